What follows belongs to an exercise in optimizing a design on an open flow for small area; a production flow would make more cautious choices.
Function was checked by simulation only, so behaviour that the tests miss may differ from the original.
Runs are listed by start time; runs that overlapped did not see each other's results, and the first one shown may already differ from the original design.
Not every run is shown, and edits may drop behaviour that the tests do not exercise.
No activity file was given, so power comes from the tool's default toggle rates.

### design.v
package matrix_accel_pkg;
  localparam int unsigned WORD_W     = 32;
  localparam int unsigned SIZE_W     = 16;
  localparam int unsigned DEF_ADDR_W = 14;
  localparam int unsigned DEF_A_BASE = 8;
  localparam int unsigned DEF_B_BASE = 4096;
  localparam int unsigned HDR0_ADDR = 0;
  localparam int unsigned HDR1_ADDR = 4;
  localparam logic [3:0] MM_BYTEEN_ALL = 4'hF;
  typedef logic [WORD_W-1:0] float32_t;
  localparam int unsigned ST_W = 3;
  typedef logic [ST_W-1:0] loader_state_t;
  localparam loader_state_t ST_IDLE      = 3'd0;
  localparam loader_state_t ST_HDR0      = 3'd1;
  localparam loader_state_t ST_HDR1      = 3'd2;
  localparam loader_state_t ST_LOAD_A    = 3'd3;
  localparam loader_state_t ST_LOAD_B    = 3'd4;
  localparam loader_state_t ST_START     = 3'd5;
  localparam loader_state_t ST_WAIT_DONE = 3'd6;
endpackage
module avm_write_port
#(
  parameter int unsigned ADDR_W = matrix_accel_pkg::DEF_ADDR_W
) (
  input  logic              clk,
  input  logic              rst,
  input  logic              req_i,
  input  logic [ADDR_W-1:0] addr_i,
  input  matrix_accel_pkg::float32_t          data_i,
  input  logic              waitrequest_i,
  output logic [ADDR_W-1:0] address_o,
  output logic              chipselect_o,
  output logic              write_o,
  output matrix_accel_pkg::float32_t          writedata_o,
  output logic [3:0]        byteenable_o,
  output logic              done_c_o,
  output logic              idle_o
);
  logic              write_q, write_d;
  logic [ADDR_W-1:0] addr_q, addr_d;
  matrix_accel_pkg::float32_t          data_q, data_d;
  always_comb begin
    write_d = write_q & waitrequest_i;
    addr_d  = addr_q;
    data_d  = data_q;
    if (req_i) begin
      write_d = 1'b1;
      addr_d  = addr_i;
      data_d  = data_i;
    end
  end
  always_ff @(posedge clk or posedge rst) begin
    if (rst) begin
      write_q <= 1'b0;
      addr_q  <= '0;
      data_q  <= '0;
    end else begin
      write_q <= write_d;
      addr_q  <= addr_d;
      data_q  <= data_d;
    end
  end
  assign address_o    = addr_q;
  assign writedata_o  = data_q;
  assign write_o      = write_q;
  assign chipselect_o = write_q;
  assign byteenable_o = write_q ? matrix_accel_pkg::MM_BYTEEN_ALL : 4'h0;
  assign done_c_o     = write_q & ~waitrequest_i;
  assign idle_o       = ~write_q;
endmodule
module matrix_sram_loader
#(
  parameter int unsigned ADDR_W = matrix_accel_pkg::DEF_ADDR_W,
  parameter int unsigned A_BASE = matrix_accel_pkg::DEF_A_BASE,
  parameter int unsigned B_BASE = matrix_accel_pkg::DEF_B_BASE
) (
  input  logic              clk,
  input  logic              rst,
  input  logic              cfg_valid,
  output logic              cfg_ready,
  input  logic [15:0]       cfg_size_a,
  input  logic [15:0]       cfg_size_b,
  input  logic [15:0]       cfg_size_c,
  input  logic [31:0]       s_data,
  input  logic              s_valid,
  output logic              s_ready,
  output logic [ADDR_W-1:0] avm_address,
  output logic              avm_chipselect,
  output logic              avm_write,
  output logic [31:0]       avm_writedata,
  output logic [3:0]        avm_byteenable,
  input  logic              avm_waitrequest,
  output logic              mult_start,
  input  logic              mult_valid,
  output logic              busy,
  output logic              error
);
  matrix_accel_pkg::loader_state_t     state_q, state_d;
  logic [matrix_accel_pkg::SIZE_W-1:0] size_a_q, size_a_d, size_b_q, size_b_d, size_c_q, size_c_d;
  logic [31:0]       n_a_q, n_a_d, n_b_q, n_b_d, idx_q, idx_d;
  logic              cfg_ready_q, cfg_ready_d, s_ready_q, s_ready_d;
  logic              busy_q, busy_d, mult_start_q, mult_start_d;
  logic              cfg_hs, s_hs, reject;
  logic              wr_req, wr_done, wr_idle, wr_hold;
  logic [ADDR_W-1:0] wr_addr;
  matrix_accel_pkg::float32_t          wr_data;
  logic [31:0]       prod_a, prod_b, n_cur, base_cur, addr_full;
  assign cfg_hs  = cfg_valid & cfg_ready_q;
  assign s_hs    = s_valid & s_ready_q;
  assign prod_a  = 32'(cfg_size_a) * 32'(cfg_size_b);
  assign prod_b  = 32'(cfg_size_b) * 32'(cfg_size_c);
  assign wr_hold = ~wr_idle & ~wr_done;
  localparam int unsigned A_CAP = (B_BASE - A_BASE) / 4;
  localparam int unsigned B_CAP = ((32'd1 << ADDR_W) - B_BASE) / 4;
  logic error_q;
  assign reject = (cfg_size_a == '0) | (cfg_size_b == '0) | (cfg_size_c == '0) |
                  (prod_a > A_CAP) | (prod_b > B_CAP);
  always_ff @(posedge clk or posedge rst) begin
    if (rst) error_q <= 1'b0;
    else     error_q <= cfg_hs & reject;
  end
  assign error = error_q;
  always_comb begin
    state_d   = state_q;
    size_a_d  = size_a_q;
    size_b_d  = size_b_q;
    size_c_d  = size_c_q;
    n_a_d     = n_a_q;
    n_b_d     = n_b_q;
    idx_d     = idx_q;
    wr_req    = 1'b0;
    wr_addr   = '0;
    wr_data   = '0;
    n_cur     = (state_q == matrix_accel_pkg::ST_LOAD_B) ? n_b_q : n_a_q;
    base_cur  = (state_q == matrix_accel_pkg::ST_LOAD_B) ? 32'(B_BASE) : 32'(A_BASE);
    addr_full = base_cur + (idx_q << 2);
    case (state_q)
      matrix_accel_pkg::ST_IDLE: begin
        if (cfg_hs && !reject) begin
          size_a_d = cfg_size_a;
          size_b_d = cfg_size_b;
          size_c_d = cfg_size_c;
          n_a_d    = prod_a;
          n_b_d    = prod_b;
          state_d  = matrix_accel_pkg::ST_HDR0;
        end
      end
      matrix_accel_pkg::ST_HDR0: begin
        if (wr_idle) begin
          wr_req  = 1'b1;
          wr_addr = ADDR_W'(matrix_accel_pkg::HDR0_ADDR);
          wr_data = {size_b_q, size_a_q};
        end else if (wr_done) begin
          wr_req  = 1'b1;
          wr_addr = ADDR_W'(matrix_accel_pkg::HDR1_ADDR);
          wr_data = {16'h0, size_c_q};
          state_d = matrix_accel_pkg::ST_HDR1;
        end
      end
      matrix_accel_pkg::ST_HDR1: begin
        if (wr_done) state_d = matrix_accel_pkg::ST_LOAD_A;
      end
      matrix_accel_pkg::ST_LOAD_A, matrix_accel_pkg::ST_LOAD_B: begin
        if (s_hs) begin
          wr_req  = 1'b1;
          wr_addr = ADDR_W'(addr_full);
          wr_data = s_data;
        end
        if (wr_done) idx_d = idx_q + 32'd1;
        if (!s_hs && !wr_hold && (idx_d == n_cur)) begin
          idx_d   = '0;
          state_d = (state_q == matrix_accel_pkg::ST_LOAD_A) ? matrix_accel_pkg::ST_LOAD_B : matrix_accel_pkg::ST_START;
        end
      end
      matrix_accel_pkg::ST_START:     state_d = matrix_accel_pkg::ST_WAIT_DONE;
      matrix_accel_pkg::ST_WAIT_DONE: if (mult_valid) state_d = matrix_accel_pkg::ST_IDLE;
      default:      state_d = matrix_accel_pkg::ST_IDLE;
    endcase
    cfg_ready_d  = (state_d == matrix_accel_pkg::ST_IDLE);
    busy_d       = (state_d != matrix_accel_pkg::ST_IDLE);
    mult_start_d = (state_d == matrix_accel_pkg::ST_START);
    s_ready_d    = ~(wr_req | wr_hold) &
                   (((state_d == matrix_accel_pkg::ST_LOAD_A) & (idx_d < n_a_q)) |
                    ((state_d == matrix_accel_pkg::ST_LOAD_B) & (idx_d < n_b_q)));
  end
  always_ff @(posedge clk or posedge rst) begin
    if (rst) begin
      state_q      <= matrix_accel_pkg::ST_IDLE;
      size_a_q     <= '0;
      size_b_q     <= '0;
      size_c_q     <= '0;
      n_a_q        <= '0;
      n_b_q        <= '0;
      idx_q        <= '0;
      cfg_ready_q  <= 1'b0;
      s_ready_q    <= 1'b0;
      busy_q       <= 1'b0;
      mult_start_q <= 1'b0;
    end else begin
      state_q      <= state_d;
      size_a_q     <= size_a_d;
      size_b_q     <= size_b_d;
      size_c_q     <= size_c_d;
      n_a_q        <= n_a_d;
      n_b_q        <= n_b_d;
      idx_q        <= idx_d;
      cfg_ready_q  <= cfg_ready_d;
      s_ready_q    <= s_ready_d;
      busy_q       <= busy_d;
      mult_start_q <= mult_start_d;
    end
  end
  assign cfg_ready  = cfg_ready_q;
  assign s_ready    = s_ready_q;
  assign busy       = busy_q;
  assign mult_start = mult_start_q;
  avm_write_port #(.ADDR_W(ADDR_W)) u_wr (
    .clk          (clk),
    .rst          (rst),
    .req_i        (wr_req),
    .addr_i       (wr_addr),
    .data_i       (wr_data),
    .waitrequest_i(avm_waitrequest),
    .address_o    (avm_address),
    .chipselect_o (avm_chipselect),
    .write_o      (avm_write),
    .writedata_o  (avm_writedata),
    .byteenable_o (avm_byteenable),
    .done_c_o     (wr_done),
    .idle_o       (wr_idle)
  );
endmodule
### run.sh
#!/bin/bash
# synth_recipe.tcl (not shown) runs the flow's synth.tcl, then flattens the netlist and writes it again
# the make line also repeats each setting of config.mk as NAME=value (left out here)
make -C /OpenROAD-flow-scripts/flow DESIGN_CONFIG=/design/flow/config.mk WORK_HOME=/design/flow/orfs CLKGATE_MAP_FILE= SYNTH_SCRIPT=/design/flow/synth_recipe.tcl finish
### constraint.sdc
create_clock -name core_clock -period 11.0 [get_ports {clk}]
set_input_delay 2.2000 -clock core_clock [delete_from_list [all_inputs] [get_ports {clk}]]
set_output_delay 2.2000 -clock core_clock [all_outputs]
set_load 0.01 [all_outputs]
### config.mk
export PLATFORM = sky130hd
export DESIGN_NAME = matrix_sram_loader
export DESIGN_NICKNAME = matrix_sram_loader
export VERILOG_FILES = /design/flow/design.v
export SDC_FILE = /design/flow/constraint.sdc
export NUM_CORES = 4
export LEC_CHECK = 0
export CAP_MARGIN = 20
export CORE_MARGIN = 2
export CORE_UTILIZATION = 40
export SLEW_MARGIN = 20
==> results.txt, run 1 <==
Status - timing/DRC/antenna clean
Most frequent cells in the layout - inv_1, nand2_1, fa_1
DRC viols - 0
Highest signal layer in the routed design - met4
CP Capture Type - flop
Cell Area, Placed - 31400 sq um
Area delta synth->final - 11.5%
Total track usage - 0.230
Number of global-route vias before repair - 23.3k
Top delay family on crit path - adder cells
Final GP Congestion - 0.959
Worst clock skew - 0.0264 ns
Diodes inserted - 0
Post-DR vias/cell - 5.32
CTS Buf Count - 17
R2r startpoint - state_q[2]$_DFF_PP0_
Yosys warns - 2
Worst hold path type - flop to flop
Drt wl/cell - 19.4 microns
Period Utilization, post-route - 0.926
Seq/Total Area, Yosys - 0.172
Vias - 22.7k
Met2 wire len - 40100 microns
Post-CTS Setup Bufs - 0
Sum of buffers and inverters on the critical path - 6
DP HPWL - 65400 microns
Grt ovf - 0
Largest area contributor in the netlist - fa_1
EDFF count, synth - 0
Kind of start point of the critical path - input pin
DR pass1 iterations - 8
Initial core utilization - 0.403
Die H - 272 microns
FMAX - 0.0981 GHz
Ranking of synthesized cells by area - fa_1, dfrtp_1, ha_1
Final slew viol count - 0
Critical path's slowest cell - clkdlybuf4s50_1
H-tree depth - 4
Setup TNS - 0 ns
CP Data Required Time - 11.38 ns
CTS hold repair buffers - 0
CP peak stage delay - 1.11 ns
Mapped cell area - 28700 sq um
Worst Setup Path Type - input pin to flop
Most used cell, CP - fa_1
Final setup viols - 0
Slew HR - 0.296
Crit path cell chain - clkdlybuf4s50_1 > buf_4 > nand2_1 > fa_1 > inv_1 > fa_1 > inv_1 > fa_1 > fa_1 > inv_1 > fa_1 > ha_1 > ha_1 > nand2_1 > nor3_1 > or4b_1 > a2bb2oi_1 > o211ai_1 > o311ai_0 > nor4b_1 > nand4_1 > nor4_4 > buf_12 > mux2_2
RSZ-0062 raised after global routing - no
Clk Latency, worst-skew pair - 0.50 ns
Row cnt - 98
Max-Cap Viols - 0
Die Footprint - 73900 sq um
Distinct cells, synth - 85
Antenna violations before repair - 1
PortBufs - 140
DR WL met3 - 3790 microns
CTS Sinks - 197
Synth Instances - 3216
Most common cell after layout, fill and taps aside - inv_1
Share of layout cells above drive strength 1 - 0.0572
Crit path time final - 10.19 ns
Clk buf depth - 2
Finished Layout Cells - 4255
Horiz. Die Dim - 272 microns
M1 wire length - 36400 microns
CP max FO - 91
Critical path launch point - cfg_size_a[8]
First-pass GRT wire length - 132000 microns
CTS root buf - clkbuf_16
Largest net degree at the start of global routing - 130
DRT Wirelength - 82600 microns
1st-iter DRT viols - 1500
Beginning of the worst hold path - u_wr.data_q[4]$_DFFE_PP0P_
Final Cell Area - 32000 sq um
Number of synthesized register bits - 197
CTS tree - done
Core Region - 71200 sq um
Syn avg cell area - 8.93 sq um
DRT antenna net count - 0
Async set-reset flop share out of synthesis - 1.00
Worst path arrival time - 10.57 ns
# IOs - 143
Slew at the pin closest to its max-slew limit - 1.05 ns
Placed cell count - 4223
Prevailing post-synth register cell - dfrtp_1
Hold Fails Final Rpt - 0
Synth top area share - 0.270
Final #Nets - 4040
Clock slew at reported path FFs - 0.08 ns
Post-CTS resize count - 0
per-stage QoR:
step,utilization,hold slack (ns),setup WS (ns)
2_1_floorplan,-,0.455,1.56
3_3_place_gp,0.441,0.461,0.408
3_5_place_dp,0.441,0.463,0.348
4_1_cts,0.449,0.489,0.877
5_1_grt,0.449,0.526,0.483
6_report,0.449,0.485,0.809
area by class of cell:
| class | count | area (sq um) |
|---|---|---|
| Clock buffer | 19 | 453 |
| Clock inverter | 13 | 119 |
| Fill cell | 6994 | 39200 |
| Inverter | 546 | 2060 |
| Multi-Input combinational cell | 2296 | 21000 |
| Sequential cell | 197 | 4930 |
| Tap cell | 950 | 1190 |
| Timing Repair Buffer | 234 | 2270 |
worst reg2reg max path, delay by kind of cell, from the launching register on:
family	cells	cell delay (ns)
adders and majority gates	1	0.36
and+or+nand+nor	9	2.56
buffers and inverters	2	1.24
muxes	1	0.57
AOI/OAI and AO/OA	11	2.15
DFF	1	0.56
layer usage:
metal  up-vias  GRT usage
met5         -          0
met4         0     0.0707
met3       107     0.0274
met2       551      0.387
met1     11500      0.309
li1      10500          -
flip-flops by register name, indices dropped and copies added (netlist names):
| signal | cells |
|---|---|
| idx_q | 32 |
| n_a_q | 32 |
| n_b_q | 32 |
| u_wr.data_q | 32 |
| size_a_q | 16 |
| size_b_q | 16 |
| size_c_q | 16 |
| u_wr.addr_q | 12 |
| state_q | 3 |
| busy_q | 1 |
| cfg_ready_q | 1 |
| error_q | 1 |
| mult_start_q | 1 |
| s_ready_q | 1 |
| u_wr.write_q | 1 |
synth_stat cells (29+ instances only):
library cell  instances
a21oi_1              93
a222oi_1             32
and2_1              259
clkbuf_1            140
dfrtp_1             197
fa_1                388
ha_1                274
inv_1               545
mux2_2               45
mux2i_1              42
nand2_1             415
nand3_1              36
nand4_1              41
nor2_1              124
nor3_1               29
o21ai_0             115
xnor2_1              70
worst paths after layout:
kind / slack, ns / end / depth (start not counted)
max: 0.81 / size_b_q[12]$_DFFE_PP0P_ / 24
min: 0.49 / u_wr.data_q[4]$_DFFE_PP0P_ / 2
max reg2reg: 3.51 / s_ready_q$_DFF_PP0_ / 24
min reg2reg: 0.49 / u_wr.data_q[4]$_DFFE_PP0P_ / 2
max in group asynchronous: 7.28 / n_b_q[5]$_DFFE_PP0P_ / 3
min in group asynchronous: 2.29 / n_a_q[17]$_DFFE_PP0P_ / 2
kinds of logic (layout without fill, tap and decap cells):
group	after synthesis	in the layout	share of synthesized area
flops	197	197	0.172
fa+ha+maj	662	662	0.390
other cells	1	2	0.000131
simple gates	1030	1030	0.179
mux	92	92	0.0342
compound gates	415	415	0.0965
buf+inv	724	812	0.0980
xor+xnor	95	95	0.0305
Power of run 1 is not shown: the default activity estimate is doubtful for this run.
==> inputs of run 2 (changes only) <==
==> design.v (replaced) <==
package matrix_accel_pkg;
  localparam int unsigned WORD_W     = 32;
  localparam int unsigned SIZE_W     = 16;
  localparam int unsigned DEF_ADDR_W = 14;
  localparam int unsigned SA_W = 10;
  localparam int unsigned SB_W = 10;
  localparam int unsigned SC_W = 12;
  localparam logic [11:0] B_BASE_W = 12'd1024;
endpackage
module mul_lo
#(
  parameter int unsigned NX  = 10,
  parameter int unsigned NY  = 10,
  parameter int unsigned K   = 10,
  parameter bit          CIN = 1'b0
) (
  input  logic [NX-1:0] x,
  input  logic [NY-1:0] y,
  output logic [K-1:0]  p,
  output logic          ovf
);
  logic [K-1:0]  acc [NX];
  logic [K:0]    cy  [NX];
  logic [NX-1:0] hi;     
  logic [NX-1:0] co;     
  for (genvar j = 0; j < K; j++) begin : g_row0
    if (j == 0 && CIN) begin : g_c
      assign acc[0][j] = ~(x[0] & y[0]);
    end else if (j < NY) begin : g_p
      assign acc[0][j] = x[0] & y[j];
    end else begin : g_z
      assign acc[0][j] = 1'b0;
    end
  end
  assign hi[0] = (NY > K) ? (x[0] & (|(y >> K))) : 1'b0;
  assign co[0] = 1'b0;
  for (genvar i = 1; i < NX; i++) begin : g_rows
    assign cy[i][i] = (i == 1 && CIN) ? (x[0] & y[0]) : 1'b0;
    for (genvar j = 0; j < K; j++) begin : g_col
      if (j < i) begin : g_keep
        assign acc[i][j] = acc[i-1][j];
      end else begin : g_add
        logic pp;
        assign pp = (j - i < NY) ? (x[i] & y[j-i]) : 1'b0;
        assign acc[i][j]  = acc[i-1][j] ^ pp ^ cy[i][j];
        assign cy[i][j+1] = (acc[i-1][j] & pp) | (acc[i-1][j] & cy[i][j]) | (pp & cy[i][j]);
      end
    end
    assign co[i] = (i < K) ? cy[i][K] : 1'b0;
    assign hi[i] = (NY + i > K) ? (x[i] & (|(y >> (K - i)))) : 1'b0;
  end
  assign p   = acc[NX-1];
  assign ovf = |{hi, co};
endmodule
module matrix_sram_loader
(
  input  logic              clk,
  input  logic              rst,
  input  logic              cfg_valid,
  output logic              cfg_ready,
  input  logic [15:0]       cfg_size_a,
  input  logic [15:0]       cfg_size_b,
  input  logic [15:0]       cfg_size_c,
  input  logic [31:0]       s_data,
  input  logic              s_valid,
  output logic              s_ready,
  output logic [13:0]       avm_address,
  output logic              avm_chipselect,
  output logic              avm_write,
  output logic [31:0]       avm_writedata,
  output logic [3:0]        avm_byteenable,
  input  logic              avm_waitrequest,
  output logic              mult_start,
  input  logic              mult_valid,
  output logic              busy,
  output logic              error
);
  localparam int unsigned SA_W = matrix_accel_pkg::SA_W;
  localparam int unsigned SB_W = matrix_accel_pkg::SB_W;
  localparam int unsigned SC_W = matrix_accel_pkg::SC_W;
  localparam logic [2:0] ST_IDLE0 = 3'b000;
  localparam logic [2:0] ST_IDLE  = 3'b001;
  localparam logic [2:0] ST_HDR   = 3'b010;
  localparam logic [2:0] ST_LOADA = 3'b110;
  localparam logic [2:0] ST_LOADB = 3'b111;
  localparam logic [2:0] ST_START = 3'b100;
  localparam logic [2:0] ST_WAIT  = 3'b101;
  logic [2:0]      st_q, st_d;
  logic [SA_W-1:0] sa_q;
  logic [SB_W-1:0] sb_q;
  logic [SC_W-1:0] sc_q;
  logic            error_q;
  logic            wr_q, wr_d;
  logic [11:0]     wa_q, wa_d;    
  logic [31:0]     wd_q, wd_d;
  logic            st_idle, st_busy, st_load, st_loadb;
  logic            wr_done, wr_req, reject, last;
  logic [SA_W-1:0] ma;
  logic [SB_W-1:0] mb;
  logic [SC_W-1:0] mc;
  logic [9:0]      pa;
  logic [11:0]     pb;
  logic            ovf_a, ovf_b;
  logic [12:0]     wa_inc;
  assign st_idle  = (st_q == ST_IDLE);
  assign st_busy  = st_q[2] | st_q[1];
  assign st_load  = st_q[2] & st_q[1];
  assign st_loadb = (st_q == ST_LOADB);
  assign wr_done  = wr_q & ~avm_waitrequest;
  assign wa_inc   = 13'(wa_q) + 13'd1;
  assign ma = st_busy ? sa_q : cfg_size_a[SA_W-1:0];
  assign mb = st_busy ? sb_q : cfg_size_b[SB_W-1:0];
  assign mc = st_busy ? sc_q : cfg_size_c[SC_W-1:0];
  mul_lo #(.NX(SB_W), .NY(SA_W), .K(10), .CIN(1'b1)) u_mul_a (
    .x(mb), .y(ma), .p(pa), .ovf(ovf_a)
  );
  mul_lo #(.NX(SB_W), .NY(SC_W), .K(12), .CIN(1'b0)) u_mul_b (
    .x(mb), .y(mc), .p(pb), .ovf(ovf_b)
  );
  assign reject = (cfg_size_a[SA_W-1:0] == '0) | (cfg_size_b[SB_W-1:0] == '0) |
                  (cfg_size_c[SC_W-1:0] == '0) |
                  (|cfg_size_a[15:SA_W]) | (|cfg_size_b[15:SB_W]) | (|cfg_size_c[15:SC_W]) |
                  ovf_a | ovf_b | (pb[11] & pb[10] & (|pb[9:0]));
  assign last = st_loadb ? ({wa_inc[12:10] - 3'd1, wa_inc[9:0]} == {1'b0, pb})
                         : (wa_q[9:0] == pa);
  always_comb begin
    st_d   = st_q;
    wr_req = 1'b0;
    wa_d   = wa_inc[11:0];
    wd_d   = s_data;
    case (st_q)
      ST_IDLE0: st_d = ST_IDLE;
      ST_IDLE:  if (cfg_valid && !reject) st_d = ST_HDR;
      ST_HDR: begin
        if (!wr_q) begin
          wr_req = 1'b1;
          wa_d   = '0;
          wd_d   = {{(16-SB_W){1'b0}}, sb_q, {(16-SA_W){1'b0}}, sa_q};
        end else if (wr_done) begin
          if (!wa_q[0]) begin
            wr_req = 1'b1;
            wd_d   = {{(32-SC_W){1'b0}}, sc_q};
          end else begin
            st_d = ST_LOADA;
          end
        end
      end
      ST_LOADA, ST_LOADB: begin
        wr_req = s_valid & ~wr_q;
        if (st_loadb && (wa_q[11:10] == 2'b00)) wa_d = matrix_accel_pkg::B_BASE_W;
        if (wr_done && last) st_d = st_loadb ? ST_START : ST_LOADB;
      end
      ST_START: st_d = ST_WAIT;
      ST_WAIT:  if (mult_valid) st_d = ST_IDLE;
      default:  st_d = ST_IDLE;
    endcase
    wr_d = wr_req | (wr_q & avm_waitrequest);
  end
  always_ff @(posedge clk or posedge rst) begin
    if (rst) begin
      st_q    <= ST_IDLE0;
      error_q <= 1'b0;
      wr_q    <= 1'b0;
      wa_q    <= '0;
      wd_q    <= '0;
    end else begin
      st_q    <= st_d;
      error_q <= st_idle & cfg_valid & reject;
      wr_q    <= wr_d;
      if (wr_req) begin
        wa_q <= wa_d;
        wd_q <= wd_d;
      end
    end
  end
  always_ff @(posedge clk) begin
    sa_q <= ma;
    sb_q <= mb;
    sc_q <= mc;
  end
  assign cfg_ready      = st_idle;
  assign busy           = st_busy;
  assign mult_start     = (st_q == ST_START);
  assign s_ready        = st_load & ~wr_q;
  assign error          = error_q;
  assign avm_address    = {wa_q, 2'b00};
  assign avm_write      = wr_q;
  assign avm_chipselect = wr_q;
  assign avm_writedata  = wd_q;
  assign avm_byteenable = {4{wr_q}};
endmodule
==> run 2 against run 1 <==
  * Now fails the layout checks on setup timing
  * Worst hold slack worse by 0.021 ns
  * Synthesized area down 74%
  * Critical path depth up 9
  * Synthesized cell count down 74%
  * Design area down 69%
  * Routed wire length down 71%
  * Clock-buffer cell count down 10
  * First-iteration DRC count down 70%
==> results.txt, run 2 <==
Status - finished with violations (was timing/DRC/antenna clean)
Layout check failures - setup timing
Die H - 141 microns (was 272 microns)
Slew HR - 0.258 (was 0.296)
Final #Nets - 1205 (was 4040)
Finished Layout Cells - 1243 (was 4255)
Largest net degree at the start of global routing - 50 (was 130)
Core Region - 18100 sq um (was 71200 sq um)
Regs by FF count - wd_q: 32 flops, sc_q: 12 flops, wa_q: 12 flops
First-pass GRT wire length - 37700 microns (was 132000 microns)
CTS Buf Count - 9 (was 17)
Worst Setup Path Type - input pin to flop (unchanged)
Max-Cap Viols - 0 (unchanged)
Horiz. Die Dim - 141 microns (was 272 microns)
Row cnt - 49 (was 98)
Kind of start point of the critical path - input pin (unchanged)
Most common cell after layout, fill and taps aside - nand2_1 (was inv_1)
CP Data Required Time - 11.20 ns (was 11.38 ns)
Cell Area, Placed - 9460 sq um (was 31400 sq um)
Final slew viol count - 0 (unchanged)
Syn avg cell area - 8.81 sq um (was 8.93 sq um)
RSZ-0062 raised after global routing - yes (was no)
CP max FO - 3 (was 91)
Synth top area share - 0.244 (was 0.270)
Worst hold path type - flop to flop (unchanged)
Yosys warns - 7 (was 2)
Antenna violations before repair - 0 (was 1)
Setup ws final - -0.808 ns (was 0.809 ns)
Diodes inserted - 0 (unchanged)
# fillers - 1728 (was 6994)
Register name with the most flops - wd_q
Final Cell Area - 9880 sq um (was 32000 sq um)
CP Capture Type - flop (unchanged)
DP HPWL - 19900 microns (was 65400 microns)
VDD IR-drop max - 0.0000769 V
PortBufs - 140 (unchanged)
Setup TNS - -2.21 ns (was 0 ns)
Synth cell count leaders - nand2_1, nor2_1, fa_1, inv_1, dfrtp_1 (was inv_1, nand2_1, fa_1, ha_1, and2_1)
Pwr dens - 114 nW/um^2
Most frequent cells in the layout - nand2_1, clkdlybuf4s50_1, nor2_1 (was inv_1, nand2_1, fa_1)
Critical path's slowest cell - fa_2 (was clkdlybuf4s50_1)
Mapped cell area - 7470 sq um (was 28700 sq um)
DR pass1 iterations - 6 (was 8)
Final setup viols - 3 (was 0)
Worst clock skew - 0.00806 ns (was 0.0264 ns)
Die Footprint - 19800 sq um (was 73900 sq um)
Clk buf depth - 2 (unchanged)
Worst path arrival time - 12.00 ns (was 10.57 ns)
Initial core utilization - 0.412 (was 0.403)
Area delta synth->final - 32.2% (was 11.5%)
Clk Latency, worst-skew pair - 0.35 ns (was 0.50 ns)
Prevailing post-synth register cell - dfrtp_1 (unchanged)
Leak - 0.00411 uW
CP peak stage delay - 0.60 ns (was 1.11 ns)
Count leader, synth - nand2_1 (was inv_1)
Number of flip-flops in the largest register - 32
Total track usage - 0.248 (was 0.230)
Most used cell, CP - fa_2 (was fa_1)
Synth Instances - 848 (was 3216)
CTS tree - done (unchanged)
FMAX - 0.0847 GHz (was 0.0981 GHz)
Async set-reset flop share out of synthesis - 0.605 (was 1.00)
Drt wl/cell - 19.3 microns (was 19.4 microns)
Hold WS - 0.464 ns (was 0.485 ns)
CTS root buf - clkbuf_16 (unchanged)
DRC viols - 0 (unchanged)
# IOs - 143 (unchanged)
Period Utilization, post-route - 1.07 (was 0.926)
DRT antenna net count - 0 (unchanged)
H-tree depth - 3 (was 4)
Hold Fails Final Rpt - 0 (unchanged)
Share of layout cells above drive strength 1 - 0.187 (was 0.0572)
Clock slew at reported path FFs - 0.07 ns (was 0.08 ns)
Final GP Congestion - 1.03 (was 0.959)
Ranking of synthesized cells by area - fa_1, dfrtp_1, dfxtp_1 (was fa_1, dfrtp_1, ha_1)
1st-iter DRT viols - 450 (was 1500)
Largest area contributor in the netlist - fa_1 (unchanged)
Slew at the pin closest to its max-slew limit - 1.11 ns (was 1.05 ns)
CTS Sinks - 81 (was 197)
Number of global-route vias before repair - 6691 (was 23.3k)
Distinct cells, synth - 65 (was 85)
Crit path time final - 11.81 ns (was 10.19 ns)
Placed cell count - 1223 (was 4223)
DRT Wirelength - 24000 microns (was 82600 microns)
Number of synthesized register bits - 81 (was 197)
Grt ovf - 0 (unchanged)
Seq/Total Area, Yosys - 0.250 (was 0.172)
Post-DR vias/cell - 5.38 (was 5.32)
EDFF count, synth - 0 (unchanged)
Vias - 6684 (was 22.7k)
-- run 2: changes by cell type after synthesis, sizes merged, moves of 62 or more --
cell / change
a21oi: -69
inv: -466
xnor2: -62
and2: -245
fa: -297
clkbuf: -115
o21ai: -63
dfrtp: -148
ha: -255
nand2: -271
-- run 2: per-stage QoR --
stage	util	setup slack [ns]	power [uW]
2_1_floorplan	-	-0.625	626
3_3_place_gp	0.522	-1.78	824
3_5_place_dp	0.522	-1.84	830
4_1_cts	0.542	-1.01	1140
5_1_grt	0.544	-1.21	1200
6_report	0.544	-0.808	1130
-- run 2: timing repair --
action	4_1_cts	5_1_grt
hold buffers	0	0
setup endpoints to repair	3	3
setup buffers	4	0
pin swaps	62	26
resized for setup	35	12
cloned	0	0
-- run 2: kinds of logic after synthesis --
| group | Yosys count | share of synthesized area |
|---|---|---|
| AOI/OAI and AO/OA | 134 | 0.114 |
| xor gates and xnor gates | 19 | 0.0223 |
| adders and majority gates | 110 | 0.276 |
| buffers and inverters | 127 | 0.0725 |
| DFF | 81 | 0.250 |
| muxes | 36 | 0.0571 |
| other | 1 | 0.000502 |
| and+or+nand+nor | 340 | 0.208 |
-- run 2: where the power goes --
part | total (uW) | leakage [uW] | internal (uW) | switching, uW
clock network | 292 | 0.000137 | 157 | 135
registers | 395 | 0.000869 | 340 | 54.5
logic | 439 | 0.00310 | 223 | 216
total | 1130 | 0.00411 | 721 | 406
-- run 2: final timing paths --
| path | from | to | depth (start not counted) | slack, ns |
|---|---|---|---|---|
| max in group asynchronous | rst | st_q[2]$_DFFE_PP0P_ | 2 | 8.15 |
| min reg2reg | sb_q[4]$_DFF_P_ | wd_q[20]$_DFFE_PP0P_ | 2 | 0.46 |
| max reg2reg | st_q[2]$_DFFE_PP0P_ | st_q[0]$_DFFE_PP0P_ | 32 | 0.35 |
| max | cfg_size_b[1] | st_q[0]$_DFFE_PP0P_ | 33 | -0.81 |
| min | sb_q[4]$_DFF_P_ | wd_q[20]$_DFFE_PP0P_ | 2 | 0.46 |
| min in group asynchronous | rst | wa_q[2]$_DFFE_PP0P_ | 2 | 2.34 |
-- run 2: worst max-delay path, delay by kind of cell --
family | cells | cell delay [ns]
AO/OA/AOI/OAI | 1 | 0.23
AND/OR/NAND/NOR | 9 | 1.86
buffers and inverters | 4 | 0.22
adder cells (fa/ha/maj) | 19 | 7.49
-- run 2: final cells by class --
| cell class | count | area (sq um) | share of cell area |
|---|---|---|---|
| well taps | 229 | 287 | 0.0290 |
| multi-input cells | 641 | 5320 | 0.538 |
| inverters | 81 | 310 | 0.0314 |
| flip-flops and latches | 81 | 1870 | 0.189 |
| clock inverters | 7 | 60.1 | 0.00608 |
| clock buffers | 9 | 225 | 0.0228 |
| repair buffers | 195 | 1810 | 0.184 |
-- run 2: layer usage --
layer,global-route usage,part of all wire,up-vias
met3,0.0448,0.061,43
li1,-,-,3135
met5,0,0,-
met2,0.404,0.47,246
met4,0.0726,0.027,0
met1,0.340,0.44,3260
==> inputs of run 3 (changes only) <==
--- a/design.v
+++ b/design.v
@@ -7,50 +7,455 @@
   localparam int unsigned SC_W = 12;
   localparam logic [11:0] B_BASE_W = 12'd1024;
 endpackage
-module mul_lo
-#(
-  parameter int unsigned NX  = 10,
-  parameter int unsigned NY  = 10,
-  parameter int unsigned K   = 10,
-  parameter bit          CIN = 1'b0
-) (
-  input  logic [NX-1:0] x,
-  input  logic [NY-1:0] y,
-  output logic [K-1:0]  p,
-  output logic          ovf
+module mul_a (
+  input  logic [9:0] x,
+  input  logic [9:0] y,
+  output logic [9:0] p,
+  output logic        ovf
 );
-  logic [K-1:0]  acc [NX];
-  logic [K:0]    cy  [NX];
-  logic [NX-1:0] hi;     
-  logic [NX-1:0] co;     
-  for (genvar j = 0; j < K; j++) begin : g_row0
-    if (j == 0 && CIN) begin : g_c
-      assign acc[0][j] = ~(x[0] & y[0]);
-    end else if (j < NY) begin : g_p
-      assign acc[0][j] = x[0] & y[j];
-    end else begin : g_z
-      assign acc[0][j] = 1'b0;
-    end
-  end
-  assign hi[0] = (NY > K) ? (x[0] & (|(y >> K))) : 1'b0;
-  assign co[0] = 1'b0;
-  for (genvar i = 1; i < NX; i++) begin : g_rows
-    assign cy[i][i] = (i == 1 && CIN) ? (x[0] & y[0]) : 1'b0;
-    for (genvar j = 0; j < K; j++) begin : g_col
-      if (j < i) begin : g_keep
-        assign acc[i][j] = acc[i-1][j];
-      end else begin : g_add
-        logic pp;
-        assign pp = (j - i < NY) ? (x[i] & y[j-i]) : 1'b0;
-        assign acc[i][j]  = acc[i-1][j] ^ pp ^ cy[i][j];
-        assign cy[i][j+1] = (acc[i-1][j] & pp) | (acc[i-1][j] & cy[i][j]) | (pp & cy[i][j]);
-      end
-    end
-    assign co[i] = (i < K) ? cy[i][K] : 1'b0;
-    assign hi[i] = (NY + i > K) ? (x[i] & (|(y >> (K - i)))) : 1'b0;
-  end
-  assign p   = acc[NX-1];
-  assign ovf = |{hi, co};
+  logic s1;
+  logic c2;
+  assign s1 = (x[0] & y[0]) ^ (x[0] & y[1]) ^ (x[1] & y[0]);
+  assign c2 = ((x[0] & y[0]) & (x[0] & y[1])) | ((x[0] & y[0]) & (x[1] & y[0])) | ((x[0] & y[1]) & (x[1] & y[0]));
+  logic s3;
+  logic c4;
+  assign s3 = (x[0] & y[2]) ^ (x[1] & y[1]) ^ (x[2] & y[0]);
+  assign c4 = ((x[0] & y[2]) & (x[1] & y[1])) | ((x[0] & y[2]) & (x[2] & y[0])) | ((x[1] & y[1]) & (x[2] & y[0]));
+  logic s5;
+  logic c6;
+  assign s5 = (x[0] & y[3]) ^ (x[1] & y[2]) ^ (x[2] & y[1]);
+  assign c6 = ((x[0] & y[3]) & (x[1] & y[2])) | ((x[0] & y[3]) & (x[2] & y[1])) | ((x[1] & y[2]) & (x[2] & y[1]));
+  logic s7;
+  logic c8;
+  assign s7 = (x[3] & y[0]) ^ c4 ^ s5;
+  assign c8 = ((x[3] & y[0]) & c4) | ((x[3] & y[0]) & s5) | (c4 & s5);
+  logic s9;
+  logic c10;
+  assign s9 = (x[0] & y[4]) ^ (x[1] & y[3]) ^ (x[2] & y[2]);
+  assign c10 = ((x[0] & y[4]) & (x[1] & y[3])) | ((x[0] & y[4]) & (x[2] & y[2])) | ((x[1] & y[3]) & (x[2] & y[2]));
+  logic s11;
+  logic c12;
+  assign s11 = (x[3] & y[1]) ^ (x[4] & y[0]) ^ c6;
+  assign c12 = ((x[3] & y[1]) & (x[4] & y[0])) | ((x[3] & y[1]) & c6) | ((x[4] & y[0]) & c6);
+  logic s13;
+  logic c14;
+  assign s13 = s9 ^ s11 ^ c8;
+  assign c14 = (s9 & s11) | (s9 & c8) | (s11 & c8);
+  logic s15;
+  logic c16;
+  assign s15 = (x[0] & y[5]) ^ (x[1] & y[4]) ^ (x[2] & y[3]);
+  assign c16 = ((x[0] & y[5]) & (x[1] & y[4])) | ((x[0] & y[5]) & (x[2] & y[3])) | ((x[1] & y[4]) & (x[2] & y[3]));
+  logic s17;
+  logic c18;
+  assign s17 = (x[3] & y[2]) ^ (x[4] & y[1]) ^ (x[5] & y[0]);
+  assign c18 = ((x[3] & y[2]) & (x[4] & y[1])) | ((x[3] & y[2]) & (x[5] & y[0])) | ((x[4] & y[1]) & (x[5] & y[0]));
+  logic s19;
+  logic c20;
+  assign s19 = c10 ^ s15 ^ s17;
+  assign c20 = (c10 & s15) | (c10 & s17) | (s15 & s17);
+  logic s21;
+  logic c22;
+  assign s21 = c12 ^ s19 ^ c14;
+  assign c22 = (c12 & s19) | (c12 & c14) | (s19 & c14);
+  logic s23;
+  logic c24;
+  assign s23 = (x[0] & y[6]) ^ (x[1] & y[5]) ^ (x[2] & y[4]);
+  assign c24 = ((x[0] & y[6]) & (x[1] & y[5])) | ((x[0] & y[6]) & (x[2] & y[4])) | ((x[1] & y[5]) & (x[2] & y[4]));
+  logic s25;
+  logic c26;
+  assign s25 = (x[3] & y[3]) ^ (x[4] & y[2]) ^ (x[5] & y[1]);
+  assign c26 = ((x[3] & y[3]) & (x[4] & y[2])) | ((x[3] & y[3]) & (x[5] & y[1])) | ((x[4] & y[2]) & (x[5] & y[1]));
+  logic s27;
+  logic c28;
+  assign s27 = (x[6] & y[0]) ^ c16 ^ c18;
+  assign c28 = ((x[6] & y[0]) & c16) | ((x[6] & y[0]) & c18) | (c16 & c18);
+  logic s29;
+  logic c30;
+  assign s29 = s23 ^ s25 ^ s27;
+  assign c30 = (s23 & s25) | (s23 & s27) | (s25 & s27);
+  logic s31;
+  logic c32;
+  assign s31 = c20 ^ s29 ^ c22;
+  assign c32 = (c20 & s29) | (c20 & c22) | (s29 & c22);
+  logic s33;
+  logic c34;
+  assign s33 = (x[0] & y[7]) ^ (x[1] & y[6]) ^ (x[2] & y[5]);
+  assign c34 = ((x[0] & y[7]) & (x[1] & y[6])) | ((x[0] & y[7]) & (x[2] & y[5])) | ((x[1] & y[6]) & (x[2] & y[5]));
+  logic s35;
+  logic c36;
+  assign s35 = (x[3] & y[4]) ^ (x[4] & y[3]) ^ (x[5] & y[2]);
+  assign c36 = ((x[3] & y[4]) & (x[4] & y[3])) | ((x[3] & y[4]) & (x[5] & y[2])) | ((x[4] & y[3]) & (x[5] & y[2]));
+  logic s37;
+  logic c38;
+  assign s37 = (x[6] & y[1]) ^ (x[7] & y[0]) ^ c24;
+  assign c38 = ((x[6] & y[1]) & (x[7] & y[0])) | ((x[6] & y[1]) & c24) | ((x[7] & y[0]) & c24);
+  logic s39;
+  logic c40;
+  assign s39 = c26 ^ s33 ^ s35;
+  assign c40 = (c26 & s33) | (c26 & s35) | (s33 & s35);
+  logic s41;
+  logic c42;
+  assign s41 = c28 ^ s37 ^ s39;
+  assign c42 = (c28 & s37) | (c28 & s39) | (s37 & s39);
+  logic s43;
+  logic c44;
+  assign s43 = c30 ^ s41 ^ c32;
+  assign c44 = (c30 & s41) | (c30 & c32) | (s41 & c32);
+  logic s45;
+  logic c46;
+  assign s45 = (x[0] & y[8]) ^ (x[1] & y[7]) ^ (x[2] & y[6]);
+  assign c46 = ((x[0] & y[8]) & (x[1] & y[7])) | ((x[0] & y[8]) & (x[2] & y[6])) | ((x[1] & y[7]) & (x[2] & y[6]));
+  logic s47;
+  logic c48;
+  assign s47 = (x[3] & y[5]) ^ (x[4] & y[4]) ^ (x[5] & y[3]);
+  assign c48 = ((x[3] & y[5]) & (x[4] & y[4])) | ((x[3] & y[5]) & (x[5] & y[3])) | ((x[4] & y[4]) & (x[5] & y[3]));
+  logic s49;
+  logic c50;
+  assign s49 = (x[6] & y[2]) ^ (x[7] & y[1]) ^ (x[8] & y[0]);
+  assign c50 = ((x[6] & y[2]) & (x[7] & y[1])) | ((x[6] & y[2]) & (x[8] & y[0])) | ((x[7] & y[1]) & (x[8] & y[0]));
+  logic s51;
+  logic c52;
+  assign s51 = c34 ^ c36 ^ s45;
+  assign c52 = (c34 & c36) | (c34 & s45) | (c36 & s45);
+  logic s53;
+  logic c54;
+  assign s53 = s47 ^ s49 ^ c38;
+  assign c54 = (s47 & s49) | (s47 & c38) | (s49 & c38);
+  logic s55;
+  logic c56;
+  assign s55 = c40 ^ s51 ^ s53;
+  assign c56 = (c40 & s51) | (c40 & s53) | (s51 & s53);
+  logic s57;
+  logic c58;
+  assign s57 = c42 ^ s55 ^ c44;
+  assign c58 = (c42 & s55) | (c42 & c44) | (s55 & c44);
+  logic s59;
+  logic c60;
+  assign s59 = (x[0] & y[9]) ^ (x[1] & y[8]) ^ (x[2] & y[7]);
+  assign c60 = ((x[0] & y[9]) & (x[1] & y[8])) | ((x[0] & y[9]) & (x[2] & y[7])) | ((x[1] & y[8]) & (x[2] & y[7]));
+  logic s61;
+  logic c62;
+  assign s61 = (x[3] & y[6]) ^ (x[4] & y[5]) ^ (x[5] & y[4]);
+  assign c62 = ((x[3] & y[6]) & (x[4] & y[5])) | ((x[3] & y[6]) & (x[5] & y[4])) | ((x[4] & y[5]) & (x[5] & y[4]));
+  logic s63;
+  logic c64;
+  assign s63 = (x[6] & y[3]) ^ (x[7] & y[2]) ^ (x[8] & y[1]);
+  assign c64 = ((x[6] & y[3]) & (x[7] & y[2])) | ((x[6] & y[3]) & (x[8] & y[1])) | ((x[7] & y[2]) & (x[8] & y[1]));
+  logic s65;
+  logic c66;
+  assign s65 = (x[9] & y[0]) ^ c46 ^ c48;
+  assign c66 = ((x[9] & y[0]) & c46) | ((x[9] & y[0]) & c48) | (c46 & c48);
+  logic s67;
+  logic c68;
+  assign s67 = c50 ^ s59 ^ s61;
+  assign c68 = (c50 & s59) | (c50 & s61) | (s59 & s61);
+  logic s69;
+  logic c70;
+  assign s69 = s63 ^ s65 ^ c52;
+  assign c70 = (s63 & s65) | (s63 & c52) | (s65 & c52);
+  logic s71;
+  logic c72;
+  assign s71 = s67 ^ c54 ^ s69;
+  assign c72 = (s67 & c54) | (s67 & s69) | (c54 & s69);
+  logic s73;
+  logic c74;
+  assign s73 = c56 ^ s71 ^ c58;
+  assign c74 = (c56 & s71) | (c56 & c58) | (s71 & c58);
+  logic s75;
+  logic c76;
+  assign s75 = c2 ^ s3;
+  assign c76 = c2 & s3;
+  logic s77;
+  logic c78;
+  assign s77 = s7 ^ c76;
+  assign c78 = s7 & c76;
+  logic s79;
+  logic c80;
+  assign s79 = s13 ^ c78;
+  assign c80 = s13 & c78;
+  logic s81;
+  logic c82;
+  assign s81 = s21 ^ c80;
+  assign c82 = s21 & c80;
+  logic s83;
+  logic c84;
+  assign s83 = s31 ^ c82;
+  assign c84 = s31 & c82;
+  logic s85;
+  logic c86;
+  assign s85 = s43 ^ c84;
+  assign c86 = s43 & c84;
+  logic s87;
+  logic c88;
+  assign s87 = s57 ^ c86;
+  assign c88 = s57 & c86;
+  logic s89;
+  logic c90;
+  assign s89 = s73 ^ c88;
+  assign c90 = s73 & c88;
+  assign p = {s89, s87, s85, s83, s81, s79, s77, s75, s1, ~(x[0] & y[0])};
+  assign ovf = (x[1] & (|y[9:9])) | (x[2] & (|y[9:8])) | (x[3] & (|y[9:7])) | (x[4] & (|y[9:6])) | (x[5] & (|y[9:5])) | (x[6] & (|y[9:4])) | (x[7] & (|y[9:3])) | (x[8] & (|y[9:2])) | (x[9] & (|y[9:1])) | c60 | c62 | c64 | c66 | c68 | c70 | c72 | c74 | c90;
+endmodule
+module mul_b (
+  input  logic [9:0] x,
+  input  logic [11:0] y,
+  output logic [11:0] p,
+  output logic        ovf
+);
+  logic s1;
+  logic c2;
+  assign s1 = (x[0] & y[2]) ^ (x[1] & y[1]) ^ (x[2] & y[0]);
+  assign c2 = ((x[0] & y[2]) & (x[1] & y[1])) | ((x[0] & y[2]) & (x[2] & y[0])) | ((x[1] & y[1]) & (x[2] & y[0]));
+  logic s3;
+  logic c4;
+  assign s3 = (x[0] & y[3]) ^ (x[1] & y[2]) ^ (x[2] & y[1]);
+  assign c4 = ((x[0] & y[3]) & (x[1] & y[2])) | ((x[0] & y[3]) & (x[2] & y[1])) | ((x[1] & y[2]) & (x[2] & y[1]));
+  logic s5;
+  logic c6;
+  assign s5 = (x[3] & y[0]) ^ c2 ^ s3;
+  assign c6 = ((x[3] & y[0]) & c2) | ((x[3] & y[0]) & s3) | (c2 & s3);
+  logic s7;
+  logic c8;
+  assign s7 = (x[0] & y[4]) ^ (x[1] & y[3]) ^ (x[2] & y[2]);
+  assign c8 = ((x[0] & y[4]) & (x[1] & y[3])) | ((x[0] & y[4]) & (x[2] & y[2])) | ((x[1] & y[3]) & (x[2] & y[2]));
+  logic s9;
+  logic c10;
+  assign s9 = (x[3] & y[1]) ^ (x[4] & y[0]) ^ c4;
+  assign c10 = ((x[3] & y[1]) & (x[4] & y[0])) | ((x[3] & y[1]) & c4) | ((x[4] & y[0]) & c4);
+  logic s11;
+  logic c12;
+  assign s11 = s7 ^ s9 ^ c6;
+  assign c12 = (s7 & s9) | (s7 & c6) | (s9 & c6);
+  logic s13;
+  logic c14;
+  assign s13 = (x[0] & y[5]) ^ (x[1] & y[4]) ^ (x[2] & y[3]);
+  assign c14 = ((x[0] & y[5]) & (x[1] & y[4])) | ((x[0] & y[5]) & (x[2] & y[3])) | ((x[1] & y[4]) & (x[2] & y[3]));
+  logic s15;
+  logic c16;
+  assign s15 = (x[3] & y[2]) ^ (x[4] & y[1]) ^ (x[5] & y[0]);
+  assign c16 = ((x[3] & y[2]) & (x[4] & y[1])) | ((x[3] & y[2]) & (x[5] & y[0])) | ((x[4] & y[1]) & (x[5] & y[0]));
+  logic s17;
+  logic c18;
+  assign s17 = c8 ^ s13 ^ s15;
+  assign c18 = (c8 & s13) | (c8 & s15) | (s13 & s15);
+  logic s19;
+  logic c20;
+  assign s19 = c10 ^ s17 ^ c12;
+  assign c20 = (c10 & s17) | (c10 & c12) | (s17 & c12);
+  logic s21;
+  logic c22;
+  assign s21 = (x[0] & y[6]) ^ (x[1] & y[5]) ^ (x[2] & y[4]);
+  assign c22 = ((x[0] & y[6]) & (x[1] & y[5])) | ((x[0] & y[6]) & (x[2] & y[4])) | ((x[1] & y[5]) & (x[2] & y[4]));
+  logic s23;
+  logic c24;
+  assign s23 = (x[3] & y[3]) ^ (x[4] & y[2]) ^ (x[5] & y[1]);
+  assign c24 = ((x[3] & y[3]) & (x[4] & y[2])) | ((x[3] & y[3]) & (x[5] & y[1])) | ((x[4] & y[2]) & (x[5] & y[1]));
+  logic s25;
+  logic c26;
+  assign s25 = (x[6] & y[0]) ^ c14 ^ c16;
+  assign c26 = ((x[6] & y[0]) & c14) | ((x[6] & y[0]) & c16) | (c14 & c16);
+  logic s27;
+  logic c28;
+  assign s27 = s21 ^ s23 ^ s25;
+  assign c28 = (s21 & s23) | (s21 & s25) | (s23 & s25);
+  logic s29;
+  logic c30;
+  assign s29 = c18 ^ s27 ^ c20;
+  assign c30 = (c18 & s27) | (c18 & c20) | (s27 & c20);
+  logic s31;
+  logic c32;
+  assign s31 = (x[0] & y[7]) ^ (x[1] & y[6]) ^ (x[2] & y[5]);
+  assign c32 = ((x[0] & y[7]) & (x[1] & y[6])) | ((x[0] & y[7]) & (x[2] & y[5])) | ((x[1] & y[6]) & (x[2] & y[5]));
+  logic s33;
+  logic c34;
+  assign s33 = (x[3] & y[4]) ^ (x[4] & y[3]) ^ (x[5] & y[2]);
+  assign c34 = ((x[3] & y[4]) & (x[4] & y[3])) | ((x[3] & y[4]) & (x[5] & y[2])) | ((x[4] & y[3]) & (x[5] & y[2]));
+  logic s35;
+  logic c36;
+  assign s35 = (x[6] & y[1]) ^ (x[7] & y[0]) ^ c22;
+  assign c36 = ((x[6] & y[1]) & (x[7] & y[0])) | ((x[6] & y[1]) & c22) | ((x[7] & y[0]) & c22);
+  logic s37;
+  logic c38;
+  assign s37 = c24 ^ s31 ^ s33;
+  assign c38 = (c24 & s31) | (c24 & s33) | (s31 & s33);
+  logic s39;
+  logic c40;
+  assign s39 = c26 ^ s35 ^ s37;
+  assign c40 = (c26 & s35) | (c26 & s37) | (s35 & s37);
+  logic s41;
+  logic c42;
+  assign s41 = c28 ^ s39 ^ c30;
+  assign c42 = (c28 & s39) | (c28 & c30) | (s39 & c30);
+  logic s43;
+  logic c44;
+  assign s43 = (x[0] & y[8]) ^ (x[1] & y[7]) ^ (x[2] & y[6]);
+  assign c44 = ((x[0] & y[8]) & (x[1] & y[7])) | ((x[0] & y[8]) & (x[2] & y[6])) | ((x[1] & y[7]) & (x[2] & y[6]));
+  logic s45;
+  logic c46;
+  assign s45 = (x[3] & y[5]) ^ (x[4] & y[4]) ^ (x[5] & y[3]);
+  assign c46 = ((x[3] & y[5]) & (x[4] & y[4])) | ((x[3] & y[5]) & (x[5] & y[3])) | ((x[4] & y[4]) & (x[5] & y[3]));
+  logic s47;
+  logic c48;
+  assign s47 = (x[6] & y[2]) ^ (x[7] & y[1]) ^ (x[8] & y[0]);
+  assign c48 = ((x[6] & y[2]) & (x[7] & y[1])) | ((x[6] & y[2]) & (x[8] & y[0])) | ((x[7] & y[1]) & (x[8] & y[0]));
+  logic s49;
+  logic c50;
+  assign s49 = c32 ^ c34 ^ s43;
+  assign c50 = (c32 & c34) | (c32 & s43) | (c34 & s43);
+  logic s51;
+  logic c52;
+  assign s51 = s45 ^ s47 ^ c36;
+  assign c52 = (s45 & s47) | (s45 & c36) | (s47 & c36);
+  logic s53;
+  logic c54;
+  assign s53 = c38 ^ s49 ^ s51;
+  assign c54 = (c38 & s49) | (c38 & s51) | (s49 & s51);
+  logic s55;
+  logic c56;
+  assign s55 = c40 ^ s53 ^ c42;
+  assign c56 = (c40 & s53) | (c40 & c42) | (s53 & c42);
+  logic s57;
+  logic c58;
+  assign s57 = (x[0] & y[9]) ^ (x[1] & y[8]) ^ (x[2] & y[7]);
+  assign c58 = ((x[0] & y[9]) & (x[1] & y[8])) | ((x[0] & y[9]) & (x[2] & y[7])) | ((x[1] & y[8]) & (x[2] & y[7]));
+  logic s59;
+  logic c60;
+  assign s59 = (x[3] & y[6]) ^ (x[4] & y[5]) ^ (x[5] & y[4]);
+  assign c60 = ((x[3] & y[6]) & (x[4] & y[5])) | ((x[3] & y[6]) & (x[5] & y[4])) | ((x[4] & y[5]) & (x[5] & y[4]));
+  logic s61;
+  logic c62;
+  assign s61 = (x[6] & y[3]) ^ (x[7] & y[2]) ^ (x[8] & y[1]);
+  assign c62 = ((x[6] & y[3]) & (x[7] & y[2])) | ((x[6] & y[3]) & (x[8] & y[1])) | ((x[7] & y[2]) & (x[8] & y[1]));
+  logic s63;
+  logic c64;
+  assign s63 = (x[9] & y[0]) ^ c44 ^ c46;
+  assign c64 = ((x[9] & y[0]) & c44) | ((x[9] & y[0]) & c46) | (c44 & c46);
+  logic s65;
+  logic c66;
+  assign s65 = c48 ^ s57 ^ s59;
+  assign c66 = (c48 & s57) | (c48 & s59) | (s57 & s59);
+  logic s67;
+  logic c68;
+  assign s67 = s61 ^ s63 ^ c50;
+  assign c68 = (s61 & s63) | (s61 & c50) | (s63 & c50);
+  logic s69;
+  logic c70;
+  assign s69 = s65 ^ c52 ^ s67;
+  assign c70 = (s65 & c52) | (s65 & s67) | (c52 & s67);
+  logic s71;
+  logic c72;
+  assign s71 = c54 ^ s69 ^ c56;
+  assign c72 = (c54 & s69) | (c54 & c56) | (s69 & c56);
+  logic s73;
+  logic c74;
+  assign s73 = (x[0] & y[10]) ^ (x[1] & y[9]) ^ (x[2] & y[8]);
+  assign c74 = ((x[0] & y[10]) & (x[1] & y[9])) | ((x[0] & y[10]) & (x[2] & y[8])) | ((x[1] & y[9]) & (x[2] & y[8]));
+  logic s75;
+  logic c76;
+  assign s75 = (x[3] & y[7]) ^ (x[4] & y[6]) ^ (x[5] & y[5]);
+  assign c76 = ((x[3] & y[7]) & (x[4] & y[6])) | ((x[3] & y[7]) & (x[5] & y[5])) | ((x[4] & y[6]) & (x[5] & y[5]));
+  logic s77;
+  logic c78;
+  assign s77 = (x[6] & y[4]) ^ (x[7] & y[3]) ^ (x[8] & y[2]);
+  assign c78 = ((x[6] & y[4]) & (x[7] & y[3])) | ((x[6] & y[4]) & (x[8] & y[2])) | ((x[7] & y[3]) & (x[8] & y[2]));
+  logic s79;
+  logic c80;
+  assign s79 = (x[9] & y[1]) ^ c58 ^ c60;
+  assign c80 = ((x[9] & y[1]) & c58) | ((x[9] & y[1]) & c60) | (c58 & c60);
+  logic s81;
+  logic c82;
+  assign s81 = c62 ^ s73 ^ s75;
+  assign c82 = (c62 & s73) | (c62 & s75) | (s73 & s75);
+  logic s83;
+  logic c84;
+  assign s83 = s77 ^ c64 ^ s79;
+  assign c84 = (s77 & c64) | (s77 & s79) | (c64 & s79);
+  logic s85;
+  logic c86;
+  assign s85 = c66 ^ s81 ^ c68;
+  assign c86 = (c66 & s81) | (c66 & c68) | (s81 & c68);
+  logic s87;
+  logic c88;
+  assign s87 = s83 ^ s85 ^ c70;
+  assign c88 = (s83 & s85) | (s83 & c70) | (s85 & c70);
+  logic s89;
+  logic c90;
+  assign s89 = (x[0] & y[11]) ^ (x[1] & y[10]) ^ (x[2] & y[9]);
+  assign c90 = ((x[0] & y[11]) & (x[1] & y[10])) | ((x[0] & y[11]) & (x[2] & y[9])) | ((x[1] & y[10]) & (x[2] & y[9]));
+  logic s91;
+  logic c92;
+  assign s91 = (x[3] & y[8]) ^ (x[4] & y[7]) ^ (x[5] & y[6]);
+  assign c92 = ((x[3] & y[8]) & (x[4] & y[7])) | ((x[3] & y[8]) & (x[5] & y[6])) | ((x[4] & y[7]) & (x[5] & y[6]));
+  logic s93;
+  logic c94;
+  assign s93 = (x[6] & y[5]) ^ (x[7] & y[4]) ^ (x[8] & y[3]);
+  assign c94 = ((x[6] & y[5]) & (x[7] & y[4])) | ((x[6] & y[5]) & (x[8] & y[3])) | ((x[7] & y[4]) & (x[8] & y[3]));
+  logic s95;
+  logic c96;
+  assign s95 = (x[9] & y[2]) ^ c74 ^ c76;
+  assign c96 = ((x[9] & y[2]) & c74) | ((x[9] & y[2]) & c76) | (c74 & c76);
+  logic s97;
+  logic c98;
+  assign s97 = c78 ^ s89 ^ s91;
+  assign c98 = (c78 & s89) | (c78 & s91) | (s89 & s91);
+  logic s99;
+  logic c100;
+  assign s99 = s93 ^ c80 ^ s95;
+  assign c100 = (s93 & c80) | (s93 & s95) | (c80 & s95);
+  logic s101;
+  logic c102;
+  assign s101 = c82 ^ s97 ^ c84;
+  assign c102 = (c82 & s97) | (c82 & c84) | (s97 & c84);
+  logic s103;
+  logic c104;
+  assign s103 = s99 ^ c86 ^ s101;
+  assign c104 = (s99 & c86) | (s99 & s101) | (c86 & s101);
+  logic s105;
+  logic c106;
+  assign s105 = (x[0] & y[1]) ^ (x[1] & y[0]);
+  assign c106 = (x[0] & y[1]) & (x[1] & y[0]);
+  logic s107;
+  logic c108;
+  assign s107 = s1 ^ c106;
+  assign c108 = s1 & c106;
+  logic s109;
+  logic c110;
+  assign s109 = s5 ^ c108;
+  assign c110 = s5 & c108;
+  logic s111;
+  logic c112;
+  assign s111 = s11 ^ c110;
+  assign c112 = s11 & c110;
+  logic s113;
+  logic c114;
+  assign s113 = s19 ^ c112;
+  assign c114 = s19 & c112;
+  logic s115;
+  logic c116;
+  assign s115 = s29 ^ c114;
+  assign c116 = s29 & c114;
+  logic s117;
+  logic c118;
+  assign s117 = s41 ^ c116;
+  assign c118 = s41 & c116;
+  logic s119;
+  logic c120;
+  assign s119 = s55 ^ c118;
+  assign c120 = s55 & c118;
+  logic s121;
+  logic c122;
+  assign s121 = s71 ^ c120;
+  assign c122 = s71 & c120;
+  logic s123;
+  logic c124;
+  assign s123 = c72 ^ s87 ^ c122;
+  assign c124 = (c72 & s87) | (c72 & c122) | (s87 & c122);
+  logic s125;
+  logic c126;
+  assign s125 = c88 ^ s103 ^ c124;
+  assign c126 = (c88 & s103) | (c88 & c124) | (s103 & c124);
+  assign p = {s125, s123, s121, s119, s117, s115, s113, s111, s109, s107, s105, (x[0] & y[0])};
+  assign ovf = (x[1] & (|y[11:11])) | (x[2] & (|y[11:10])) | (x[3] & (|y[11:9])) | (x[4] & (|y[11:8])) | (x[5] & (|y[11:7])) | (x[6] & (|y[11:6])) | (x[7] & (|y[11:5])) | (x[8] & (|y[11:4])) | (x[9] & (|y[11:3])) | c90 | c92 | c94 | c96 | c98 | c100 | c102 | c104 | c126;
 endmodule
 module matrix_sram_loader
 (
@@ -111,10 +516,10 @@
   assign ma = st_busy ? sa_q : cfg_size_a[SA_W-1:0];
   assign mb = st_busy ? sb_q : cfg_size_b[SB_W-1:0];
   assign mc = st_busy ? sc_q : cfg_size_c[SC_W-1:0];
-  mul_lo #(.NX(SB_W), .NY(SA_W), .K(10), .CIN(1'b1)) u_mul_a (
+  mul_a u_mul_a (
     .x(mb), .y(ma), .p(pa), .ovf(ovf_a)
   );
-  mul_lo #(.NX(SB_W), .NY(SC_W), .K(12), .CIN(1'b0)) u_mul_b (
+  mul_b u_mul_b (
     .x(mb), .y(mc), .p(pb), .ovf(ovf_b)
   );
   assign reject = (cfg_size_a[SA_W-1:0] == '0) | (cfg_size_b[SB_W-1:0] == '0) |
==> run 3 against run 2 <==
  * Now clean on timing, DRC and antenna
  * Fmax is 35% higher
  * Clock-buffer cell count unchanged
  * Non-clock buffer count decreased by 48
  * Critical path depth shrank 10
  * Global-route usage decreased by 0.74 points
  * Worst setup slack improved by 3.0 ns
  * Sequential cell count unchanged
  * Critical endpoint unchanged
==> results.txt, run 3 <==
Clk Latency, worst-skew pair - 0.35 ns (about the same)
GR peak layer - met2 (unchanged)
CTS Sinks - 81 (unchanged)
CTS root buf - clkbuf_16 (unchanged)
Die H - 139 microns (was 141 microns)
CP Capture Type - flop (unchanged)
Seq/Total Area, Yosys - 0.254 (was 0.250)
Setup ws final - 2.24 ns (was -0.808 ns)
Final slew viol count - 0 (unchanged)
Placed cell count - 1186 (was 1223)
DRC viols - 0 (unchanged)
Worst hold stages - 2 (unchanged)
Clock slew at reported path FFs - 0.06 ns (was 0.07 ns)
Crit path cell chain - clkdlybuf4s50_1 > mux2i_2 > nor2_1 > fa_1 > fa_1 > fa_1 > fa_1 > fa_1 > fa_1 > fa_1 > inv_1 > fa_1 > inv_1 > ha_1 > fa_1 > inv_1 > fa_1 > nor2b_1 > o21ai_0 > nand3_1 > nor4_2 > nand3_1 > and4_1
Worst path arrival time - 8.99 ns (was 12.00 ns)
Yosys warns - 1 (was 7)
Period Utilization, post-route - 0.796 (was 1.07)
Distinct cells, synth - 62 (was 65)
DP HPWL - 18400 microns (was 19900 microns)
Sum of buffers and inverters on the critical path - 4 (unchanged)
Prevailing post-synth register cell - dfrtp_1 (unchanged)
Final GP Congestion - 0.926 (was 1.03)
Synth cell count leaders - nand2_1, nor2_1, fa_1, inv_1, dfrtp_1 (unchanged)
Number of global-route vias before repair - 6177 (was 6691)
Row cnt - 49 (unchanged)
Most common cell after layout, fill and taps aside - clkdlybuf4s50_1 (was nand2_1)
Ranking of synthesized cells by area - fa_1, dfrtp_1, dfxtp_1 (unchanged)
Number of synthesized register bits - 81 (unchanged)
DR pass1 iterations - 5 (was 6)
Drt wl/cell - 19.1 microns (was 19.3 microns)
Hold Fails Final Rpt - 0 (unchanged)
Largest net degree at the start of global routing - 79 (was 50)
Kind of start point of the critical path - input pin (unchanged)
Slew at the pin closest to its max-slew limit - 0.996 ns (was 1.11 ns)
Reg-to-reg slack, setup - 3.18 ns (was 0.35 ns)
R2r startpoint - st_q[1]$_DFFE_PP0P_ (was st_q[2]$_DFFE_PP0P_)
H-tree depth - 3 (unchanged)
Met3 Track Usage GR - 0.0465 (was 0.0448)
Most frequent cells in the layout - clkdlybuf4s50_1, nand2_1, nor2_1 (was nand2_1, clkdlybuf4s50_1, nor2_1)
Count leader, synth - nand2_1 (unchanged)
Largest area contributor in the netlist - fa_1 (unchanged)
Horiz. Die Dim - 139 microns (was 141 microns)
Final #Nets - 1164 (was 1205)
Top delay family on crit path - adder cells (unchanged)
Finished Layout Cells - 1203 (was 1243)
Beginning of the worst hold path - wd_q[1]$_DFFE_PP0P_ (was sb_q[4]$_DFF_P_)
Slew HR - 0.323 (was 0.258)
PortBufs - 140 (unchanged)
DP Worst Slack - 1.89 ns (was -1.84 ns)
Grt ovf - 0 (unchanged)
CP peak stage delay - 0.80 ns (was 0.60 ns)
Hold WS - 0.477 ns (was 0.464 ns)
Post-CTS Setup Bufs - 0 (was 4)
Clk buf depth - 2 (unchanged)
Number of flip-flops in the largest register - 32 (unchanged)
Synth Instances - 856 (was 848)
Final setup viols - 0 (was 3)
CTS Buf Count - 9 (unchanged)
Critical path's slowest cell - mux2i_2 (was fa_2)
Register name with the most flops - wd_q (unchanged)
Async set-reset flop share out of synthesis - 0.605 (unchanged)
R2r worst-path depth - 25 (was 32)
Worst clock skew - 0.00410 ns (was 0.00806 ns)
Share of layout cells above drive strength 1 - 0.0576 (was 0.187)
Total track usage - 0.240 (was 0.248)
Core Region - 18000 sq um (was 18100 sq um)
Synth top area share - 0.248 (was 0.244)
DRT antenna net count - 0 (unchanged)
Worst Setup Path Type - input pin to flop (unchanged)
Crit path time final - 8.76 ns (was 11.81 ns)
EDFF count, synth - 0 (unchanged)
First-pass GRT wire length - 36000 microns (was 37700 microns)
Most used cell, CP - fa_1 (was fa_2)
RSZ-0062 raised after global routing - no (was yes)
Met2 usage - 0.377 (was 0.404)
Initial core utilization - 0.409 (was 0.412)
Antenna violations before repair - 1 (was 0)
# IOs - 143 (unchanged)
DRT Wirelength - 23000 microns (was 24000 microns)
Reg-to-reg endpoint - st_q[0]$_DFFE_PP0P_ (unchanged)
Die Footprint - 19400 sq um (was 19800 sq um)
FMAX - 0.114 GHz (was 0.0847 GHz)
M1 GR Usage - 0.342 (was 0.340)
Setup TNS - 0 ns (was -2.21 ns)
Area delta synth->final - 25.3% (was 32.2%)
1st-iter DRT viols - 589 (was 450)
Post-CTS resize count - 0 (was 35)
Worst hold path type - flop to flop (unchanged)
Vias - 6444 (was 6684)
Syn avg cell area - 8.57 sq um (was 8.81 sq um)
CP max FO - 15 (was 3)
Regs by FF count - wd_q: 32 flops, sc_q: 12 flops, wa_q: 12 flops (unchanged)
Post-DR vias/cell - 5.36 (was 5.38)
Hold EP - wd_q[1]$_DFFE_PP0P_ (was wd_q[20]$_DFFE_PP0P_)
Status - timing/DRC/antenna clean (was finished with violations)
CTS hold repair buffers - 0 (unchanged)
CP Data Required Time - 11.24 ns (was 11.20 ns)
CTS tree - done (unchanged)
Mapped cell area - 7340 sq um (was 7470 sq um)
Max-Cap Viols - 0 (unchanged)
run 3: routing by layer:
| layer | part of all wire | vias to the layer above |
|---|---|---|
| met3 | 0.080 | 38 |
| met4 | 0.024 | 0 |
| met5 | 0 | - |
| li1 | - | 2991 |
| met2 | 0.47 | 304 |
| met1 | 0.43 | 3111 |
run 3: cells by family (layout without fill, tap and decap cells):
group	count (synthesis)	count (layout)	share of synthesized area
AO/OA/AOI/OAI	118	118	0.0992
XOR/XNOR	31	31	0.0370
adder cells (fa/ha/maj)	110	110	0.281
buffers and inverters	155	271	0.0856
flip-flops	81	81	0.254
multiplexers	23	23	0.0370
other	1	3	0.000511
AND/OR/NAND/NOR	337	337	0.206
run 3: worst reg2reg max path: stages, from the launching register on:
cell	delay [ns]
dfrtp_1	0.32
buf_4	0.27
nor2_4	0.16
inv_4	0.49
mux2i_2	0.94
nor2_1	0.18
fa_1	0.52
fa_1	0.40
fa_1	0.42
fa_1	0.39
fa_1	0.39
fa_1	0.40
fa_1	0.38
inv_1	0.08
fa_1	0.40
inv_1	0.07
ha_1	0.15
fa_1	0.16
inv_1	0.05
fa_1	0.53
nor2b_1	0.06
o21ai_0	0.11
nand3_1	0.14
nor4_2	0.42
nand3_1	0.13
and4_1	0.18
run 3: worst max path at each step:
stage	from	end	depth (start not counted)
6_report	cfg_size_b[1]	st_q[0]$_DFFE_PP0P_	23
5_1_grt	cfg_size_b[0]	st_q[0]$_DFFE_PP0P_	24
4_1_cts	cfg_size_b[0]	st_q[1]$_DFFE_PP0P_	24
3_5_place_dp	cfg_size_b[0]	st_q[1]$_DFFE_PP0P_	24
3_3_place_gp	cfg_size_b[1]	st_q[1]$_DFFE_PP0P_	23
2_1_floorplan	cfg_size_b[0]	st_q[1]$_DFFE_PP0P_	25
run 3: cell type report:
cell class | count | area (sq um)
timing repair buffer | 147 | 1450
tap | 229 | 287
fill | 1778 | 8770
multi-input combinational | 621 | 4860
clock inverter | 7 | 93.8
antenna | 1 | 2.50
inverter | 108 | 408
clock buffer | 9 | 225
sequential | 81 | 1870
run 3: through the flow:
stage / utilization / cell area [sq um]
4_1_cts: 0.512 / 9190
2_1_floorplan: - / 7340
3_5_place_dp: 0.494 / 8870
5_1_grt: 0.512 / 9190
3_3_place_gp: 0.494 / 8870
6_report: 0.512 / 9200
Power of run 3 is not shown: default switching activity piles up to over one toggle a cycle in this logic, so the estimate is an artifact.
==> inputs of run 4 (changes only) <==
==> flow/run.sh (new file) <==
#!/bin/bash
# Standard layout (standard.sh), with three changes that only shrink
# cells: port buffers are buf_1 cells, clock tree synthesis adds no dummy
# loads, and the resizer's power recovery downsizes gates off the critical
# paths after global routing.
export BUFFER_PORTS_ARGS="-buffer_cell sky130_fd_sc_hd__buf_1"
export CTS_ARGS="-sink_clustering_enable -repair_clock_nets -dont_use_dummy_load"
export RECOVER_POWER=100
bash standard.sh > standard.log 2>&1
==> standard.sh (new file) <==
#!/bin/bash
# synth_recipe.tcl (not shown) runs the flow's synth.tcl, then flattens the netlist and writes it again
# the make line also repeats each setting of config.mk as NAME=value (left out here)
make -C /OpenROAD-flow-scripts/flow DESIGN_CONFIG=/design/flow/config.mk WORK_HOME=/design/flow/orfs CLKGATE_MAP_FILE= SYNTH_SCRIPT=/design/flow/synth_recipe.tcl "${@:-finish}"
--- a/config.mk
+++ b/config.mk
@@ -7,5 +7,5 @@
 export LEC_CHECK = 0
 export CAP_MARGIN = 20
 export CORE_MARGIN = 2
-export CORE_UTILIZATION = 40
+export CORE_UTILIZATION = 55
 export SLEW_MARGIN = 20
removed: run.sh
==> run 4 against run 3 <==
  * Worst hold slack lost 0.0017 ns
  * Die area down 27%
  * Sequential share of layout area increased by 2.8 points
  * Clock-buffer cell count stayed put
  * Global-route usage up 8.3 points
  * Final cell count decreased by 5.2%
  * Critical path depth increased by 1
  * Highest routed layer unchanged
  * Synthesized area is the same
  * Via count grew 2.4%
  * Core utilization grew 10 points
  * The layout now fails its checks (capacitance limit, slew limit)
  * Routed wire length fell by 2.2%
  * Sequential cell count unchanged
  * Critical endpoint unchanged
==> results.txt, run 4 <==
Share of layout cells above drive strength 1 - 0.0259 (was 0.0576)
Regs by FF count - wd_q: 32 flops, sc_q: 12 flops, wa_q: 12 flops (unchanged)
# IOs - 143 (unchanged)
RSZ-0062 raised after global routing - no (unchanged)
Number of synthesized register bits - 81 (unchanged)
Final slew viol count - 130 (was 0)
Ranking of synthesized cells by area - fa_1, dfrtp_1, dfxtp_1 (unchanged)
Clock slew at reported path FFs - 0.05 ns (was 0.06 ns)
Prevailing post-synth register cell - dfrtp_1 (unchanged)
Hold EP - wd_q[4]$_DFFE_PP0P_ (was wd_q[1]$_DFFE_PP0P_)
Reg-to-reg slack, setup - 2.37 ns (was 3.18 ns)
CTS Buf Count - 9 (unchanged)
Reg-to-reg endpoint - st_q[0]$_DFFE_PP0P_ (unchanged)
Synth cell count leaders - nand2_1, nor2_1, fa_1, inv_1, dfrtp_1 (unchanged)
Die H - 120 microns (was 139 microns)
Kind of start point of the critical path - input pin (unchanged)
Synth Instances - 856 (unchanged)
Count leader, synth - nand2_1 (unchanged)
EDFF count, synth - 0 (unchanged)
Post-CTS Setup Bufs - 0 (unchanged)
Slew HR - -0.853 (was 0.323)
Async set-reset flop share out of synthesis - 0.605 (unchanged)
Clk buf depth - 2 (unchanged)
FMAX - 0.114 GHz (about the same)
CTS tree - done (unchanged)
Max-Cap Viols - 2 (was 0)
Drt wl/cell - 19.7 microns (was 19.1 microns)
Post-DR vias/cell - 5.79 (was 5.36)
Seq/Total Area, Yosys - 0.254 (unchanged)
Most frequent cells in the layout - buf_1, nand2_1, nor2_1 (was clkdlybuf4s50_1, nand2_1, nor2_1)
R2r worst-path depth - 26 (was 25)
Clk Latency, worst-skew pair - 0.34 ns (was 0.35 ns)
Syn avg cell area - 8.57 sq um (unchanged)
Horiz. Die Dim - 120 microns (was 139 microns)
Main combinational cell family by area after synthesis - adder cells (unchanged)
Diodes inserted - 0 (was 1)
Worst clock skew - 0.0194 ns (was 0.00410 ns)
Worst path arrival time - 8.96 ns (was 8.99 ns)
First-pass GRT wire length - 34900 microns (was 36000 microns)
Worst hold stages - 2 (unchanged)
Row cnt - 42 (was 49)
R2r startpoint - st_q[2]$_DFFE_PP0P_ (was st_q[1]$_DFFE_PP0P_)
Area delta synth->final - 10.1% (was 25.3%)
Multiplexer share of the synthesized area - 0.0370 (unchanged)
Mapped cell area - 7340 sq um (unchanged)
XOR/XNOR Fraction of Synth Area - 0.0370 (unchanged)
Distinct cells, synth - 62 (unchanged)
Met2 wire len - 10600 microns (was 10700 microns)
Total track usage - 0.323 (was 0.240)
Beginning of the worst hold path - wd_q[4]$_DFFE_PP0P_ (was wd_q[1]$_DFFE_PP0P_)
Slew at the pin closest to its max-slew limit - 2.78 ns (was 0.996 ns)
Post-CTS resize count - 0 (unchanged)
Worst Setup Path Type - input pin to flop (unchanged)
Largest net degree at the start of global routing - 80 (was 79)
CTS root buf - clkbuf_16 (unchanged)
Register name with the most flops - wd_q (unchanged)
Status - finished with violations (was timing/DRC/antenna clean)
Layout check failures - capacitance limit, slew limit
CTS Sinks - 81 (unchanged)
Most common cell after layout, fill and taps aside - buf_1 (was clkdlybuf4s50_1)
CP Data Required Time - 11.21 ns (was 11.24 ns)
Yosys warns - 1 (unchanged)
DP HPWL - 18100 microns (was 18400 microns)
Final setup viols - 0 (unchanged)
Adder-cell share of the synthesized area - 0.281 (unchanged)
Die Footprint - 14300 sq um (was 19400 sq um)
Grt ovf - 0 (unchanged)
CP Capture Type - flop (unchanged)
Hold Fails Final Rpt - 0 (unchanged)
Simple-gate share of the synthesized area - 0.206 (unchanged)
DRC viols - 0 (unchanged)
Synth top area share - 0.248 (unchanged)
Highest signal layer in the routed design - met4 (unchanged)
Crit path time final - 8.75 ns (was 8.76 ns)
Setup TNS - 0 ns (unchanged)
Core Region - 13100 sq um (was 18000 sq um)
DRT Wirelength - 22500 microns (was 23000 microns)
Number of global-route vias before repair - 6469 (was 6177)
Vias - 6601 (was 6444)
Period Utilization, post-route - 0.796 (about the same)
CP max FO - 15 (unchanged)
Antenna violations before repair - 0 (was 1)
Worst hold path type - flop to flop (unchanged)
M1 wire length - 9370 microns (was 9910 microns)
DR pass1 iterations - 8 (was 5)
H-tree depth - 3 (unchanged)
Final GP Congestion - 1.02 (was 0.926)
Final #Nets - 1163 (was 1164)
DR WL met3 - 1830 microns (was 1840 microns)
Compound-Gate Fraction of Synth Area - 0.0992 (unchanged)
DRT antenna net count - 0 (unchanged)
Number of flip-flops in the largest register - 32 (unchanged)
Initial core utilization - 0.559 (was 0.409)
Largest area contributor in the netlist - fa_1 (unchanged)
PortBufs - 140 (unchanged)
1st-iter DRT viols - 751 (was 589)
CTS hold repair buffers - 0 (unchanged)
## run 4: kinds of logic (layout without fill, tap and decap cells)
logic type | after synthesis | count (layout)
flops | 81 | 81
simple gates | 337 | 337
compound gates | 118 | 118
xor+xnor | 31 | 31
buf+inv | 155 | 263
fa+ha+maj | 110 | 110
mux | 23 | 23
other cells | 1 | 2
## run 4: critical path, stage by stage
cell and delay [ns]:
buf_1 0.15, or3b_1 0.37, and2_0 0.52, nor2_1 0.33
fa_1 0.45, fa_1 0.39, fa_1 0.38, fa_1 0.39
fa_1 0.39, fa_1 0.40, fa_1 0.37, inv_1 0.08
fa_1 0.41, inv_1 0.07, ha_1 0.15, fa_1 0.16
inv_1 0.05, fa_1 0.52, nor2b_1 0.05, o21ai_0 0.15
nand3_1 0.12, nor4_1 0.49, nand3_1 0.16, and4_1 0.20
## run 4: per-stage QoR
step	area (sq um)	worst slack, ns	hold WS, ns	std cells	util
finish	8080	2.25	0.475	1141	0.615
global route	8080	1.94	0.500	1141	0.615
CTS	8150	2.52	0.479	1141	0.620
detailed placement	7930	2.19	0.467	1132	0.603
global placement	7930	2.41	0.458	1132	0.603
floorplan	7340	2.88	0.453	857	-
## run 4: per-layer routing
layer	vias up	track usage
li1	2988	-
met1	3219	0.449
met5	-	0
met4	0	0.107
met3	57	0.0485
met2	337	0.523
## run 4: layout make-up
cell class	instances	area [sq um]
tap	176	220
sequential	81	1870
clock buffer	9	225
multi-input combinational	621	4810
timing repair buffer	146	552
inverter	108	409
fill	1248	5050
## run 4: worst max-delay path by stage
| stage | from | endpoint | slack [ns] | cells past startpoint |
|---|---|---|---|---|
| 6_report | cfg_size_b[0] | st_q[0]$_DFFE_PP0P_ | 2.25 | 24 |
| 5_1_grt | cfg_size_b[0] | st_q[0]$_DFFE_PP0P_ | 1.94 | 24 |
| 3_3_place_gp | cfg_size_b[0] | st_q[1]$_DFFE_PP0P_ | 2.41 | 24 |
| 4_1_cts | cfg_size_b[0] | st_q[1]$_DFFE_PP0P_ | 2.52 | 24 |
| 3_5_place_dp | cfg_size_b[0] | st_q[1]$_DFFE_PP0P_ | 2.19 | 24 |
| 2_1_floorplan | cfg_size_b[0] | st_q[1]$_DFFE_PP0P_ | 2.88 | 25 |
Power of run 4 is left out for the same reason.
==> inputs of run 5 (changes only) <==
--- a/flow/run.sh
+++ b/flow/run.sh
@@ -4,6 +4,6 @@
 # loads, and the resizer's power recovery downsizes gates off the critical
 # paths after global routing.
 export BUFFER_PORTS_ARGS="-buffer_cell sky130_fd_sc_hd__buf_1"
-export CTS_ARGS="-sink_clustering_enable -repair_clock_nets -dont_use_dummy_load"
+export CTS_ARGS="-sink_clustering_enable -repair_clock_nets -dont_use_dummy_load -buf_list sky130_fd_sc_hd__clkbuf_8"
 export RECOVER_POWER=100
 bash standard.sh > standard.log 2>&1
==> run 5 against run 4 <==
  * Still fails the layout checks on capacitance limit, slew limit
  * Design area fell by 1.3%
  * Worst hold slack gained 0.0032 ns
  * Critical path depth unchanged
  * Core utilization down 0.77 points
  * Routed wire length decreased by 0.61%
  * Clock-buffer cell count stayed put
  * First-iteration DRC count down 1.7%
  * Non-clock buffer count stayed put
  * Synthesized area did not move
  * Sequential cell count unchanged
  * Sequential share of layout area grew 0.29 points
  * Worst setup slack gained 0.055 ns
  * Critical path type unchanged
==> results.txt, run 5 <==
Status - finished with violations (unchanged)
Layout check failures - capacitance limit, slew limit (unchanged)
CTS root buf - clkbuf_8 (was clkbuf_16)
Worst hold path type - flop to flop (unchanged)
Seq/Total Area, Yosys - 0.254 (unchanged)
Critical path's slowest cell - and2_0 (unchanged)
Top delay family on crit path - adder cells (unchanged)
Slew at the pin closest to its max-slew limit - 2.79 ns (was 2.78 ns)
Crit path cell chain - buf_1 > or3b_1 > and2_0 > nor2_1 > fa_1 > fa_1 > fa_1 > fa_1 > fa_1 > fa_1 > fa_1 > inv_1 > fa_1 > inv_1 > ha_1 > fa_1 > inv_1 > fa_1 > xor2_1 > nor4_1 > and4_1 > o2111ai_1 > a21oi_1 > o21ai_0 (was buf_1 > or3b_1 > and2_0 > nor2_1 > fa_1 > fa_1 > fa_1 > fa_1 > fa_1 > fa_1 > fa_1 > inv_1 > fa_1 > inv_1 > ha_1 > fa_1 > inv_1 > fa_1 > nor2b_1 > o21ai_0 > nand3_1 > nor4_1 > nand3_1 > and4_1)
Final setup viols - 0 (unchanged)
DP HPWL - 18100 microns (unchanged)
FMAX - 0.115 GHz (was 0.114 GHz)
Distinct cells, synth - 62 (unchanged)
Post-DR vias/cell - 5.77 (was 5.79)
Horiz. Die Dim - 120 microns (unchanged)
Post-CTS resize count - 0 (unchanged)
CP Capture Type - flop (unchanged)
Register name with the most flops - wd_q (unchanged)
Largest net degree at the start of global routing - 80 (unchanged)
CTS tree - done (unchanged)
Most frequent cells in the layout - buf_1, nand2_1, nor2_1 (unchanged)
Clock slew at reported path FFs - 0.06 ns (was 0.05 ns)
Sum of buffers and inverters on the critical path - 4 (unchanged)
Util after Layout - 0.608 (was 0.615)
Kind of start point of the critical path - input pin (unchanged)
Largest area contributor in the netlist - fa_1 (unchanged)
CTS Buf Count - 9 (unchanged)
Setup ws final - 2.30 ns (was 2.25 ns)
DP Worst Slack - 2.19 ns (unchanged)
Crit path time final - 8.70 ns (was 8.75 ns)
DRT Wirelength - 22400 microns (was 22500 microns)
EDFF count, synth - 0 (unchanged)
Syn avg cell area - 8.57 sq um (unchanged)
Die H - 120 microns (unchanged)
CP max FO - 15 (unchanged)
Final #Nets - 1163 (unchanged)
Hold Fails Final Rpt - 0 (unchanged)
Prevailing post-synth register cell - dfrtp_1 (unchanged)
H-tree depth - 3 (unchanged)
CTS Sinks - 81 (unchanged)
Worst Setup Path Type - input pin to flop (unchanged)
Yosys warns - 1 (unchanged)
Number of flip-flops in the largest register - 32 (unchanged)
Core Region - 13100 sq um (unchanged)
CP Data Required Time - 11.21 ns (about the same)
Max-Cap Viols - 2 (unchanged)
Initial core utilization - 0.559 (unchanged)
Drt wl/cell - 19.6 microns (was 19.7 microns)
Synth cell count leaders - nand2_1, nor2_1, fa_1, inv_1, dfrtp_1 (unchanged)
RSZ-0062 raised after global routing - no (unchanged)
Worst hold stages - 2 (unchanged)
Number of global-route vias before repair - 6452 (was 6469)
Final GP Congestion - 1.02 (unchanged)
Synth Instances - 856 (unchanged)
Die Footprint - 14300 sq um (unchanged)
Row cnt - 42 (unchanged)
1st-iter DRT viols - 738 (was 751)
Finished Layout Cells - 1141 (unchanged)
Clk buf depth - 2 (unchanged)
Antenna violations before repair - 0 (unchanged)
Count leader, synth - nand2_1 (unchanged)
Worst path arrival time - 8.90 ns (was 8.96 ns)
CP peak stage delay - 0.51 ns (was 0.52 ns)
Grt ovf - 0 (unchanged)
Synth top area share - 0.248 (unchanged)
Mapped cell area - 7340 sq um (unchanged)
Worst clock skew - 0.0235 ns (was 0.0194 ns)
Most common cell after layout, fill and taps aside - buf_1 (unchanged)
Period Utilization, post-route - 0.790 (was 0.796)
Most used cell, CP - fa_1 (unchanged)
First-pass GRT wire length - 34900 microns (about the same)
PortBufs - 140 (unchanged)
DRT antenna net count - 0 (unchanged)
CP Depth - 24 (unchanged)
Number of synthesized register bits - 81 (unchanged)
DR pass1 iterations - 6 (was 8)
Total track usage - 0.323 (about the same)
CTS hold repair buffers - 0 (unchanged)
Slew HR - -0.863 (was -0.853)
Diodes inserted - 0 (unchanged)
R2r worst-path depth - 26 (unchanged)
Share of layout cells above drive strength 1 - 0.0259 (unchanged)
Placed cell count - 1132 (unchanged)
Async set-reset flop share out of synthesis - 0.605 (unchanged)
Post-CTS Setup Bufs - 0 (unchanged)
Ranking of synthesized cells by area - fa_1, dfrtp_1, dfxtp_1 (unchanged)
Vias - 6580 (was 6601)
Setup TNS - 0 ns (unchanged)
Clk Latency, worst-skew pair - 0.36 ns (was 0.34 ns)
Final slew viol count - 130 (unchanged)
Regs by FF count - wd_q: 32 flops, sc_q: 12 flops, wa_q: 12 flops (unchanged)
DRC viols - 0 (unchanged)
# IOs - 143 (unchanged)
Area delta synth->final - 8.75% (was 10.1%)
run 5: final timing paths:
check,start,end,slack [ns]
max,cfg_size_b[0],st_q[1]$_DFFE_PP0P_,2.30
min,wd_q[4]$_DFFE_PP0P_,wd_q[4]$_DFFE_PP0P_,0.48
max reg2reg,st_q[2]$_DFFE_PP0P_,st_q[1]$_DFFE_PP0P_,2.40
min reg2reg,wd_q[4]$_DFFE_PP0P_,wd_q[4]$_DFFE_PP0P_,0.48
max in group asynchronous,rst,wr_q$_DFF_PP0_,7.68
min in group asynchronous,rst,wd_q[19]$_DFFE_PP0P_,2.36
run 5: cell type report:
cell class                      count  area, sq um
Tap cell                          176          220
Clock buffer                        9          124
Inverter                          108          409
Sequential cell                    81         1870
Multi-Input combinational cell    621         4810
Fill cell                        1259         5160
Timing Repair Buffer              146          552
run 5: worst register-to-register path: cells and delay by family, from the launching register on:
| kind | cells | cell delay [ns] |
|---|---|---|
| flip-flops | 1 | 0.36 |
| buffers and inverters | 8 | 2.23 |
| AND/OR/NAND/NOR | 4 | 1.48 |
| adder cells (fa/ha/maj) | 9 | 3.47 |
| multiplexers | 1 | 0.28 |
| AO/OA/AOI/OAI | 3 | 0.51 |
| XOR/XNOR | 1 | 0.18 |
run 5: kinds of logic (layout without fill, tap and decap cells):
kind of cell,Yosys count,in the layout,share of synthesized area
multiplexers,23,23,0.0370
AO/OA/AOI/OAI,118,118,0.0992
flip-flops,81,81,0.254
AND/OR/NAND/NOR,337,337,0.206
adder cells (fa/ha/maj),110,110,0.281
other,1,2,0.000511
buffers and inverters,155,263,0.0856
XOR/XNOR,31,31,0.0370
run 5: per-layer routing:
metal  up-vias  part of all wire  track usage
met1      3177              0.42        0.450
met4         0             0.031        0.106
met2       361              0.47        0.519
li1       2985                 -            -
met5         -                 0            0
met3        57             0.076       0.0509
run 5: stage by stage:
step	hold slack (ns)	instance area (sq um)
2_1_floorplan	0.453	7340
3_3_place_gp	0.458	7930
3_5_place_dp	0.467	7930
4_1_cts	0.483	8050
5_1_grt	0.505	7980
6_report	0.478	7980
Power of run 5 is left out for the same reason.
==> inputs of run 6 (changes only) <==
==> design.v (replaced) <==
package matrix_accel_pkg;
  localparam int unsigned WORD_W     = 32;
  localparam int unsigned SIZE_W     = 16;
  localparam int unsigned DEF_ADDR_W = 14;
  localparam int unsigned SA_W = 10;
  localparam int unsigned SB_W = 10;
  localparam int unsigned SC_W = 12;
  localparam logic [11:0] B_BASE_W = 12'd1024;
endpackage
module add_fa (input logic a, b, c, output logic s, co);
  assign s  = a ^ b ^ c;
  assign co = (a & b) | (a & c) | (b & c);
endmodule
module add_ha (input logic a, b, output logic s, co);
  assign s  = a ^ b;
  assign co = a & b;
endmodule
module mul_a (
  input  logic [9:0] xn,
  input  logic [9:0] yn,
  output logic [9:0] p,
  output logic        ovf
);
  logic s1;
  logic c2;
  add_fa u_s1 (.a(~(xn[0] | yn[0])), .b(~(xn[0] | yn[1])), .c(~(xn[1] | yn[0])), .s(s1), .co(c2));
  logic s3;
  logic c4;
  add_fa u_s3 (.a(~(xn[0] | yn[2])), .b(~(xn[1] | yn[1])), .c(~(xn[2] | yn[0])), .s(s3), .co(c4));
  logic s5;
  logic c6;
  add_fa u_s5 (.a(~(xn[0] | yn[3])), .b(~(xn[1] | yn[2])), .c(~(xn[2] | yn[1])), .s(s5), .co(c6));
  logic s7;
  logic c8;
  add_fa u_s7 (.a(~(xn[3] | yn[0])), .b(c4), .c(s5), .s(s7), .co(c8));
  logic s9;
  logic c10;
  add_fa u_s9 (.a(~(xn[0] | yn[4])), .b(~(xn[1] | yn[3])), .c(~(xn[2] | yn[2])), .s(s9), .co(c10));
  logic s11;
  logic c12;
  add_fa u_s11 (.a(~(xn[3] | yn[1])), .b(~(xn[4] | yn[0])), .c(c6), .s(s11), .co(c12));
  logic s13;
  logic c14;
  add_fa u_s13 (.a(s9), .b(s11), .c(c8), .s(s13), .co(c14));
  logic s15;
  logic c16;
  add_fa u_s15 (.a(~(xn[0] | yn[5])), .b(~(xn[1] | yn[4])), .c(~(xn[2] | yn[3])), .s(s15), .co(c16));
  logic s17;
  logic c18;
  add_fa u_s17 (.a(~(xn[3] | yn[2])), .b(~(xn[4] | yn[1])), .c(~(xn[5] | yn[0])), .s(s17), .co(c18));
  logic s19;
  logic c20;
  add_fa u_s19 (.a(c10), .b(s15), .c(s17), .s(s19), .co(c20));
  logic s21;
  logic c22;
  add_fa u_s21 (.a(c12), .b(s19), .c(c14), .s(s21), .co(c22));
  logic s23;
  logic c24;
  add_fa u_s23 (.a(~(xn[0] | yn[6])), .b(~(xn[1] | yn[5])), .c(~(xn[2] | yn[4])), .s(s23), .co(c24));
  logic s25;
  logic c26;
  add_fa u_s25 (.a(~(xn[3] | yn[3])), .b(~(xn[4] | yn[2])), .c(~(xn[5] | yn[1])), .s(s25), .co(c26));
  logic s27;
  logic c28;
  add_fa u_s27 (.a(~(xn[6] | yn[0])), .b(c16), .c(c18), .s(s27), .co(c28));
  logic s29;
  logic c30;
  add_fa u_s29 (.a(s23), .b(s25), .c(s27), .s(s29), .co(c30));
  logic s31;
  logic c32;
  add_fa u_s31 (.a(c20), .b(s29), .c(c22), .s(s31), .co(c32));
  logic s33;
  logic c34;
  add_fa u_s33 (.a(~(xn[0] | yn[7])), .b(~(xn[1] | yn[6])), .c(~(xn[2] | yn[5])), .s(s33), .co(c34));
  logic s35;
  logic c36;
  add_fa u_s35 (.a(~(xn[3] | yn[4])), .b(~(xn[4] | yn[3])), .c(~(xn[5] | yn[2])), .s(s35), .co(c36));
  logic s37;
  logic c38;
  add_fa u_s37 (.a(~(xn[6] | yn[1])), .b(~(xn[7] | yn[0])), .c(c24), .s(s37), .co(c38));
  logic s39;
  logic c40;
  add_fa u_s39 (.a(c26), .b(s33), .c(s35), .s(s39), .co(c40));
  logic s41;
  logic c42;
  add_fa u_s41 (.a(c28), .b(s37), .c(s39), .s(s41), .co(c42));
  logic s43;
  logic c44;
  add_fa u_s43 (.a(c30), .b(s41), .c(c32), .s(s43), .co(c44));
  logic s45;
  logic c46;
  add_fa u_s45 (.a(~(xn[0] | yn[8])), .b(~(xn[1] | yn[7])), .c(~(xn[2] | yn[6])), .s(s45), .co(c46));
  logic s47;
  logic c48;
  add_fa u_s47 (.a(~(xn[3] | yn[5])), .b(~(xn[4] | yn[4])), .c(~(xn[5] | yn[3])), .s(s47), .co(c48));
  logic s49;
  logic c50;
  add_fa u_s49 (.a(~(xn[6] | yn[2])), .b(~(xn[7] | yn[1])), .c(~(xn[8] | yn[0])), .s(s49), .co(c50));
  logic s51;
  logic c52;
  add_fa u_s51 (.a(c34), .b(c36), .c(s45), .s(s51), .co(c52));
  logic s53;
  logic c54;
  add_fa u_s53 (.a(s47), .b(s49), .c(c38), .s(s53), .co(c54));
  logic s55;
  logic c56;
  add_fa u_s55 (.a(c40), .b(s51), .c(s53), .s(s55), .co(c56));
  logic s57;
  logic c58;
  add_fa u_s57 (.a(c42), .b(s55), .c(c44), .s(s57), .co(c58));
  logic s59;
  logic c60;
  add_fa u_s59 (.a(~(xn[0] | yn[9])), .b(~(xn[1] | yn[8])), .c(~(xn[2] | yn[7])), .s(s59), .co(c60));
  logic s61;
  logic c62;
  add_fa u_s61 (.a(~(xn[3] | yn[6])), .b(~(xn[4] | yn[5])), .c(~(xn[5] | yn[4])), .s(s61), .co(c62));
  logic s63;
  logic c64;
  add_fa u_s63 (.a(~(xn[6] | yn[3])), .b(~(xn[7] | yn[2])), .c(~(xn[8] | yn[1])), .s(s63), .co(c64));
  logic s65;
  logic c66;
  add_fa u_s65 (.a(~(xn[9] | yn[0])), .b(c46), .c(c48), .s(s65), .co(c66));
  logic s67;
  logic c68;
  add_fa u_s67 (.a(c50), .b(s59), .c(s61), .s(s67), .co(c68));
  logic s69;
  logic c70;
  add_fa u_s69 (.a(s63), .b(s65), .c(c52), .s(s69), .co(c70));
  logic s71;
  logic c72;
  add_fa u_s71 (.a(s67), .b(c54), .c(s69), .s(s71), .co(c72));
  logic s73;
  logic c74;
  add_fa u_s73 (.a(c56), .b(s71), .c(c58), .s(s73), .co(c74));
  logic s75;
  logic c76;
  add_ha u_s75 (.a(c2), .b(s3), .s(s75), .co(c76));
  logic s77;
  logic c78;
  add_ha u_s77 (.a(s7), .b(c76), .s(s77), .co(c78));
  logic s79;
  logic c80;
  add_ha u_s79 (.a(s13), .b(c78), .s(s79), .co(c80));
  logic s81;
  logic c82;
  add_ha u_s81 (.a(s21), .b(c80), .s(s81), .co(c82));
  logic s83;
  logic c84;
  add_ha u_s83 (.a(s31), .b(c82), .s(s83), .co(c84));
  logic s85;
  logic c86;
  add_ha u_s85 (.a(s43), .b(c84), .s(s85), .co(c86));
  logic s87;
  logic c88;
  add_ha u_s87 (.a(s57), .b(c86), .s(s87), .co(c88));
  logic s89;
  logic c90;
  add_ha u_s89 (.a(s73), .b(c88), .s(s89), .co(c90));
  assign p = {s89, s87, s85, s83, s81, s79, s77, s75, s1, (xn[0] | yn[0])};
  assign ovf = ~(xn[1] | (&yn[9:9])) | ~(xn[2] | (&yn[9:8])) | ~(xn[3] | (&yn[9:7])) | ~(xn[4] | (&yn[9:6])) | ~(xn[5] | (&yn[9:5])) | ~(xn[6] | (&yn[9:4])) | ~(xn[7] | (&yn[9:3])) | ~(xn[8] | (&yn[9:2])) | ~(xn[9] | (&yn[9:1])) | c60 | c62 | c64 | c66 | c68 | c70 | c72 | c74 | c90;
endmodule
module mul_b (
  input  logic [9:0] xn,
  input  logic [11:0] yn,
  output logic [11:0] p,
  output logic        ovf
);
  logic s1;
  logic c2;
  add_fa u_s1 (.a(~(xn[0] | yn[2])), .b(~(xn[1] | yn[1])), .c(~(xn[2] | yn[0])), .s(s1), .co(c2));
  logic s3;
  logic c4;
  add_fa u_s3 (.a(~(xn[0] | yn[3])), .b(~(xn[1] | yn[2])), .c(~(xn[2] | yn[1])), .s(s3), .co(c4));
  logic s5;
  logic c6;
  add_fa u_s5 (.a(~(xn[3] | yn[0])), .b(c2), .c(s3), .s(s5), .co(c6));
  logic s7;
  logic c8;
  add_fa u_s7 (.a(~(xn[0] | yn[4])), .b(~(xn[1] | yn[3])), .c(~(xn[2] | yn[2])), .s(s7), .co(c8));
  logic s9;
  logic c10;
  add_fa u_s9 (.a(~(xn[3] | yn[1])), .b(~(xn[4] | yn[0])), .c(c4), .s(s9), .co(c10));
  logic s11;
  logic c12;
  add_fa u_s11 (.a(s7), .b(s9), .c(c6), .s(s11), .co(c12));
  logic s13;
  logic c14;
  add_fa u_s13 (.a(~(xn[0] | yn[5])), .b(~(xn[1] | yn[4])), .c(~(xn[2] | yn[3])), .s(s13), .co(c14));
  logic s15;
  logic c16;
  add_fa u_s15 (.a(~(xn[3] | yn[2])), .b(~(xn[4] | yn[1])), .c(~(xn[5] | yn[0])), .s(s15), .co(c16));
  logic s17;
  logic c18;
  add_fa u_s17 (.a(c8), .b(s13), .c(s15), .s(s17), .co(c18));
  logic s19;
  logic c20;
  add_fa u_s19 (.a(c10), .b(s17), .c(c12), .s(s19), .co(c20));
  logic s21;
  logic c22;
  add_fa u_s21 (.a(~(xn[0] | yn[6])), .b(~(xn[1] | yn[5])), .c(~(xn[2] | yn[4])), .s(s21), .co(c22));
  logic s23;
  logic c24;
  add_fa u_s23 (.a(~(xn[3] | yn[3])), .b(~(xn[4] | yn[2])), .c(~(xn[5] | yn[1])), .s(s23), .co(c24));
  logic s25;
  logic c26;
  add_fa u_s25 (.a(~(xn[6] | yn[0])), .b(c14), .c(c16), .s(s25), .co(c26));
  logic s27;
  logic c28;
  add_fa u_s27 (.a(s21), .b(s23), .c(s25), .s(s27), .co(c28));
  logic s29;
  logic c30;
  add_fa u_s29 (.a(c18), .b(s27), .c(c20), .s(s29), .co(c30));
  logic s31;
  logic c32;
  add_fa u_s31 (.a(~(xn[0] | yn[7])), .b(~(xn[1] | yn[6])), .c(~(xn[2] | yn[5])), .s(s31), .co(c32));
  logic s33;
  logic c34;
  add_fa u_s33 (.a(~(xn[3] | yn[4])), .b(~(xn[4] | yn[3])), .c(~(xn[5] | yn[2])), .s(s33), .co(c34));
  logic s35;
  logic c36;
  add_fa u_s35 (.a(~(xn[6] | yn[1])), .b(~(xn[7] | yn[0])), .c(c22), .s(s35), .co(c36));
  logic s37;
  logic c38;
  add_fa u_s37 (.a(c24), .b(s31), .c(s33), .s(s37), .co(c38));
  logic s39;
  logic c40;
  add_fa u_s39 (.a(c26), .b(s35), .c(s37), .s(s39), .co(c40));
  logic s41;
  logic c42;
  add_fa u_s41 (.a(c28), .b(s39), .c(c30), .s(s41), .co(c42));
  logic s43;
  logic c44;
  add_fa u_s43 (.a(~(xn[0] | yn[8])), .b(~(xn[1] | yn[7])), .c(~(xn[2] | yn[6])), .s(s43), .co(c44));
  logic s45;
  logic c46;
  add_fa u_s45 (.a(~(xn[3] | yn[5])), .b(~(xn[4] | yn[4])), .c(~(xn[5] | yn[3])), .s(s45), .co(c46));
  logic s47;
  logic c48;
  add_fa u_s47 (.a(~(xn[6] | yn[2])), .b(~(xn[7] | yn[1])), .c(~(xn[8] | yn[0])), .s(s47), .co(c48));
  logic s49;
  logic c50;
  add_fa u_s49 (.a(c32), .b(c34), .c(s43), .s(s49), .co(c50));
  logic s51;
  logic c52;
  add_fa u_s51 (.a(s45), .b(s47), .c(c36), .s(s51), .co(c52));
  logic s53;
  logic c54;
  add_fa u_s53 (.a(c38), .b(s49), .c(s51), .s(s53), .co(c54));
  logic s55;
  logic c56;
  add_fa u_s55 (.a(c40), .b(s53), .c(c42), .s(s55), .co(c56));
  logic s57;
  logic c58;
  add_fa u_s57 (.a(~(xn[0] | yn[9])), .b(~(xn[1] | yn[8])), .c(~(xn[2] | yn[7])), .s(s57), .co(c58));
  logic s59;
  logic c60;
  add_fa u_s59 (.a(~(xn[3] | yn[6])), .b(~(xn[4] | yn[5])), .c(~(xn[5] | yn[4])), .s(s59), .co(c60));
  logic s61;
  logic c62;
  add_fa u_s61 (.a(~(xn[6] | yn[3])), .b(~(xn[7] | yn[2])), .c(~(xn[8] | yn[1])), .s(s61), .co(c62));
  logic s63;
  logic c64;
  add_fa u_s63 (.a(~(xn[9] | yn[0])), .b(c44), .c(c46), .s(s63), .co(c64));
  logic s65;
  logic c66;
  add_fa u_s65 (.a(c48), .b(s57), .c(s59), .s(s65), .co(c66));
  logic s67;
  logic c68;
  add_fa u_s67 (.a(s61), .b(s63), .c(c50), .s(s67), .co(c68));
  logic s69;
  logic c70;
  add_fa u_s69 (.a(s65), .b(c52), .c(s67), .s(s69), .co(c70));
  logic s71;
  logic c72;
  add_fa u_s71 (.a(c54), .b(s69), .c(c56), .s(s71), .co(c72));
  logic s73;
  logic c74;
  add_fa u_s73 (.a(~(xn[0] | yn[10])), .b(~(xn[1] | yn[9])), .c(~(xn[2] | yn[8])), .s(s73), .co(c74));
  logic s75;
  logic c76;
  add_fa u_s75 (.a(~(xn[3] | yn[7])), .b(~(xn[4] | yn[6])), .c(~(xn[5] | yn[5])), .s(s75), .co(c76));
  logic s77;
  logic c78;
  add_fa u_s77 (.a(~(xn[6] | yn[4])), .b(~(xn[7] | yn[3])), .c(~(xn[8] | yn[2])), .s(s77), .co(c78));
  logic s79;
  logic c80;
  add_fa u_s79 (.a(~(xn[9] | yn[1])), .b(c58), .c(c60), .s(s79), .co(c80));
  logic s81;
  logic c82;
  add_fa u_s81 (.a(c62), .b(s73), .c(s75), .s(s81), .co(c82));
  logic s83;
  logic c84;
  add_fa u_s83 (.a(s77), .b(c64), .c(s79), .s(s83), .co(c84));
  logic s85;
  logic c86;
  add_fa u_s85 (.a(c66), .b(s81), .c(c68), .s(s85), .co(c86));
  logic s87;
  logic c88;
  add_fa u_s87 (.a(s83), .b(s85), .c(c70), .s(s87), .co(c88));
  logic s89;
  logic c90;
  add_fa u_s89 (.a(~(xn[0] | yn[11])), .b(~(xn[1] | yn[10])), .c(~(xn[2] | yn[9])), .s(s89), .co(c90));
  logic s91;
  logic c92;
  add_fa u_s91 (.a(~(xn[3] | yn[8])), .b(~(xn[4] | yn[7])), .c(~(xn[5] | yn[6])), .s(s91), .co(c92));
  logic s93;
  logic c94;
  add_fa u_s93 (.a(~(xn[6] | yn[5])), .b(~(xn[7] | yn[4])), .c(~(xn[8] | yn[3])), .s(s93), .co(c94));
  logic s95;
  logic c96;
  add_fa u_s95 (.a(~(xn[9] | yn[2])), .b(c74), .c(c76), .s(s95), .co(c96));
  logic s97;
  logic c98;
  add_fa u_s97 (.a(c78), .b(s89), .c(s91), .s(s97), .co(c98));
  logic s99;
  logic c100;
  add_fa u_s99 (.a(s93), .b(c80), .c(s95), .s(s99), .co(c100));
  logic s101;
  logic c102;
  add_fa u_s101 (.a(c82), .b(s97), .c(c84), .s(s101), .co(c102));
  logic s103;
  logic c104;
  add_fa u_s103 (.a(s99), .b(c86), .c(s101), .s(s103), .co(c104));
  logic s105;
  logic c106;
  add_ha u_s105 (.a(~(xn[0] | yn[1])), .b(~(xn[1] | yn[0])), .s(s105), .co(c106));
  logic s107;
  logic c108;
  add_ha u_s107 (.a(s1), .b(c106), .s(s107), .co(c108));
  logic s109;
  logic c110;
  add_ha u_s109 (.a(s5), .b(c108), .s(s109), .co(c110));
  logic s111;
  logic c112;
  add_ha u_s111 (.a(s11), .b(c110), .s(s111), .co(c112));
  logic s113;
  logic c114;
  add_ha u_s113 (.a(s19), .b(c112), .s(s113), .co(c114));
  logic s115;
  logic c116;
  add_ha u_s115 (.a(s29), .b(c114), .s(s115), .co(c116));
  logic s117;
  logic c118;
  add_ha u_s117 (.a(s41), .b(c116), .s(s117), .co(c118));
  logic s119;
  logic c120;
  add_ha u_s119 (.a(s55), .b(c118), .s(s119), .co(c120));
  logic s121;
  logic c122;
  add_ha u_s121 (.a(s71), .b(c120), .s(s121), .co(c122));
  logic s123;
  logic c124;
  add_fa u_s123 (.a(c72), .b(s87), .c(c122), .s(s123), .co(c124));
  logic s125;
  logic c126;
  add_fa u_s125 (.a(c88), .b(s103), .c(c124), .s(s125), .co(c126));
  assign p = {s125, s123, s121, s119, s117, s115, s113, s111, s109, s107, s105, ~(xn[0] | yn[0])};
  assign ovf = ~(xn[1] | (&yn[11:11])) | ~(xn[2] | (&yn[11:10])) | ~(xn[3] | (&yn[11:9])) | ~(xn[4] | (&yn[11:8])) | ~(xn[5] | (&yn[11:7])) | ~(xn[6] | (&yn[11:6])) | ~(xn[7] | (&yn[11:5])) | ~(xn[8] | (&yn[11:4])) | ~(xn[9] | (&yn[11:3])) | c90 | c92 | c94 | c96 | c98 | c100 | c102 | c104 | c126;
endmodule
module matrix_sram_loader
(
  input  logic              clk,
  input  logic              rst,
  input  logic              cfg_valid,
  output logic              cfg_ready,
  input  logic [15:0]       cfg_size_a,
  input  logic [15:0]       cfg_size_b,
  input  logic [15:0]       cfg_size_c,
  input  logic [31:0]       s_data,
  input  logic              s_valid,
  output logic              s_ready,
  output logic [13:0]       avm_address,
  output logic              avm_chipselect,
  output logic              avm_write,
  output logic [31:0]       avm_writedata,
  output logic [3:0]        avm_byteenable,
  input  logic              avm_waitrequest,
  output logic              mult_start,
  input  logic              mult_valid,
  output logic              busy,
  output logic              error
);
  localparam int unsigned SA_W = matrix_accel_pkg::SA_W;
  localparam int unsigned SB_W = matrix_accel_pkg::SB_W;
  localparam int unsigned SC_W = matrix_accel_pkg::SC_W;
  localparam logic [2:0] ST_IDLE0 = 3'b000;
  localparam logic [2:0] ST_IDLE  = 3'b001;
  localparam logic [2:0] ST_HDR   = 3'b010;
  localparam logic [2:0] ST_LOADA = 3'b110;
  localparam logic [2:0] ST_LOADB = 3'b111;
  localparam logic [2:0] ST_START = 3'b100;
  localparam logic [2:0] ST_WAIT  = 3'b101;
  logic [2:0]      st_q, st_d;
  logic [SA_W-1:0] sa_q;
  logic [SB_W-1:0] sb_q;
  logic [SC_W-1:0] sc_q;
  logic            error_q;
  logic            wr_q, wr_d;
  logic [11:0]     wa_q, wa_d;    
  logic [31:0]     wd_q, wd_d;
  logic            st_idle, st_busy, st_load, st_loadb;
  logic            wr_done, wr_req, reject, last;
  logic [SA_W-1:0] ma;
  logic [SB_W-1:0] mb;
  logic [SC_W-1:0] mc;
  logic [9:0]      pa;
  logic [11:0]     pb;
  logic            ovf_a, ovf_b;
  logic [12:0]     wa_inc;
  assign st_idle  = (st_q == ST_IDLE);
  assign st_busy  = st_q[2] | st_q[1];
  assign st_load  = st_q[2] & st_q[1];
  assign st_loadb = (st_q == ST_LOADB);
  assign wr_done  = wr_q & ~avm_waitrequest;
  assign wa_inc   = 13'(wa_q) + 13'd1;
  assign ma = st_busy ? sa_q : cfg_size_a[SA_W-1:0];
  assign mb = st_busy ? sb_q : cfg_size_b[SB_W-1:0];
  assign mc = st_busy ? sc_q : cfg_size_c[SC_W-1:0];
  mul_a u_mul_a (
    .xn(~mb), .yn(~ma), .p(pa), .ovf(ovf_a)
  );
  mul_b u_mul_b (
    .xn(~mb), .yn(~mc), .p(pb), .ovf(ovf_b)
  );
  assign reject = (cfg_size_a[SA_W-1:0] == '0) | (cfg_size_b[SB_W-1:0] == '0) |
                  (cfg_size_c[SC_W-1:0] == '0) |
                  (|cfg_size_a[15:SA_W]) | (|cfg_size_b[15:SB_W]) | (|cfg_size_c[15:SC_W]) |
                  ovf_a | ovf_b | (pb[11] & pb[10] & (|pb[9:0]));
  assign last = st_loadb ? ({wa_inc[12:10] - 3'd1, wa_inc[9:0]} == {1'b0, pb})
                         : (wa_q[9:0] == pa);
  always_comb begin
    st_d   = st_q;
    wr_req = 1'b0;
    wa_d   = wa_inc[11:0];
    wd_d   = s_data;
    case (st_q)
      ST_IDLE0: st_d = ST_IDLE;
      ST_IDLE:  if (cfg_valid && !reject) st_d = ST_HDR;
      ST_HDR: begin
        if (!wr_q) begin
          wr_req = 1'b1;
          wa_d   = '0;
          wd_d   = {{(16-SB_W){1'b0}}, sb_q, {(16-SA_W){1'b0}}, sa_q};
        end else if (wr_done) begin
          if (!wa_q[0]) begin
            wr_req = 1'b1;
            wd_d   = {{(32-SC_W){1'b0}}, sc_q};
          end else begin
            st_d = ST_LOADA;
          end
        end
      end
      ST_LOADA, ST_LOADB: begin
        wr_req = s_valid & ~wr_q;
        if (st_loadb && (wa_q[11:10] == 2'b00)) wa_d = matrix_accel_pkg::B_BASE_W;
        if (wr_done && last) st_d = st_loadb ? ST_START : ST_LOADB;
      end
      ST_START: st_d = ST_WAIT;
      ST_WAIT:  if (mult_valid) st_d = ST_IDLE;
      default:  st_d = ST_IDLE;
    endcase
    wr_d = wr_req | (wr_q & avm_waitrequest);
  end
  always_ff @(posedge clk or posedge rst) begin
    if (rst) begin
      st_q    <= ST_IDLE0;
      error_q <= 1'b0;
      wr_q    <= 1'b0;
      wa_q    <= '0;
      wd_q    <= '0;
    end else begin
      st_q    <= st_d;
      error_q <= st_idle & cfg_valid & reject;
      wr_q    <= wr_d;
      if (wr_req) begin
        wa_q <= wa_d;
        wd_q <= wd_d;
      end
    end
  end
  always_ff @(posedge clk) begin
    sa_q <= ma;
    sb_q <= mb;
    sc_q <= mc;
  end
  assign cfg_ready      = st_idle;
  assign busy           = st_busy;
  assign mult_start     = (st_q == ST_START);
  assign s_ready        = st_load & ~wr_q;
  assign error          = error_q;
  assign avm_address    = {wa_q, 2'b00};
  assign avm_write      = wr_q;
  assign avm_chipselect = wr_q;
  assign avm_writedata  = wd_q;
  assign avm_byteenable = {4{wr_q}};
endmodule
==> flow/run.sh (replaced) <==
#!/bin/bash
# The standard layout (standard.sh, standard synthesis unchanged) with
# two changes that only pick smaller cells: the port buffers are buf_1 cells,
# and clock tree synthesis uses clkbuf_8 cells and adds no dummy loads.
export BUFFER_PORTS_ARGS="-buffer_cell sky130_fd_sc_hd__buf_1"
export CTS_ARGS="-sink_clustering_enable -repair_clock_nets -dont_use_dummy_load -buf_list sky130_fd_sc_hd__clkbuf_8"
bash standard.sh > standard.log 2>&1
==> run 6 against run 5 <==
  * Now clean on timing, DRC and antenna
  * Critical path depth down 1
  * Sequential share of layout area down 0.22 points
  * Critical endpoint unchanged
  * Synthesized area up 0.48%
  * Highest routed layer unchanged
  * Clock skew up 0.012 ns
  * Largest cell class unchanged
  * Die area up 0.46%
  * Non-clock buffer count down 4
  * Global-route usage about the same
  * Worst setup slack better by 0.048 ns
  * Via count up 0.41%
  * Final cell count up 0.88%
==> results.txt, run 6 <==
Most used cell, CP - fa_1 (unchanged)
Setup ws final - 2.35 ns (was 2.30 ns)
Sum of buffers and inverters on the critical path - 4 (unchanged)
H-tree depth - 3 (unchanged)
Row cnt - 42 (unchanged)
Seq/Total Area, Yosys - 0.253 (was 0.254)
CTS root buf - clkbuf_8 (unchanged)
Async set-reset flop share out of synthesis - 0.605 (unchanged)
Final GP Congestion - 0.970 (was 1.02)
Share of layout cells above drive strength 1 - 0.0297 (was 0.0259)
DR pass1 iterations - 6 (unchanged)
CTS hold repair buffers - 0 (unchanged)
Count leader, synth - nand2_1 (unchanged)
Largest net degree at the start of global routing - 55 (was 80)
Worst Setup Path Type - flop to flop (was input pin to flop)
Hold EP - wd_q[31]$_DFFE_PP0P_ (was wd_q[4]$_DFFE_PP0P_)
FMAX - 0.116 GHz (was 0.115 GHz)
CTS Sinks - 81 (unchanged)
Register name with the most flops - wd_q (unchanged)
Hold Fails Final Rpt - 0 (unchanged)
Largest area contributor in the netlist - fa_1 (unchanged)
DP HPWL - 18400 microns (was 18100 microns)
Crit path cell chain - nor2_4 > inv_2 > mux2i_2 > nor2_1 > fa_1 > fa_1 > fa_1 > fa_1 > fa_1 > fa_1 > fa_1 > inv_1 > fa_1 > inv_1 > ha_1 > fa_1 > inv_1 > fa_1 > xor2_1 > nor4_1 > nand4_1 > nor4_1 > o221ai_1 (was buf_1 > or3b_1 > and2_0 > nor2_1 > fa_1 > fa_1 > fa_1 > fa_1 > fa_1 > fa_1 > fa_1 > inv_1 > fa_1 > inv_1 > ha_1 > fa_1 > inv_1 > fa_1 > xor2_1 > nor4_1 > and4_1 > o2111ai_1 > a21oi_1 > o21ai_0)
Core Region - 13200 sq um (was 13100 sq um)
DRC viols - 0 (unchanged)
Period Utilization, post-route - 0.786 (was 0.790)
Number of global-route vias before repair - 6499 (was 6452)
Ranking of synthesized cells by area - fa_1, dfrtp_1, dfxtp_1 (unchanged)
Diodes inserted - 0 (unchanged)
Grt ovf - 0 (unchanged)
Reg-to-reg endpoint - st_q[1]$_DFFE_PP0P_ (unchanged)
Antenna violations before repair - 0 (unchanged)
Clk buf depth - 2 (unchanged)
Top delay family on crit path - adder cells (unchanged)
Die H - 120 microns (about the same)
Post-DR vias/cell - 5.74 (was 5.77)
Post-CTS Setup Bufs - 0 (unchanged)
CP Capture Type - flop (unchanged)
Vias - 6607 (was 6580)
Distinct cells, synth - 60 (was 62)
Setup TNS - 0 ns (unchanged)
Synth Instances - 872 (was 856)
Worst hold path type - flop to flop (unchanged)
CP peak stage delay - 1.03 ns (was 0.51 ns)
Number of synthesized register bits - 81 (unchanged)
Final #Nets - 1173 (was 1163)
# IOs - 143 (unchanged)
Clk Latency, worst-skew pair - 0.38 ns (was 0.36 ns)
Worst hold stages - 2 (unchanged)
Kind of start point of the critical path - flop (was input pin)
Final setup viols - 0 (unchanged)
Area delta synth->final - 9.25% (was 8.75%)
Synth cell count leaders - nand2_1, nor2_1, inv_1, fa_1, dfrtp_1 (was nand2_1, nor2_1, fa_1, inv_1, dfrtp_1)
1st-iter DRT viols - 632 (was 738)
CTS tree - done (unchanged)
Yosys warns - 1 (unchanged)
Drt wl/cell - 19.7 microns (was 19.6 microns)
Worst path arrival time - 8.86 ns (was 8.90 ns)
CTS Buf Count - 9 (unchanged)
Final slew viol count - 0 (was 130)
R2r worst-path depth - 23 (was 26)
DRT antenna net count - 0 (unchanged)
First-pass GRT wire length - 34900 microns (about the same)
Slew HR - 0.308 (was -0.863)
Horiz. Die Dim - 120 microns (about the same)
Die Footprint - 14400 sq um (was 14300 sq um)
Clock slew at reported path FFs - 0.08 ns (was 0.06 ns)
Slew at the pin closest to its max-slew limit - 1.04 ns (was 2.79 ns)
CP Data Required Time - 11.22 ns (was 11.21 ns)
PortBufs - 140 (unchanged)
Status - timing/DRC/antenna clean (was finished with violations)
DRT Wirelength - 22600 microns (was 22400 microns)
Syn avg cell area - 8.46 sq um (was 8.57 sq um)
Mapped cell area - 7370 sq um (was 7340 sq um)
Critical path's slowest cell - dfrtp_1 (was and2_0)
R2r startpoint - st_q[2]$_DFFE_PP0P_ (unchanged)
Max-Cap Viols - 0 (was 2)
Reg-to-reg slack, setup - 2.35 ns (was 2.40 ns)
CP max FO - 42 (was 15)
Beginning of the worst hold path - wd_q[31]$_DFFE_PP0P_ (was wd_q[4]$_DFFE_PP0P_)
Most frequent cells in the layout - nand2_1, buf_1, nor2_1 (was buf_1, nand2_1, nor2_1)
Prevailing post-synth register cell - dfrtp_1 (unchanged)
Regs by FF count - wd_q: 32 flops, sc_q: 12 flops, wa_q: 12 flops (unchanged)
RSZ-0062 raised after global routing - no (unchanged)
Crit path time final - 8.65 ns (was 8.70 ns)
Worst clock skew - 0.0355 ns (was 0.0235 ns)
DP Worst Slack - 1.99 ns (was 2.19 ns)
Post-CTS resize count - 0 (unchanged)
Total track usage - 0.323 (about the same)
EDFF count, synth - 0 (unchanged)
Most common cell after layout, fill and taps aside - nand2_1 (was buf_1)
Synth top area share - 0.247 (was 0.248)
Number of flip-flops in the largest register - 32 (unchanged)
Initial core utilization - 0.559 (about the same)
run 6: cell types whose count changed in the layout (fill, tap and decap cells not counted), sizes merged, moves of 5 or more:
cell,previous run,this run
clkinv,6,1
xor2,5,16
and2,4,9
nand3,14,9
a21oi,29,19
o21ai,43,51
inv,101,108
clkbuf,14,9
xnor2,26,13
nand2,136,141
run 6: layout make-up:
class | instances | area [sq um]
Fill cell | 1247 | 5130
Multi-Input combinational cell | 634 | 4890
Sequential cell | 81 | 1870
Timing Repair Buffer | 142 | 541
Inverter | 109 | 410
Tap cell | 176 | 220
Clock buffer | 9 | 124
run 6: metrics by stage:
stage / instances / hold WS (ns) / cell area (sq um) / util
finish: 1151 / 0.484 / 8060 / 0.611
global placement: 1142 / 0.459 / 7930 / 0.601
global route: 1151 / 0.505 / 8060 / 0.611
floorplan: 873 / 0.465 / 7380 / -
detailed placement: 1142 / 0.470 / 7930 / 0.601
CTS: 1151 / 0.487 / 8060 / 0.611
run 6: cell families (layout without fill, tap and decap cells):
group / Yosys count / count (layout) / synth area share
buffers and inverters: 158 / 260 / 0.0852
flip-flops: 81 / 81 / 0.253
other: 1 / 2 / 0.000509
multiplexers: 20 / 20 / 0.0278
AO/OA/AOI/OAI: 120 / 120 / 0.0998
AND/OR/NAND/NOR: 353 / 353 / 0.220
XOR/XNOR: 29 / 29 / 0.0344
adder cells (fa/ha/maj): 110 / 110 / 0.279
run 6: worst register-to-register path, delay by kind of cell, from the launching register on:
kind | cells | cell delay [ns]
AND/OR/NAND/NOR | 5 | 1.14
multiplexers | 1 | 0.92
buffers and inverters | 4 | 0.93
AO/OA/AOI/OAI | 1 | 0.21
XOR/XNOR | 1 | 0.18
adder cells (fa/ha/maj) | 11 | 4.10
flip-flops | 1 | 1.03
run 6: worst max path at each step:
| stage | start | end | slack, ns | depth (start not counted) |
|---|---|---|---|---|
| 2_1_floorplan | cfg_size_b[0] | st_q[1]$_DFFE_PP0P_ | 2.63 | 24 |
| 3_3_place_gp | cfg_size_b[0] | st_q[1]$_DFFE_PP0P_ | 2.22 | 23 |
| 3_5_place_dp | cfg_size_b[0] | st_q[1]$_DFFE_PP0P_ | 1.99 | 23 |
| 4_1_cts | cfg_size_b[0] | st_q[1]$_DFFE_PP0P_ | 2.37 | 23 |
| 5_1_grt | st_q[2]$_DFFE_PP0P_ | st_q[1]$_DFFE_PP0P_ | 1.93 | 23 |
| 6_report | st_q[2]$_DFFE_PP0P_ | st_q[1]$_DFFE_PP0P_ | 2.35 | 23 |
run 6: per-layer routing:
metal	up-vias	global-route usage	wire length, microns
met5	-	0	0
met4	0	0.120	800
met3	53	0.0589	1460
met2	302	0.543	11200
met1	3220	0.417	9210
li1	3032	-	-
Power of run 6 is not shown: the default activity estimate is doubtful for this run.
==> inputs of run 7 (changes only) <==
--- a/config.mk
+++ b/config.mk
@@ -9,3 +9,4 @@
 export CORE_MARGIN = 2
 export CORE_UTILIZATION = 55
 export SLEW_MARGIN = 20
+export SYNTH_HIERARCHICAL = 1
==> run 7 against run 6 <==
  * Clock skew down 0.0049 ns
  * First-iteration DRC count down 17%
  * Fmax down 11%
  * Routed wire length down 11%
  * Final cell count down 7.8%
  * Design area down 2.6%
  * Clock-buffer cell count unchanged
  * Critical path depth up 1
  * Die area down 1.9%
  * Sequential cell count unchanged
  * Critical endpoint is now st_q[0]$_DFFE_PP0P_
  * Highest routed layer is now met5
==> results.txt, run 7 <==
Largest area contributor in the netlist - fa_1 (unchanged)
Seq/Total Area, Yosys - 0.258 (was 0.253)
Status - timing/DRC/antenna clean (unchanged)
DP Worst Slack - 1.01 ns (was 1.99 ns)
CTS root buf - clkbuf_8 (unchanged)
Largest net degree at the start of global routing - 79 (was 55)
Critical path's slowest cell - mux2i_2 (was dfrtp_1)
Hold Fails Final Rpt - 0 (unchanged)
Worst hold path type - flop to flop (unchanged)
Number of global-route vias before repair - 6278 (was 6499)
Clk buf depth - 2 (unchanged)
Synth top area share - 0.252 (was 0.247)
DRT Wirelength - 20100 microns (was 22600 microns)
Final setup viols - 0 (unchanged)
Register name with the most flops - wd_q (unchanged)
CP Data Required Time - 11.21 ns (was 11.22 ns)
Met2 wire len - 9560 microns (was 11200 microns)
Clock slew at reported path FFs - 0.08 ns (about the same)
DR pass1 iterations - 5 (was 6)
DP HPWL - 15600 microns (was 18400 microns)
Post-CTS resize count - 0 (unchanged)
RSZ-0062 raised after global routing - no (unchanged)
Row cnt - 41 (was 42)
DRC viols - 0 (unchanged)
Kind of start point of the critical path - input pin (was flop)
Hold WS - 0.488 ns (was 0.484 ns)
CTS Buf Count - 9 (unchanged)
Synth cell count leaders - nor2_1, fa_1, nand2_1, dfrtp_1, inv_1 (was nand2_1, nor2_1, inv_1, fa_1, dfrtp_1)
VDD IR-drop max - 0.000108 V
Core Region - 12700 sq um (was 13200 sq um)
Number of flip-flops in the largest register - 32 (unchanged)
Area delta synth->final - 8.51% (was 9.25%)
Antenna violations before repair - 1 (was 0)
Crit path cell chain - buf_1 > mux2i_2 > nor2_1 > fa_1 > fa_1 > fa_1 > fa_1 > fa_1 > fa_1 > fa_1 > fa_1 > ha_1 > fa_1 > fa_1 > or4_4 > nor4_2 > nand4_1 > or4_1 > nor4_1 > nand4_1 > a311oi_1 > nand3_1 > o21ai_0 > a211oi_1 (was nor2_4 > inv_2 > mux2i_2 > nor2_1 > fa_1 > fa_1 > fa_1 > fa_1 > fa_1 > fa_1 > fa_1 > inv_1 > fa_1 > inv_1 > ha_1 > fa_1 > inv_1 > fa_1 > xor2_1 > nor4_1 > nand4_1 > nor4_1 > o221ai_1)
PortBufs - 140 (unchanged)
Post-CTS Setup Bufs - 0 (unchanged)
EDFF count, synth - 0 (unchanged)
Vias - 6157 (was 6607)
Final GP Congestion - 0.909 (was 0.970)
M1 wire length - 8610 microns (was 9210 microns)
Synth Instances - 798 (was 872)
Setup ws final - 1.31 ns (was 2.35 ns)
CTS hold repair buffers - 0 (unchanged)
Worst path arrival time - 9.90 ns (was 8.86 ns)
CTS Sinks - 81 (unchanged)
# IOs - 143 (unchanged)
Initial core utilization - 0.568 (was 0.559)
FMAX - 0.103 GHz (was 0.116 GHz)
Highest signal layer in the routed design - met5 (was met4)
Post-DR vias/cell - 5.80 (was 5.74)
Regs by FF count - wd_q: 32 flops, sc_q: 12 flops, wa_q: 12 flops (unchanged)
Total track usage - 0.294 (was 0.323)
Crit path time final - 9.69 ns (was 8.65 ns)
# fillers - 1182 (was 1247)
Distinct cells, synth - 58 (was 60)
Worst clock skew - 0.0306 ns (was 0.0355 ns)
CP max FO - 13 (was 42)
Async set-reset flop share out of synthesis - 0.605 (unchanged)
Clk Latency, worst-skew pair - 0.37 ns (was 0.38 ns)
Drt wl/cell - 18.9 microns (was 19.7 microns)
First-pass GRT wire length - 32400 microns (was 34900 microns)
Mapped cell area - 7230 sq um (was 7370 sq um)
CP Capture Type - flop (unchanged)
Worst Setup Path Type - input pin to flop (was flop to flop)
Final #Nets - 1086 (was 1173)
CTS tree - done (unchanged)
Slew HR - 0.250 (was 0.308)
Most frequent cells in the layout - nor2_1, buf_1, fa_1 (was nand2_1, buf_1, nor2_1)
Ranking of synthesized cells by area - fa_1, dfrtp_1, dfxtp_1 (unchanged)
Slew at the pin closest to its max-slew limit - 1.09 ns (was 1.04 ns)
Syn avg cell area - 9.06 sq um (was 8.46 sq um)
Share of layout cells above drive strength 1 - 0.0586 (was 0.0297)
Pwr dens - 153 nW/um^2
CP peak stage delay - 0.65 ns (was 1.03 ns)
Grt ovf - 0 (unchanged)
Period Utilization, post-route - 0.881 (was 0.786)
Prevailing post-synth register cell - dfrtp_1 (unchanged)
Number of synthesized register bits - 81 (unchanged)
1st-iter DRT viols - 522 (was 632)
Die Footprint - 14100 sq um (was 14400 sq um)
Leak - 0.00376 uW
DRT antenna net count - 0 (unchanged)
Setup TNS - 0 ns (unchanged)
Most common cell after layout, fill and taps aside - nor2_1 (was nand2_1)
H-tree depth - 3 (unchanged)
Yosys warns - 7 (was 1)
Max-Cap Viols - 0 (unchanged)
Most used cell, CP - fa_1 (unchanged)
Count leader, synth - nor2_1 (was nand2_1)
Horiz. Die Dim - 119 microns (was 120 microns)
Final slew viol count - 0 (unchanged)
DR WL met3 - 1100 microns (was 1460 microns)
Die H - 119 microns (was 120 microns)
[run 7: path summary, 6_finish.rpt]
check,slack (ns),end,from,cells after the start
setup reg to reg,1.99,st_q[0]$_DFFE_PP0P_,st_q[1]$_DFFE_PP0P_,26
max in group asynchronous,8.49,wd_q[10]$_DFFE_PP0P_,rst,2
hold / removal,0.49,wd_q[23]$_DFFE_PP0P_,wd_q[23]$_DFFE_PP0P_,2
setup / recovery,1.31,st_q[0]$_DFFE_PP0P_,cfg_size_b[0],24
hold reg to reg,0.49,wd_q[23]$_DFFE_PP0P_,wd_q[23]$_DFFE_PP0P_,2
min in group asynchronous,1.98,wd_q[8]$_DFFE_PP0P_,rst,2
[run 7: logic make-up (layout without fill, tap and decap cells)]
family                   count (synthesis)  in the layout  synth area share
buffers and inverters                  126            215            0.0844
flip-flops                              81             81             0.258
AND/OR/NAND/NOR                        304            304             0.187
AO/OA/AOI/OAI                          117            117             0.108
other                                    1              3          0.000519
XOR/XNOR                                24             24            0.0291
adder cells (fa/ha/maj)                110            110             0.285
multiplexers                            35             35            0.0484
[run 7: modules after synthesis (local to each module, per instance)]
module	copies in the design	area (sq um)	cells inside	flip-flops and latches
mul_a	1	432	93	0
matrix_sram_loader	1	4240	482	81
add_ha	17	12.5	1	0
mul_b	1	527	115	0
add_fa	91	20.0	1	0
[run 7: layout make-up]
cell class                 count  area [sq um]  area share
multi-input combinational    592          4770       0.608
sequential                    81          1870       0.238
clock buffer                   9           124      0.0158
inverter                      42           159      0.0202
antenna                        1          2.50    0.000319
tap                          172           215      0.0274
timing repair buffer         164           706      0.0899
[run 7: metrics by stage]
stage          area, sq um  utilization  total power (uW)  std cells
5_1_grt               7850        0.617              1290       1060
3_5_place_dp          7720        0.607              1020       1051
6_report              7850        0.617              1200       1061
3_3_place_gp          7720        0.607              1010       1051
4_1_cts               7840        0.617              1200       1060
2_1_floorplan         7240            -               860        799
[run 7: layer usage]
layer | vias up | track usage
met1 | 3039 | 0.401
met2 | 259 | 0.471
met3 | 45 | 0.0299
met4 | 2 | 0.142
li1 | 2812 | -
met5 | - | 0
[run 7: worst max-delay path, delay by kind of cell]
family | cells | cell delay [ns]
compound gates | 3 | 0.51
fa+ha+maj | 11 | 4.41
buf+inv | 1 | 0.12
mux | 1 | 0.65
simple gates | 8 | 2.01
[run 7: power breakdown]
| part | switching, uW | internal [uW] |
|---|---|---|
| Clock | 104 | 73.4 |
| Sequential | 90.6 | 387 |
| Combinational | 357 | 189 |
==> inputs of run 8 (changes only) <==
==> flow/run.sh (replaced) <==
#!/bin/bash
# The standard layout (standard.sh, standard synthesis unchanged) with
# changes that only pick smaller cells: the port buffers are buf_1 cells;
# clock tree synthesis uses clkbuf_8 cells and adds no dummy loads; global
# placement is not timing driven (so it adds no buffers), but still starts by
# removing synthesis's buffers.
export BUFFER_PORTS_ARGS="-buffer_cell sky130_fd_sc_hd__buf_1"
export CTS_ARGS="-sink_clustering_enable -repair_clock_nets -dont_use_dummy_load -buf_list sky130_fd_sc_hd__clkbuf_8"
export PRE_GLOBAL_PLACE_TCL="$PWD/flow/pre_gp.tcl"
bash standard.sh > standard.log 2>&1
==> flow/pre_gp.tcl (new file) <==
# Before global placement: remove the buffers synthesis inserted, as the
# standard flow does when its placement is timing driven.
remove_buffers
--- a/config.mk
+++ b/config.mk
@@ -8,5 +8,6 @@
 export CAP_MARGIN = 20
 export CORE_MARGIN = 2
 export CORE_UTILIZATION = 55
+export GPL_TIMING_DRIVEN = 0
 export SLEW_MARGIN = 20
 export SYNTH_HIERARCHICAL = 1
==> run 8 against run 7 <==
  * Synthesized area is the same
  * Critical path depth did not move
  * Final cell count is 1.7% lower
  * Critical endpoint unchanged
  * Still clean
  * Critical path type unchanged
==> results.txt, run 8 <==
Status - timing/DRC/antenna clean (unchanged)
Diodes inserted - 0 (was 1)
Register name with the most flops - wd_q (unchanged)
Share of layout cells above drive strength 1 - 0.0517 (was 0.0586)
Worst clock skew - 0.0282 ns (was 0.0306 ns)
Slew HR - 0.238 (was 0.250)
Crit path cell chain - buf_1 > mux2i_1 > nor2_1 > fa_1 > fa_1 > fa_1 > fa_1 > fa_1 > fa_1 > fa_1 > fa_1 > ha_1 > fa_1 > fa_1 > or4_4 > nor4_2 > nand4_1 > or4_1 > nor4_1 > nand4_1 > a311oi_1 > nand3_1 > o21ai_0 > a211oi_1 (was buf_1 > mux2i_2 > nor2_1 > fa_1 > fa_1 > fa_1 > fa_1 > fa_1 > fa_1 > fa_1 > fa_1 > ha_1 > fa_1 > fa_1 > or4_4 > nor4_2 > nand4_1 > or4_1 > nor4_1 > nand4_1 > a311oi_1 > nand3_1 > o21ai_0 > a211oi_1)
Sum of buffers and inverters on the critical path - 1 (unchanged)
Largest net degree at the start of global routing - 80 (was 79)
Core Region - 12700 sq um (unchanged)
Ranking of synthesized cells by area - fa_1, dfrtp_1, dfxtp_1 (unchanged)
Internal power - 641 uW (was 649 uW)
Drt wl/cell - 18.8 microns (was 18.9 microns)
Vias - 6046 (was 6157)
Top delay family on crit path - adder cells (unchanged)
Cell Area, Placed - 7720 sq um (about the same)
Reg-to-reg endpoint - st_q[0]$_DFFE_PP0P_ (unchanged)
Placed cell count - 1033 (was 1051)
Grt ovf - 0 (unchanged)
DP HPWL - 15200 microns (was 15600 microns)
Final setup viols - 0 (unchanged)
Leak - 0.00372 uW (was 0.00376 uW)
FMAX - 0.102 GHz (was 0.103 GHz)
XOR/XNOR Fraction of Synth Area - 0.0291 (unchanged)
Antenna violations before repair - 0 (was 1)
Horiz. Die Dim - 119 microns (unchanged)
Regs by FF count - wd_q: 32 flops, sc_q: 12 flops, wa_q: 12 flops (unchanged)
DRT Wirelength - 19600 microns (was 20100 microns)
Most frequent cells in the layout - nor2_1, buf_1, fa_1 (unchanged)
Adder-cell share of the synthesized area - 0.285 (unchanged)
Final GP Congestion - 0.879 (was 0.909)
DR pass1 iterations - 5 (unchanged)
R2r startpoint - st_q[1]$_DFFE_PP0P_ (unchanged)
Clk buf depth - 2 (unchanged)
Simple-gate share of the synthesized area - 0.187 (unchanged)
Critical path's slowest cell - mux2i_1 (was mux2i_2)
Distinct cells, synth - 58 (unchanged)
Synth Instances - 798 (unchanged)
Slew at the pin closest to its max-slew limit - 1.11 ns (was 1.09 ns)
Critical path launch point - cfg_size_c[1] (was cfg_size_b[0])
Clk Latency, worst-skew pair - 0.38 ns (was 0.37 ns)
Worst path arrival time - 9.98 ns (was 9.90 ns)
Compound-Gate Fraction of Synth Area - 0.108 (unchanged)
H-tree depth - 3 (unchanged)
Post-CTS Setup Bufs - 0 (unchanged)
Reg power frac - 0.402 (was 0.398)
CP Capture Type - flop (unchanged)
Clock slew at reported path FFs - 0.09 ns (was 0.08 ns)
Final #Nets - 1069 (was 1086)
Hold WS - 0.490 ns (was 0.488 ns)
Setup TNS - 0 ns (unchanged)
Row cnt - 41 (unchanged)
CP max FO - 11 (was 13)
Hold Fails Final Rpt - 0 (unchanged)
CTS Sinks - 81 (unchanged)
Largest area contributor in the netlist - fa_1 (unchanged)
Pwr dens - 152 nW/um^2 (was 153 nW/um^2)
Kind of start point of the critical path - input pin (unchanged)
PortBufs - 140 (unchanged)
DRT antenna net count - 0 (unchanged)
Syn avg cell area - 9.06 sq um (unchanged)
CTS tree - done (unchanged)
Worst hold path type - flop to flop (unchanged)
CP peak stage delay - 0.82 ns (was 0.65 ns)
Total track usage - 0.292 (was 0.294)
Count leader, synth - nor2_1 (unchanged)
CP Data Required Time - 11.21 ns (about the same)
Main combinational cell family by area after synthesis - adder cells (unchanged)
Crit path time final - 9.77 ns (was 9.69 ns)
First-pass GRT wire length - 32200 microns (was 32400 microns)
Initial core utilization - 0.568 (unchanged)
Period Utilization, post-route - 0.888 (was 0.881)
CTS Buf Count - 9 (unchanged)
Finished Layout Cells - 1043 (was 1061)
Most used cell, CP - fa_1 (unchanged)
Number of synthesized register bits - 81 (unchanged)
Post-CTS resize count - 0 (unchanged)
Beginning of the worst hold path - wd_q[2]$_DFFE_PP0P_ (was wd_q[23]$_DFFE_PP0P_)
Post-DR vias/cell - 5.80 (about the same)
Mapped cell area - 7230 sq um (unchanged)
Number of flip-flops in the largest register - 32 (unchanged)
Synth cell count leaders - nor2_1, fa_1, nand2_1, dfrtp_1, inv_1 (unchanged)
Number of global-route vias before repair - 6140 (was 6278)
RSZ-0062 raised after global routing - no (unchanged)
Reg-to-reg slack, setup - 1.64 ns (was 1.99 ns)
Final Cell Area - 7850 sq um (about the same)
Yosys warns - 7 (unchanged)
CTS hold repair buffers - 0 (unchanged)
R2r worst-path depth - 26 (unchanged)
Part of the power in the clock network - 0.147 (was 0.148)
Comb power frac - 0.451 (was 0.454)
Worst hold stages - 2 (unchanged)
CTS root buf - clkbuf_8 (unchanged)
Setup ws final - 1.23 ns (was 1.31 ns)
Max-Cap Viols - 0 (unchanged)
# IOs - 143 (unchanged)
Worst Setup Path Type - input pin to flop (unchanged)
Seq/Total Area, Yosys - 0.258 (unchanged)
VDD IR-drop max - 0.0000982 V (was 0.000108 V)
Multiplexer share of the synthesized area - 0.0484 (unchanged)
Async set-reset flop share out of synthesis - 0.605 (unchanged)
DRC viols - 0 (unchanged)
Prevailing post-synth register cell - dfrtp_1 (unchanged)
Most common cell after layout, fill and taps aside - nor2_1 (unchanged)
Area delta synth->final - 8.56% (was 8.51%)
Final slew viol count - 0 (unchanged)
Die Footprint - 14100 sq um (unchanged)
1st-iter DRT viols - 445 (was 522)
Die H - 119 microns (unchanged)
DP Worst Slack - 0.632 ns (was 1.01 ns)
Synth top area share - 0.252 (unchanged)
Hold EP - wd_q[2]$_DFFE_PP0P_ (was wd_q[23]$_DFFE_PP0P_)
Switching power - 549 uW (was 552 uW)
Net Sw Frac - 0.461 (was 0.459)
EDFF count, synth - 0 (unchanged)
## run 8: cell families after synthesis
kind of cell    after synthesis
simple gates                304
buf+inv                     126
compound gates              117
fa+ha+maj                   110
flops                        81
mux                          35
xor+xnor                     24
other cells                   1
## run 8: layout make-up
class	instances	area, sq um
clock buffers	9	124
fillers	1180	4870
inverters	42	158
multi-input cells	592	4850
flip-flops and latches	81	1870
well taps	172	215
repair buffers	147	636
## run 8: modules after synthesis (local to each module, per instance)
module	flops+latches	area, sq um
matrix_sram_loader	81	4240
mul_b	0	527
add_ha	0	12.5
mul_a	0	432
add_fa	0	20.0
## run 8: metal layers
metal | vias to the layer above | part of all wire | track usage
li1 | 2780 | - | -
met3 | 33 | 0.043 | 0.0323
met4 | 0 | 0.022 | 0.0871
met2 | 192 | 0.49 | 0.486
met5 | - | 0 | 0
met1 | 3041 | 0.45 | 0.404
## run 8: power groups by stage
stage | registers (uW) | clock network, uW | logic [uW]
after detailed placement | 485 | 0 | 534
after CTS | 478 | 180 | 536
after global placement | 477 | 0 | 513
after floorplan | 474 | 0 | 385
after global routing | 493 | 193 | 598
final | 478 | 175 | 536
## run 8: how the worst max path moves through the flow
stage | end | depth (start not counted)
after floorplan | st_q[0]$_DFFE_PP0P_ | 24
after global placement | st_q[0]$_DFFE_PP0P_ | 24
after detailed placement | st_q[0]$_DFFE_PP0P_ | 24
after CTS | st_q[0]$_DFFE_PP0P_ | 24
after global routing | st_q[0]$_DFFE_PP0P_ | 24
final | st_q[0]$_DFFE_PP0P_ | 24
## run 8: tightest hold or removal path, cell delays in order (launching register included)
cell	delay, ns
dfrtp_1	0.35
nand2_1	0.06
o31ai_1	0.06
## run 8: per-stage QoR
step	util	total power, uW
after floorplan	-	860
after global placement	0.591	990
after detailed placement	0.607	1020
after CTS	0.616	1190
after global routing	0.617	1280
final	0.617	1190
==> inputs of run 9 (changes only) <==
==> flow/run.sh (replaced) <==
#!/bin/bash
# The standard layout (standard.sh, standard synthesis unchanged) with
# changes that only pick smaller cells: the port buffers are buf_1 cells;
# clock tree synthesis uses clkbuf_8 cells and adds no dummy loads; global
# placement is not timing driven (so it adds no buffers), but still starts by
# removing synthesis's buffers; before the resizer's repairs every cell gets
# the smallest drive strength of its function.
export BUFFER_PORTS_ARGS="-buffer_cell sky130_fd_sc_hd__buf_1"
export CTS_ARGS="-sink_clustering_enable -repair_clock_nets -dont_use_dummy_load -buf_list sky130_fd_sc_hd__clkbuf_8"
export PRE_GLOBAL_PLACE_TCL="$PWD/flow/pre_gp.tcl"
export PRE_RESIZE_TCL="$PWD/flow/pre_resize.tcl"
bash standard.sh > standard.log 2>&1
==> flow/pre_resize.tcl (new file) <==
# Before the resizer repairs slew, capacitance and fanout: give every cell
# the smallest drive strength of its own function (same base cell name), so
# that only the repairs that timing and electrical rules need remain.
set dont_use $::env(DONT_USE_CELLS)
set masters [dict create]
foreach lib [[ord::get_db] getLibs] {
  foreach master [$lib getMasters] {
    set name [$master getName]
    if {[lsearch -exact $dont_use $name] >= 0} { continue }
    if {[regexp {^(sky130_fd_sc_hd__[a-z0-9]+)_([0-9]+)$} $name -> base drive]} {
      if {![dict exists $masters $base] ||
          [$master getWidth] < [[dict get $masters $base] getWidth]} {
        dict set masters $base $master
      }
    }
  }
}
set swapped 0
foreach inst [[ord::get_db_block] getInsts] {
  set master [$inst getMaster]
  if {[$master getType] ne "CORE"} { continue }
  if {![regexp {^(sky130_fd_sc_hd__[a-z0-9]+)_([0-9]+)$} [$master getName] -> base drive]} { continue }
  if {![dict exists $masters $base]} { continue }
  set small [dict get $masters $base]
  if {[$small getWidth] < [$master getWidth]} {
    $inst swapMaster $small
    incr swapped
  }
}
puts "pre_resize: gave $swapped cells a smaller drive strength"
==> run 9 against run 8 <==
  * Largest power group unchanged
  * Highest routed layer unchanged
  * Largest cell class unchanged
  * Sequential power about the same
  * Critical path type unchanged
  * Still clean
  * Via count is 0.89% lower
  * First-iteration DRC count fell by 4.3%
==> results.txt, run 9 <==
Worst hold path type - flop to flop (unchanged)
Yosys warns - 7 (unchanged)
CP peak stage delay - 0.84 ns (was 0.82 ns)
Die H - 119 microns (unchanged)
Hold EP - wd_q[15]$_DFFE_PP0P_ (was wd_q[2]$_DFFE_PP0P_)
Final Cell Area - 7800 sq um (was 7850 sq um)
Prevailing post-synth register cell - dfrtp_1 (unchanged)
Syn avg cell area - 9.06 sq um (unchanged)
Finished Layout Cells - 1042 (was 1043)
VDD IR-drop max - 0.0000970 V (was 0.0000982 V)
Horiz. Die Dim - 119 microns (unchanged)
Slew at the pin closest to its max-slew limit - 1.15 ns (was 1.11 ns)
Cell Area, Placed - 7670 sq um (was 7720 sq um)
Row cnt - 41 (unchanged)
R2r startpoint - st_q[1]$_DFFE_PP0P_ (unchanged)
Core Region - 12700 sq um (unchanged)
H-tree depth - 3 (unchanged)
Post-CTS Setup Bufs - 0 (unchanged)
Synth Instances - 798 (unchanged)
Crit path time final - 10.01 ns (was 9.77 ns)
Count leader, synth - nor2_1 (unchanged)
Slew HR - 0.215 (was 0.238)
Ranking of synthesized cells by area - fa_1, dfrtp_1, dfxtp_1 (unchanged)
Vias - 5992 (was 6046)
Number of flip-flops in the largest register - 32 (unchanged)
Post-DR vias/cell - 5.75 (was 5.80)
Final slew viol count - 0 (unchanged)
# IOs - 143 (unchanged)
Final GP Congestion - 0.879 (unchanged)
Regs by FF count - wd_q: 32 flops, sc_q: 12 flops, wa_q: 12 flops (unchanged)
# fillers - 1204 (was 1180)
DR pass1 iterations - 5 (unchanged)
Most used cell, CP - fa_1 (unchanged)
DP Worst Slack - 0.572 ns (was 0.632 ns)
Final #Nets - 1068 (was 1069)
CTS Buf Count - 9 (unchanged)
R2r worst-path depth - 26 (unchanged)
Distinct cells, synth - 58 (unchanged)
Leak - 0.00371 uW (was 0.00372 uW)
DRT Wirelength - 19400 microns (was 19600 microns)
PortBufs - 140 (unchanged)
Reg-to-reg endpoint - st_q[0]$_DFFE_PP0P_ (unchanged)
Clock slew at reported path FFs - 0.07 ns (was 0.09 ns)
Worst clock skew - 0.0344 ns (was 0.0282 ns)
Worst path arrival time - 10.22 ns (was 9.98 ns)
Final setup viols - 0 (unchanged)
Largest area contributor in the netlist - fa_1 (unchanged)
Hold Fails Final Rpt - 0 (unchanged)
CP max FO - 11 (unchanged)
Top delay family on crit path - adder cells (unchanged)
Die Footprint - 14100 sq um (unchanged)
DP HPWL - 15100 microns (was 15200 microns)
Register name with the most flops - wd_q (unchanged)
Initial core utilization - 0.568 (unchanged)
Kind of start point of the critical path - input pin (unchanged)
Crit path cell chain - buf_1 > mux2i_1 > nor2_1 > fa_1 > fa_1 > fa_1 > fa_1 > fa_1 > fa_1 > fa_1 > fa_1 > ha_1 > fa_1 > fa_1 > or4_1 > nor4_1 > nand4_1 > or4_1 > nor4_1 > nand4_1 > a311oi_1 > nand3_1 > o21ai_0 > a211oi_1 (was buf_1 > mux2i_1 > nor2_1 > fa_1 > fa_1 > fa_1 > fa_1 > fa_1 > fa_1 > fa_1 > fa_1 > ha_1 > fa_1 > fa_1 > or4_4 > nor4_2 > nand4_1 > or4_1 > nor4_1 > nand4_1 > a311oi_1 > nand3_1 > o21ai_0 > a211oi_1)
Synth cell count leaders - nor2_1, fa_1, nand2_1, dfrtp_1, inv_1 (unchanged)
DRT antenna net count - 0 (unchanged)
1st-iter DRT viols - 426 (was 445)
Share of layout cells above drive strength 1 - 0.0391 (was 0.0517)
Period Utilization, post-route - 0.910 (was 0.888)
Clk buf depth - 2 (unchanged)
Pwr dens - 152 nW/um^2 (about the same)
CTS hold repair buffers - 0 (unchanged)
CTS root buf - clkbuf_8 (unchanged)
Placed cell count - 1033 (unchanged)
Critical path's slowest cell - mux2i_1 (unchanged)
Most frequent cells in the layout - nor2_1, buf_1, fa_1 (unchanged)
DRC viols - 0 (unchanged)
Sum of buffers and inverters on the critical path - 1 (unchanged)
Grt ovf - 0 (unchanged)
First-pass GRT wire length - 31800 microns (was 32200 microns)
Clk Latency, worst-skew pair - 0.37 ns (was 0.38 ns)
Setup TNS - 0 ns (unchanged)
Reg-to-reg slack, setup - 1.51 ns (was 1.64 ns)
Hold WS - 0.486 ns (was 0.490 ns)
Largest net degree at the start of global routing - 80 (unchanged)
CP Data Required Time - 11.20 ns (was 11.21 ns)
Synth top area share - 0.252 (unchanged)
Antenna violations before repair - 0 (unchanged)
Diodes inserted - 0 (unchanged)
Total track usage - 0.289 (was 0.292)
FMAX - 0.0999 GHz (was 0.102 GHz)
Seq/Total Area, Yosys - 0.258 (unchanged)
Area delta synth->final - 7.84% (was 8.56%)
Status - timing/DRC/antenna clean (unchanged)
RSZ-0062 raised after global routing - no (unchanged)
Setup ws final - 0.988 ns (was 1.23 ns)
Beginning of the worst hold path - wd_q[15]$_DFFE_PP0P_ (was wd_q[2]$_DFFE_PP0P_)
Most common cell after layout, fill and taps aside - nor2_1 (unchanged)
CP Capture Type - flop (unchanged)
Post-CTS resize count - 0 (unchanged)
Number of synthesized register bits - 81 (unchanged)
Worst Setup Path Type - input pin to flop (unchanged)
Drt wl/cell - 18.6 microns (was 18.8 microns)
CP Depth - 24 (unchanged)
Mapped cell area - 7230 sq um (unchanged)
Max-Cap Viols - 0 (unchanged)
CTS Sinks - 81 (unchanged)
Number of global-route vias before repair - 6153 (was 6140)
Async set-reset flop share out of synthesis - 0.605 (unchanged)
CTS tree - done (unchanged)
Worst hold stages - 2 (unchanged)
EDFF count, synth - 0 (unchanged)
## run 9: cell count changes in the layout (fill, tap and decap cells not counted), sizes merged
cell  previous run  this run
buf            147       146
## run 9: per-stage QoR
step                total power [uW]  utilization
floorplan                        860            -
global placement                 990        0.591
detailed placement              1010        0.603
CTS                             1190        0.613
global route                    1280        0.613
finish                          1180        0.613
## run 9: logic make-up after synthesis
| family | after synthesis | synth area share |
|---|---|---|
| AO/OA/AOI/OAI | 117 | 0.108 |
| XOR/XNOR | 24 | 0.0291 |
| adder cells (fa/ha/maj) | 110 | 0.285 |
| buffers and inverters | 126 | 0.0844 |
| flip-flops | 81 | 0.258 |
| multiplexers | 35 | 0.0484 |
| other | 1 | 0.000519 |
| AND/OR/NAND/NOR | 304 | 0.187 |
## run 9: layout make-up
| cell class | instances | area, sq um | share of cell area |
|---|---|---|---|
| repair buffers | 146 | 631 | 0.0809 |
| clock buffers | 9 | 124 | 0.0159 |
| well taps | 172 | 215 | 0.0276 |
| flip-flops and latches | 81 | 1870 | 0.239 |
| inverters | 42 | 158 | 0.0202 |
| multi-input cells | 592 | 4800 | 0.616 |
## run 9: worst max-delay path by stage
stage                                   start  slack (ns)             endpoint
after floorplan                 cfg_size_b[0]        1.86  st_q[0]$_DFFE_PP0P_
after global placement    st_q[1]$_DFFE_PP0P_       -1.08  st_q[0]$_DFFE_PP0P_
after detailed placement        cfg_size_c[3]        0.57  st_q[0]$_DFFE_PP0P_
after CTS                       cfg_size_c[3]        0.94  st_q[0]$_DFFE_PP0P_
after global routing            cfg_size_c[3]        0.50  st_q[0]$_DFFE_PP0P_
final                           cfg_size_c[3]        0.99  st_q[0]$_DFFE_PP0P_
## run 9: tightest hold or removal path, stage by stage, from the launching register on
cell and delay [ns]:
dfrtp_1 0.34, nand2_1 0.05, o21ai_0 0.06
## run 9: per-layer routing
layer	wire length (microns)	up-vias	GRT usage
li1	-	2766	-
met1	8290	2979	0.395
met3	1110	37	0.0487
met2	9340	210	0.463
met5	0	-	0
met4	630	0	0.110
## run 9: per-module statistics from Yosys (local to each module, per instance)
module / flip-flops and latches / cells
add_fa: 0 / 1
add_ha: 0 / 1
matrix_sram_loader: 81 / 482
mul_a: 0 / 93
mul_b: 0 / 115
## run 9: power by group
| part | total [uW] | leakage [uW] | internal, uW | switching, uW |
|---|---|---|---|---|
| Clock | 175 | 0.0000647 | 73.3 | 102 |
| Combinational | 531 | 0.00277 | 179 | 351 |
| Sequential | 477 | 0.000872 | 387 | 90.1 |
| Total | 1180 | 0.00371 | 640 | 543 |
==> inputs of run 10 (changes only) <==
--- a/flow/run.sh
+++ b/flow/run.sh
@@ -6,7 +6,7 @@
 # removing synthesis's buffers; before the resizer's repairs every cell gets
 # the smallest drive strength of its function.
 export BUFFER_PORTS_ARGS="-buffer_cell sky130_fd_sc_hd__buf_1"
-export CTS_ARGS="-sink_clustering_enable -repair_clock_nets -dont_use_dummy_load -buf_list sky130_fd_sc_hd__clkbuf_8"
+export CTS_ARGS="-sink_clustering_enable -repair_clock_nets -dont_use_dummy_load -buf_list sky130_fd_sc_hd__clkbuf_8 -sink_clustering_size 30 -sink_clustering_max_diameter 150"
 export PRE_GLOBAL_PLACE_TCL="$PWD/flow/pre_gp.tcl"
 export PRE_RESIZE_TCL="$PWD/flow/pre_resize.tcl"
 bash standard.sh > standard.log 2>&1
==> run 10 against run 9 <==
  * Fmax unchanged
  * Core utilization unchanged
  * Design area stayed put
  * Clock-buffer cell count unchanged
  * Critical path depth stayed put
  * Routed wire length did not move
  * Largest cell class unchanged
==> results.txt, run 10 <==
Placed cell count - 1033 (unchanged)
Post-CTS Setup Bufs - 0 (unchanged)
Main combinational cell family by area after synthesis - adder cells (unchanged)
Slew HR - 0.215 (unchanged)
Simple-gate share of the synthesized area - 0.187 (unchanged)
CTS root buf - clkbuf_8 (unchanged)
Adder-cell share of the synthesized area - 0.285 (unchanged)
1st-iter DRT viols - 426 (unchanged)
Count leader, synth - nor2_1 (unchanged)
Share of layout cells above drive strength 1 - 0.0391 (unchanged)
CTS Buf Count - 9 (unchanged)
CP peak stage delay - 0.84 ns (about the same)
Util after Layout - 0.613 (unchanged)
# IOs - 143 (unchanged)
Post-DR vias/cell - 5.75 (unchanged)
Die Footprint - 14100 sq um (unchanged)
Net Sw Frac - 0.459 (unchanged)
Finished Layout Cells - 1042 (unchanged)
H-tree depth - 3 (unchanged)
PortBufs - 140 (unchanged)
Mapped cell area - 7230 sq um (unchanged)
Clk Latency, worst-skew pair - 0.37 ns (about the same)
Period Utilization, post-route - 0.910 (unchanged)
Syn avg cell area - 9.06 sq um (unchanged)
Largest net degree at the start of global routing - 80 (unchanged)
Initial core utilization - 0.568 (unchanged)
Worst path arrival time - 10.22 ns (about the same)
Kind of start point of the critical path - input pin (unchanged)
Hold Fails Final Rpt - 0 (unchanged)
DP HPWL - 15100 microns (unchanged)
Final #Nets - 1068 (unchanged)
DRT Wirelength - 19400 microns (unchanged)
Crit path time final - 10.01 ns (unchanged)
Row cnt - 41 (unchanged)
Regs by FF count - wd_q: 32 flops, sc_q: 12 flops, wa_q: 12 flops (unchanged)
Async set-reset flop share out of synthesis - 0.605 (unchanged)
CTS tree - done (unchanged)
Multiplexer share of the synthesized area - 0.0484 (unchanged)
Seq/Total Area, Yosys - 0.258 (unchanged)
Ranking of synthesized cells by area - fa_1, dfrtp_1, dfxtp_1 (unchanged)
Vias - 5992 (unchanged)
Final slew viol count - 0 (unchanged)
Worst hold path type - flop to flop (unchanged)
Number of flip-flops in the largest register - 32 (unchanged)
Slew at the pin closest to its max-slew limit - 1.15 ns (unchanged)
Hold WS - 0.486 ns (unchanged)
Number of synthesized register bits - 81 (unchanged)
Final setup viols - 0 (unchanged)
Register name with the most flops - wd_q (unchanged)
Prevailing post-synth register cell - dfrtp_1 (unchanged)
RSZ-0062 raised after global routing - no (unchanged)
Crit path cell chain - buf_1 > mux2i_1 > nor2_1 > fa_1 > fa_1 > fa_1 > fa_1 > fa_1 > fa_1 > fa_1 > fa_1 > ha_1 > fa_1 > fa_1 > or4_1 > nor4_1 > nand4_1 > or4_1 > nor4_1 > nand4_1 > a311oi_1 > nand3_1 > o21ai_0 > a211oi_1 (unchanged)
CTS Sinks - 81 (unchanged)
Most frequent cells in the layout - nor2_1, buf_1, fa_1 (unchanged)
DRC viols - 0 (unchanged)
Status - timing/DRC/antenna clean (unchanged)
Comb power frac - 0.449 (about the same)
CP Capture Type - flop (unchanged)
EDFF count, synth - 0 (unchanged)
Switching power - 543 uW (unchanged)
Clk buf depth - 2 (unchanged)
Most common cell after layout, fill and taps aside - nor2_1 (unchanged)
DRT antenna net count - 0 (unchanged)
Compound-Gate Fraction of Synth Area - 0.108 (unchanged)
Number of global-route vias before repair - 6153 (unchanged)
Post-CTS resize count - 0 (unchanged)
Antenna violations before repair - 0 (unchanged)
Core Region - 12700 sq um (unchanged)
Horiz. Die Dim - 119 microns (unchanged)
CP Data Required Time - 11.20 ns (about the same)
Distinct cells, synth - 58 (unchanged)
Area delta synth->final - 7.84% (unchanged)
Synth cell count leaders - nor2_1, fa_1, nand2_1, dfrtp_1, inv_1 (unchanged)
Worst clock skew - 0.0344 ns (unchanged)
Pwr dens - 152 nW/um^2 (unchanged)
VDD IR-drop max - 0.0000970 V (unchanged)
Synth top area share - 0.252 (unchanged)
FMAX - 0.0999 GHz (unchanged)
XOR/XNOR Fraction of Synth Area - 0.0291 (unchanged)
Part of the power in the clock network - 0.148 (about the same)
First-pass GRT wire length - 31800 microns (unchanged)
Grt ovf - 0 (unchanged)
Drt wl/cell - 18.6 microns (unchanged)
Largest area contributor in the netlist - fa_1 (unchanged)
Critical path's slowest cell - mux2i_1 (unchanged)
Final GP Congestion - 0.879 (unchanged)
Yosys warns - 7 (unchanged)
Clock slew at reported path FFs - 0.07 ns (about the same)
Leak - 0.00371 uW (unchanged)
Total track usage - 0.289 (unchanged)
Internal power - 640 uW (unchanged)
DR pass1 iterations - 5 (unchanged)
Die H - 119 microns (unchanged)
Reg power frac - 0.403 (about the same)
Synth Instances - 798 (unchanged)
CTS hold repair buffers - 0 (unchanged)
CP max FO - 11 (unchanged)
Most used cell, CP - fa_1 (unchanged)
Worst Setup Path Type - input pin to flop (unchanged)
Diodes inserted - 0 (unchanged)
Max-Cap Viols - 0 (unchanged)
run 10: worst paths after layout:
path                                      startpoint                   end  slack (ns)  cells past startpoint
worst max-delay path                   cfg_size_c[3]   st_q[0]$_DFFE_PP0P_        0.99                     24
worst min register to register  wd_q[15]$_DFFE_PP0P_  wd_q[15]$_DFFE_PP0P_        0.49                      2
worst min-delay path            wd_q[15]$_DFFE_PP0P_  wd_q[15]$_DFFE_PP0P_        0.49                      2
min in group asynchronous                        rst   wa_q[5]$_DFFE_PP0P_        1.82                      2
max in group asynchronous                        rst   wd_q[1]$_DFFE_PP0P_        8.67                      3
worst max register to register   st_q[1]$_DFFE_PP0P_   st_q[0]$_DFFE_PP0P_        1.51                     26
run 10: cell families after synthesis:
kind of cell               after synthesis
muxes                                   35
DFF                                     81
other                                    1
adders and majority gates              110
buffers and inverters                  126
AOI/OAI and AO/OA                      117
and+or+nand+nor                        304
xor gates and xnor gates                24
run 10: critical path: cells and delay by family:
| kind | cells | cell delay, ns |
|---|---|---|
| adder cells (fa/ha/maj) | 11 | 4.40 |
| AND/OR/NAND/NOR | 8 | 2.15 |
| multiplexers | 1 | 0.84 |
| AO/OA/AOI/OAI | 3 | 0.50 |
| buffers and inverters | 1 | 0.14 |
run 10: per-module statistics from Yosys, one instance, submodules excluded:
module,copies in the design,cell area [sq um]
matrix_sram_loader,1,4240
add_fa,91,20.0
add_ha,17,12.5
mul_a,1,432
mul_b,1,527
run 10: layout make-up:
type	count	area [sq um]
clock buffer	9	124
fill	1204	4920
tap	172	215
sequential	81	1870
inverter	42	158
multi-input combinational	592	4800
timing repair buffer	146	631
run 10: per-stage QoR:
step	instance area (sq um)	setup TNS [ns]	power (uW)	worst slack, ns
after global placement	7520	-2.86	990	-1.08
after floorplan	7240	0	860	1.86
after detailed placement	7670	0	1010	0.572
after CTS	7800	0	1190	0.936
after global routing	7800	0	1280	0.497
final	7800	0	1180	0.988
run 10: metal layers:
layer,vias up,share of wire,wire [microns],GRT usage
met3,37,0.057,1110,0.0487
li1,2766,-,-,-
met4,0,0.033,630,0.110
met5,-,0,0,0
met1,2979,0.43,8290,0.395
met2,210,0.48,9340,0.463
run 10: power groups by stage:
stage / logic [uW] / clock network, uW / registers, uW
final: 531 / 175 / 477
after global routing: 594 / 193 / 491
after CTS: 530 / 181 / 477
after detailed placement: 528 / 0 / 484
after global placement: 513 / 0 / 477
after floorplan: 385 / 0 / 474
==> inputs of run 11 (changes only) <==
--- a/flow/run.sh
+++ b/flow/run.sh
@@ -6,7 +6,7 @@
 # removing synthesis's buffers; before the resizer's repairs every cell gets
 # the smallest drive strength of its function.
 export BUFFER_PORTS_ARGS="-buffer_cell sky130_fd_sc_hd__buf_1"
-export CTS_ARGS="-sink_clustering_enable -repair_clock_nets -dont_use_dummy_load -buf_list sky130_fd_sc_hd__clkbuf_8 -sink_clustering_size 30 -sink_clustering_max_diameter 150"
+export CTS_ARGS="-sink_clustering_enable -repair_clock_nets -dont_use_dummy_load -buf_list sky130_fd_sc_hd__clkbuf_8"
 export PRE_GLOBAL_PLACE_TCL="$PWD/flow/pre_gp.tcl"
 export PRE_RESIZE_TCL="$PWD/flow/pre_resize.tcl"
 bash standard.sh > standard.log 2>&1
--- a/config.mk
+++ b/config.mk
@@ -5,9 +5,9 @@
 export SDC_FILE = /design/flow/constraint.sdc
 export NUM_CORES = 4
 export LEC_CHECK = 0
-export CAP_MARGIN = 20
+export CAP_MARGIN = 0
 export CORE_MARGIN = 2
 export CORE_UTILIZATION = 55
 export GPL_TIMING_DRIVEN = 0
-export SLEW_MARGIN = 20
+export SLEW_MARGIN = 0
 export SYNTH_HIERARCHICAL = 1
==> run 11 against run 10 <==
  * Still clean
  * Synthesized area is the same
  * Core utilization shrank 0.059 points
  * Register-to-register slack lost 0.05 ns
  * Critical path type unchanged
  * Critical endpoint unchanged
==> results.txt, run 11 <==
Hold EP - wd_q[4]$_DFFE_PP0P_ (was wd_q[15]$_DFFE_PP0P_)
CP peak stage delay - 0.93 ns (was 0.84 ns)
Clk buf depth - 2 (unchanged)
Reg-to-reg endpoint - st_q[0]$_DFFE_PP0P_ (unchanged)
Vias - 6030 (was 5992)
Most common cell after layout, fill and taps aside - nor2_1 (unchanged)
CTS root buf - clkbuf_8 (unchanged)
CP Capture Type - flop (unchanged)
Crit path time final - 10.08 ns (was 10.01 ns)
Worst hold path type - flop to flop (unchanged)
Ranking of synthesized cells by area - fa_1, dfrtp_1, dfxtp_1 (unchanged)
DRT Wirelength - 19600 microns (was 19400 microns)
Post-CTS resize count - 0 (unchanged)
Core Region - 12700 sq um (unchanged)
Mapped cell area - 7230 sq um (unchanged)
Count leader, synth - nor2_1 (unchanged)
Number of global-route vias before repair - 6199 (was 6153)
Clock slew at reported path FFs - 0.09 ns (was 0.07 ns)
Slew at the pin closest to its max-slew limit - 1.21 ns (was 1.15 ns)
Pwr dens - 154 nW/um^2 (was 152 nW/um^2)
Final #Nets - 1072 (was 1068)
Clk Latency, worst-skew pair - 0.37 ns (about the same)
CTS Buf Count - 9 (unchanged)
Number of synthesized register bits - 81 (unchanged)
VDD IR-drop max - 0.0000798 V (was 0.0000970 V)
H-tree depth - 3 (unchanged)
R2r worst-path depth - 25 (was 26)
Grt ovf - 0 (unchanged)
CTS Sinks - 81 (unchanged)
DRC viols - 0 (unchanged)
Synth Instances - 798 (unchanged)
Most used cell, CP - fa_1 (unchanged)
Finished Layout Cells - 1046 (was 1042)
Critical path's slowest cell - mux2i_1 (unchanged)
FMAX - 0.0992 GHz (was 0.0999 GHz)
Cell Area, Placed - 7660 sq um (was 7670 sq um)
Slew HR - 0.172 (was 0.215)
First-pass GRT wire length - 32100 microns (was 31800 microns)
Placed cell count - 1037 (was 1033)
Met2 usage - 0.470 (was 0.463)
Kind of start point of the critical path - input pin (unchanged)
Final GP Congestion - 0.879 (unchanged)
CP Data Required Time - 11.22 ns (was 11.20 ns)
Worst Setup Path Type - input pin to flop (unchanged)
Synth top area share - 0.252 (unchanged)
Die H - 119 microns (unchanged)
Initial core utilization - 0.568 (unchanged)
Area delta synth->final - 7.73% (was 7.84%)
EDFF count, synth - 0 (unchanged)
Beginning of the worst hold path - wd_q[4]$_DFFE_PP0P_ (was wd_q[15]$_DFFE_PP0P_)
Post-CTS Setup Bufs - 0 (unchanged)
Max-Cap Viols - 0 (unchanged)
Total track usage - 0.291 (was 0.289)
# IOs - 143 (unchanged)
RSZ-0062 raised after global routing - no (unchanged)
Distinct cells, synth - 58 (unchanged)
Leak - 0.00372 uW (was 0.00371 uW)
Synth cell count leaders - nor2_1, fa_1, nand2_1, dfrtp_1, inv_1 (unchanged)
CP max FO - 11 (unchanged)
Largest net degree at the start of global routing - 43 (was 80)
Hold WS - 0.484 ns (was 0.486 ns)
Critical path launch point - cfg_size_c[2] (was cfg_size_c[3])
PortBufs - 140 (unchanged)
Worst path arrival time - 10.30 ns (was 10.22 ns)
Die Footprint - 14100 sq um (unchanged)
1st-iter DRT viols - 392 (was 426)
DRT antenna net count - 0 (unchanged)
Status - timing/DRC/antenna clean (unchanged)
Regs by FF count - wd_q: 32 flops, sc_q: 12 flops, wa_q: 12 flops (unchanged)
Post-DR vias/cell - 5.76 (was 5.75)
Setup TNS - 0 ns (unchanged)
Crit path cell chain - buf_1 > mux2i_1 > nor2_1 > fa_1 > fa_1 > fa_1 > fa_1 > fa_1 > fa_1 > fa_1 > fa_1 > ha_1 > fa_1 > fa_1 > or4_1 > nor4_1 > nand4_1 > or4_1 > nor4_1 > nand4_1 > a311oi_1 > nand3_1 > o21ai_0 > a211oi_1 (unchanged)
Final slew viol count - 0 (unchanged)
Diodes inserted - 0 (unchanged)
Row cnt - 41 (unchanged)
Number of flip-flops in the largest register - 32 (unchanged)
DP Worst Slack - 0.560 ns (was 0.572 ns)
Horiz. Die Dim - 119 microns (unchanged)
Largest area contributor in the netlist - fa_1 (unchanged)
Reg-to-reg slack, setup - 1.46 ns (was 1.51 ns)
Async set-reset flop share out of synthesis - 0.605 (unchanged)
Syn avg cell area - 9.06 sq um (unchanged)
Most frequent cells in the layout - nor2_1, buf_1, fa_1 (unchanged)
Final setup viols - 0 (unchanged)
DP HPWL - 15300 microns (was 15100 microns)
Antenna violations before repair - 0 (unchanged)
Share of layout cells above drive strength 1 - 0.0423 (was 0.0391)
Hold Fails Final Rpt - 0 (unchanged)
Register name with the most flops - wd_q (unchanged)
GR peak layer - met2 (unchanged)
Met3 Track Usage GR - 0.0338 (was 0.0487)
M1 GR Usage - 0.404 (was 0.395)
Worst clock skew - 0.0289 ns (was 0.0344 ns)
Seq/Total Area, Yosys - 0.258 (unchanged)
Setup ws final - 0.924 ns (was 0.988 ns)
Worst hold stages - 2 (unchanged)
DR pass1 iterations - 5 (unchanged)
Drt wl/cell - 18.7 microns (was 18.6 microns)
Period Utilization, post-route - 0.916 (was 0.910)
CTS tree - done (unchanged)
Final Cell Area - 7790 sq um (was 7800 sq um)
R2r startpoint - st_q[1]$_DFFE_PP0P_ (unchanged)
Yosys warns - 7 (unchanged)
CTS hold repair buffers - 0 (unchanged)
Prevailing post-synth register cell - dfrtp_1 (unchanged)
run 11: metal layers:
layer / wire length (microns) / vias to the layer above / part of all wire
li1: - / 2778 / -
met3: 1020 / 41 / 0.052
met4: 597 / 0 / 0.031
met5: 0 / - / 0
met1: 8570 / 2994 / 0.44
met2: 9370 / 217 / 0.48
run 11: cells by family after synthesis:
family / Yosys count / synth area share
xor+xnor: 24 / 0.0291
simple gates: 304 / 0.187
mux: 35 / 0.0484
other cells: 1 / 0.000519
buf+inv: 126 / 0.0844
flops: 81 / 0.258
compound gates: 117 / 0.108
fa+ha+maj: 110 / 0.285
run 11: modules after synthesis (local to each module, per instance):
module	flops+latches	cells
mul_b	0	115
mul_a	0	93
add_ha	0	1
matrix_sram_loader	81	482
add_fa	0	1
run 11: final cells by class:
cell class              instances  area (sq um)
fillers                      1186          4930
multi-input cells             592          4760
flip-flops and latches         81          1870
repair buffers                150           668
well taps                     172           215
inverters                      42           158
clock buffers                   9           124
run 11: through the flow:
step           utilization  total power [uW]
6_report             0.612              1200
3_3_place_gp         0.591               990
2_1_floorplan            -               860
3_5_place_dp         0.602              1020
5_1_grt              0.612              1290
4_1_cts              0.612              1200
run 11: power by group:
part | internal (uW) | switching, uW
clock | 73.4 | 105
sequential | 387 | 89.7
combinational | 189 | 354
total | 649 | 548
run 11: how the worst max path moves through the flow:
stage	to	cells after the start
floorplan	st_q[0]$_DFFE_PP0P_	24
global placement	st_q[0]$_DFFE_PP0P_	24
detailed placement	st_q[0]$_DFFE_PP0P_	24
CTS	st_q[0]$_DFFE_PP0P_	24
global route	st_q[0]$_DFFE_PP0P_	24
finish	st_q[0]$_DFFE_PP0P_	24
run 11: critical path, delay by kind of cell:
kind            cells  cell delay [ns]
simple gates        8             2.15
mux                 1             0.93
fa+ha+maj          11             4.43
compound gates      3             0.51
buf+inv             1             0.09
==> inputs of run 12 (changes only) <==
--- a/flow/run.sh
+++ b/flow/run.sh
@@ -6,7 +6,7 @@
 # removing synthesis's buffers; before the resizer's repairs every cell gets
 # the smallest drive strength of its function.
 export BUFFER_PORTS_ARGS="-buffer_cell sky130_fd_sc_hd__buf_1"
-export CTS_ARGS="-sink_clustering_enable -repair_clock_nets -dont_use_dummy_load -buf_list sky130_fd_sc_hd__clkbuf_8"
+export CTS_ARGS="-sink_clustering_enable -repair_clock_nets -dont_use_dummy_load -buf_list sky130_fd_sc_hd__clkbuf_16 -sink_clustering_size 81 -sink_clustering_max_diameter 500"
 export PRE_GLOBAL_PLACE_TCL="$PWD/flow/pre_gp.tcl"
 export PRE_RESIZE_TCL="$PWD/flow/pre_resize.tcl"
 bash standard.sh > standard.log 2>&1
==> run 12 against run 11 <==
  * Final cell count is the same
  * Critical path type unchanged
  * Still clean on timing, DRC and antenna
  * Largest cell class unchanged
  * Fmax barely moved
  * Core utilization up 0.80 points
==> results.txt, run 12 <==
Setup TNS - 0 ns (unchanged)
Area delta synth->final - 9.13% (was 7.73%)
Max-Cap Viols - 0 (unchanged)
Critical path's slowest cell - mux2i_1 (unchanged)
Core Region - 12700 sq um (unchanged)
Grt ovf - 0 (unchanged)
H-tree depth - 3 (unchanged)
Share of layout cells above drive strength 1 - 0.0423 (unchanged)
Drt wl/cell - 18.7 microns (about the same)
Register name with the most flops - wd_q (unchanged)
CP max FO - 11 (unchanged)
Most used cell, CP - fa_1 (unchanged)
Clk buf depth - 2 (unchanged)
Number of synthesized register bits - 81 (unchanged)
Initial core utilization - 0.568 (unchanged)
CP peak stage delay - 0.85 ns (was 0.93 ns)
Worst hold path type - flop to flop (unchanged)
Synth Instances - 798 (unchanged)
DP HPWL - 15300 microns (unchanged)
Setup ws final - 0.916 ns (was 0.924 ns)
Number of flip-flops in the largest register - 32 (unchanged)
EDFF count, synth - 0 (unchanged)
Pwr dens - 162 nW/um^2 (was 154 nW/um^2)
CTS root buf - clkbuf_16 (was clkbuf_8)
PortBufs - 140 (unchanged)
Met2 usage - 0.470 (about the same)
Diodes inserted - 0 (unchanged)
Reg power frac - 0.375 (was 0.398)
Leak - 0.00377 uW (was 0.00372 uW)
Post-CTS resize count - 0 (unchanged)
Ranking of synthesized cells by area - fa_1, dfrtp_1, dfxtp_1 (unchanged)
Hold Fails Final Rpt - 0 (unchanged)
Syn avg cell area - 9.06 sq um (unchanged)
Die Footprint - 14100 sq um (unchanged)
Row cnt - 41 (unchanged)
DRT Wirelength - 19600 microns (about the same)
DRT antenna net count - 0 (unchanged)
Final slew viol count - 0 (unchanged)
Async set-reset flop share out of synthesis - 0.605 (unchanged)
CTS tree - done (unchanged)
Antenna violations before repair - 0 (unchanged)
VDD IR-drop max - 0.0000832 V (was 0.0000798 V)
Yosys warns - 7 (unchanged)
Largest net degree at the start of global routing - 43 (unchanged)
Most common cell after layout, fill and taps aside - nor2_1 (unchanged)
Crit path cell chain - buf_1 > mux2i_1 > nor2_1 > fa_1 > fa_1 > fa_1 > fa_1 > fa_1 > fa_1 > fa_1 > fa_1 > ha_1 > fa_1 > fa_1 > or4_1 > nor4_1 > nand4_1 > or4_1 > nor4_1 > nand4_1 > a311oi_1 > nand3_1 > o21ai_0 > a211oi_1 (unchanged)
Kind of start point of the critical path - input pin (unchanged)
Seq/Total Area, Yosys - 0.258 (unchanged)
Most frequent cells in the layout - nor2_1, buf_1, fa_1 (unchanged)
Clk Latency, worst-skew pair - 0.34 ns (was 0.37 ns)
Vias - 6050 (was 6030)
Post-DR vias/cell - 5.78 (was 5.76)
Net Sw Frac - 0.435 (was 0.458)
Part of the power in the clock network - 0.201 (was 0.149)
1st-iter DRT viols - 460 (was 392)
Util after Layout - 0.620 (was 0.612)
Worst clock skew - 0.0176 ns (was 0.0289 ns)
Die H - 119 microns (unchanged)
Hold WS - 0.479 ns (was 0.484 ns)
CP Capture Type - flop (unchanged)
FMAX - 0.0992 GHz (about the same)
RSZ-0062 raised after global routing - no (unchanged)
Final #Nets - 1072 (unchanged)
Prevailing post-synth register cell - dfrtp_1 (unchanged)
Final setup viols - 0 (unchanged)
Status - timing/DRC/antenna clean (unchanged)
M1 GR Usage - 0.400 (was 0.404)
Clock slew at reported path FFs - 0.06 ns (was 0.09 ns)
Distinct cells, synth - 58 (unchanged)
Worst Setup Path Type - input pin to flop (unchanged)
GR peak layer - met2 (unchanged)
Worst path arrival time - 10.28 ns (was 10.30 ns)
Internal power - 721 uW (was 649 uW)
Count leader, synth - nor2_1 (unchanged)
CP Data Required Time - 11.19 ns (was 11.22 ns)
DRC viols - 0 (unchanged)
CTS Sinks - 81 (unchanged)
Synth cell count leaders - nor2_1, fa_1, nand2_1, dfrtp_1, inv_1 (unchanged)
Regs by FF count - wd_q: 32 flops, sc_q: 12 flops, wa_q: 12 flops (unchanged)
Horiz. Die Dim - 119 microns (unchanged)
Post-CTS Setup Bufs - 0 (unchanged)
Met3 Track Usage GR - 0.0391 (was 0.0338)
Largest area contributor in the netlist - fa_1 (unchanged)
Mapped cell area - 7230 sq um (unchanged)
Total track usage - 0.292 (was 0.291)
Switching power - 556 uW (was 548 uW)
Slew at the pin closest to its max-slew limit - 1.15 ns (was 1.21 ns)
CTS hold repair buffers - 0 (unchanged)
# IOs - 143 (unchanged)
DR pass1 iterations - 5 (unchanged)
Slew HR - 0.213 (was 0.172)
First-pass GRT wire length - 32200 microns (was 32100 microns)
CTS Buf Count - 9 (unchanged)
Comb power frac - 0.424 (was 0.453)
Synth top area share - 0.252 (unchanged)
Number of global-route vias before repair - 6221 (was 6199)
Final GP Congestion - 0.879 (unchanged)
Crit path time final - 10.08 ns (about the same)
Period Utilization, post-route - 0.917 (was 0.916)
DP Worst Slack - 0.560 ns (unchanged)
run 12: changes by cell type in the layout (fill, tap and decap cells not counted):
| cell | before | now |
|---|---|---|
| clkbuf_16 | 0 | 9 |
| clkbuf_8 | 9 | 0 |
run 12: logic make-up (layout without fill, tap and decap cells):
family | after synthesis | after routing | synth area share
muxes | 35 | 35 | 0.0484
and+or+nand+nor | 304 | 304 | 0.187
AOI/OAI and AO/OA | 117 | 117 | 0.108
DFF | 81 | 81 | 0.258
adders and majority gates | 110 | 110 | 0.285
buffers and inverters | 126 | 201 | 0.0844
other | 1 | 2 | 0.000519
xor gates and xnor gates | 24 | 24 | 0.0291
run 12: path summary, 6_finish.rpt:
| check | end | slack (ns) | depth (start not counted) | from |
|---|---|---|---|---|
| worst min-delay path | wd_q[4]$_DFFE_PP0P_ | 0.48 | 2 | wd_q[4]$_DFFE_PP0P_ |
| worst max-delay path | st_q[0]$_DFFE_PP0P_ | 0.92 | 24 | cfg_size_c[3] |
| max in group asynchronous | wd_q[1]$_DFFE_PP0P_ | 8.72 | 3 | rst |
| worst min register to register | wd_q[4]$_DFFE_PP0P_ | 0.48 | 2 | wd_q[4]$_DFFE_PP0P_ |
| min in group asynchronous | wr_q$_DFF_PP0_ | 1.78 | 2 | rst |
| worst max register to register | st_q[0]$_DFFE_PP0P_ | 1.50 | 25 | st_q[1]$_DFFE_PP0P_ |
run 12: stage by stage:
step	cells	total power, uW	area, sq um
after floorplan	799	860	7240
after global placement	1027	990	7520
after detailed placement	1037	1020	7660
after CTS	1046	1280	7880
after global routing	1046	1370	7890
final	1046	1280	7890
run 12: layer usage:
layer,vias to the layer above,part of all wire,wire (microns)
met5,-,0,0
met4,0,0.029,560
met3,36,0.057,1110
met2,214,0.48,9390
met1,3015,0.44,8530
li1,2785,-,-
run 12: power by group through the flow:
| stage | clock network [uW] | registers (uW) | logic, uW |
|---|---|---|---|
| 2_1_floorplan | 0 | 474 | 385 |
| 3_3_place_gp | 0 | 477 | 513 |
| 3_5_place_dp | 0 | 483 | 539 |
| 4_1_cts | 260 | 477 | 541 |
| 5_1_grt | 272 | 491 | 607 |
| 6_report | 256 | 478 | 541 |
run 12: layout make-up:
class	instances	area, sq um
inverters	42	158
multi-input cells	592	4760
repair buffers	150	668
flip-flops and latches	81	1870
well taps	172	215
clock buffers	9	225
fillers	1172	4830
run 12: modules after synthesis (local to each module, per instance):
module / area, sq um / times used / flip-flops and latches / cells inside
add_fa: 20.0 / 91 / 0 / 1
add_ha: 12.5 / 17 / 0 / 1
mul_b: 527 / 1 / 0 / 115
mul_a: 432 / 1 / 0 / 93
matrix_sram_loader: 4240 / 1 / 81 / 482
run 12: worst max-delay path, delay by kind of cell:
family	cells	cell delay, ns
fa+ha+maj	11	4.47
simple gates	8	2.11
mux	1	0.85
compound gates	3	0.51
buf+inv	1	0.15
==> inputs of run 13 (changes only) <==
--- a/flow/run.sh
+++ b/flow/run.sh
@@ -6,7 +6,7 @@
 # removing synthesis's buffers; before the resizer's repairs every cell gets
 # the smallest drive strength of its function.
 export BUFFER_PORTS_ARGS="-buffer_cell sky130_fd_sc_hd__buf_1"
-export CTS_ARGS="-sink_clustering_enable -repair_clock_nets -dont_use_dummy_load -buf_list sky130_fd_sc_hd__clkbuf_16 -sink_clustering_size 81 -sink_clustering_max_diameter 500"
+export CTS_ARGS="-sink_clustering_enable -repair_clock_nets -dont_use_dummy_load -buf_list sky130_fd_sc_hd__clkbuf_8 -sink_clustering_size 40 -sink_clustering_max_diameter 500"
 export PRE_GLOBAL_PLACE_TCL="$PWD/flow/pre_gp.tcl"
 export PRE_RESIZE_TCL="$PWD/flow/pre_resize.tcl"
 bash standard.sh > standard.log 2>&1
--- a/config.mk
+++ b/config.mk
@@ -7,7 +7,7 @@
 export LEC_CHECK = 0
 export CAP_MARGIN = 0
 export CORE_MARGIN = 2
-export CORE_UTILIZATION = 55
+export CORE_UTILIZATION = 70
 export GPL_TIMING_DRIVEN = 0
 export SLEW_MARGIN = 0
 export SYNTH_HIERARCHICAL = 1
==> run 13 against run 12 <==
  * Still clean on timing, DRC and antenna
  * Worst hold slack improved by 0.0056 ns
  * Clock skew rose by 0.018 ns
  * Sequential cell count did not move
  * Fmax fell by 0.90%
  * Critical endpoint unchanged
==> results.txt, run 13 <==
Period Utilization, post-route - 0.925 (was 0.917)
Most common cell after layout, fill and taps aside - nor2_1 (unchanged)
Clk buf depth - 2 (unchanged)
# fillers - 777 (was 1172)
Setup TNS - 0 ns (unchanged)
Number of flip-flops in the largest register - 32 (unchanged)
Final #Nets - 1072 (unchanged)
Clk Latency, worst-skew pair - 0.37 ns (was 0.34 ns)
Initial core utilization - 0.710 (was 0.568)
Clock slew at reported path FFs - 0.06 ns (about the same)
Status - timing/DRC/antenna clean (unchanged)
Most frequent cells in the layout - nor2_1, buf_1, fa_1 (unchanged)
Row cnt - 37 (was 41)
CP Data Required Time - 11.20 ns (was 11.19 ns)
Final slew viol count - 0 (unchanged)
Synth top area share - 0.252 (unchanged)
Worst clock skew - 0.0356 ns (was 0.0176 ns)
Largest area contributor in the netlist - fa_1 (unchanged)
Total track usage - 0.359 (was 0.292)
CTS hold repair buffers - 0 (unchanged)
Hold Fails Final Rpt - 0 (unchanged)
Worst path arrival time - 10.38 ns (was 10.28 ns)
Die H - 106 microns (was 119 microns)
Area delta synth->final - 6.82% (was 9.13%)
1st-iter DRT viols - 702 (was 460)
Register name with the most flops - wd_q (unchanged)
Share of layout cells above drive strength 1 - 0.0389 (was 0.0423)
Synth Instances - 798 (unchanged)
Async set-reset flop share out of synthesis - 0.605 (unchanged)
CP max FO - 11 (unchanged)
Count leader, synth - nor2_1 (unchanged)
FMAX - 0.0983 GHz (was 0.0992 GHz)
EDFF count, synth - 0 (unchanged)
DP Worst Slack - 0.570 ns (was 0.560 ns)
Slew at the pin closest to its max-slew limit - 1.28 ns (was 1.15 ns)
Worst hold path type - flop to flop (unchanged)
Synth cell count leaders - nor2_1, fa_1, nand2_1, dfrtp_1, inv_1 (unchanged)
DRT Wirelength - 19100 microns (was 19600 microns)
Ranking of synthesized cells by area - fa_1, dfrtp_1, dfxtp_1 (unchanged)
# IOs - 143 (unchanged)
Prevailing post-synth register cell - dfrtp_1 (unchanged)
Worst Setup Path Type - input pin to flop (unchanged)
Diodes inserted - 0 (unchanged)
Number of synthesized register bits - 81 (unchanged)
Slew HR - 0.141 (was 0.213)
Vias - 6222 (was 6050)
Overall power - 1190 uW (was 1280 uW)
Post-CTS resize count - 0 (unchanged)
Hold WS - 0.485 ns (was 0.479 ns)
Util after Layout - 0.758 (was 0.620)
Area of the multi-input gates - 4750 sq um (was 4760 sq um)
Seq/Total Area, Yosys - 0.258 (unchanged)
Pwr dens - 155 nW/um^2 (was 162 nW/um^2)
Final setup viols - 0 (unchanged)
DP HPWL - 14800 microns (was 15300 microns)
Leak - 0.00371 uW (was 0.00377 uW)
Syn avg cell area - 9.06 sq um (unchanged)
Largest net degree at the start of global routing - 62 (was 43)
DRC viols - 0 (unchanged)
First-pass GRT wire length - 31200 microns (was 32200 microns)
VDD IR-drop max - 0.000158 V (was 0.0000832 V)
Number of global-route vias before repair - 6287 (was 6221)
DR pass1 iterations - 5 (unchanged)
PortBufs - 140 (unchanged)
Final GP Congestion - 0.906 (was 0.879)
Horiz. Die Dim - 106 microns (was 119 microns)
CTS Sinks - 81 (unchanged)
CTS root buf - clkbuf_8 (was clkbuf_16)
Register area - 1870 sq um (unchanged)
Mapped cell area - 7230 sq um (unchanged)
RSZ-0062 raised after global routing - no (unchanged)
CTS tree - done (unchanged)
Distinct cells, synth - 58 (unchanged)
Post-DR vias/cell - 6.16 (was 5.78)
DRT antenna net count - 0 (unchanged)
Yosys warns - 7 (unchanged)
CP Capture Type - flop (unchanged)
Regs by FF count - wd_q: 32 flops, sc_q: 12 flops, wa_q: 12 flops (unchanged)
Crit path time final - 10.18 ns (was 10.08 ns)
Setup ws final - 0.825 ns (was 0.916 ns)
H-tree depth - 3 (unchanged)
Antenna violations before repair - 0 (unchanged)
Kind of start point of the critical path - input pin (unchanged)
Drt wl/cell - 18.9 microns (was 18.7 microns)
Grt ovf - 0 (unchanged)
Core Region - 10200 sq um (was 12700 sq um)
Die Footprint - 11200 sq um (was 14100 sq um)
Post-CTS Setup Bufs - 0 (unchanged)
CTS Buf Count - 9 (unchanged)
Max-Cap Viols - 0 (unchanged)
## run 13: cell types whose count changed in the layout (fill, tap and decap cells not counted), moves of 2 or more
cell | before | now
clkbuf_16 | 9 | 0
clkbuf_8 | 0 | 9
buf_4 | 0 | 2
mux2i_1 | 26 | 28
mux2i_2 | 9 | 7
## run 13: through the flow
stage / area [sq um] / instances
2_1_floorplan: 7240 / 799
3_3_place_gp: 7480 / 991
3_5_place_dp: 7590 / 1000
4_1_cts: 7710 / 1009
5_1_grt: 7720 / 1010
6_report: 7720 / 1010
## run 13: modules after synthesis (local to each module, per instance)
module | cells inside | cell area, sq um | times used | flops+latches
matrix_sram_loader | 482 | 4240 | 1 | 81
mul_b | 115 | 527 | 1 | 0
mul_a | 93 | 432 | 1 | 0
add_fa | 1 | 20.0 | 91 | 0
add_ha | 1 | 12.5 | 17 | 0
## run 13: final timing paths
check,depth (start not counted),to,from,slack [ns]
max in group asynchronous,3,wd_q[10]$_DFFE_PP0P_,rst,8.69
min in group asynchronous,2,wr_q$_DFF_PP0_,rst,1.79
worst max register to register,25,st_q[0]$_DFFE_PP0P_,st_q[1]$_DFFE_PP0P_,1.40
worst max-delay path,24,st_q[0]$_DFFE_PP0P_,cfg_size_c[2],0.82
worst min register to register,2,wd_q[10]$_DFFE_PP0P_,wd_q[10]$_DFFE_PP0P_,0.48
worst min-delay path,2,wd_q[10]$_DFFE_PP0P_,wd_q[10]$_DFFE_PP0P_,0.48
## run 13: kinds of logic after synthesis
kind of cell               Yosys count  synth area share
AOI/OAI and AO/OA                  117             0.108
xor gates and xnor gates            24            0.0291
adders and majority gates          110             0.285
buffers and inverters              126            0.0844
DFF                                 81             0.258
muxes                               35            0.0484
other                                1          0.000519
and+or+nand+nor                    304             0.187
## run 13: cell type report
cell class / count / area share
multi-input combinational: 592 / 0.615
sequential: 81 / 0.242
timing repair buffer: 150 / 0.0850
tap: 136 / 0.0220
inverter: 42 / 0.0204
clock buffer: 9 / 0.0160
## run 13: where the power goes
group          switching [uW]  internal (uW)  total, uW
Clock                     101           73.4        175
Combinational             354            188        542
Sequential               90.8            387        478
## run 13: layer usage
| metal | track usage | wire (microns) | vias up |
|---|---|---|---|
| met4 | 0.155 | 783 | 0 |
| met2 | 0.579 | 9090 | 346 |
| li1 | - | - | 2783 |
| met3 | 0.0742 | 1820 | 66 |
| met5 | 0 | 0 | - |
| met1 | 0.473 | 7370 | 3027 |
## run 13: critical path: stages
cell      delay, ns
buf_1          0.08
mux2i_1        0.95
nor2_1         0.17
fa_1           0.46
fa_1           0.47
fa_1           0.41
fa_1           0.40
fa_1           0.40
fa_1           0.40
fa_1           0.39
fa_1           0.45
ha_1           0.23
fa_1           0.42
fa_1           0.39
or4_1          0.42
nor4_1         0.24
nand4_1        0.18
or4_1          0.62
nor4_1         0.25
nand4_1        0.14
a311oi_1       0.31
nand3_1        0.19
o21ai_0        0.13
a211oi_1       0.06
==> inputs of run 14 (changes only) <==
--- a/design.v
+++ b/design.v
@@ -428,38 +428,33 @@
                   ovf_a | ovf_b | (pb[11] & pb[10] & (|pb[9:0]));
   assign last = st_loadb ? ({wa_inc[12:10] - 3'd1, wa_inc[9:0]} == {1'b0, pb})
                          : (wa_q[9:0] == pa);
+  logic sel_s, sel_h0, sel_h1, sel_hold, b_first;
+  assign sel_s    = st_load & s_valid & ~wr_q;          
+  assign sel_h0   = (st_q == ST_HDR) & ~wr_q;            
+  assign sel_h1   = (st_q == ST_HDR) & wr_done & ~wa_q[0];   
+  assign sel_hold = ~(sel_s | sel_h0 | sel_h1);
+  assign wr_req   = ~sel_hold;
+  assign b_first  = st_loadb & (wa_q[11:10] == 2'b00);   
+  assign wa_d = ({12{sel_hold}} & wa_q) |
+                ({12{sel_h1 | (sel_s & ~b_first)}} & wa_inc[11:0]) |
+                ({12{sel_s & b_first}} & matrix_accel_pkg::B_BASE_W);
+  assign wd_d = ({32{sel_hold}} & wd_q) |
+                ({32{sel_s}} & s_data) |
+                ({32{sel_h0}} & {{(16-SB_W){1'b0}}, sb_q, {(16-SA_W){1'b0}}, sa_q}) |
+                ({32{sel_h1}} & {{(32-SC_W){1'b0}}, sc_q});
+  assign wr_d = wr_req | (wr_q & avm_waitrequest);
   always_comb begin
-    st_d   = st_q;
-    wr_req = 1'b0;
-    wa_d   = wa_inc[11:0];
-    wd_d   = s_data;
+    st_d = st_q;
     case (st_q)
       ST_IDLE0: st_d = ST_IDLE;
       ST_IDLE:  if (cfg_valid && !reject) st_d = ST_HDR;
-      ST_HDR: begin
-        if (!wr_q) begin
-          wr_req = 1'b1;
-          wa_d   = '0;
-          wd_d   = {{(16-SB_W){1'b0}}, sb_q, {(16-SA_W){1'b0}}, sa_q};
-        end else if (wr_done) begin
-          if (!wa_q[0]) begin
-            wr_req = 1'b1;
-            wd_d   = {{(32-SC_W){1'b0}}, sc_q};
-          end else begin
-            st_d = ST_LOADA;
-          end
-        end
-      end
-      ST_LOADA, ST_LOADB: begin
-        wr_req = s_valid & ~wr_q;
-        if (st_loadb && (wa_q[11:10] == 2'b00)) wa_d = matrix_accel_pkg::B_BASE_W;
+      ST_HDR:   if (wr_done && wa_q[0]) st_d = ST_LOADA;
+      ST_LOADA, ST_LOADB:
         if (wr_done && last) st_d = st_loadb ? ST_START : ST_LOADB;
-      end
       ST_START: st_d = ST_WAIT;
       ST_WAIT:  if (mult_valid) st_d = ST_IDLE;
       default:  st_d = ST_IDLE;
     endcase
-    wr_d = wr_req | (wr_q & avm_waitrequest);
   end
   always_ff @(posedge clk or posedge rst) begin
     if (rst) begin
@@ -472,10 +467,8 @@
       st_q    <= st_d;
       error_q <= st_idle & cfg_valid & reject;
       wr_q    <= wr_d;
-      if (wr_req) begin
-        wa_q <= wa_d;
-        wd_q <= wd_d;
-      end
+      wa_q    <= wa_d;
+      wd_q    <= wd_d;
     end
   end
   always_ff @(posedge clk) begin
--- a/flow/run.sh
+++ b/flow/run.sh
@@ -6,7 +6,7 @@
 # removing synthesis's buffers; before the resizer's repairs every cell gets
 # the smallest drive strength of its function.
 export BUFFER_PORTS_ARGS="-buffer_cell sky130_fd_sc_hd__buf_1"
-export CTS_ARGS="-sink_clustering_enable -repair_clock_nets -dont_use_dummy_load -buf_list sky130_fd_sc_hd__clkbuf_8 -sink_clustering_size 40 -sink_clustering_max_diameter 500"
+export CTS_ARGS="-sink_clustering_enable -repair_clock_nets -dont_use_dummy_load -buf_list sky130_fd_sc_hd__clkbuf_8"
 export PRE_GLOBAL_PLACE_TCL="$PWD/flow/pre_gp.tcl"
 export PRE_RESIZE_TCL="$PWD/flow/pre_resize.tcl"
 bash standard.sh > standard.log 2>&1
--- a/config.mk
+++ b/config.mk
@@ -5,9 +5,9 @@
 export SDC_FILE = /design/flow/constraint.sdc
 export NUM_CORES = 4
 export LEC_CHECK = 0
-export CAP_MARGIN = 0
+export CAP_MARGIN = 10
 export CORE_MARGIN = 2
 export CORE_UTILIZATION = 70
 export GPL_TIMING_DRIVEN = 0
-export SLEW_MARGIN = 0
+export SLEW_MARGIN = 10
 export SYNTH_HIERARCHICAL = 1
==> run 14 against run 13 <==
  * Still clean on timing, DRC and antenna
  * Clock power barely moved
  * Routed wire length up 2.0%
  * Highest routed layer unchanged
  * Critical endpoint unchanged
  * Non-clock buffer count increased by 3
  * Critical path type unchanged
==> results.txt, run 14 <==
Largest net degree at the start of global routing - 37 (was 62)
XOR/XNOR Fraction of Synth Area - 0.0361 (was 0.0291)
Reg power frac - 0.307 (was 0.400)
EDFF count, synth - 0 (unchanged)
Core Region - 9770 sq um (was 10200 sq um)
H-tree depth - 3 (unchanged)
Grt ovf - 0 (unchanged)
Count leader, synth - nor2_1 (unchanged)
Final #Nets - 1019 (was 1072)
Final GP Congestion - 0.971 (was 0.906)
DP Worst Slack - -0.318 ns (was 0.570 ns)
Leak - 0.00363 uW (was 0.00371 uW)
CTS tree - done (unchanged)
Max-Cap Viols - 0 (unchanged)
Hold WS - 0.491 ns (was 0.485 ns)
Post-CTS Setup Bufs - 0 (unchanged)
Worst hold stages - 2 (unchanged)
Vias - 6107 (was 6222)
Async set-reset flop share out of synthesis - 0.605 (unchanged)
# fillers - 696 (was 777)
1st-iter DRT viols - 660 (was 702)
Compound-Gate Fraction of Synth Area - 0.101 (was 0.108)
Slew at the pin closest to its max-slew limit - 1.20 ns (was 1.28 ns)
Worst hold path type - flop to flop (unchanged)
Register name with the most flops - wd_q (unchanged)
CP Data Required Time - 11.25 ns (was 11.20 ns)
CTS root buf - clkbuf_8 (unchanged)
Worst path arrival time - 10.77 ns (was 10.38 ns)
Regs by FF count - wd_q: 32 flops, sc_q: 12 flops, wa_q: 12 flops (unchanged)
Main combinational cell family by area after synthesis - adder cells (unchanged)
CTS hold repair buffers - 0 (unchanged)
Share of layout cells above drive strength 1 - 0.0560 (was 0.0389)
Horiz. Die Dim - 104 microns (was 106 microns)
Adder-cell share of the synthesized area - 0.293 (was 0.285)
Period Utilization, post-route - 0.956 (was 0.925)
Hold Fails Final Rpt - 0 (unchanged)
Antenna violations before repair - 0 (unchanged)
Clk buf depth - 2 (unchanged)
Final slew viol count - 0 (unchanged)
Row cnt - 36 (was 37)
Prevailing post-synth register cell - dfrtp_1 (unchanged)
Internal power - 608 uW (was 648 uW)
First-pass GRT wire length - 30600 microns (was 31200 microns)
Syn avg cell area - 9.60 sq um (was 9.06 sq um)
Worst Setup Path Type - input pin to flop (unchanged)
CP Capture Type - flop (unchanged)
Distinct cells, synth - 57 (was 58)
Seq/Total Area, Yosys - 0.265 (was 0.258)
Die Footprint - 10900 sq um (was 11200 sq um)
Drt wl/cell - 20.4 microns (was 18.9 microns)
Total track usage - 0.360 (was 0.359)
Die H - 104 microns (was 106 microns)
M1 GR Usage - 0.443 (was 0.473)
DRT antenna net count - 0 (unchanged)
Pwr dens - 130 nW/um^2 (was 155 nW/um^2)
Simple-gate share of the synthesized area - 0.172 (was 0.187)
Placed cell count - 944 (was 1000)
Mapped cell area - 7040 sq um (was 7230 sq um)
Number of global-route vias before repair - 6243 (was 6287)
Met3 Track Usage GR - 0.0539 (was 0.0742)
Most frequent cells in the layout - nor2_1, buf_1, fa_1 (unchanged)
Most common cell after layout, fill and taps aside - nor2_1 (unchanged)
RSZ-0062 raised after global routing - no (unchanged)
Comb power frac - 0.516 (was 0.454)
FMAX - 0.0951 GHz (was 0.0983 GHz)
Setup TNS - 0 ns (unchanged)
Status - timing/DRC/antenna clean (unchanged)
Largest area contributor in the netlist - fa_1 (unchanged)
Area delta synth->final - 9.12% (was 6.82%)
Switching power - 391 uW (was 546 uW)
R2r worst-path depth - 25 (unchanged)
Number of flip-flops in the largest register - 32 (unchanged)
Yosys warns - 7 (unchanged)
Synth Instances - 733 (was 798)
DR pass1 iterations - 9 (was 5)
Post-DR vias/cell - 6.40 (was 6.16)
DP HPWL - 14500 microns (was 14800 microns)
Diodes inserted - 0 (unchanged)
Part of the power in the clock network - 0.176 (was 0.146)
Setup ws final - 0.484 ns (was 0.825 ns)
Finished Layout Cells - 954 (was 1010)
CTS Buf Count - 9 (unchanged)
Ranking of synthesized cells by area - fa_1, dfrtp_1, dfxtp_1 (unchanged)
Net Sw Frac - 0.391 (was 0.457)
Synth cell count leaders - nor2_1, fa_1, dfrtp_1, inv_1, nand2_1 (was nor2_1, fa_1, nand2_1, dfrtp_1, inv_1)
Util after Layout - 0.786 (was 0.758)
Met2 usage - 0.617 (was 0.579)
# IOs - 143 (unchanged)
Crit path time final - 10.52 ns (was 10.18 ns)
Clk Latency, worst-skew pair - 0.37 ns (about the same)
Worst clock skew - 0.0420 ns (was 0.0356 ns)
Initial core utilization - 0.720 (was 0.710)
Multiplexer share of the synthesized area - 0.0455 (was 0.0484)
DRT Wirelength - 19500 microns (was 19100 microns)
Slew HR - 0.175 (was 0.141)
DRC viols - 0 (unchanged)
Final setup viols - 0 (unchanged)
VDD IR-drop max - 0.000132 V (was 0.000158 V)
PortBufs - 140 (unchanged)
Kind of start point of the critical path - input pin (unchanged)
Synth top area share - 0.259 (was 0.252)
GR peak layer - met2 (unchanged)
CTS Sinks - 81 (unchanged)
CP max FO - 11 (unchanged)
Number of synthesized register bits - 81 (unchanged)
Clock slew at reported path FFs - 0.08 ns (was 0.06 ns)
[run 14: final cells by class]
cell class,instances,area [sq um],area share
sequential,81,1870,0.243
inverter,48,180,0.0235
tap,133,166,0.0217
clock buffer,9,124,0.0161
multi-input combinational,530,4660,0.607
timing repair buffer,153,683,0.0890
[run 14: worst max-delay path, cell delays in order]
cell      delay, ns
buf_1          0.10
mux2i_2        0.63
nor2_1         0.14
fa_1           0.50
fa_1           0.49
fa_1           0.42
fa_1           0.40
fa_1           0.39
fa_1           0.39
fa_1           0.38
fa_1           0.48
ha_1           0.26
fa_1           0.40
fa_1           0.38
or4_1          0.41
nor4_1         0.24
nand4_1        0.13
or4_1          0.56
nor4_2         0.39
nand3_1        0.21
or4_1          0.43
a311oi_1       0.56
nand3_1        0.14
o211a_1        0.13
[run 14: metrics by stage]
step	instance area [sq um]	total power, uW
2_1_floorplan	7040	775
5_1_grt	7680	1070
6_report	7680	999
3_5_place_dp	7480	819
4_1_cts	7600	994
3_3_place_gp	7300	803
[run 14: repair_timing]
item | in CTS | in global routing
endpoints found under the setup margin | 0 | 3
resized for setup | 0 | 9
hold endpoints to repair | 0 | 0
[run 14: Yosys stat by module (local to each module, per instance)]
module / area (sq um) / cells / flip-flops and latches
mul_a: 432 / 93 / 0
matrix_sram_loader: 4040 / 417 / 81
mul_b: 527 / 115 / 0
add_fa: 20.0 / 1 / 0
add_ha: 12.5 / 1 / 0
[run 14: routing by layer]
layer | up-vias | wire length, microns
li1 | 2622 | -
met1 | 3006 | 7070
met2 | 399 | 9790
met3 | 80 | 1760
met4 | 0 | 827
met5 | - | 0
[run 14: logic make-up after synthesis]
family / Yosys count
AND/OR/NAND/NOR: 264
buffers and inverters: 124
adder cells (fa/ha/maj): 110
AO/OA/AOI/OAI: 92
flip-flops: 81
multiplexers: 32
XOR/XNOR: 29
other: 1
[run 14: power groups by stage]
stage                     logic (uW)  registers, uW  clock network [uW]
after floorplan                  464            311                   0
after CTS                        513            306                 175
after global routing             571            308                 190
final                            516            307                 176
after global placement           491            312                   0
after detailed placement         506            312                   0
[run 14: final timing paths]
kind / from / end / slack [ns]
max in group asynchronous: rst / wa_q[5]$_DFF_PP0_ / 8.59
hold reg to reg: sc_q[7]$_DFF_P_ / wd_q[7]$_DFF_PP0_ / 0.49
hold / removal: sc_q[7]$_DFF_P_ / wd_q[7]$_DFF_PP0_ / 0.49
min in group asynchronous: rst / wd_q[16]$_DFF_PP0_ / 1.85
setup reg to reg: st_q[2]$_DFFE_PP0P_ / st_q[0]$_DFFE_PP0P_ / 0.73
setup / recovery: cfg_size_c[3] / st_q[0]$_DFFE_PP0P_ / 0.48
==> inputs of run 15 (changes only) <==
--- a/config.mk
+++ b/config.mk
@@ -5,9 +5,9 @@
 export SDC_FILE = /design/flow/constraint.sdc
 export NUM_CORES = 4
 export LEC_CHECK = 0
-export CAP_MARGIN = 10
+export CAP_MARGIN = 20
 export CORE_MARGIN = 2
 export CORE_UTILIZATION = 70
 export GPL_TIMING_DRIVEN = 0
-export SLEW_MARGIN = 10
+export SLEW_MARGIN = 20
 export SYNTH_HIERARCHICAL = 1
==> run 15 against run 14 <==
  * Still clean on timing, DRC and antenna
  * Design area is essentially flat
  * Final cell count shrank 0.10%
  * Routed wire length grew 3.4%
  * Worst hold slack lost 0.0066 ns
  * Synthesized area is the same
  * Die area is the same
  * Largest cell class unchanged
==> results.txt, run 15 <==
Horiz. Die Dim - 104 microns (unchanged)
DRT antenna net count - 0 (unchanged)
Internal power - 607 uW (was 608 uW)
Period Utilization, post-route - 0.966 (was 0.956)
Final slew viol count - 0 (unchanged)
Util after Layout - 0.785 (was 0.786)
Slew at the pin closest to its max-slew limit - 1.13 ns (was 1.20 ns)
CTS Buf Count - 9 (unchanged)
DRT Wirelength - 20100 microns (was 19500 microns)
Share of layout cells above drive strength 1 - 0.0537 (was 0.0560)
Part of the power in the clock network - 0.174 (was 0.176)
Antenna violations before repair - 0 (unchanged)
Async set-reset flop share out of synthesis - 0.605 (unchanged)
# IOs - 143 (unchanged)
Most common cell after layout, fill and taps aside - nor2_1 (unchanged)
Total track usage - 0.368 (was 0.360)
Reg power frac - 0.309 (was 0.307)
Prevailing post-synth register cell - dfrtp_1 (unchanged)
Post-DR vias/cell - 6.46 (was 6.40)
Initial core utilization - 0.720 (unchanged)
Top delay family on crit path - adder cells (unchanged)
Die Footprint - 10900 sq um (unchanged)
GR peak layer - met2 (unchanged)
Synth cell count leaders - nor2_1, fa_1, dfrtp_1, inv_1, nand2_1 (unchanged)
Worst hold path type - flop to flop (unchanged)
CTS hold repair buffers - 0 (unchanged)
Row cnt - 36 (unchanged)
M1 GR Usage - 0.460 (was 0.443)
Yosys warns - 7 (unchanged)
DP HPWL - 14600 microns (was 14500 microns)
Met2 usage - 0.627 (was 0.617)
Number of flip-flops in the largest register - 32 (unchanged)
Register name with the most flops - wd_q (unchanged)
Synth Instances - 733 (unchanged)
DP Worst Slack - -0.305 ns (was -0.318 ns)
CP Capture Type - flop (unchanged)
Worst clock skew - 0.0320 ns (was 0.0420 ns)
Status - timing/DRC/antenna clean (unchanged)
Max-Cap Viols - 0 (unchanged)
DR pass1 iterations - 7 (was 9)
Die H - 104 microns (unchanged)
DRC viols - 0 (unchanged)
Ranking of synthesized cells by area - fa_1, dfrtp_1, dfxtp_1 (unchanged)
Sum of buffers and inverters on the critical path - 1 (unchanged)
Crit path time final - 10.62 ns (was 10.52 ns)
Number of global-route vias before repair - 6267 (was 6243)
First-pass GRT wire length - 31300 microns (was 30600 microns)
H-tree depth - 3 (unchanged)
Area delta synth->final - 9.07% (was 9.12%)
Comb power frac - 0.517 (was 0.516)
Core Region - 9770 sq um (unchanged)
Clock slew at reported path FFs - 0.09 ns (was 0.08 ns)
Drt wl/cell - 21.1 microns (was 20.4 microns)
CP max FO - 10 (was 11)
Regs by FF count - wd_q: 32 flops, sc_q: 12 flops, wa_q: 12 flops (unchanged)
CTS root buf - clkbuf_8 (unchanged)
Crit path cell chain - buf_1 > mux2i_1 > nor2_1 > fa_1 > fa_1 > fa_1 > fa_1 > fa_1 > fa_1 > fa_1 > ha_1 > fa_1 > fa_1 > or4_1 > nor4_1 > nand4_1 > or4_1 > nor4_1 > nand3_1 > or4_1 > a311oi_1 > a32oi_1 > o211ai_1 (was buf_1 > mux2i_2 > nor2_1 > fa_1 > fa_1 > fa_1 > fa_1 > fa_1 > fa_1 > fa_1 > fa_1 > ha_1 > fa_1 > fa_1 > or4_1 > nor4_1 > nand4_1 > or4_1 > nor4_2 > nand3_1 > or4_1 > a311oi_1 > nand3_1 > o211a_1)
Hold Fails Final Rpt - 0 (unchanged)
Synth top area share - 0.259 (unchanged)
CTS tree - done (unchanged)
Worst path arrival time - 10.90 ns (was 10.77 ns)
# fillers - 673 (was 696)
Distinct cells, synth - 57 (unchanged)
Vias - 6161 (was 6107)
Final #Nets - 1018 (was 1019)
1st-iter DRT viols - 653 (was 660)
Overall power - 995 uW (was 999 uW)
EDFF count, synth - 0 (unchanged)
Most used cell, CP - fa_1 (unchanged)
Grt ovf - 0 (unchanged)
Seq/Total Area, Yosys - 0.265 (unchanged)
Largest area contributor in the netlist - fa_1 (unchanged)
Final setup viols - 0 (unchanged)
Post-CTS resize count - 0 (unchanged)
Clk buf depth - 2 (unchanged)
RSZ-0062 raised after global routing - no (unchanged)
Slew HR - 0.223 (was 0.175)
Mapped cell area - 7040 sq um (unchanged)
Pwr dens - 130 nW/um^2 (about the same)
Number of synthesized register bits - 81 (unchanged)
VDD IR-drop max - 0.000146 V (was 0.000132 V)
Switching power - 388 uW (was 391 uW)
Worst Setup Path Type - input pin to flop (unchanged)
Final GP Congestion - 0.971 (unchanged)
Largest net degree at the start of global routing - 37 (unchanged)
Post-CTS Setup Bufs - 0 (unchanged)
Leak - 0.00362 uW (was 0.00363 uW)
Setup ws final - 0.376 ns (was 0.484 ns)
Met3 Track Usage GR - 0.0658 (was 0.0539)
Clk Latency, worst-skew pair - 0.36 ns (was 0.37 ns)
Count leader, synth - nor2_1 (unchanged)
CP peak stage delay - 0.87 ns (was 0.63 ns)
Diodes inserted - 0 (unchanged)
FMAX - 0.0941 GHz (was 0.0951 GHz)
CP Data Required Time - 11.28 ns (was 11.25 ns)
Most frequent cells in the layout - nor2_1, buf_1, fa_1 (unchanged)
Syn avg cell area - 9.60 sq um (unchanged)
Net Sw Frac - 0.390 (was 0.391)
PortBufs - 140 (unchanged)
Kind of start point of the critical path - input pin (unchanged)
CTS Sinks - 81 (unchanged)
Critical path's slowest cell - mux2i_1 (was mux2i_2)
==> run 15: cell count changes in the layout (fill, tap and decap cells not counted), sizes merged <==
| cell | delta |
|---|---|
| buf | -3 |
| mux2i | +2 |
==> run 15: logic make-up after synthesis <==
family	Yosys count	share of synthesized area
adders and majority gates	110	0.293
xor gates and xnor gates	29	0.0361
buffers and inverters	124	0.0864
and+or+nand+nor	264	0.172
other	1	0.000533
muxes	32	0.0455
DFF	81	0.265
AOI/OAI and AO/OA	92	0.101
==> run 15: per-stage QoR <==
step	instances	hold WS [ns]	TNS [ns]	area, sq um
2_1_floorplan	734	0.442	0	7040
3_5_place_dp	941	0.472	-0.726	7470
3_3_place_gp	931	0.466	-5.48	7300
6_report	953	0.484	0	7670
5_1_grt	953	0.510	0	7670
4_1_cts	950	0.483	0	7590
==> run 15: cell type report <==
| type | count | area (sq um) | area share |
|---|---|---|---|
| Clock buffer | 9 | 124 | 0.0161 |
| Inverter | 48 | 180 | 0.0235 |
| Multi-Input combinational cell | 532 | 4710 | 0.613 |
| Sequential cell | 81 | 1870 | 0.243 |
| Tap cell | 133 | 166 | 0.0217 |
| Timing Repair Buffer | 150 | 632 | 0.0823 |
==> run 15: per-module statistics from Yosys (local to each module, per instance) <==
module              copies in the design  flip-flops and latches
matrix_sram_loader                     1                      81
add_ha                                17                       0
mul_b                                  1                       0
mul_a                                  1                       0
add_fa                                91                       0
==> run 15: worst paths after layout <==
check	from	endpoint	slack [ns]	cells after the start
min in group asynchronous	rst	wd_q[31]$_DFF_PP0_	1.84	2
worst max-delay path	cfg_size_c[5]	st_q[1]$_DFFE_PP0P_	0.38	23
worst min-delay path	sc_q[7]$_DFF_P_	wd_q[7]$_DFF_PP0_	0.48	2
max in group asynchronous	rst	wa_q[3]$_DFF_PP0_	8.62	3
worst max register to register	st_q[2]$_DFFE_PP0P_	st_q[1]$_DFFE_PP0P_	0.55	24
worst min register to register	sc_q[7]$_DFF_P_	wd_q[7]$_DFF_PP0_	0.48	2
==> run 15: metal layers <==
metal | share of wire | vias to the layer above
met5 | 0 | -
met1 | 0.36 | 3015
met3 | 0.092 | 89
met2 | 0.51 | 430
met4 | 0.044 | 0
li1 | - | 2627
==> run 15: power by group through the flow <==
stage,clock network [uW],registers (uW),logic [uW]
floorplan,0,311,464
global placement,0,312,491
detailed placement,0,313,502
CTS,175,307,509
global route,188,308,573
finish,173,308,514
==> run 15: tightest hold or removal path: stages (launching register included) <==
cell and delay (ns):
dfxtp_1 0.33, a222oi_1 0.09, nand2_1 0.06
==> inputs of run 16 (changes only) <==
--- a/flow/run.sh
+++ b/flow/run.sh
@@ -6,7 +6,7 @@
 # removing synthesis's buffers; before the resizer's repairs every cell gets
 # the smallest drive strength of its function.
 export BUFFER_PORTS_ARGS="-buffer_cell sky130_fd_sc_hd__buf_1"
-export CTS_ARGS="-sink_clustering_enable -repair_clock_nets -dont_use_dummy_load -buf_list sky130_fd_sc_hd__clkbuf_8"
+export CTS_ARGS="-repair_clock_nets -dont_use_dummy_load -buf_list sky130_fd_sc_hd__clkbuf_8"
 export PRE_GLOBAL_PLACE_TCL="$PWD/flow/pre_gp.tcl"
 export PRE_RESIZE_TCL="$PWD/flow/pre_resize.tcl"
 bash standard.sh > standard.log 2>&1
==> run 16 against run 15 <==
  * Total power stayed put
  * Critical path type unchanged
  * Final cell count is the same
  * Clock-buffer cell count did not move
  * Sequential cell count stayed put
  * Via count unchanged
  * Critical endpoint unchanged
  * Highest routed layer unchanged
  * Fmax stayed put
  * Largest power group unchanged
  * Core utilization stayed put
  * Still clean on timing, DRC and antenna
==> results.txt, run 16 <==
Antenna violations before repair - 0 (unchanged)
CP max FO - 10 (unchanged)
CP Capture Type - flop (unchanged)
Die Footprint - 10900 sq um (unchanged)
EDFF count, synth - 0 (unchanged)
Count leader, synth - nor2_1 (unchanged)
Synth top area share - 0.259 (unchanged)
PortBufs - 140 (unchanged)
Largest area contributor in the netlist - fa_1 (unchanged)
Clk buf depth - 2 (unchanged)
DRC viols - 0 (unchanged)
Core Region - 9770 sq um (unchanged)
Top delay family on crit path - adder cells (unchanged)
Total track usage - 0.368 (unchanged)
Ranking of synthesized cells by area - fa_1, dfrtp_1, dfxtp_1 (unchanged)
Pwr dens - 130 nW/um^2 (unchanged)
DP HPWL - 14600 microns (unchanged)
Prevailing post-synth register cell - dfrtp_1 (unchanged)
Final GP Congestion - 0.971 (unchanged)
Async set-reset flop share out of synthesis - 0.605 (unchanged)
R2r worst-path depth - 24 (unchanged)
Max-Cap Viols - 0 (unchanged)
Slew at the pin closest to its max-slew limit - 1.13 ns (unchanged)
DR pass1 iterations - 7 (unchanged)
Placed cell count - 941 (unchanged)
Setup TNS - 0 ns (unchanged)
Number of global-route vias before repair - 6267 (unchanged)
CTS hold repair buffers - 0 (unchanged)
Crit path cell chain - buf_1 > mux2i_1 > nor2_1 > fa_1 > fa_1 > fa_1 > fa_1 > fa_1 > fa_1 > fa_1 > ha_1 > fa_1 > fa_1 > or4_1 > nor4_1 > nand4_1 > or4_1 > nor4_1 > nand3_1 > or4_1 > a311oi_1 > a32oi_1 > o211ai_1 (unchanged)
Horiz. Die Dim - 104 microns (unchanged)
1st-iter DRT viols - 653 (unchanged)
Die H - 104 microns (unchanged)
Clk Latency, worst-skew pair - 0.36 ns (about the same)
Leak - 0.00362 uW (unchanged)
CTS tree - done (unchanged)
Final Cell Area - 7670 sq um (unchanged)
Most frequent cells in the layout - nor2_1, buf_1, fa_1 (unchanged)
Finished Layout Cells - 953 (unchanged)
Mapped cell area - 7040 sq um (unchanged)
Critical path's slowest cell - mux2i_1 (unchanged)
CP Depth - 23 (unchanged)
Worst clock skew - 0.0320 ns (unchanged)
Yosys warns - 7 (unchanged)
Syn avg cell area - 9.60 sq um (unchanged)
Worst hold path type - flop to flop (unchanged)
Seq/Total Area, Yosys - 0.265 (unchanged)
Row cnt - 36 (unchanged)
VDD IR-drop max - 0.000146 V (unchanged)
Most common cell after layout, fill and taps aside - nor2_1 (unchanged)
Final slew viol count - 0 (unchanged)
First-pass GRT wire length - 31300 microns (unchanged)
RSZ-0062 raised after global routing - no (unchanged)
CTS root buf - clkbuf_8 (unchanged)
Cell Area, Placed - 7470 sq um (unchanged)
Crit path time final - 10.62 ns (unchanged)
Area delta synth->final - 9.07% (unchanged)
Distinct cells, synth - 57 (unchanged)
CTS Buf Count - 9 (unchanged)
H-tree depth - 3 (unchanged)
Regs by FF count - wd_q: 32 flops, sc_q: 12 flops, wa_q: 12 flops (unchanged)
Worst path arrival time - 10.90 ns (about the same)
Share of layout cells above drive strength 1 - 0.0537 (unchanged)
Vias - 6161 (unchanged)
Final #Nets - 1018 (unchanged)
Kind of start point of the critical path - input pin (unchanged)
Period Utilization, post-route - 0.966 (unchanged)
Slew HR - 0.223 (unchanged)
Worst hold stages - 2 (unchanged)
# IOs - 143 (unchanged)
DRT antenna net count - 0 (unchanged)
CTS Sinks - 81 (unchanged)
Initial core utilization - 0.720 (unchanged)
Synth cell count leaders - nor2_1, fa_1, dfrtp_1, inv_1, nand2_1 (unchanged)
DRT Wirelength - 20100 microns (unchanged)
Largest net degree at the start of global routing - 37 (unchanged)
Most used cell, CP - fa_1 (unchanged)
Grt ovf - 0 (unchanged)
Sum of buffers and inverters on the critical path - 1 (unchanged)
Final setup viols - 0 (unchanged)
Worst Setup Path Type - input pin to flop (unchanged)
Drt wl/cell - 21.1 microns (unchanged)
Hold Fails Final Rpt - 0 (unchanged)
Diodes inserted - 0 (unchanged)
FMAX - 0.0941 GHz (unchanged)
CP peak stage delay - 0.87 ns (about the same)
Util after Layout - 0.785 (unchanged)
Post-DR vias/cell - 6.46 (unchanged)
CP Data Required Time - 11.28 ns (about the same)
Synth Instances - 733 (unchanged)
Status - timing/DRC/antenna clean (unchanged)
Number of flip-flops in the largest register - 32 (unchanged)
Register name with the most flops - wd_q (unchanged)
Clock slew at reported path FFs - 0.09 ns (about the same)
Number of synthesized register bits - 81 (unchanged)
[run 16: cell counts after synthesis]
No cell type changed its count.
[run 16: final cells by class]
type | instances | area, sq um
clock buffers | 9 | 124
fillers | 673 | 2100
inverters | 48 | 180
multi-input cells | 532 | 4710
flip-flops and latches | 81 | 1870
well taps | 133 | 166
repair buffers | 150 | 632
[run 16: timing repair]
item,in CTS,in global routing
setup buffers,0,0
setup endpoints to repair,0,3
resized for setup,0,5
endpoints found under the hold margin,0,0
[run 16: tightest hold or removal path, delay by kind of cell, from the launching register on]
family / cells / cell delay (ns)
compound gates: 1 / 0.09
flops: 1 / 0.33
simple gates: 1 / 0.06
[run 16: path summary, 6_finish.rpt]
path | end | slack (ns) | start
min reg2reg | wd_q[7]$_DFF_PP0_ | 0.48 | sc_q[7]$_DFF_P_
min in group asynchronous | wd_q[31]$_DFF_PP0_ | 1.84 | rst
max | st_q[1]$_DFFE_PP0P_ | 0.38 | cfg_size_c[5]
max reg2reg | st_q[1]$_DFFE_PP0P_ | 0.55 | st_q[2]$_DFFE_PP0P_
max in group asynchronous | wa_q[3]$_DFF_PP0_ | 8.62 | rst
min | wd_q[7]$_DFF_PP0_ | 0.48 | sc_q[7]$_DFF_P_
[run 16: stage by stage]
step | power (uW) | setup slack [ns] | hold slack, ns
after detailed placement | 815 | -0.305 | 0.472
after global placement | 803 | -1.89 | 0.466
after CTS | 990 | 0.0505 | 0.483
after floorplan | 775 | 1.47 | 0.442
after global routing | 1070 | 0.000723 | 0.510
final | 995 | 0.376 | 0.484
[run 16: modules after synthesis, one instance, submodules excluded]
module | flip-flops and latches | cells inside | times used | area (sq um)
add_fa | 0 | 1 | 91 | 20.0
mul_a | 0 | 93 | 1 | 432
add_ha | 0 | 1 | 17 | 12.5
mul_b | 0 | 115 | 1 | 527
matrix_sram_loader | 81 | 417 | 1 | 4040
[run 16: kinds of logic after synthesis]
logic type               share of synthesized area
flip-flops                                   0.265
multiplexers                                0.0455
other                                     0.000533
XOR/XNOR                                    0.0361
AND/OR/NAND/NOR                              0.172
adder cells (fa/ha/maj)                      0.293
buffers and inverters                       0.0864
AO/OA/AOI/OAI                                0.101
[run 16: routing by layer]
layer	vias up	track usage	part of all wire
met1	3015	0.460	0.36
met3	89	0.0658	0.092
met5	-	0	0
li1	2627	-	-
met2	430	0.627	0.51
met4	0	0.167	0.044
[run 16: power breakdown]
part           internal (uW)  switching, uW
Combinational            231            283
Sequential               302           5.25
Clock                   73.3           99.6
==> inputs of run 17 (changes only) <==
--- a/flow/run.sh
+++ b/flow/run.sh
@@ -6,7 +6,6 @@
 # removing synthesis's buffers; before the resizer's repairs every cell gets
 # the smallest drive strength of its function.
 export BUFFER_PORTS_ARGS="-buffer_cell sky130_fd_sc_hd__buf_1"
-export CTS_ARGS="-repair_clock_nets -dont_use_dummy_load -buf_list sky130_fd_sc_hd__clkbuf_8"
-export PRE_GLOBAL_PLACE_TCL="$PWD/flow/pre_gp.tcl"
+export CTS_ARGS="-sink_clustering_enable -repair_clock_nets -dont_use_dummy_load -buf_list sky130_fd_sc_hd__clkbuf_8"
 export PRE_RESIZE_TCL="$PWD/flow/pre_resize.tcl"
 bash standard.sh > standard.log 2>&1
--- a/config.mk
+++ b/config.mk
@@ -5,9 +5,8 @@
 export SDC_FILE = /design/flow/constraint.sdc
 export NUM_CORES = 4
 export LEC_CHECK = 0
-export CAP_MARGIN = 20
+export CAP_MARGIN = 10
 export CORE_MARGIN = 2
 export CORE_UTILIZATION = 70
-export GPL_TIMING_DRIVEN = 0
-export SLEW_MARGIN = 20
+export SLEW_MARGIN = 10
 export SYNTH_HIERARCHICAL = 1
==> run 17 against run 16 <==
  * Still clean on timing, DRC and antenna
  * Sequential power barely moved
  * Fmax fell by 0.15%
  * Critical path depth increased by 2
  * Largest power group unchanged
==> results.txt, run 17 <==
Status - timing/DRC/antenna clean (unchanged)
Mapped cell area - 7040 sq um (unchanged)
CTS hold repair buffers - 0 (unchanged)
First-pass GRT wire length - 31700 microns (was 31300 microns)
FMAX - 0.0940 GHz (was 0.0941 GHz)
Worst Setup Path Type - input pin to flop (unchanged)
1st-iter DRT viols - 709 (was 653)
H-tree depth - 3 (unchanged)
Most used cell, CP - fa_1 (unchanged)
Number of global-route vias before repair - 6268 (was 6267)
Synth Instances - 733 (unchanged)
Seq/Total Area, Yosys - 0.265 (unchanged)
CP Data Required Time - 11.21 ns (was 11.28 ns)
Crit path time final - 10.64 ns (was 10.62 ns)
Clock slew at reported path FFs - 0.07 ns (was 0.09 ns)
Synth cell count leaders - nor2_1, fa_1, dfrtp_1, inv_1, nand2_1 (unchanged)
R2r startpoint - st_q[2]$_DFFE_PP0P_ (unchanged)
Drt wl/cell - 20.1 microns (was 21.1 microns)
CP Capture Type - flop (unchanged)
Overall power - 1010 uW (was 995 uW)
DRC viols - 0 (unchanged)
Regs by FF count - wd_q: 32 flops, sc_q: 12 flops, wa_q: 12 flops (unchanged)
Ranking of synthesized cells by area - fa_1, dfrtp_1, dfxtp_1 (unchanged)
Leak - 0.00363 uW (was 0.00362 uW)
Final slew viol count - 0 (unchanged)
DRT Wirelength - 19400 microns (was 20100 microns)
Initial core utilization - 0.720 (unchanged)
Critical path's slowest cell - buf_1 (was mux2i_1)
PortBufs - 140 (unchanged)
Antenna violations before repair - 0 (unchanged)
Kind of start point of the critical path - input pin (unchanged)
# IOs - 143 (unchanged)
Distinct cells, synth - 57 (unchanged)
Final setup viols - 0 (unchanged)
Most common cell after layout, fill and taps aside - buf_1 (was nor2_1)
Period Utilization, post-route - 0.967 (was 0.966)
Final #Nets - 1031 (was 1018)
Core Region - 9770 sq um (unchanged)
VDD IR-drop max - 0.000109 V (was 0.000146 V)
DRT antenna net count - 0 (unchanged)
Share of layout cells above drive strength 1 - 0.0204 (was 0.0537)
CP peak stage delay - 0.73 ns (was 0.87 ns)
Post-CTS resize count - 0 (unchanged)
Die Footprint - 10900 sq um (unchanged)
Clk buf depth - 2 (unchanged)
Vias - 6101 (was 6161)
CTS Sinks - 81 (unchanged)
Count leader, synth - nor2_1 (unchanged)
Slew at the pin closest to its max-slew limit - 1.11 ns (was 1.13 ns)
Reg-to-reg slack, setup - 0.65 ns (was 0.55 ns)
Largest area contributor in the netlist - fa_1 (unchanged)
Diodes inserted - 0 (unchanged)
Hold Fails Final Rpt - 0 (unchanged)
Horiz. Die Dim - 104 microns (unchanged)
# fillers - 702 (was 673)
Post-DR vias/cell - 6.32 (was 6.46)
Most frequent cells in the layout - buf_1, nor2_1, fa_1 (was nor2_1, buf_1, fa_1)
Grt ovf - 0 (unchanged)
Placed cell count - 957 (was 941)
Prevailing post-synth register cell - dfrtp_1 (unchanged)
Beginning of the worst hold path - wd_q[1]$_DFF_PP0_ (was sc_q[7]$_DFF_P_)
Total track usage - 0.372 (was 0.368)
Synth top area share - 0.259 (unchanged)
Max-Cap Viols - 0 (unchanged)
Worst path arrival time - 10.85 ns (was 10.90 ns)
Area delta synth->final - 6.40% (was 9.07%)
Number of synthesized register bits - 81 (unchanged)
CTS root buf - clkbuf_8 (unchanged)
Die H - 104 microns (unchanged)
Pwr dens - 134 nW/um^2 (was 130 nW/um^2)
Worst clock skew - 0.0390 ns (was 0.0320 ns)
CTS tree - done (unchanged)
Syn avg cell area - 9.60 sq um (unchanged)
CTS Buf Count - 9 (unchanged)
DR pass1 iterations - 10 (was 7)
Finished Layout Cells - 966 (was 953)
Largest net degree at the start of global routing - 50 (was 37)
Async set-reset flop share out of synthesis - 0.605 (unchanged)
DP HPWL - 14900 microns (was 14600 microns)
EDFF count, synth - 0 (unchanged)
Post-CTS Setup Bufs - 0 (unchanged)
Critical path launch point - cfg_size_b[0] (was cfg_size_c[5])
Slew HR - 0.239 (was 0.223)
Register name with the most flops - wd_q (unchanged)
Number of flip-flops in the largest register - 32 (unchanged)
Setup TNS - 0 ns (unchanged)
CP max FO - 19 (was 10)
Final GP Congestion - 0.934 (was 0.971)
Worst hold path type - flop to flop (unchanged)
Clk Latency, worst-skew pair - 0.36 ns (about the same)
Yosys warns - 7 (unchanged)
RSZ-0062 raised after global routing - no (unchanged)
Row cnt - 36 (unchanged)
## run 17: modules after synthesis, one instance, submodules excluded
module	cells inside	flops+latches	area (sq um)
add_fa	1	0	20.0
add_ha	1	0	12.5
matrix_sram_loader	417	81	4040
mul_a	93	0	432
mul_b	115	0	527
## run 17: metal layers
layer / vias up / GRT usage / part of all wire
met3: 69 / 0.0783 / 0.096
li1: 2644 / - / -
met1: 2983 / 0.466 / 0.36
met5: - / 0 / 0
met2: 405 / 0.627 / 0.50
met4: 0 / 0.155 / 0.042
## run 17: cell type report
| class | instances | area, sq um | area share |
|---|---|---|---|
| multi-input combinational | 529 | 4520 | 0.604 |
| timing repair buffer | 166 | 627 | 0.0837 |
| sequential | 81 | 1870 | 0.249 |
| tap | 133 | 166 | 0.0222 |
| clock buffer | 9 | 124 | 0.0165 |
| inverter | 48 | 180 | 0.0241 |
## run 17: worst paths after layout
check / endpoint / depth (start not counted)
max reg2reg: st_q[0]$_DFFE_PP0P_ / 26
max in group asynchronous: st_q[0]$_DFFE_PP0P_ / 2
min in group asynchronous: wd_q[21]$_DFF_PP0_ / 2
max: st_q[0]$_DFFE_PP0P_ / 25
min reg2reg: wd_q[1]$_DFF_PP0_ / 2
min: wd_q[1]$_DFF_PP0_ / 2
## run 17: power by group
group          total [uW]  leakage (uW)  internal [uW]  switching, uW
sequential            307      0.000947            302           4.38
clock                 167     0.0000647           73.1           94.2
combinational         531       0.00262            233            298
total                1010       0.00363            608            397
## run 17: per-stage QoR
stage | hold WS, ns | util | instance area, sq um | worst slack, ns
finish | 0.497 | 0.766 | 7490 | 0.361
global route | 0.500 | 0.766 | 7490 | 0.00484
CTS | 0.486 | 0.766 | 7490 | 0.530
detailed placement | 0.472 | 0.753 | 7360 | 0.202
global placement | 0.466 | 0.770 | 7520 | 0.847
floorplan | 0.442 | - | 7040 | 1.47
## run 17: cells by family (layout without fill, tap and decap cells)
family / Yosys count / after routing / synth area share
adders and majority gates: 110 / 110 / 0.293
AOI/OAI and AO/OA: 92 / 92 / 0.101
other: 1 / 2 / 0.000533
buffers and inverters: 124 / 223 / 0.0864
xor gates and xnor gates: 29 / 29 / 0.0361
muxes: 32 / 32 / 0.0455
DFF: 81 / 81 / 0.265
and+or+nand+nor: 264 / 264 / 0.172
## run 17: critical path, delay by kind of cell
family / cells / cell delay, ns
buffers and inverters: 2 / 0.81
muxes: 1 / 0.37
and+or+nand+nor: 9 / 2.57
AOI/OAI and AO/OA: 2 / 0.55
adders and majority gates: 11 / 4.34
==> inputs of run 18 (changes only) <==
--- a/design.v
+++ b/design.v
@@ -157,7 +157,7 @@
   logic c90;
   add_ha u_s89 (.a(s73), .b(c88), .s(s89), .co(c90));
   assign p = {s89, s87, s85, s83, s81, s79, s77, s75, s1, (xn[0] | yn[0])};
-  assign ovf = ~(xn[1] | (&yn[9:9])) | ~(xn[2] | (&yn[9:8])) | ~(xn[3] | (&yn[9:7])) | ~(xn[4] | (&yn[9:6])) | ~(xn[5] | (&yn[9:5])) | ~(xn[6] | (&yn[9:4])) | ~(xn[7] | (&yn[9:3])) | ~(xn[8] | (&yn[9:2])) | ~(xn[9] | (&yn[9:1])) | c60 | c62 | c64 | c66 | c68 | c70 | c72 | c74 | c90;
+  assign ovf = c60 | c62 | c64 | c66 | c68 | c70 | c72 | c74 | c90;
 endmodule
 module mul_b (
   input  logic [9:0] xn,
@@ -355,7 +355,7 @@
   logic c126;
   add_fa u_s125 (.a(c88), .b(s103), .c(c124), .s(s125), .co(c126));
   assign p = {s125, s123, s121, s119, s117, s115, s113, s111, s109, s107, s105, ~(xn[0] | yn[0])};
-  assign ovf = ~(xn[1] | (&yn[11:11])) | ~(xn[2] | (&yn[11:10])) | ~(xn[3] | (&yn[11:9])) | ~(xn[4] | (&yn[11:8])) | ~(xn[5] | (&yn[11:7])) | ~(xn[6] | (&yn[11:6])) | ~(xn[7] | (&yn[11:5])) | ~(xn[8] | (&yn[11:4])) | ~(xn[9] | (&yn[11:3])) | c90 | c92 | c94 | c96 | c98 | c100 | c102 | c104 | c126;
+  assign ovf = c90 | c92 | c94 | c96 | c98 | c100 | c102 | c104 | c126;
 endmodule
 module matrix_sram_loader
 (
@@ -422,10 +422,16 @@
   mul_b u_mul_b (
     .xn(~mb), .yn(~mc), .p(pb), .ovf(ovf_b)
   );
+  logic hi_pp;
+  always_comb begin
+    hi_pp = 1'b0;
+    for (int i = 1; i < SB_W; i++)
+      hi_pp |= mb[i] & ((|(ma >> (10 - i))) | (|(mc >> (12 - i))));
+  end
   assign reject = (cfg_size_a[SA_W-1:0] == '0) | (cfg_size_b[SB_W-1:0] == '0) |
                   (cfg_size_c[SC_W-1:0] == '0) |
                   (|cfg_size_a[15:SA_W]) | (|cfg_size_b[15:SB_W]) | (|cfg_size_c[15:SC_W]) |
-                  ovf_a | ovf_b | (pb[11] & pb[10] & (|pb[9:0]));
+                  hi_pp | ovf_a | ovf_b | (pb[11] & pb[10] & (|pb[9:0]));
   assign last = st_loadb ? ({wa_inc[12:10] - 3'd1, wa_inc[9:0]} == {1'b0, pb})
                          : (wa_q[9:0] == pa);
   logic sel_s, sel_h0, sel_h1, sel_hold, b_first;
--- a/flow/run.sh
+++ b/flow/run.sh
@@ -7,5 +7,6 @@
 # the smallest drive strength of its function.
 export BUFFER_PORTS_ARGS="-buffer_cell sky130_fd_sc_hd__buf_1"
 export CTS_ARGS="-sink_clustering_enable -repair_clock_nets -dont_use_dummy_load -buf_list sky130_fd_sc_hd__clkbuf_8"
+export PRE_GLOBAL_PLACE_TCL="$PWD/flow/pre_gp.tcl"
 export PRE_RESIZE_TCL="$PWD/flow/pre_resize.tcl"
 bash standard.sh > standard.log 2>&1
--- a/config.mk
+++ b/config.mk
@@ -8,5 +8,6 @@
 export CAP_MARGIN = 10
 export CORE_MARGIN = 2
 export CORE_UTILIZATION = 70
+export GPL_TIMING_DRIVEN = 0
 export SLEW_MARGIN = 10
 export SYNTH_HIERARCHICAL = 1
==> run 18 against run 17 <==
  * First-iteration DRC count shrank 15%
  * Global-route usage grew 2.4 points
  * Final cell count shrank 1.0%
  * Total power grew 26%
  * Design area grew 0.55%
  * Sequential share of layout area shrank 0.14 points
  * Sequential cell count is the same
  * Clock power grew 6%
  * Die area shrank 0.89%
==> results.txt, run 18 <==
DRT antenna net count - 0 (unchanged)
Post-DR vias/cell - 6.48 (was 6.32)
Pwr dens - 169 nW/um^2 (was 134 nW/um^2)
Reg-to-reg slack, setup - 1.66 ns (was 0.65 ns)
Grt ovf - 0 (unchanged)
CTS Sinks - 81 (unchanged)
Worst path arrival time - 9.82 ns (was 10.85 ns)
Share of layout cells above drive strength 1 - 0.0413 (was 0.0204)
Register name with the most flops - wd_q (unchanged)
CP Data Required Time - 11.24 ns (was 11.21 ns)
Placed cell count - 947 (was 957)
Hold Fails Final Rpt - 0 (unchanged)
# fillers - 642 (was 702)
CP max FO - 11 (was 19)
Yosys warns - 7 (unchanged)
Async set-reset flop share out of synthesis - 0.605 (unchanged)
Critical path's slowest cell - mux2i_1 (was buf_1)
Drt wl/cell - 21.9 microns (was 20.1 microns)
Die H - 104 microns (about the same)
Ranking of synthesized cells by area - fa_1, dfrtp_1, dfxtp_1 (unchanged)
Setup ws final - 1.42 ns (was 0.361 ns)
Seq/Total Area, Yosys - 0.268 (was 0.265)
Post-CTS Setup Bufs - 0 (unchanged)
Final GP Congestion - 0.947 (was 0.934)
Die Footprint - 10800 sq um (was 10900 sq um)
Status - timing/DRC/antenna clean (unchanged)
Horiz. Die Dim - 104 microns (about the same)
Vias - 6197 (was 6101)
CP peak stage delay - 0.91 ns (was 0.73 ns)
RSZ-0062 raised after global routing - no (unchanged)
Post-CTS resize count - 0 (unchanged)
DP HPWL - 16000 microns (was 14900 microns)
Area delta synth->final - 7.99% (was 6.40%)
Reg power frac - 0.321 (was 0.305)
Met3 Track Usage GR - 0.0774 (was 0.0783)
Max-Cap Viols - 0 (unchanged)
Slew at the pin closest to its max-slew limit - 1.16 ns (was 1.11 ns)
Final Cell Area - 7530 sq um (was 7490 sq um)
Reg-to-reg endpoint - st_q[0]$_DFFE_PP0P_ (unchanged)
DR pass1 iterations - 8 (was 10)
Row cnt - 36 (unchanged)
Leak - 0.00352 uW (was 0.00363 uW)
Final slew viol count - 0 (unchanged)
Diodes inserted - 0 (unchanged)
Final #Nets - 1021 (was 1031)
Worst Setup Path Type - input pin to flop (unchanged)
Core Region - 9730 sq um (was 9770 sq um)
Finished Layout Cells - 956 (was 966)
Net Sw Frac - 0.423 (was 0.395)
First-pass GRT wire length - 33100 microns (was 31700 microns)
PortBufs - 140 (unchanged)
Top delay family on crit path - adder cells (unchanged)
M1 GR Usage - 0.461 (was 0.466)
Met2 usage - 0.685 (was 0.627)
Area of the multi-input gates - 4540 sq um (was 4520 sq um)
Most frequent cells in the layout - nor2_1, buf_1, fa_1 (was buf_1, nor2_1, fa_1)
VDD IR-drop max - 0.000134 V (was 0.000109 V)
Setup TNS - 0 ns (unchanged)
Distinct cells, synth - 56 (was 57)
Comb power frac - 0.540 (was 0.528)
Largest net degree at the start of global routing - 38 (was 50)
Worst hold stages - 2 (unchanged)
Clk buf depth - 2 (unchanged)
CTS Buf Count - 9 (unchanged)
Syn avg cell area - 9.50 sq um (was 9.60 sq um)
CP Capture Type - flop (unchanged)
Overall power - 1270 uW (was 1010 uW)
Register area - 1870 sq um (unchanged)
Number of flip-flops in the largest register - 32 (unchanged)
CTS hold repair buffers - 0 (unchanged)
Crit path cell chain - buf_1 > mux2i_1 > nor2_1 > fa_1 > fa_1 > fa_1 > fa_1 > fa_1 > fa_1 > fa_1 > fa_1 > ha_1 > fa_1 > fa_1 > nor2_1 > nand3_1 > nor4_1 > nand3_1 > nor4_1 > nand4_1 > or4_1 > or3_1 > a21boi_1
Initial core utilization - 0.717 (was 0.720)
Clock slew at reported path FFs - 0.09 ns (was 0.07 ns)
Synth top area share - 0.261 (was 0.259)
Hold EP - wd_q[17]$_DFF_PP0_ (was wd_q[1]$_DFF_PP0_)
Synth Instances - 734 (was 733)
1st-iter DRT viols - 603 (was 709)
DRT Wirelength - 20900 microns (was 19400 microns)
Clk Latency, worst-skew pair - 0.37 ns (was 0.36 ns)
Total track usage - 0.395 (was 0.372)
Slew HR - 0.202 (was 0.239)
Count leader, synth - nor2_1 (unchanged)
Kind of start point of the critical path - input pin (unchanged)
Final setup viols - 0 (unchanged)
CTS tree - done (unchanged)
R2r worst-path depth - 24 (was 26)
Switching power - 538 uW (was 397 uW)
EDFF count, synth - 0 (unchanged)
H-tree depth - 3 (unchanged)
Crit path time final - 9.58 ns (was 10.64 ns)
Number of synthesized register bits - 81 (unchanged)
DP Worst Slack - 1.20 ns (was 0.202 ns)
CTS root buf - clkbuf_8 (unchanged)
Largest area contributor in the netlist - fa_1 (unchanged)
Cell Area, Placed - 7400 sq um (was 7360 sq um)
Regs by FF count - wd_q: 32 flops, sc_q: 12 flops, wa_q: 12 flops (unchanged)
R2r startpoint - st_q[2]$_DFFE_PP0P_ (unchanged)
Period Utilization, post-route - 0.871 (was 0.967)
Part of the power in the clock network - 0.139 (was 0.166)
Prevailing post-synth register cell - dfrtp_1 (unchanged)
Antenna violations before repair - 0 (unchanged)
Beginning of the worst hold path - sb_q[1]$_DFF_P_ (was wd_q[1]$_DFF_PP0_)
DRC viols - 0 (unchanged)
Internal power - 733 uW (was 608 uW)
Mapped cell area - 6970 sq um (was 7040 sq um)
Worst hold path type - flop to flop (unchanged)
Number of global-route vias before repair - 6446 (was 6268)
FMAX - 0.104 GHz (was 0.0940 GHz)
Worst clock skew - 0.0243 ns (was 0.0390 ns)
GR peak layer - met2 (unchanged)
Synth cell count leaders - nor2_1, fa_1, inv_1, dfrtp_1, nand2_1 (was nor2_1, fa_1, dfrtp_1, inv_1, nand2_1)
Most used cell, CP - fa_1 (unchanged)
Sum of buffers and inverters on the critical path - 1 (was 2)
Most common cell after layout, fill and taps aside - nor2_1 (was buf_1)
# IOs - 143 (unchanged)
run 18: cell types whose count changed after synthesis, sizes merged, moves of 5 or more:
cell / before / now
mux2i: 32 / 27
nor2: 150 / 158
clkbuf: 30 / 19
xnor2: 15 / 24
nand3: 14 / 8
a21oi: 7 / 14
xor2: 14 / 4
run 18: cell type report:
| type | count | area share |
|---|---|---|
| timing repair buffer | 148 | 0.0851 |
| sequential | 81 | 0.248 |
| inverter | 52 | 0.0259 |
| multi-input combinational | 533 | 0.602 |
| clock buffer | 9 | 0.0165 |
| tap | 133 | 0.0221 |
run 18: tightest hold or removal path, stage by stage, from the launching register on:
cell,delay (ns)
dfxtp_1,0.33
a222oi_1,0.09
inv_1,0.06
run 18: per-stage QoR:
stage,hold WS [ns],utilization
2_1_floorplan,0.442,-
3_3_place_gp,0.464,0.747
3_5_place_dp,0.479,0.761
4_1_cts,0.485,0.774
5_1_grt,0.512,0.774
6_report,0.493,0.774
run 18: logic make-up after synthesis:
family,count (synthesis),synth area share
xor+xnor,28,0.0352
fa+ha+maj,110,0.295
compound gates,88,0.0946
other cells,1,0.000538
simple gates,274,0.176
buf+inv,121,0.0851
flops,81,0.268
mux,31,0.0452
run 18: power by group through the flow:
stage / clock network (uW) / logic, uW / registers, uW
floorplan: 0 / 548 / 418
global placement: 0 / 632 / 407
detailed placement: 0 / 671 / 411
CTS: 176 / 678 / 406
global route: 188 / 760 / 412
finish: 177 / 686 / 408
run 18: worst max path at each step:
stage                   from                   to  cells past startpoint
4_1_cts        cfg_size_b[1]  st_q[0]$_DFFE_PP0P_                     24
5_1_grt        cfg_size_c[3]  st_q[0]$_DFFE_PP0P_                     23
2_1_floorplan  cfg_size_b[0]  st_q[0]$_DFFE_PP0P_                     23
6_report       cfg_size_c[2]  st_q[0]$_DFFE_PP0P_                     23
3_3_place_gp   cfg_size_b[0]  st_q[0]$_DFFE_PP0P_                     23
3_5_place_dp   cfg_size_b[1]  st_q[0]$_DFFE_PP0P_                     24
run 18: per-module statistics from Yosys (local to each module, per instance):
module	flops+latches	cells inside
add_ha	0	1
mul_a	0	75
matrix_sram_loader	81	451
add_fa	0	1
mul_b	0	100
run 18: metal layers:
metal	share of wire	wire, microns
met3	0.096	2010
met5	0	0
met4	0.060	1260
met2	0.50	10500
met1	0.34	7200
==> inputs of run 19 (changes only) <==
==> flow/run.sh (replaced) <==
#!/bin/bash
# The standard layout (standard.sh, with the standard synthesis
# unchanged), with changes that only pick smaller cells:
# - the port buffers are buf_1 cells;
# - clock tree synthesis uses clkbuf_8 cells and adds no dummy loads;
# - before the resizer's slew/capacitance repair after placement, every cell
#   gets the smallest drive strength of its own function (pre_resize.tcl),
#   so only the sizes that timing and electrical rules need are restored.
# All tool output goes to standard.log and the ORFS logs under orfs/logs.
export BUFFER_PORTS_ARGS="-buffer_cell sky130_fd_sc_hd__buf_1"
export CTS_ARGS="-sink_clustering_enable -repair_clock_nets -dont_use_dummy_load -buf_list sky130_fd_sc_hd__clkbuf_8"
export PRE_RESIZE_TCL="$PWD/flow/pre_resize.tcl"
bash standard.sh > standard.log 2>&1
--- a/config.mk
+++ b/config.mk
@@ -8,6 +8,5 @@
 export CAP_MARGIN = 10
 export CORE_MARGIN = 2
 export CORE_UTILIZATION = 70
-export GPL_TIMING_DRIVEN = 0
 export SLEW_MARGIN = 10
 export SYNTH_HIERARCHICAL = 1
removed: flow/pre_gp.tcl
==> run 19 against run 18 <==
  * Sequential power about the same
  * Global-route usage down 0.12 points
  * Worst setup slack better by 0.17 ns
  * Total power up 0.42%
  * Synthesized area unchanged
  * Non-clock buffer count up 5
  * Final cell count up 0.52%
  * Clock-buffer cell count unchanged
  * Largest cell class unchanged
==> results.txt, run 19 <==
Max-Cap Viols - 0 (unchanged)
Seq/Total Area, Yosys - 0.268 (unchanged)
CTS Buf Count - 9 (unchanged)
DP HPWL - 15700 microns (was 16000 microns)
Final GP Congestion - 1.00 (was 0.947)
Clk Latency, worst-skew pair - 0.36 ns (was 0.37 ns)
Synth Instances - 734 (unchanged)
FMAX - 0.106 GHz (was 0.104 GHz)
Die H - 104 microns (unchanged)
Synth cell count leaders - nor2_1, fa_1, inv_1, dfrtp_1, nand2_1 (unchanged)
DRT antenna net count - 0 (unchanged)
CTS Sinks - 81 (unchanged)
Reg-to-reg endpoint - st_q[0]$_DFFE_PP0P_ (unchanged)
Period Utilization, post-route - 0.855 (was 0.871)
Crit path time final - 9.40 ns (was 9.58 ns)
Post-CTS Setup Bufs - 0 (unchanged)
Initial core utilization - 0.717 (unchanged)
Reg power frac - 0.317 (was 0.321)
H-tree depth - 3 (unchanged)
Setup TNS - 0 ns (unchanged)
CP peak stage delay - 1.02 ns (was 0.91 ns)
Core Region - 9730 sq um (unchanged)
Distinct cells, synth - 56 (unchanged)
Synth top area share - 0.261 (unchanged)
Regs by FF count - wd_q: 32 flops, sc_q: 12 flops, wa_q: 12 flops (unchanged)
Final slew viol count - 0 (unchanged)
Largest area contributor in the netlist - fa_1 (unchanged)
RSZ-0062 raised after global routing - no (unchanged)
Register name with the most flops - wd_q (unchanged)
1st-iter DRT viols - 723 (was 603)
Worst path arrival time - 9.65 ns (was 9.82 ns)
Critical path's slowest cell - mux2i_1 (unchanged)
Number of flip-flops in the largest register - 32 (unchanged)
Placed cell count - 952 (was 947)
Post-CTS resize count - 0 (unchanged)
CTS root buf - clkbuf_8 (unchanged)
Diodes inserted - 0 (unchanged)
CTS hold repair buffers - 0 (unchanged)
Total track usage - 0.394 (was 0.395)
Final Cell Area - 7440 sq um (was 7530 sq um)
Ranking of synthesized cells by area - fa_1, dfrtp_1, dfxtp_1 (unchanged)
Vias - 6177 (was 6197)
Async set-reset flop share out of synthesis - 0.605 (unchanged)
First-pass GRT wire length - 32900 microns (was 33100 microns)
Net Sw Frac - 0.426 (was 0.423)
Beginning of the worst hold path - wd_q[2]$_DFF_PP0_ (was sb_q[1]$_DFF_P_)
R2r worst-path depth - 24 (unchanged)
Worst hold path type - flop to flop (unchanged)
Number of global-route vias before repair - 6461 (was 6446)
CTS tree - done (unchanged)
DRC viols - 0 (unchanged)
Yosys warns - 7 (unchanged)
Syn avg cell area - 9.50 sq um (unchanged)
Share of layout cells above drive strength 1 - 0.0278 (was 0.0413)
Final setup viols - 0 (unchanged)
Die Footprint - 10800 sq um (unchanged)
Row cnt - 36 (unchanged)
Kind of start point of the critical path - flop (was input pin)
Switching power - 544 uW (was 538 uW)
Most used cell, CP - fa_1 (unchanged)
Top delay family on crit path - adder cells (unchanged)
Final #Nets - 1026 (was 1021)
CP Data Required Time - 11.25 ns (was 11.24 ns)
Post-DR vias/cell - 6.43 (was 6.48)
Prevailing post-synth register cell - dfrtp_1 (unchanged)
# IOs - 143 (unchanged)
Crit path cell chain - nor2_1 > buf_2 > mux2i_1 > nor2_1 > fa_1 > fa_1 > fa_1 > fa_1 > fa_1 > fa_1 > fa_1 > fa_1 > ha_1 > fa_1 > fa_1 > nor2_1 > nand3_1 > nor4_1 > nand3_1 > nor4_1 > nand4_1 > or4_1 > or3_1 > a21boi_1 (was buf_1 > mux2i_1 > nor2_1 > fa_1 > fa_1 > fa_1 > fa_1 > fa_1 > fa_1 > fa_1 > fa_1 > ha_1 > fa_1 > fa_1 > nor2_1 > nand3_1 > nor4_1 > nand3_1 > nor4_1 > nand4_1 > or4_1 > or3_1 > a21boi_1)
Mapped cell area - 6970 sq um (unchanged)
Grt ovf - 0 (unchanged)
Antenna violations before repair - 0 (unchanged)
EDFF count, synth - 0 (unchanged)
Internal power - 732 uW (was 733 uW)
Comb power frac - 0.543 (was 0.540)
Count leader, synth - nor2_1 (unchanged)
Clk buf depth - 2 (unchanged)
Clock slew at reported path FFs - 0.09 ns (about the same)
CP max FO - 31 (was 11)
PortBufs - 140 (unchanged)
DRT Wirelength - 20500 microns (was 20900 microns)
Drt wl/cell - 21.4 microns (was 21.9 microns)
Most frequent cells in the layout - nor2_1, buf_1, fa_1 (unchanged)
Area delta synth->final - 6.66% (was 7.99%)
Reg-to-reg slack, setup - 1.60 ns (was 1.66 ns)
Part of the power in the clock network - 0.140 (was 0.139)
Worst Setup Path Type - flop to flop (was input pin to flop)
Cell Area, Placed - 7310 sq um (was 7400 sq um)
R2r startpoint - st_q[2]$_DFFE_PP0P_ (unchanged)
Number of synthesized register bits - 81 (unchanged)
Finished Layout Cells - 961 (was 956)
Critical path launch point - st_q[2]$_DFFE_PP0P_ (was cfg_size_c[2])
Status - timing/DRC/antenna clean (unchanged)
Slew at the pin closest to its max-slew limit - 1.15 ns (was 1.16 ns)
Leak - 0.00349 uW (was 0.00352 uW)
Hold EP - wd_q[2]$_DFF_PP0_ (was wd_q[17]$_DFF_PP0_)
Hold Fails Final Rpt - 0 (unchanged)
Hold WS - 0.491 ns (was 0.493 ns)
DR pass1 iterations - 6 (was 8)
Worst clock skew - 0.0263 ns (was 0.0243 ns)
Most common cell after layout, fill and taps aside - nor2_1 (unchanged)
Worst hold stages - 2 (unchanged)
Pwr dens - 172 nW/um^2 (was 169 nW/um^2)
Horiz. Die Dim - 104 microns (unchanged)
Slew HR - 0.209 (was 0.202)
VDD IR-drop max - 0.000132 V (was 0.000134 V)
Sum of buffers and inverters on the critical path - 1 (unchanged)
CP Capture Type - flop (unchanged)
Largest net degree at the start of global routing - 50 (was 38)
-- run 19: logic make-up (layout without fill, tap and decap cells) --
| kind of cell | Yosys count | after routing | synth area share |
|---|---|---|---|
| AOI/OAI and AO/OA | 88 | 88 | 0.0946 |
| muxes | 31 | 31 | 0.0452 |
| adders and majority gates | 110 | 110 | 0.295 |
| other | 1 | 2 | 0.000538 |
| buffers and inverters | 121 | 214 | 0.0851 |
| xor gates and xnor gates | 28 | 28 | 0.0352 |
| DFF | 81 | 81 | 0.268 |
| and+or+nand+nor | 274 | 274 | 0.176 |
-- run 19: stage by stage --
step	setup slack, ns	total power (uW)	util
CTS	1.80	1270	0.764
floorplan	2.38	967	-
global route	1.27	1360	0.764
global placement	1.67	1050	0.758
finish	1.60	1280	0.764
detailed placement	1.44	1090	0.752
-- run 19: worst min-delay path, stage by stage (launching register included) --
cell	delay, ns
dfrtp_1	0.35
nand2_1	0.05
nand2_1	0.06
-- run 19: how the worst max path moves through the flow --
stage / slack (ns) / end / cells past startpoint
final: 1.60 / st_q[0]$_DFFE_PP0P_ / 24
after global routing: 1.27 / st_q[0]$_DFFE_PP0P_ / 24
after CTS: 1.80 / st_q[0]$_DFFE_PP0P_ / 24
after detailed placement: 1.44 / st_q[0]$_DFFE_PP0P_ / 23
after global placement: 1.67 / st_q[0]$_DFFE_PP0P_ / 23
after floorplan: 2.38 / st_q[0]$_DFFE_PP0P_ / 23
-- run 19: power groups by stage --
stage	clock network (uW)	registers (uW)	logic [uW]
after global routing	193	410	759
after global placement	0	406	645
after CTS	180	404	686
after detailed placement	0	409	680
final	178	405	693
after floorplan	0	418	548
-- run 19: per-module statistics from Yosys, one instance, submodules excluded --
module	cells inside	flip-flops and latches
matrix_sram_loader	451	81
mul_b	100	0
mul_a	75	0
add_fa	1	0
add_ha	1	0
-- run 19: per-layer routing --
layer,up-vias,global-route usage,share of wire
met5,-,0,0
li1,2622,-,-
met3,96,0.0686,0.097
met2,424,0.647,0.49
met4,0,0.237,0.058
met1,3035,0.492,0.36
-- run 19: area by class of cell --
cell class                 count  area, sq um
tap                          133          166
clock buffer                   9          124
multi-input combinational    533         4500
fill                         706         2290
inverter                      52          195
sequential                    81         1870
timing repair buffer         153          584
==> inputs of run 20 (changes only) <==
--- a/config.mk
+++ b/config.mk
@@ -5,8 +5,8 @@
 export SDC_FILE = /design/flow/constraint.sdc
 export NUM_CORES = 4
 export LEC_CHECK = 0
-export CAP_MARGIN = 10
+export CAP_MARGIN = 20
 export CORE_MARGIN = 2
 export CORE_UTILIZATION = 70
-export SLEW_MARGIN = 10
+export SLEW_MARGIN = 20
 export SYNTH_HIERARCHICAL = 1
==> run 20 against run 19 <==
  * Worst hold slack hardly changed
  * Critical path type is now input pin to flop
  * Fmax is 0.16% higher
  * Largest cell class unchanged
  * Global-route usage is 0.41 points lower
  * Sequential share of layout area is 0.11 points lower
  * Still clean
  * Critical endpoint unchanged
  * Clock skew is 0.0011 ns higher
  * Routed wire length is 0.66% lower
  * Register-to-register slack better by 0.37 ns
==> results.txt, run 20 <==
Initial core utilization - 0.717 (unchanged)
CP peak stage delay - 0.79 ns (was 1.02 ns)
DRT Wirelength - 20400 microns (was 20500 microns)
H-tree depth - 3 (unchanged)
Seq/Total Area, Yosys - 0.268 (unchanged)
Largest area contributor in the netlist - fa_1 (unchanged)
Synth top area share - 0.261 (unchanged)
DRT antenna net count - 0 (unchanged)
DRC viols - 0 (unchanged)
Final GP Congestion - 1.00 (unchanged)
Most common cell after layout, fill and taps aside - nor2_1 (unchanged)
Horiz. Die Dim - 104 microns (unchanged)
Number of flip-flops in the largest register - 32 (unchanged)
Worst hold path type - flop to flop (unchanged)
Largest net degree at the start of global routing - 50 (unchanged)
Met3 Track Usage GR - 0.0566 (was 0.0686)
# IOs - 143 (unchanged)
DR pass1 iterations - 6 (unchanged)
Mapped cell area - 6970 sq um (unchanged)
Yosys warns - 7 (unchanged)
Pwr dens - 171 nW/um^2 (was 172 nW/um^2)
Met2 usage - 0.658 (was 0.647)
DP HPWL - 15700 microns (about the same)
VDD IR-drop max - 0.000125 V (was 0.000132 V)
Post-CTS resize count - 0 (unchanged)
Crit path cell chain - buf_1 > mux2i_1 > buf_1 > nor2_1 > fa_1 > fa_1 > fa_1 > fa_1 > fa_1 > fa_1 > fa_1 > fa_1 > ha_1 > nor2_1 > nand3_1 > nor4_1 > nand3_1 > nor4_1 > nand4_1 > or4_1 > or3_1 > a21boi_1 (was nor2_1 > buf_2 > mux2i_1 > nor2_1 > fa_1 > fa_1 > fa_1 > fa_1 > fa_1 > fa_1 > fa_1 > fa_1 > ha_1 > fa_1 > fa_1 > nor2_1 > nand3_1 > nor4_1 > nand3_1 > nor4_1 > nand4_1 > or4_1 > or3_1 > a21boi_1)
Register name with the most flops - wd_q (unchanged)
Worst path arrival time - 9.62 ns (was 9.65 ns)
Number of synthesized register bits - 81 (unchanged)
Total track usage - 0.390 (was 0.394)
Distinct cells, synth - 56 (unchanged)
Diodes inserted - 0 (unchanged)
EDFF count, synth - 0 (unchanged)
Async set-reset flop share out of synthesis - 0.605 (unchanged)
Most frequent cells in the layout - nor2_1, buf_1, fa_1 (unchanged)
Regs by FF count - wd_q: 32 flops, sc_q: 12 flops, wa_q: 12 flops (unchanged)
First-pass GRT wire length - 32600 microns (was 32900 microns)
Most used cell, CP - fa_1 (unchanged)
CTS tree - done (unchanged)
Top delay family on crit path - adder cells (unchanged)
Max-Cap Viols - 0 (unchanged)
Die Footprint - 10800 sq um (unchanged)
RSZ-0062 raised after global routing - no (unchanged)
Final Cell Area - 7470 sq um (was 7440 sq um)
Drt wl/cell - 21.2 microns (was 21.4 microns)
Synth cell count leaders - nor2_1, fa_1, inv_1, dfrtp_1, nand2_1 (unchanged)
PortBufs - 140 (unchanged)
CP max FO - 15 (was 31)
Antenna violations before repair - 0 (unchanged)
Grt ovf - 0 (unchanged)
Core Region - 9730 sq um (unchanged)
Row cnt - 36 (unchanged)
Status - timing/DRC/antenna clean (unchanged)
Number of global-route vias before repair - 6350 (was 6461)
Prevailing post-synth register cell - dfrtp_1 (unchanged)
CTS Sinks - 81 (unchanged)
Clk Latency, worst-skew pair - 0.37 ns (was 0.36 ns)
Setup TNS - 0 ns (unchanged)
FMAX - 0.107 GHz (was 0.106 GHz)
Area delta synth->final - 7.14% (was 6.66%)
Post-CTS Setup Bufs - 0 (unchanged)
Leak - 0.00351 uW (was 0.00349 uW)
1st-iter DRT viols - 818 (was 723)
CP Data Required Time - 11.23 ns (was 11.25 ns)
Kind of start point of the critical path - input pin (was flop)
Finished Layout Cells - 963 (was 961)
M1 GR Usage - 0.497 (was 0.492)
CTS root buf - clkbuf_8 (unchanged)
Cell Area, Placed - 7330 sq um (was 7310 sq um)
Hold Fails Final Rpt - 0 (unchanged)
Crit path time final - 9.39 ns (was 9.40 ns)
# fillers - 721 (was 706)
GR peak layer - met2 (unchanged)
Reg-to-reg slack, setup - 1.97 ns (was 1.60 ns)
Syn avg cell area - 9.50 sq um (unchanged)
Period Utilization, post-route - 0.853 (was 0.855)
Share of layout cells above drive strength 1 - 0.0325 (was 0.0278)
Placed cell count - 953 (was 952)
Slew HR - 0.278 (was 0.209)
Worst clock skew - 0.0274 ns (was 0.0263 ns)
Slew at the pin closest to its max-slew limit - 1.05 ns (was 1.15 ns)
Worst Setup Path Type - input pin to flop (was flop to flop)
Final slew viol count - 0 (unchanged)
Hold WS - 0.491 ns (about the same)
Util after Layout - 0.768 (was 0.764)
CTS Buf Count - 9 (unchanged)
Sum of buffers and inverters on the critical path - 2 (was 1)
Post-DR vias/cell - 6.40 (was 6.43)
Vias - 6165 (was 6177)
Clk buf depth - 2 (unchanged)
Critical path's slowest cell - mux2i_1 (unchanged)
Die H - 104 microns (unchanged)
CTS hold repair buffers - 0 (unchanged)
CP Capture Type - flop (unchanged)
Ranking of synthesized cells by area - fa_1, dfrtp_1, dfxtp_1 (unchanged)
Clock slew at reported path FFs - 0.08 ns (was 0.09 ns)
Final #Nets - 1028 (was 1026)
Final setup viols - 0 (unchanged)
Synth Instances - 734 (unchanged)
Count leader, synth - nor2_1 (unchanged)
## run 20: worst paths after layout
path	startpoint	to	cells after the start
worst max-delay path	cfg_size_b[0]	st_q[0]$_DFFE_PP0P_	22
worst min-delay path	wd_q[6]$_DFF_PP0_	wd_q[6]$_DFF_PP0_	2
worst max register to register	st_q[2]$_DFFE_PP0P_	st_q[0]$_DFFE_PP0P_	26
worst min register to register	wd_q[6]$_DFF_PP0_	wd_q[6]$_DFF_PP0_	2
max in group asynchronous	rst	wa_q[11]$_DFF_PP0_	2
min in group asynchronous	rst	wa_q[0]$_DFF_PP0_	2
## run 20: per-layer routing
metal  up-vias  wire length [microns]
li1       2633                      -
met2       453                  10100
met5         -                      0
met1      2996                   7480
met4         0                    975
met3        83                   1890
## run 20: kinds of logic after synthesis
family,share of synthesized area
AO/OA/AOI/OAI,0.0946
XOR/XNOR,0.0352
adder cells (fa/ha/maj),0.295
buffers and inverters,0.0851
flip-flops,0.268
multiplexers,0.0452
other,0.000538
AND/OR/NAND/NOR,0.176
## run 20: final cells by class
| class | count | area, sq um | area share |
|---|---|---|---|
| Clock buffer | 9 | 124 | 0.0166 |
| Inverter | 52 | 196 | 0.0263 |
| Multi-Input combinational cell | 533 | 4500 | 0.603 |
| Sequential cell | 81 | 1870 | 0.250 |
| Tap cell | 133 | 166 | 0.0223 |
| Timing Repair Buffer | 155 | 613 | 0.0821 |
## run 20: power by group
group | internal (uW) | switching, uW | leakage, uW
combinational | 304 | 386 | 0.00253
sequential | 354 | 51.1 | 0.000915
clock | 73.5 | 106 | 0.0000647
## run 20: through the flow
stage / power, uW / worst slack, ns
2_1_floorplan: 967 / 2.38
3_3_place_gp: 1050 / 1.67
3_5_place_dp: 1090 / 1.39
4_1_cts: 1270 / 1.73
5_1_grt: 1360 / 1.34
6_report: 1270 / 1.61
## run 20: worst reg2reg max path, stage by stage, from the launching register on
cell and delay [ns]:
dfrtp_1 0.60, nor2_1 0.54, buf_2 0.36, buf_12 0.24
mux2i_1 0.24, buf_1 0.47, nor2_1 0.13, fa_1 0.48
fa_1 0.47, fa_1 0.42, fa_1 0.39, fa_1 0.38
fa_1 0.40, fa_1 0.39, fa_1 0.45, ha_1 0.22
fa_1 0.40, fa_1 0.39, nor2_1 0.12, nand3_1 0.09
nor4_1 0.19, nand3_1 0.19, nor4_1 0.22, nand4_1 0.15
or4_1 0.47, or3_1 0.36, a21boi_1 0.15
## run 20: Yosys stat by module, one instance, submodules excluded
module / area (sq um) / cells inside / copies in the design
mul_b: 434 / 100 / 1
matrix_sram_loader: 4160 / 451 / 1
add_fa: 20.0 / 1 / 91
mul_a: 339 / 75 / 1
add_ha: 12.5 / 1 / 17
==> inputs of run 21 (changes only) <==
--- a/config.mk
+++ b/config.mk
@@ -5,8 +5,8 @@
 export SDC_FILE = /design/flow/constraint.sdc
 export NUM_CORES = 4
 export LEC_CHECK = 0
-export CAP_MARGIN = 20
+export CAP_MARGIN = 10
 export CORE_MARGIN = 2
-export CORE_UTILIZATION = 70
-export SLEW_MARGIN = 20
+export CORE_UTILIZATION = 80
+export SLEW_MARGIN = 10
 export SYNTH_HIERARCHICAL = 1
==> run 21 against run 20 <==
  * Routed wire length decreased by 5.5%
  * Sequential share of layout area increased by 0.26 points
  * Critical path depth is 3 higher
  * Critical path type is now flop to flop
  * Largest cell class unchanged
==> results.txt, run 21 <==
Number of flip-flops in the largest register - 32 (unchanged)
DR WL met3 - 1960 microns (was 1890 microns)
RSZ-0062 raised after global routing - no (unchanged)
Setup TNS - 0 ns (unchanged)
Kind of start point of the critical path - flop (was input pin)
Post-DR vias/cell - 6.65 (was 6.40)
EDFF count, synth - 0 (unchanged)
Initial core utilization - 0.811 (was 0.717)
CTS root buf - clkbuf_8 (unchanged)
CTS Buf Count - 9 (unchanged)
Final #Nets - 1026 (was 1028)
H-tree depth - 3 (unchanged)
Mapped cell area - 6970 sq um (unchanged)
Pwr dens - 169 nW/um^2 (was 171 nW/um^2)
Prevailing post-synth register cell - dfrtp_1 (unchanged)
Worst Setup Path Type - flop to flop (was input pin to flop)
CP Capture Type - flop (unchanged)
DRT Wirelength - 19300 microns (was 20400 microns)
Vias - 6228 (was 6165)
Worst path arrival time - 9.89 ns (was 9.62 ns)
Die Footprint - 9480 sq um (was 10800 sq um)
Final slew viol count - 0 (unchanged)
Leak - 0.00349 uW (was 0.00351 uW)
DRC viols - 0 (unchanged)
DRT antenna net count - 0 (unchanged)
Period Utilization, post-route - 0.877 (was 0.853)
Async set-reset flop share out of synthesis - 0.605 (unchanged)
Regs by FF count - wd_q: 32 flops, sc_q: 12 flops, wa_q: 12 flops (unchanged)
Number of global-route vias before repair - 6264 (was 6350)
Status - timing/DRC/antenna clean (unchanged)
VDD IR-drop max - 0.0000963 V (was 0.000125 V)
Row cnt - 34 (was 36)
CP Data Required Time - 11.23 ns (about the same)
DR pass1 iterations - 8 (was 6)
Sum of buffers and inverters on the critical path - 2 (unchanged)
Yosys warns - 7 (unchanged)
Crit path time final - 9.65 ns (was 9.39 ns)
Synth Instances - 734 (unchanged)
Synth top area share - 0.261 (unchanged)
Total track usage - 0.417 (was 0.390)
Clk buf depth - 2 (unchanged)
Diodes inserted - 0 (unchanged)
Core Region - 8590 sq um (was 9730 sq um)
PortBufs - 140 (unchanged)
Share of layout cells above drive strength 1 - 0.0266 (was 0.0325)
CP peak stage delay - 0.82 ns (was 0.79 ns)
FMAX - 0.104 GHz (was 0.107 GHz)
Final Cell Area - 7390 sq um (was 7470 sq um)
Most used cell, CP - fa_1 (unchanged)
Antenna violations before repair - 0 (unchanged)
Grt ovf - 0 (unchanged)
1st-iter DRT viols - 699 (was 818)
# IOs - 143 (unchanged)
CTS Sinks - 81 (unchanged)
Largest net degree at the start of global routing - 50 (unchanged)
Largest area contributor in the netlist - fa_1 (unchanged)
Drt wl/cell - 20.6 microns (was 21.2 microns)
Slew at the pin closest to its max-slew limit - 1.23 ns (was 1.05 ns)
Clock slew at reported path FFs - 0.08 ns (about the same)
Ranking of synthesized cells by area - fa_1, dfrtp_1, dfxtp_1 (unchanged)
DP HPWL - 14800 microns (was 15700 microns)
CTS hold repair buffers - 0 (unchanged)
Hold Fails Final Rpt - 0 (unchanged)
Cell Area, Placed - 7270 sq um (was 7330 sq um)
First-pass GRT wire length - 31000 microns (was 32600 microns)
Seq/Total Area, Yosys - 0.268 (unchanged)
CP max FO - 30 (was 15)
Post-CTS Setup Bufs - 0 (unchanged)
Post-CTS resize count - 0 (unchanged)
Clk Latency, worst-skew pair - 0.36 ns (was 0.37 ns)
Worst clock skew - 0.0408 ns (was 0.0274 ns)
Number of synthesized register bits - 81 (unchanged)
Register name with the most flops - wd_q (unchanged)
Distinct cells, synth - 56 (unchanged)
M1 wire length - 6810 microns (was 7480 microns)
Die H - 97.4 microns (was 104 microns)
Most frequent cells in the layout - nor2_1, buf_1, fa_1 (unchanged)
Horiz. Die Dim - 97.4 microns (was 104 microns)
Count leader, synth - nor2_1 (unchanged)
Slew HR - 0.176 (was 0.278)
Synth cell count leaders - nor2_1, fa_1, inv_1, dfrtp_1, nand2_1 (unchanged)
Area delta synth->final - 6.05% (was 7.14%)
Most common cell after layout, fill and taps aside - nor2_1 (unchanged)
CTS tree - done (unchanged)
Final GP Congestion - 1.01 (was 1.00)
Max-Cap Viols - 0 (unchanged)
Syn avg cell area - 9.50 sq um (unchanged)
Worst hold path type - flop to flop (unchanged)
Critical path's slowest cell - buf_1 (was mux2i_1)
# fillers - 473 (was 721)
Final setup viols - 0 (unchanged)
Top delay family on crit path - adder cells (unchanged)
Highest signal layer in the routed design - met4 (unchanged)
Met2 wire len - 9400 microns (was 10100 microns)
[run 21: path summary, 6_finish.rpt]
path | startpoint | endpoint | slack [ns] | cells after the start
max in group asynchronous | rst | wd_q[8]$_DFF_PP0_ | 8.27 | 2
min reg2reg | wd_q[6]$_DFF_PP0_ | wd_q[6]$_DFF_PP0_ | 0.49 | 2
max | st_q[2]$_DFFE_PP0P_ | st_q[0]$_DFFE_PP0P_ | 1.35 | 25
min in group asynchronous | rst | wd_q[1]$_DFF_PP0_ | 2.06 | 2
min | wd_q[6]$_DFF_PP0_ | wd_q[6]$_DFF_PP0_ | 0.49 | 2
max reg2reg | st_q[2]$_DFFE_PP0P_ | st_q[0]$_DFFE_PP0P_ | 1.35 | 25
[run 21: layout make-up]
class	instances	area [sq um]	share of cell area
Multi-Input combinational cell	533	4490	0.608
Sequential cell	81	1870	0.252
Timing Repair Buffer	153	578	0.0782
Inverter	52	195	0.0264
Tap cell	108	135	0.0183
Clock buffer	9	124	0.0168
[run 21: metrics by stage]
stage          total power [uW]  setup slack, ns  utilization  hold slack, ns  std cells
2_1_floorplan               967             2.38            -           0.442        735
5_1_grt                    1330             1.03        0.860           0.523        936
4_1_cts                    1240             1.50        0.860           0.487        936
6_report                   1250             1.35        0.860           0.490        936
3_5_place_dp               1070             1.17        0.846           0.469        927
3_3_place_gp               1030             1.60        0.855           0.464        927
[run 21: cells by family after synthesis]
kind of cell	after synthesis	share of synthesized area
DFF	81	0.268
other	1	0.000538
AOI/OAI and AO/OA	88	0.0946
xor gates and xnor gates	28	0.0352
buffers and inverters	121	0.0851
and+or+nand+nor	274	0.176
adders and majority gates	110	0.295
muxes	31	0.0452
[run 21: modules after synthesis, one instance, submodules excluded]
module              flip-flops and latches  area [sq um]
mul_b                                    0           434
mul_a                                    0           339
add_ha                                   0          12.5
add_fa                                   0          20.0
matrix_sram_loader                      81          4160
[run 21: worst reg2reg max path: stages, from the launching register on]
cell and delay (ns):
dfrtp_1 0.60, nor2_1 0.64, buf_2 0.78, mux2i_1 0.27, buf_1 0.82, nor2_1 0.17, fa_1 0.42, fa_1 0.46
fa_1 0.42, fa_1 0.39, fa_1 0.39, fa_1 0.40, fa_1 0.41, fa_1 0.44, ha_1 0.22, fa_1 0.39
fa_1 0.39, nor2_1 0.10, nand3_1 0.07, nor4_1 0.20, nand3_1 0.13, nor4_1 0.38, nand4_1 0.13, or4_1 0.46
or3_1 0.34, a21boi_1 0.13
[run 21: layer usage]
layer / global-route usage / vias to the layer above
li1: - / 2631
met1: 0.535 / 3003
met2: 0.688 / 489
met3: 0.0763 / 105
met4: 0.216 / 0
met5: 0 / -
[run 21: power by group]
| part | switching (uW) | total (uW) | leakage [uW] | internal (uW) |
|---|---|---|---|---|
| clock network | 93.6 | 167 | 0.0000647 | 73.3 |
| logic | 375 | 679 | 0.00251 | 304 |
| registers | 47.6 | 402 | 0.000915 | 355 |
| total | 516 | 1250 | 0.00349 | 732 |

what the ideal ports hide:
In the flow no input, the clock included, has a driving cell. The finished layouts below were timed again as built, in two steps. Step 1 (the two cells are an assumption about what drives the block):
set clk [get_ports {clk}]
set_driving_cell -lib_cell sky130_fd_sc_hd__clkbuf_16 $clk
set_driving_cell -lib_cell sky130_fd_sc_hd__buf_2 [delete_from_list [all_inputs] $clk]
Step 2 times the ports against the registers' clock, not the clock port: input delays grow and output delays shrink by t, the midpoint of the rising clock arrivals with the driver on. Three values: ideal ports, drivers, drivers and shift; two values: the first two.
run	t (ns)	setup slack, ns	worst setup path at the end	pins driven straight from the clock port
run 1	0.551	0.809 / 0.844 / 0.293	input to register	1
run 2	0.386	-0.808 / -0.814 / -1.199	input to register	1
run 3	0.386	2.242 / 2.260 / 1.874	input to register	1
run 4	0.363	2.249 / 2.264 / 1.901	input to register	1
run 5	0.378	2.305 / 2.314 / 1.936	input to register	1
run 6	0.402	2.353 / 2.353 / 2.022	input to register	1
run 7	0.386	1.307 / 1.316 / 0.930	input to register	1
run 8	0.393	1.235 / 1.227 / 0.834	input to register	1
run 9	0.388	0.988 / 0.993 / 0.605	input to register	1
run 10	0.388	0.988 / 0.993 / 0.605	input to register	1
run 11	0.392	0.924 / 0.918 / 0.526	input to register	1
run 12	0.368	0.916 / 0.927 / 0.559	input to register	1
run 13	0.381	0.825 / 0.817 / 0.436	input to register	1
run 14	0.388	0.484 / 0.498 / 0.110	input to register	1
run 15	0.377	0.376 / 0.389 / 0.013	input to register	1
run 16	0.377	0.376 / 0.389 / 0.013	input to register	1
run 17	0.378	0.361 / 0.368 / -0.010	input to register	1
run 18	0.392	1.424 / 1.436 / 1.044	input to register	1
run 19	0.391	1.598 / 1.598 / 1.234	input to register	1
run 20	0.391	1.613 / 1.627 / 1.237	input to register	1
run 21	0.378	1.348 / 1.348 / 1.010	input to register	1
With both steps, setup timing fails in run 17, where it was met with ideal ports. The setup slack of run 1, which loses most, moves by +0.035 ns with the drivers and by -0.516 ns with both steps.
